What follows belongs to an exercise in optimizing a design on an open flow for small area, a short achievable clock period and few clock cycles per item; a production flow would make more cautious choices.
Where RTL was checked, it was by simulation tests only, not by an equivalence proof against the original.
The runs stand in the order in which they began. Some may have run side by side, so a run need not build on the results above it, and the first need not be the original design.
The series may have gaps, and a smaller design here may also do less where the tests do not look.
Function not checked in runs 3 to 12: the RTL went through the layout flow alone.

`flow/design.v`:
```
`timescale 1ns/1ps
`default_nettype none
package sha256_pkg;
  typedef logic [32-1:0] sha256_word_t;
  typedef logic [512-1:0] sha256_block_t;
  typedef logic [256-1:0] sha256_state_t;
  typedef logic [$clog2(64)-1:0] round_idx_t;
  typedef logic [6-1:0] block_count_t;
  localparam sha256_state_t SHA256_IV = {
    32'h6a09e667, 32'hbb67ae85, 32'h3c6ef372, 32'ha54ff53a,
    32'h510e527f, 32'h9b05688c, 32'h1f83d9ab, 32'h5be0cd19
  };
  function automatic sha256_word_t sha256_k(input round_idx_t t);
    case (t)
      6'd0: sha256_k = 32'h428a2f98;
      6'd1: sha256_k = 32'h71374491;
      6'd2: sha256_k = 32'hb5c0fbcf;
      6'd3: sha256_k = 32'he9b5dba5;
      6'd4: sha256_k = 32'h3956c25b;
      6'd5: sha256_k = 32'h59f111f1;
      6'd6: sha256_k = 32'h923f82a4;
      6'd7: sha256_k = 32'hab1c5ed5;
      6'd8: sha256_k = 32'hd807aa98;
      6'd9: sha256_k = 32'h12835b01;
      6'd10: sha256_k = 32'h243185be;
      6'd11: sha256_k = 32'h550c7dc3;
      6'd12: sha256_k = 32'h72be5d74;
      6'd13: sha256_k = 32'h80deb1fe;
      6'd14: sha256_k = 32'h9bdc06a7;
      6'd15: sha256_k = 32'hc19bf174;
      6'd16: sha256_k = 32'he49b69c1;
      6'd17: sha256_k = 32'hefbe4786;
      6'd18: sha256_k = 32'h0fc19dc6;
      6'd19: sha256_k = 32'h240ca1cc;
      6'd20: sha256_k = 32'h2de92c6f;
      6'd21: sha256_k = 32'h4a7484aa;
      6'd22: sha256_k = 32'h5cb0a9dc;
      6'd23: sha256_k = 32'h76f988da;
      6'd24: sha256_k = 32'h983e5152;
      6'd25: sha256_k = 32'ha831c66d;
      6'd26: sha256_k = 32'hb00327c8;
      6'd27: sha256_k = 32'hbf597fc7;
      6'd28: sha256_k = 32'hc6e00bf3;
      6'd29: sha256_k = 32'hd5a79147;
      6'd30: sha256_k = 32'h06ca6351;
      6'd31: sha256_k = 32'h14292967;
      6'd32: sha256_k = 32'h27b70a85;
      6'd33: sha256_k = 32'h2e1b2138;
      6'd34: sha256_k = 32'h4d2c6dfc;
      6'd35: sha256_k = 32'h53380d13;
      6'd36: sha256_k = 32'h650a7354;
      6'd37: sha256_k = 32'h766a0abb;
      6'd38: sha256_k = 32'h81c2c92e;
      6'd39: sha256_k = 32'h92722c85;
      6'd40: sha256_k = 32'ha2bfe8a1;
      6'd41: sha256_k = 32'ha81a664b;
      6'd42: sha256_k = 32'hc24b8b70;
      6'd43: sha256_k = 32'hc76c51a3;
      6'd44: sha256_k = 32'hd192e819;
      6'd45: sha256_k = 32'hd6990624;
      6'd46: sha256_k = 32'hf40e3585;
      6'd47: sha256_k = 32'h106aa070;
      6'd48: sha256_k = 32'h19a4c116;
      6'd49: sha256_k = 32'h1e376c08;
      6'd50: sha256_k = 32'h2748774c;
      6'd51: sha256_k = 32'h34b0bcb5;
      6'd52: sha256_k = 32'h391c0cb3;
      6'd53: sha256_k = 32'h4ed8aa4a;
      6'd54: sha256_k = 32'h5b9cca4f;
      6'd55: sha256_k = 32'h682e6ff3;
      6'd56: sha256_k = 32'h748f82ee;
      6'd57: sha256_k = 32'h78a5636f;
      6'd58: sha256_k = 32'h84c87814;
      6'd59: sha256_k = 32'h8cc70208;
      6'd60: sha256_k = 32'h90befffa;
      6'd61: sha256_k = 32'ha4506ceb;
      6'd62: sha256_k = 32'hbef9a3f7;
      6'd63: sha256_k = 32'hc67178f2;
      default: sha256_k = 32'h00000000;
    endcase
  endfunction
  function automatic sha256_word_t rotr(input sha256_word_t x, input int n);
    rotr = (x >> n) | (x << (32 - n));
  endfunction
  function automatic sha256_word_t ch(input sha256_word_t x, y, z);
    ch = (x & y) ^ (~x & z);
  endfunction
  function automatic sha256_word_t maj(input sha256_word_t x, y, z);
    maj = (x & y) ^ (x & z) ^ (y & z);
  endfunction
  function automatic sha256_word_t big_sigma0(input sha256_word_t x);
    big_sigma0 = rotr(x, 2) ^ rotr(x, 13) ^ rotr(x, 22);
  endfunction
  function automatic sha256_word_t big_sigma1(input sha256_word_t x);
    big_sigma1 = rotr(x, 6) ^ rotr(x, 11) ^ rotr(x, 25);
  endfunction
  function automatic sha256_word_t small_sigma0(input sha256_word_t x);
    small_sigma0 = rotr(x, 7) ^ rotr(x, 18) ^ (x >> 3);
  endfunction
  function automatic sha256_word_t small_sigma1(input sha256_word_t x);
    small_sigma1 = rotr(x, 17) ^ rotr(x, 19) ^ (x >> 10);
  endfunction
endpackage
`default_nettype wire
`timescale 1ns/1ps
`default_nettype none
module message_schedule (
  input  wire logic                     clk,
  input  wire logic                     block_load,
  input  wire logic                     load,
  input  wire logic                     advance,
  input  wire sha256_pkg::sha256_block_t block,
  output sha256_pkg::sha256_word_t      w_t
);
  localparam int LAST = 16 - 1;
  sha256_pkg::sha256_block_t window;
  sha256_pkg::sha256_word_t  w_new;
  function automatic sha256_pkg::sha256_word_t word(input sha256_pkg::sha256_block_t b,
                                                    input int i);
    word = b[512 - 1 - 32*i -: 32];
  endfunction
  assign w_new = sha256_pkg::small_sigma1(word(window, LAST - 1)) + word(window, LAST - 6) +
                 sha256_pkg::small_sigma0(word(window, 1)) + word(window, 0);
  always_ff @(posedge clk or negedge block_load) begin
    if (!block_load) begin
      window <= '0;
    end else if (load) begin
      window <= block;
    end else if (advance) begin
      window <= {window[512 - 32 - 1:0], w_new};
    end
  end
  assign w_t = word(window, 0);
endmodule
`default_nettype wire
`timescale 1ns/1ps
`default_nettype none
module sha256_core (
  input  wire logic                     clk,
  input  wire logic                     block_load,
  input  wire logic                     core_start,
  input  wire sha256_pkg::sha256_block_t block,
  input  wire sha256_pkg::sha256_state_t chain_value,
  output logic                          core_done,
  output sha256_pkg::sha256_state_t     digest
);
  localparam int STATE_WORDS = 256 / 32;
  typedef enum logic [1:0] {
    CORE_IDLE,
    CORE_ROUNDS,
    CORE_FF
  } core_state_t;
  core_state_t               state;
  sha256_pkg::round_idx_t    round;
  sha256_pkg::sha256_state_t work;
  sha256_pkg::sha256_state_t work_next;
  sha256_pkg::sha256_word_t  w_t;
  sha256_pkg::sha256_word_t  t1;
  sha256_pkg::sha256_word_t  t2;
  logic                      sched_load;
  logic                      sched_advance;
  sha256_pkg::sha256_word_t  wa, wb, wc, wd, we, wf, wg, wh;
  assign {wa, wb, wc, wd, we, wf, wg, wh} = work;
  always_ff @(posedge clk or negedge block_load) begin
    if (!block_load) begin
      state <= CORE_IDLE;
      round <= '0;
    end else begin
      case (state)
        CORE_IDLE: begin
          round <= '0;
          if (core_start) state <= CORE_ROUNDS;
        end
        CORE_ROUNDS: begin
          round <= round + 1'b1;
          if (round == 6'(64 - 1)) state <= CORE_FF;
        end
        CORE_FF: state <= CORE_IDLE;
        default: state <= CORE_IDLE;
      endcase
    end
  end
  always_ff @(posedge clk) begin
    if (state == CORE_IDLE && core_start) begin
      work <= chain_value;
    end else if (state == CORE_ROUNDS) begin
      work <= work_next;
    end
  end
  always_comb begin
    t1 = wh + sha256_pkg::big_sigma1(we) + sha256_pkg::ch(we, wf, wg) +
         sha256_pkg::sha256_k(round) + w_t;
    t2 = sha256_pkg::big_sigma0(wa) + sha256_pkg::maj(wa, wb, wc);
    work_next = {t1 + t2, wa, wb, wc, wd + t1, we, wf, wg};
  end
  assign sched_load    = (state == CORE_IDLE) && !core_start;
  assign sched_advance = (state == CORE_ROUNDS);
  message_schedule u_sched (
    .clk        (clk),
    .block_load (block_load),
    .load       (sched_load),
    .advance    (sched_advance),
    .block      (block),
    .w_t        (w_t)
  );
  always_comb begin
    for (int i = 0; i < STATE_WORDS; i++) begin
      digest[i*32 +: 32] =
        work[i*32 +: 32] +
        chain_value[i*32 +: 32];
    end
  end
  assign core_done = (state == CORE_FF);
endmodule
`default_nettype wire
`timescale 1ns/1ps
`default_nettype none
module hash_chain_ctrl (
  input  wire logic                 clk,
  input  wire logic                 block_load,
  input  wire logic                 block_start,
  input  wire logic                 message_load,
  input  wire logic                 core_done,
  input  wire sha256_pkg::sha256_state_t digest,
  output logic                      core_start,
  output sha256_pkg::sha256_state_t chain_value,
  output logic                      block_ready,
  output logic                      done,
  output sha256_pkg::block_count_t  block_count
);
  typedef enum logic [1:0] {
    CTRL_IDLE,
    CTRL_HASHING,
    CTRL_COMPLETE
  } ctrl_state_t;
  ctrl_state_t state;
  logic        last_block;
  always_ff @(posedge clk or negedge block_load) begin
    if (!block_load) begin
      state       <= CTRL_IDLE;
      core_start  <= 1'b0;
      last_block  <= 1'b0;
      chain_value <= sha256_pkg::SHA256_IV;
      block_count <= '0;
    end else begin
      core_start <= 1'b0;
      case (state)
        CTRL_IDLE: begin
          if (block_start) begin
            core_start <= 1'b1;
            last_block <= !message_load;
            state      <= CTRL_HASHING;
          end
        end
        CTRL_HASHING: begin
          if (core_done) begin
            chain_value <= digest;
            block_count <= block_count + 1'b1;
            state       <= last_block ? CTRL_COMPLETE : CTRL_IDLE;
          end
        end
        CTRL_COMPLETE: state <= CTRL_COMPLETE;
        default:       state <= CTRL_IDLE;
      endcase
    end
  end
  assign block_ready = (state == CTRL_IDLE);
  assign done        = (state == CTRL_COMPLETE);
endmodule
`default_nettype wire
`timescale 1ns/1ps
`default_nettype none
module sha256_hasher (
  input  wire logic                     clk,
  input  wire logic                     block_load,
  input  wire logic                     block_start,
  input  wire logic                     message_load,
  input  wire sha256_pkg::sha256_block_t block,
  output logic                          block_ready,
  output logic                          done,
  output sha256_pkg::sha256_state_t     hash,
  output sha256_pkg::block_count_t      block_count
);
  logic          core_start;
  logic          core_done;
  sha256_pkg::sha256_state_t digest;
  hash_chain_ctrl u_ctrl (
    .clk          (clk),
    .block_load   (block_load),
    .block_start  (block_start),
    .message_load (message_load),
    .core_done    (core_done),
    .digest       (digest),
    .core_start   (core_start),
    .chain_value  (hash),
    .block_ready  (block_ready),
    .done         (done),
    .block_count  (block_count)
  );
  sha256_core u_core (
    .clk         (clk),
    .block_load  (block_load),
    .core_start  (core_start),
    .block       (block),
    .chain_value (hash),
    .core_done   (core_done),
    .digest      (digest)
  );
endmodule
`default_nettype wire
```
`flow/run.sh`:
```
#!/bin/bash
# synth_recipe.tcl (not shown) runs the flow's synth.tcl, then flattens the netlist and writes it again
# the make line also repeats each setting of config.mk as NAME=value (left out here)
make -C /OpenROAD-flow-scripts/flow DESIGN_CONFIG=/design/flow/config.mk WORK_HOME=/design/flow/orfs CLKGATE_MAP_FILE= SYNTH_SCRIPT=/design/flow/synth_recipe.tcl finish
```
`flow/config.mk`:
```
export PLATFORM = sky130hd
export DESIGN_NAME = sha256_hasher
export DESIGN_NICKNAME = sha256_hasher
export VERILOG_FILES = /design/flow/design.v
export SDC_FILE = /design/flow/constraint.sdc
export NUM_CORES = 4
export LEC_CHECK = 0
export CAP_MARGIN = 20
export CORE_MARGIN = 2
export CORE_UTILIZATION = 35
export PLACE_DENSITY = 0.5
export SLEW_MARGIN = 20
```
`flow/constraint.sdc`:
```
create_clock -name core_clock -period 8.8 [get_ports {clk}]
set_input_delay 1.7600 -clock core_clock [delete_from_list [all_inputs] [get_ports {clk}]]
set_output_delay 1.7600 -clock core_clock [all_outputs]
set_load 0.01 [all_outputs]
```
==> results of run 1 <==
==> timing repair <==
action,CTS,global route
endpoints found under the setup margin,4,27
resized for setup,4,52
pin swaps,0,7
hold buffers,0,0
==> layer usage <==
layer  wire length (um)  vias to the layer above
met1             135000                    32400
met4              15500                       54
met2             154000                     2033
met3              17500                      518
li1                   -                    30400
met5                353                        -
==> cells by family (layout without fill, tap and decap cells) <==
logic type | count (synthesis) | after routing
simple gates | 3223 | 3223
xor+xnor | 582 | 582
mux | 48 | 48
buf+inv | 912 | 1777
flops | 1042 | 1042
compound gates | 2016 | 2016
fa+ha+maj | 608 | 608
other cells | 0 | 14
==> state kept, by name, indices dropped and copies added, names as in the netlist <==
register	cells
u_ctrl.core_start	1
u_core.state	2
u_ctrl.last_block	1
u_ctrl.chain_value	256
u_ctrl.block_count	6
u_ctrl.state	2
u_core.work	256
u_core.u_sched.window	512
u_core.round	6
==> worst max-delay path by stage <==
stage                               start               end  slack, ns  depth (start not counted)
after floorplan           u_core.round[1]  u_core.work[255]       0.21                         32
after global placement    u_core.round[1]  u_core.work[255]      -0.20                         35
after detailed placement  u_core.round[1]  u_core.work[255]      -0.12                         35
after CTS                 u_core.round[0]  u_core.work[242]       0.01                         37
after global routing      u_core.round[1]  u_core.work[239]      -0.05                         37
final                     u_core.round[0]  u_core.work[241]       0.35                         36
==> cell type report <==
class                      count  area share
multi-input combinational   6477       0.460
sequential                  1042       0.312
timing repair buffer        1142       0.123
clock buffer                 202      0.0437
tap                         2672      0.0378
inverter                     393      0.0167
clock inverter                40     0.00656
antenna                       14    0.000396
==> synthesized netlist by cell type (27+ instances only) <==
cell and count:
sky130_fd_sc_hd__a211oi_1 46, sky130_fd_sc_hd__a21o_1 182, sky130_fd_sc_hd__a21oi_1 382, sky130_fd_sc_hd__a221o_1 33, sky130_fd_sc_hd__a31oi_1 517, sky130_fd_sc_hd__and3_1 37
sky130_fd_sc_hd__buf_1 34, sky130_fd_sc_hd__clkbuf_1 484, sky130_fd_sc_hd__dfrtp_1 650, sky130_fd_sc_hd__dfstp_2 136, sky130_fd_sc_hd__edfxtp_1 256, sky130_fd_sc_hd__fa_1 195
sky130_fd_sc_hd__ha_1 391, sky130_fd_sc_hd__inv_1 391, sky130_fd_sc_hd__nand2_1 2029, sky130_fd_sc_hd__nand2b_1 46, sky130_fd_sc_hd__nand3_1 76, sky130_fd_sc_hd__nor2_1 784
sky130_fd_sc_hd__nor2b_1 39, sky130_fd_sc_hd__nor3_1 102, sky130_fd_sc_hd__o211ai_1 27, sky130_fd_sc_hd__o21a_1 50, sky130_fd_sc_hd__o21ai_0 490, sky130_fd_sc_hd__o21bai_1 44
sky130_fd_sc_hd__o31ai_1 33, sky130_fd_sc_hd__xnor2_1 323, sky130_fd_sc_hd__xor2_1 257
==> stage by stage <==
stage / TNS, ns / setup slack [ns]
6_report: 0 / 0.347
5_1_grt: -0.154 / -0.0549
4_1_cts: 0 / 0.0146
3_5_place_dp: -0.308 / -0.120
3_3_place_gp: -0.382 / -0.198
2_1_floorplan: 0 / 0.214
==> impl_results.md, run 1 <==
* Wirelength per Cell at 26.9 um
* Cell area after synthesis at 71400 um2
* Critical Path Slowest Stage Cell: sky130_fd_sc_hd__xnor2_1
* Number of buffers and inverters on the critical path at 10
* Total routed wirelength at 322000 um
* Final Max Tran Viols at 0
* Final-report setup violation count at 0
* Number of buffers inserted by port buffering at 779
* Met1 capacity usage during global routing at 0.385
* Share of cells above drive strength 1 at 0.0893
* Height of the die at 456 um
* Via count normalized by instance count at 5.45
* Slew margin rel. at 0.199
* Vias in the first global route at 64200
* Pin slew with the least headroom to its limit at 1.20 ns
* Number of warnings printed during yosys synthesis at 3
* FF+latch count, synth at 1042
* Critical Path RT at 9.37 ns
* Routing usage on met3 at 0.0522
* Postcts setup bufs at 0
* Worst hold path class: register to register
* Post-route fraction of the period consumed by the critical path at 0.961
* Placed insts at 11700
* Slowest stage delay, CP at 0.61 ns
* Fillcell total at 20300
* Combinational family with the most area after synthesis: simple AND/OR/NAND/NOR gates
* Num CTS Buffers at 136
* Biggest fanout along the worst timing path at 5
* Kind of cell with the highest combined delay on the critical path: adder cells
* Drt pass-1 iters at 6
* Fraction of the yosys area taken by sequential cells at 0.386
* Area leader, netlist: sky130_fd_sc_hd__dfrtp_1
* Final design instance area without fill at 88400 um2
* Antenna violations before repair at 48
* Number of design-rule violations left by the first detailed-router iteration at 5306
* Via count at 65300
* CTS tree: done
* Initial standard-cell utilization of the core at 0.352
* Endpoint of the worst hold path: u_ctrl.state[1]
* Clk Latency, worst-skew pair at 0.85 ns
* Placed Instance Area at 83600 um2
* Number of non-filler instances in the completed layout at 12000
* Root Buffer Master: sky130_fd_sc_hd__clkbuf_16
* Synthesized netlist cell count at 8431
* Clock-pin slew on the worst setup and hold paths at 0.07 ns
* Critical path endpoint category: register
* # nets final at 10300
* Die boundary width at 456 um
* Area delta synth->final at 23.8%
* Met2 capacity usage during global routing at 0.504
* Pin count of the biggest net entering global routing at 225
* GRT Total Usage at 0.303
* Final Util at 0.436
* Post-synthesis xor/xnor area fraction at 0.0717
* # clock sinks at 1042
* Full die area at 208000 um2
* Dominant cells by area after synthesis: sky130_fd_sc_hd__dfrtp_1 23%, sky130_fd_sc_hd__edfxtp_1 11%, sky130_fd_sc_hd__nand2_1 11%
* Number of nets with antenna violations after routing at 0
* Arrival time at the worst endpoint at 9.02 ns
* Startpoint of the lowest-slack register-to-register path: u_core.round[0]
* Remaining Overflow, GRT at 0
* Compound-Gate Fraction of Synth Area at 0.178
* H-Tree Level Count at 4
* Fraction of the mapped netlist area in simple logic gates at 0.182
* Multi-input gate area at 40700 um2
* MaxCap Viol Count at 0
* GP Congestion at 0.972
* EDFF count, synth at 256
* Reg2reg end: u_core.work[241]
* Status: complete, no violations
* Highest-count cells in the layout ignoring fill and taps: 2027 x sky130_fd_sc_hd__nand2_1, 778 x sky130_fd_sc_hd__nor2_1, 778 x sky130_fd_sc_hd__clkdlybuf4s50_1
* Max Fclk at 118 MHz
* Buffer levels on the longest clock path at 3
* Mux cell area share after synthesis at 0.00854
* Worst hold stages at 1
* Most frequently used flop master after synthesis: sky130_fd_sc_hd__dfrtp_1
* Total I/O pin count at 780
* Post-DP HPWL at 253000 um
* Post-layout min period at 8.45 ns
* Number of nets produced by synthesis at 9533
* DRC errors left at 0
* Total number of placement rows at 165
* Share of synthesized cell area in full adder, half adder and majority cells at 0.126
* Clock Skew at 0.0455 ns
* Share of synthesized flip-flops with an asynchronous set or reset at 0.754
* Final Hold Slack at 0.480 ns
* Most common cell after layout, fill and taps aside: sky130_fd_sc_hd__nand2_1
* Final count of hold timing violations at 0
* Proportion of netlist area held by the largest area contributor at 0.228
* Global-route wire length before repair at 461000 um
* Worst-case reg-to-reg path depth at 36
* Critical path class: register to register
* Type of origin of the critical path: register
* R2R setup slack at 0.35 ns
* CORE AREA at 203000 um2
* Post-synth cell types at 92
* Startpoint of the lowest-slack hold path: u_ctrl.last_block
* Most used routing layer: met2
* Cell mode on critical path: sky130_fd_sc_hd__buf_4
* Footprint of the flip-flops and latches at 27500 um2
* Synth Area per Inst at 8.46 um2
Testbench counts, summed over its fixed seeds: cycles 34,684, blocks 516.
Power of run 1 is not shown: default switching activity piles up to over one toggle a cycle in this logic, so the estimate is an artifact.
==> run 2, diff against run 1 <==
==> flow/design.v (replaced) <==
`timescale 1ns/1ps
`default_nettype none
package sha256_pkg;
  typedef logic [32-1:0] sha256_word_t;
  typedef logic [512-1:0] sha256_block_t;
  typedef logic [256-1:0] sha256_state_t;
  typedef logic [$clog2(64)-1:0] round_idx_t;
  typedef logic [6-1:0] block_count_t;
  localparam sha256_state_t SHA256_IV = {
    32'h6a09e667, 32'hbb67ae85, 32'h3c6ef372, 32'ha54ff53a,
    32'h510e527f, 32'h9b05688c, 32'h1f83d9ab, 32'h5be0cd19
  };
  function automatic sha256_word_t sha256_k(input round_idx_t t);
    case (t)
      6'd0: sha256_k = 32'h428a2f98;
      6'd1: sha256_k = 32'h71374491;
      6'd2: sha256_k = 32'hb5c0fbcf;
      6'd3: sha256_k = 32'he9b5dba5;
      6'd4: sha256_k = 32'h3956c25b;
      6'd5: sha256_k = 32'h59f111f1;
      6'd6: sha256_k = 32'h923f82a4;
      6'd7: sha256_k = 32'hab1c5ed5;
      6'd8: sha256_k = 32'hd807aa98;
      6'd9: sha256_k = 32'h12835b01;
      6'd10: sha256_k = 32'h243185be;
      6'd11: sha256_k = 32'h550c7dc3;
      6'd12: sha256_k = 32'h72be5d74;
      6'd13: sha256_k = 32'h80deb1fe;
      6'd14: sha256_k = 32'h9bdc06a7;
      6'd15: sha256_k = 32'hc19bf174;
      6'd16: sha256_k = 32'he49b69c1;
      6'd17: sha256_k = 32'hefbe4786;
      6'd18: sha256_k = 32'h0fc19dc6;
      6'd19: sha256_k = 32'h240ca1cc;
      6'd20: sha256_k = 32'h2de92c6f;
      6'd21: sha256_k = 32'h4a7484aa;
      6'd22: sha256_k = 32'h5cb0a9dc;
      6'd23: sha256_k = 32'h76f988da;
      6'd24: sha256_k = 32'h983e5152;
      6'd25: sha256_k = 32'ha831c66d;
      6'd26: sha256_k = 32'hb00327c8;
      6'd27: sha256_k = 32'hbf597fc7;
      6'd28: sha256_k = 32'hc6e00bf3;
      6'd29: sha256_k = 32'hd5a79147;
      6'd30: sha256_k = 32'h06ca6351;
      6'd31: sha256_k = 32'h14292967;
      6'd32: sha256_k = 32'h27b70a85;
      6'd33: sha256_k = 32'h2e1b2138;
      6'd34: sha256_k = 32'h4d2c6dfc;
      6'd35: sha256_k = 32'h53380d13;
      6'd36: sha256_k = 32'h650a7354;
      6'd37: sha256_k = 32'h766a0abb;
      6'd38: sha256_k = 32'h81c2c92e;
      6'd39: sha256_k = 32'h92722c85;
      6'd40: sha256_k = 32'ha2bfe8a1;
      6'd41: sha256_k = 32'ha81a664b;
      6'd42: sha256_k = 32'hc24b8b70;
      6'd43: sha256_k = 32'hc76c51a3;
      6'd44: sha256_k = 32'hd192e819;
      6'd45: sha256_k = 32'hd6990624;
      6'd46: sha256_k = 32'hf40e3585;
      6'd47: sha256_k = 32'h106aa070;
      6'd48: sha256_k = 32'h19a4c116;
      6'd49: sha256_k = 32'h1e376c08;
      6'd50: sha256_k = 32'h2748774c;
      6'd51: sha256_k = 32'h34b0bcb5;
      6'd52: sha256_k = 32'h391c0cb3;
      6'd53: sha256_k = 32'h4ed8aa4a;
      6'd54: sha256_k = 32'h5b9cca4f;
      6'd55: sha256_k = 32'h682e6ff3;
      6'd56: sha256_k = 32'h748f82ee;
      6'd57: sha256_k = 32'h78a5636f;
      6'd58: sha256_k = 32'h84c87814;
      6'd59: sha256_k = 32'h8cc70208;
      6'd60: sha256_k = 32'h90befffa;
      6'd61: sha256_k = 32'ha4506ceb;
      6'd62: sha256_k = 32'hbef9a3f7;
      6'd63: sha256_k = 32'hc67178f2;
      default: sha256_k = 32'h00000000;
    endcase
  endfunction
  function automatic sha256_word_t rotr(input sha256_word_t x, input int n);
    rotr = (x >> n) | (x << (32 - n));
  endfunction
  function automatic sha256_word_t ch(input sha256_word_t x, y, z);
    ch = (x & y) ^ (~x & z);
  endfunction
  function automatic sha256_word_t maj(input sha256_word_t x, y, z);
    maj = (x & y) ^ (x & z) ^ (y & z);
  endfunction
  function automatic sha256_word_t big_sigma0(input sha256_word_t x);
    big_sigma0 = rotr(x, 2) ^ rotr(x, 13) ^ rotr(x, 22);
  endfunction
  function automatic sha256_word_t big_sigma1(input sha256_word_t x);
    big_sigma1 = rotr(x, 6) ^ rotr(x, 11) ^ rotr(x, 25);
  endfunction
  function automatic sha256_word_t small_sigma0(input sha256_word_t x);
    small_sigma0 = rotr(x, 7) ^ rotr(x, 18) ^ (x >> 3);
  endfunction
  function automatic sha256_word_t small_sigma1(input sha256_word_t x);
    small_sigma1 = rotr(x, 17) ^ rotr(x, 19) ^ (x >> 10);
  endfunction
endpackage
`default_nettype wire
`timescale 1ns/1ps
`default_nettype none
module sha256_hasher (
  input  wire logic                     clk,
  input  wire logic                     block_load,
  input  wire logic                     block_start,
  input  wire logic                     message_load,
  input  wire sha256_pkg::sha256_block_t block,
  output logic                          block_ready,
  output logic                          done,
  output sha256_pkg::sha256_state_t     hash,
  output sha256_pkg::block_count_t      block_count
);
  typedef logic [31:0] word_t;
  logic       st_run;     
  logic       st_ff;      
  logic       st_done;
  logic       last;       
  logic       ready_q;
  logic [5:0] cnt;
  logic       accept;
  logic       idle;
  assign accept = block_start & ready_q;
  assign idle   = !st_run && !st_ff;
  logic nx_run, nx_ff, nx_done, nx_last;
  always_comb begin
    nx_run  = accept | (st_run & (cnt != 6'd63));
    nx_ff   = st_run & (cnt == 6'd63);
    nx_done = st_done | (st_ff & last);
    nx_last = accept ? !message_load : last;
  end
  always_ff @(posedge clk or negedge block_load) begin
    if (!block_load) begin
      st_run      <= 1'b0;
      st_ff       <= 1'b0;
      st_done     <= 1'b0;
      last        <= 1'b0;
      ready_q     <= 1'b1;
      cnt         <= 6'd63;
      block_count <= '0;
    end else begin
      st_run  <= nx_run;
      st_ff   <= nx_ff;
      st_done <= nx_done;
      last    <= nx_last;
      ready_q <= !nx_done && !nx_run && !(nx_ff && nx_last);
      if (accept)                       cnt <= 6'd0;
      else if (st_run && cnt != 6'd63)  cnt <= cnt + 6'd1;
      if (accept) block_count <= block_count + 6'd1;
    end
  end
  assign block_ready = ready_q;
  assign done        = st_done;
  function automatic word_t wd(input logic [511:0] v, input int i);
    wd = v[511 - 32*i -: 32];
  endfunction
  logic [511:0] win;               
  word_t a, b, c, d, e, f, g;      
  word_t ps, pc;                   
  word_t H0, H1, H2, H3, H4, H5, H6, H7;
  assign hash = {H0, H1, H2, H3, H4, H5, H6, H7};
  word_t S0, S1, chv, mjv;
  assign S0  = sha256_pkg::big_sigma0(a);
  assign S1  = sha256_pkg::big_sigma1(e);
  assign chv = sha256_pkg::ch(e, f, g);
  assign mjv = sha256_pkg::maj(a, b, c);
  word_t s1, c1, s2, c2, s3, c3, s4, c4, s5, c5, s6, c6;
  always_comb begin
    s1 = ps ^ pc ^ chv;  c1 = ((ps & pc) | (ps & chv) | (pc & chv)) << 1;
    s2 = S0 ^ S1 ^ mjv;  c2 = ((S0 & S1) | (S0 & mjv) | (S1 & mjv)) << 1;
    s3 = s1 ^ c1 ^ s2;   c3 = ((s1 & c1) | (s1 & s2) | (c1 & s2)) << 1;
    s4 = s3 ^ c3 ^ c2;   c4 = ((s3 & c3) | (s3 & c2) | (c3 & c2)) << 1;
    s5 = s1 ^ c1 ^ S1;   c5 = ((s1 & c1) | (s1 & S1) | (c1 & S1)) << 1;
    s6 = s5 ^ c5 ^ d;    c6 = ((s5 & c5) | (s5 & d) | (c5 & d)) << 1;
  end
  word_t a_new, e_new;
  assign a_new = s4 + c4;
  assign e_new = s6 + c6;
  word_t gsel, wsel, kv, ps_n, pc_n;
  assign gsel = st_run ? g : H7;
  assign wsel = st_run ? wd(win, 1) : wd(block, 0);
  assign kv   = sha256_pkg::sha256_k(cnt + 6'd1);
  assign ps_n = gsel ^ kv ^ wsel;
  assign pc_n = ((gsel & kv) | (gsel & wsel) | (kv & wsel)) << 1;
  word_t x0, x1, y0, y1, w_new;
  always_comb begin : sched
    word_t u0, u1, u2;
    u0 = sha256_pkg::small_sigma1(wd(win, 14));
    u1 = wd(win, 9);
    u2 = sha256_pkg::small_sigma0(wd(win, 1));
    x0 = u0 ^ u1 ^ u2;  y0 = ((u0 & u1) | (u0 & u2) | (u1 & u2)) << 1;
    x1 = x0 ^ y0 ^ wd(win, 0);
    y1 = ((x0 & y0) | (x0 & wd(win, 0)) | (y0 & wd(win, 0))) << 1;
  end
  assign w_new = x1 + y1;
  logic  r61, r62, r63;
  word_t opa, ope, sa, se;
  assign r61 = st_run && cnt == 6'd61;
  assign r62 = st_run && cnt == 6'd62;
  assign r63 = st_run && cnt == 6'd63;
  always_comb begin
    opa = '0;
    ope = '0;
    if (r61)     begin opa = H3; ope = H7; end
    if (r62)     begin opa = H2; ope = H6; end
    if (r63)     begin opa = H1; ope = H5; end
    if (!st_run) begin opa = H0; ope = H4; end
  end
  assign sa = (idle ? '0 : a) + opa;
  assign se = (idle ? '0 : e) + ope;
  always_ff @(posedge clk) begin
    win <= accept ? block : {win[479:0], w_new};
    ps  <= ps_n;
    pc  <= pc_n;
    if (st_run) begin
      a <= a_new; b <= a; c <= b; d <= c;
      e <= e_new; f <= e; g <= f;
    end else begin
      a <= sa; b <= H1; c <= H2; d <= H3;
      e <= se; f <= H5; g <= H6;
    end
  end
  always_ff @(posedge clk or negedge block_load) begin
    if (!block_load) begin
      {H0, H1, H2, H3, H4, H5, H6, H7} <= sha256_pkg::SHA256_IV;
    end else begin
      if (r61)   begin H3 <= sa; H7 <= se; end
      if (r62)   begin H2 <= sa; H6 <= se; end
      if (r63)   begin H1 <= sa; H5 <= se; end
      if (st_ff) begin H0 <= sa; H4 <= se; end
    end
  end
endmodule
`default_nettype wire
==> impl_results.md, run 2 <==
* Area leader, netlist: sky130_fd_sc_hd__dfxtp_1
* Top post-synthesis cells by count: 1948 x sky130_fd_sc_hd__nand2_1, 799 x sky130_fd_sc_hd__dfxtp_1, 420 x sky130_fd_sc_hd__inv_1
* Total number of placement rows at 149 (-9.7%)
* Most common cell after layout, fill and taps aside: sky130_fd_sc_hd__nand2_1
* CTS hold repair buffers at 0 (unchanged)
* # clock sinks at 1072 (+2.9%)
* Type of origin of the critical path: register
* Kind of cell with the highest combined delay on the critical path: compound AO/OA/AOI/OAI gates
* Fraction of the yosys area taken by sequential cells at 0.397 (+0.0109)
* Most flops, register: win
* Flip-flop count of the largest register after layout at 512 (unchanged)
* Most frequently used flop master after synthesis: sky130_fd_sc_hd__dfxtp_1
* Initial standard-cell utilization of the core at 0.352 (-0.000417)
* Critical Path RT at 9.42 ns (+0.05 ns)
* Root Buffer Master: sky130_fd_sc_hd__clkbuf_16
* Worst-case reg-to-reg path depth at 18 (-50%)
* Postcts setup bufs at 0 (unchanged)
* Synthesized netlist cell count at 6626 (-21%)
* CP Capture Point: a[31]
* GRT Total Usage at 0.280 (-0.0224)
* Final design instance area without fill at 72100 um2 (-18%)
* Vias in the first global route at 48400 (-25%)
* Buffer levels on the longest clock path at 3 (unchanged)
* Worst hold path class: register to register
* Number of buffers and inverters on the critical path at 3 (-7)
* Share of synthesized flip-flops with an asynchronous set or reset at 0.255 (-0.500)
* Critical Path Start: cnt[0]
* Dominant cells by area after synthesis: sky130_fd_sc_hd__dfxtp_1 28%, sky130_fd_sc_hd__nand2_1 13%, sky130_fd_sc_hd__fa_1 9.6%
* Final count of hold timing violations at 0 (unchanged)
* Post-route fraction of the period consumed by the critical path at 0.763 (-0.198)
* R2R setup slack at 2.09 ns (+1.74 ns)
* Remaining Overflow, GRT at 0 (unchanged)
* Arrival time at the worst endpoint at 7.33 ns (-1.69 ns)
* Critical Path Slowest Stage Cell: sky130_fd_sc_hd__dfstp_2
* Worst slack, placed at 2.13 ns (+2.25 ns)
* Placed Instance Area at 67700 um2 (-19%)
* Max Fclk at 149 MHz (+26%)
* Startpoint of the lowest-slack register-to-register path: cnt[0]
* Most frequently used cell type in the post-synthesis netlist: sky130_fd_sc_hd__nand2_1
* Post-synth cell types at 85 (-7.6%)
* Post-layout min period at 6.71 ns (-1.74 ns)
* DRC errors left at 0 (unchanged)
* Slowest stage delay, CP at 0.80 ns (+0.19 ns)
* Number of nets with antenna violations after routing at 0 (unchanged)
* Proportion of netlist area held by the largest area contributor at 0.276 (+0.0478)
* Post-DP HPWL at 190000 um (-25%)
* Final critical-path setup slack at 2.09 ns (+1.74 ns)
* Biggest fanout along the worst timing path at 31 (+26)
* Antenna violations before repair at 53 (+10%)
* Clk Latency, worst-skew pair at 0.76 ns (-0.09 ns)
* Critical path endpoint category: register
* Number of design-rule violations left by the first detailed-router iteration at 4057 (-24%)
* Number of buffers inserted by port buffering at 779 (unchanged)
* Share of cells above drive strength 1 at 0.101 (+0.0114)
* Full die area at 169000 um2 (-19%)
* Critical Path Stages at 18 (-50%)
* Highest-count cells in the layout ignoring fill and taps: 1946 x sky130_fd_sc_hd__nand2_1, 799 x sky130_fd_sc_hd__dfxtp_1, 778 x sky130_fd_sc_hd__clkdlybuf4s50_1
* H-Tree Level Count at 4 (unchanged)
* Pin count of the biggest net entering global routing at 215 (-4.4%)
* Reg2reg end: a[31]
* Total I/O pin count at 780 (unchanged)
* Slew margin rel. at 0.253 (+0.0540)
* # nets final at 8153 (-21%)
* Area delta synth->final at 24.3%
* Final-report setup violation count at 0 (unchanged)
* Global-route wire length before repair at 345000 um (-25%)
* Num CTS Buffers at 130 (-4.4%)
* Number of nets produced by synthesis at 7591 (-20%)
* Synth Area per Inst at 8.75 um2 (+3.4%)
* Final Max Tran Viols at 0 (unchanged)
* Setup TNS Final at 0 ns (unchanged)
* Clock Skew at 0.0330 ns (-0.0125 ns)
* GP Congestion at 0.949 (-2.5%)
* Critical path class: register to register
* Wirelength per Cell at 25.4 um (-5.4%)
* Unrepaired setup endpoints after global routing: false
* Gates resized, CTS repair at 0 (-4)
* Via count normalized by instance count at 5.07 (-7.0%)
* MaxCap Viol Count at 0 (unchanged)
* Via count at 48200 (-26%)
* Critical path, cell by cell: buf_4 -> inv_1 -> ha_1 -> nor2_4 -> buf_4 -> a22oi_1 -> o21ai_0 -> ha_1 -> a21o_1 -> a21oi_2 -> nor2b_1 -> o41ai_2 -> o31ai_1 -> a2111oi_4 -> o31ai_1 -> a221oi_2 -> xnor2_1 -> mux2i_1
* EDFF count, synth at 0 (-100%)
* Status: complete, no violations
* Die boundary width at 411 um (-9.8%)
* CORE AREA at 165000 um2 (-19%)
* Cell area after synthesis at 58000 um2 (-19%)
* Total routed wirelength at 242000 um (-25%)
* Drt pass-1 iters at 6 (unchanged)
* Height of the die at 411 um (-9.8%)
* FF+latch count, synth at 1072 (+2.9%)
* Clock-pin slew on the worst setup and hold paths at 0.06 ns (about the same)
* CTS tree: done
* Number of warnings printed during yosys synthesis at 1 (-2)
* Pin slew with the least headroom to its limit at 1.12 ns (-0.0809 ns)
run 2: cell types whose count changed after synthesis, moves of 244 or more:
cell                       before  now
sky130_fd_sc_hd__dfxtp_1        0  799
sky130_fd_sc_hd__dfrtp_1      650  130
sky130_fd_sc_hd__a31oi_1      517   34
sky130_fd_sc_hd__nor2_1       784  172
sky130_fd_sc_hd__edfxtp_1     256    0
sky130_fd_sc_hd__mux2_2        23  267
run 2: cell type report:
| class | count | area, um2 |
|---|---|---|
| inverters | 422 | 1590 |
| fillers | 16400 | 92700 |
| repair buffers | 845 | 8390 |
| clock buffers | 193 | 3820 |
| flip-flops and latches | 1072 | 23000 |
| diodes | 20 | 50.0 |
| multi-input cells | 4717 | 32000 |
| clock inverters | 44 | 532 |
| well taps | 2189 | 2740 |
run 2: per-stage QoR:
step | hold slack, ns | instances | utilization
after floorplan | 0.399 | 6626 | -
after CTS | 0.410 | 9482 | 0.437
after global routing | 0.421 | 9488 | 0.437
after global placement | 0.404 | 9245 | 0.411
after detailed placement | 0.405 | 9245 | 0.411
final | 0.406 | 9502 | 0.437
run 2: worst min path at each step:
stage | from | end | slack (ns) | depth (start not counted)
6_report | win[259] | win[291] | 0.41 | 2
5_1_grt | win[237] | win[269] | 0.42 | 2
4_1_cts | win[162] | win[194] | 0.41 | 2
3_5_place_dp | win[366] | win[398] | 0.40 | 2
3_3_place_gp | win[377] | win[409] | 0.40 | 2
2_1_floorplan | win[68] | win[100] | 0.40 | 2
run 2: metal layers:
layer	global-route usage	share of wire
met1	0.344	0.41
met5	0	0.0014
met2	0.486	0.49
met4	0.0980	0.037
met3	0.0563	0.061
run 2: logic make-up (layout without fill, tap and decap cells):
| logic type | after synthesis | in the layout | share of synthesized area |
|---|---|---|---|
| DFF | 1072 | 1072 | 0.397 |
| AOI/OAI and AO/OA | 1101 | 1101 | 0.120 |
| muxes | 366 | 366 | 0.0689 |
| buffers and inverters | 837 | 1504 | 0.0543 |
| and+or+nand+nor | 2389 | 2389 | 0.165 |
| xor gates and xnor gates | 411 | 411 | 0.0621 |
| adders and majority gates | 450 | 450 | 0.133 |
| other | 0 | 20 | 0 |
run 2: worst register-to-register path, cell delays in order, from the launching register on:
cell and delay (ns):
sky130_fd_sc_hd__dfstp_2 0.80, sky130_fd_sc_hd__buf_4 0.37, sky130_fd_sc_hd__inv_1 0.38, sky130_fd_sc_hd__ha_1 0.44, sky130_fd_sc_hd__nor2_4 0.48, sky130_fd_sc_hd__buf_4 0.53, sky130_fd_sc_hd__a22oi_1 0.13, sky130_fd_sc_hd__o21ai_0 0.31
sky130_fd_sc_hd__ha_1 0.29, sky130_fd_sc_hd__a21o_1 0.20, sky130_fd_sc_hd__a21oi_2 0.18, sky130_fd_sc_hd__nor2b_1 0.09, sky130_fd_sc_hd__o41ai_2 0.46, sky130_fd_sc_hd__o31ai_1 0.34, sky130_fd_sc_hd__a2111oi_4 0.60, sky130_fd_sc_hd__o31ai_1 0.23
sky130_fd_sc_hd__a221oi_2 0.33, sky130_fd_sc_hd__xnor2_1 0.27, sky130_fd_sc_hd__mux2i_1 0.15
Testbench counts for the RTL of run 2, summed over its fixed seeds: cycles 33,764, blocks 516.
Power of run 2 is left out for the same reason.
==> run 3, diff against run 2 <==
--- a/flow/design.v
+++ b/flow/design.v
@@ -123,13 +123,14 @@
   logic       ready_q;
   logic [5:0] cnt;
   logic       accept;
-  logic       idle;
+  logic       idle;       
+  logic       r61, r62, r63;   
+  logic       use_sa;     
   assign accept = block_start & ready_q;
-  assign idle   = !st_run && !st_ff;
   logic nx_run, nx_ff, nx_done, nx_last;
   always_comb begin
     nx_run  = accept | (st_run & (cnt != 6'd63));
-    nx_ff   = st_run & (cnt == 6'd63);
+    nx_ff   = r63;
     nx_done = st_done | (st_ff & last);
     nx_last = accept ? !message_load : last;
   end
@@ -142,6 +143,11 @@
       ready_q     <= 1'b1;
       cnt         <= 6'd63;
       block_count <= '0;
+      idle        <= 1'b1;
+      r61         <= 1'b0;
+      r62         <= 1'b0;
+      r63         <= 1'b0;
+      use_sa      <= 1'b1;
     end else begin
       st_run  <= nx_run;
       st_ff   <= nx_ff;
@@ -151,12 +157,86 @@
       if (accept)                       cnt <= 6'd0;
       else if (st_run && cnt != 6'd63)  cnt <= cnt + 6'd1;
       if (accept) block_count <= block_count + 6'd1;
+      idle   <= !nx_run && !nx_ff;
+      r61    <= st_run && cnt == 6'd60;
+      r62    <= r61;
+      r63    <= r62;
+      use_sa <= !nx_run || (st_run && (cnt == 6'd60 || cnt == 6'd61 || cnt == 6'd62));
     end
   end
   assign block_ready = ready_q;
   assign done        = st_done;
   function automatic word_t wd(input logic [511:0] v, input int i);
     wd = v[511 - 32*i -: 32];
+  endfunction
+  function automatic word_t k_next(input logic [5:0] t);
+    case (t)
+      6'd0: k_next = 32'h71374491;
+      6'd1: k_next = 32'hb5c0fbcf;
+      6'd2: k_next = 32'he9b5dba5;
+      6'd3: k_next = 32'h3956c25b;
+      6'd4: k_next = 32'h59f111f1;
+      6'd5: k_next = 32'h923f82a4;
+      6'd6: k_next = 32'hab1c5ed5;
+      6'd7: k_next = 32'hd807aa98;
+      6'd8: k_next = 32'h12835b01;
+      6'd9: k_next = 32'h243185be;
+      6'd10: k_next = 32'h550c7dc3;
+      6'd11: k_next = 32'h72be5d74;
+      6'd12: k_next = 32'h80deb1fe;
+      6'd13: k_next = 32'h9bdc06a7;
+      6'd14: k_next = 32'hc19bf174;
+      6'd15: k_next = 32'he49b69c1;
+      6'd16: k_next = 32'hefbe4786;
+      6'd17: k_next = 32'h0fc19dc6;
+      6'd18: k_next = 32'h240ca1cc;
+      6'd19: k_next = 32'h2de92c6f;
+      6'd20: k_next = 32'h4a7484aa;
+      6'd21: k_next = 32'h5cb0a9dc;
+      6'd22: k_next = 32'h76f988da;
+      6'd23: k_next = 32'h983e5152;
+      6'd24: k_next = 32'ha831c66d;
+      6'd25: k_next = 32'hb00327c8;
+      6'd26: k_next = 32'hbf597fc7;
+      6'd27: k_next = 32'hc6e00bf3;
+      6'd28: k_next = 32'hd5a79147;
+      6'd29: k_next = 32'h06ca6351;
+      6'd30: k_next = 32'h14292967;
+      6'd31: k_next = 32'h27b70a85;
+      6'd32: k_next = 32'h2e1b2138;
+      6'd33: k_next = 32'h4d2c6dfc;
+      6'd34: k_next = 32'h53380d13;
+      6'd35: k_next = 32'h650a7354;
+      6'd36: k_next = 32'h766a0abb;
+      6'd37: k_next = 32'h81c2c92e;
+      6'd38: k_next = 32'h92722c85;
+      6'd39: k_next = 32'ha2bfe8a1;
+      6'd40: k_next = 32'ha81a664b;
+      6'd41: k_next = 32'hc24b8b70;
+      6'd42: k_next = 32'hc76c51a3;
+      6'd43: k_next = 32'hd192e819;
+      6'd44: k_next = 32'hd6990624;
+      6'd45: k_next = 32'hf40e3585;
+      6'd46: k_next = 32'h106aa070;
+      6'd47: k_next = 32'h19a4c116;
+      6'd48: k_next = 32'h1e376c08;
+      6'd49: k_next = 32'h2748774c;
+      6'd50: k_next = 32'h34b0bcb5;
+      6'd51: k_next = 32'h391c0cb3;
+      6'd52: k_next = 32'h4ed8aa4a;
+      6'd53: k_next = 32'h5b9cca4f;
+      6'd54: k_next = 32'h682e6ff3;
+      6'd55: k_next = 32'h748f82ee;
+      6'd56: k_next = 32'h78a5636f;
+      6'd57: k_next = 32'h84c87814;
+      6'd58: k_next = 32'h8cc70208;
+      6'd59: k_next = 32'h90befffa;
+      6'd60: k_next = 32'ha4506ceb;
+      6'd61: k_next = 32'hbef9a3f7;
+      6'd62: k_next = 32'hc67178f2;
+      6'd63: k_next = 32'h428a2f98;
+      default: k_next = 32'h00000000;
+    endcase
   endfunction
   logic [511:0] win;               
   word_t a, b, c, d, e, f, g;      
@@ -183,25 +263,10 @@
   word_t gsel, wsel, kv, ps_n, pc_n;
   assign gsel = st_run ? g : H7;
   assign wsel = st_run ? wd(win, 1) : wd(block, 0);
-  assign kv   = sha256_pkg::sha256_k(cnt + 6'd1);
+  assign kv   = k_next(cnt);
   assign ps_n = gsel ^ kv ^ wsel;
   assign pc_n = ((gsel & kv) | (gsel & wsel) | (kv & wsel)) << 1;
-  word_t x0, x1, y0, y1, w_new;
-  always_comb begin : sched
-    word_t u0, u1, u2;
-    u0 = sha256_pkg::small_sigma1(wd(win, 14));
-    u1 = wd(win, 9);
-    u2 = sha256_pkg::small_sigma0(wd(win, 1));
-    x0 = u0 ^ u1 ^ u2;  y0 = ((u0 & u1) | (u0 & u2) | (u1 & u2)) << 1;
-    x1 = x0 ^ y0 ^ wd(win, 0);
-    y1 = ((x0 & y0) | (x0 & wd(win, 0)) | (y0 & wd(win, 0))) << 1;
-  end
-  assign w_new = x1 + y1;
-  logic  r61, r62, r63;
-  word_t opa, ope, sa, se;
-  assign r61 = st_run && cnt == 6'd61;
-  assign r62 = st_run && cnt == 6'd62;
-  assign r63 = st_run && cnt == 6'd63;
+  word_t opa, ope, se;
   always_comb begin
     opa = '0;
     ope = '0;
@@ -210,7 +275,25 @@
     if (r63)     begin opa = H1; ope = H5; end
     if (!st_run) begin opa = H0; ope = H4; end
   end
-  assign sa = (idle ? '0 : a) + opa;
+  word_t x0, x1, y0, y1, w_new, sa;
+  always_comb begin : sched
+    word_t u0, u1, u2, u3;
+    if (use_sa) begin
+      u0 = idle ? '0 : a;
+      u1 = opa;
+      u2 = '0;
+      u3 = '0;
+    end else begin
+      u0 = sha256_pkg::small_sigma1(wd(win, 14));
+      u1 = wd(win, 9);
+      u2 = sha256_pkg::small_sigma0(wd(win, 1));
+      u3 = wd(win, 0);
+    end
+    x0 = u0 ^ u1 ^ u2;  y0 = ((u0 & u1) | (u0 & u2) | (u1 & u2)) << 1;
+    x1 = x0 ^ y0 ^ u3;  y1 = ((x0 & y0) | (x0 & u3) | (y0 & u3)) << 1;
+  end
+  assign w_new = x1 + y1;
+  assign sa    = w_new;
   assign se = (idle ? '0 : e) + ope;
   always_ff @(posedge clk) begin
     win <= accept ? block : {win[479:0], w_new};
--- a/flow/config.mk
+++ b/flow/config.mk
@@ -9,4 +9,5 @@
 export CORE_MARGIN = 2
 export CORE_UTILIZATION = 35
 export PLACE_DENSITY = 0.5
+export SETUP_SLACK_MARGIN = 4.0
 export SLEW_MARGIN = 20
==> impl_results.md, run 3 <==
* Status: complete, no violations
* Initial standard-cell utilization of the core at 0.352 (about the same)
* Antenna violations before repair at 49 (-7.5%)
* Pin count of the biggest net entering global routing at 178 (-17%)
* Startpoint of the lowest-slack register-to-register path: r62
* Area leader, netlist: sky130_fd_sc_hd__dfxtp_1
* Post-route fraction of the period consumed by the critical path at 0.608 (-0.155)
* Footprint of the flip-flops and latches at 23200 um2 (+0.98%)
* Clock Skew at 0.0551 ns (+0.0220 ns)
* Arrival time at the worst endpoint at 6.02 ns (-1.31 ns)
* CTS tree: done
* Type of origin of the critical path: register
* Proportion of netlist area held by the largest area contributor at 0.276 (about the same)
* Multi-input gate area at 34000 um2 (+6.2%)
* Via count at 48000 (-0.47%)
* Post-layout min period at 5.35 ns (-1.36 ns)
* Flip-flop count of the largest register after layout at 512 (unchanged)
* FF+latch count, synth at 1077 (+0.47%)
* Number of buffers inserted by port buffering at 779 (unchanged)
* Drt pass-1 iters at 6 (unchanged)
* Buffer levels on the longest clock path at 3 (unchanged)
* Post-synth cell types at 78 (-8.2%)
* Number of warnings printed during yosys synthesis at 1 (unchanged)
* Fraction of the yosys area taken by sequential cells at 0.399 (+0.00251)
* Most frequently used flop master after synthesis: sky130_fd_sc_hd__dfxtp_1
* Critical path endpoint category: register
* Max Fclk at 187 MHz (+25%)
* MaxCap Viol Count at 0 (unchanged)
* Vias in the first global route at 48800 (+0.97%)
* Full die area at 169000 um2 (about the same)
* EDFF count, synth at 0 (unchanged)
* Die boundary width at 411 um (about the same)
* Area delta synth->final at 31.5%
* Total number of placement rows at 149 (unchanged)
* Final Hold Slack at 0.418 ns (+0.0123 ns)
* Number of nets produced by synthesis at 7321 (-3.6%)
* Final count of hold timing violations at 0 (unchanged)
* Global-route wire length before repair at 379000 um (+9.7%)
* Pin slew with the least headroom to its limit at 1.27 ns (+0.154 ns)
* Biggest fanout along the worst timing path at 6 (-81%)
* Cell area after synthesis at 58000 um2 (about the same)
* Num CTS Buffers at 130 (unchanged)
* Clk Latency, worst-skew pair at 0.79 ns (+0.03 ns)
* Dominant cells by area after synthesis: sky130_fd_sc_hd__dfxtp_1 28%, sky130_fd_sc_hd__nand2_1 12%, sky130_fd_sc_hd__mux2_2 9.6%
* Most frequently used cell type in the post-synthesis netlist: sky130_fd_sc_hd__nand2_1
* Height of the die at 411 um (about the same)
* # clock sinks at 1077 (+0.47%)
* Clock-pin slew on the worst setup and hold paths at 0.06 ns (about the same)
* GP Congestion at 0.987 (+4.1%)
* Total routed wirelength at 274000 um (+13%)
* Critical Path Start: r62
* Share of cells above drive strength 1 at 0.198 (+0.0969)
* Via count normalized by instance count at 5.10 (+0.49%)
* Post-DP HPWL at 214000 um (+13%)
* Highest-count cells in the layout ignoring fill and taps: 1770 x sky130_fd_sc_hd__nand2_1, 778 x sky130_fd_sc_hd__clkdlybuf4s50_1, 756 x sky130_fd_sc_hd__dfxtp_1
* # nets final at 8048 (-1.3%)
* Number of nets with antenna violations after routing at 0 (unchanged)
* Unrepaired setup endpoints after global routing: true
* DRC errors left at 0 (unchanged)
* Remaining Overflow, GRT at 0 (unchanged)
* Total I/O pin count at 780 (unchanged)
* R2R setup slack at 3.45 ns (+1.36 ns)
* CORE AREA at 165000 um2 (unchanged)
* Fillcell total at 16000 (-2.6%)
* Startpoint of the lowest-slack hold path: win[141]
* GRT Total Usage at 0.317 (+0.0372)
* Critical Path RT at 9.47 ns (+0.05 ns)
* Root Buffer Master: sky130_fd_sc_hd__clkbuf_16
* Most common cell after layout, fill and taps aside: sky130_fd_sc_hd__nand2_1
* Top post-synthesis cells by count: 1780 x sky130_fd_sc_hd__nand2_1, 799 x sky130_fd_sc_hd__dfxtp_1, 496 x sky130_fd_sc_hd__mux2_2
* Synth Area per Inst at 9.09 um2 (+3.8%)
* Final Max Tran Viols at 0 (unchanged)
* Number of design-rule violations left by the first detailed-router iteration at 3938 (-2.9%)
* Setup TNS Final at 0 ns (unchanged)
* Wirelength per Cell at 29.1 um (+14%)
* Synthesized netlist cell count at 6379 (-3.7%)
* Final-report setup violation count at 0 (unchanged)
* Most flops, register: win
* Slew margin rel. at 0.151 (-0.103)
* Share of synthesized flip-flops with an asynchronous set or reset at 0.258 (+0.00346)
* H-Tree Level Count at 4 (unchanged)
* Worst hold path class: register to register
* Critical path class: register to register
* CTS hold repair buffers at 0 (unchanged)
run 3: changes by cell type after synthesis, sizes merged, moves of 14 or more:
| cell | before | now |
|---|---|---|
| nand2b | 20 | 57 |
| xnor2 | 287 | 257 |
| clkbuf | 374 | 354 |
| nor2b | 66 | 52 |
| a22oi | 97 | 66 |
| ha | 171 | 149 |
| o21ai | 376 | 272 |
| nand2 | 1948 | 1781 |
| mux2 | 267 | 496 |
| a21o | 100 | 84 |
| o221ai | 32 | 4 |
run 3: logic make-up (layout without fill, tap and decap cells):
logic type,Yosys count,count (layout),share of synthesized area
AOI/OAI and AO/OA,869,869,0.0929
other,0,9,0
and+or+nand+nor,2216,2216,0.153
xor gates and xnor gates,369,369,0.0560
muxes,604,604,0.116
buffers and inverters,817,1651,0.0543
DFF,1077,1077,0.399
adders and majority gates,427,427,0.128
run 3: worst max-delay path, stage by stage (launching register included):
cell and delay, ns:
sky130_fd_sc_hd__dfrtp_4 0.50, sky130_fd_sc_hd__nor2b_4 0.23, sky130_fd_sc_hd__clkbuf_16 0.20, sky130_fd_sc_hd__a22oi_2 0.05, sky130_fd_sc_hd__o21ai_1 0.16, sky130_fd_sc_hd__mux2i_1 0.14
sky130_fd_sc_hd__nand2_1 0.14, sky130_fd_sc_hd__o21ai_2 0.07, sky130_fd_sc_hd__fa_1 0.56, sky130_fd_sc_hd__inv_2 0.04, sky130_fd_sc_hd__fa_2 0.46, sky130_fd_sc_hd__fa_2 0.42
sky130_fd_sc_hd__a211o_1 0.33, sky130_fd_sc_hd__a2111oi_4 0.43, sky130_fd_sc_hd__nor3_4 0.14, sky130_fd_sc_hd__o211ai_2 0.26, sky130_fd_sc_hd__a21oi_2 0.12, sky130_fd_sc_hd__or3_4 0.35
sky130_fd_sc_hd__a21oi_4 0.19, sky130_fd_sc_hd__xnor2_4 0.15, sky130_fd_sc_hd__mux2_4 0.29
run 3: layout make-up:
| type | instances | area share |
|---|---|---|
| multi-input cells | 4485 | 0.446 |
| flip-flops and latches | 1077 | 0.305 |
| repair buffers | 989 | 0.131 |
| clock buffers | 200 | 0.0518 |
| well taps | 2189 | 0.0359 |
| inverters | 423 | 0.0209 |
| clock inverters | 39 | 0.00913 |
| diodes | 9 | 0.000295 |
run 3: final timing paths:
check / endpoint / depth (start not counted)
setup / recovery: win[29] / 20
setup reg to reg: win[29] / 20
min in group asynchronous: H7[1] / 1
max in group asynchronous: st_run / 2
hold / removal: win[173] / 2
hold reg to reg: win[173] / 2
run 3: per-stage QoR:
| stage | utilization | setup WS (ns) | instance area [um2] | std cells |
|---|---|---|---|---|
| final | 0.463 | 3.45 | 76200 | 9411 |
| after global routing | 0.462 | 3.31 | 76200 | 9404 |
| after CTS | 0.454 | 3.54 | 74900 | 9348 |
| after detailed placement | 0.411 | 2.05 | 67700 | 9020 |
| after global placement | 0.410 | 2.13 | 67600 | 9020 |
| after floorplan | - | 3.99 | 58100 | 6379 |
run 3: routing by layer:
layer  vias to the layer above  part of all wire  GRT usage  wire (um)
li1                      22200                 -          -          -
met1                     23600              0.41      0.397     113000
met2                      1662              0.47      0.527     129000
met3                       473             0.065     0.0705      17800
met4                        38             0.048      0.132      13100
met5                         -           0.00092          0        252
run 3: what timing repair did:
item | in CTS | in global routing
endpoints found under the setup margin | 307 | 194
resized for setup | 369 | 188
setup buffers | 87 | 53
pin swaps | 75 | 75
gates cloned | 2 | 1
Power of run 3 is left out for the same reason.
==> run 4, diff against run 3 <==
--- a/flow/config.mk
+++ b/flow/config.mk
@@ -9,5 +9,5 @@
 export CORE_MARGIN = 2
 export CORE_UTILIZATION = 35
 export PLACE_DENSITY = 0.5
-export SETUP_SLACK_MARGIN = 4.0
+export SETUP_SLACK_MARGIN = 3.3
 export SLEW_MARGIN = 20
==> impl_results.md, run 4 <==
* Status: complete, no violations
* Arrival time at the worst endpoint at 6.12 ns (+0.10 ns)
* # nets final at 7940 (-1.3%)
* Cell area after synthesis at 58000 um2 (unchanged)
* FF+latch count, synth at 1077 (unchanged)
* Fillcell total at 16300 (+1.8%)
* Wirelength per Cell at 28.1 um (-3.5%)
* Pin slew with the least headroom to its limit at 1.14 ns (-0.134 ns)
* Endpoint of the worst hold path: win[148]
* Max Fclk at 183 MHz (-2.3%)
* MaxCap Viol Count at 0 (unchanged)
* Remaining Overflow, GRT at 0 (unchanged)
* Combinational family with the most area after synthesis: simple AND/OR/NAND/NOR gates
* Worst hold stages at 2 (unchanged)
* Kind of cell with the highest combined delay on the critical path: adder cells
* Post-layout min period at 5.48 ns (+0.124 ns)
* R2R setup slack at 3.32 ns (-0.12 ns)
* Area delta synth->final at 26.3%
* GRT Total Usage at 0.302 (-0.0154)
* Share of synthesized flip-flops with an asynchronous set or reset at 0.258 (unchanged)
* Reg2reg end: a[29]
* Number of buffers inserted by port buffering at 779 (unchanged)
* Highest-count cells in the layout ignoring fill and taps: 1779 x sky130_fd_sc_hd__nand2_1, 781 x sky130_fd_sc_hd__dfxtp_1, 778 x sky130_fd_sc_hd__clkdlybuf4s50_1
* Post-synth cell types at 78 (unchanged)
* Number of nets with antenna violations after routing at 0 (unchanged)
* Clk Latency, worst-skew pair at 0.77 ns (-0.02 ns)
* Slowest stage delay, CP at 0.53 ns (-0.03 ns)
* Die boundary width at 411 um (unchanged)
* Worst hold path class: register to register
* Total number of placement rows at 149 (unchanged)
* Height of the die at 411 um (unchanged)
* Proportion of netlist area held by the largest area contributor at 0.276 (unchanged)
* CORE AREA at 165000 um2 (unchanged)
* Number of nets produced by synthesis at 7321 (unchanged)
* Final count of hold timing violations at 0 (unchanged)
* Total I/O pin count at 780 (unchanged)
* Most frequently used cell type in the post-synthesis netlist: sky130_fd_sc_hd__nand2_1
* Type of origin of the critical path: register
* CTS hold repair buffers at 0 (unchanged)
* Post-synthesis xor/xnor area fraction at 0.0560 (unchanged)
* # clock sinks at 1077 (unchanged)
* Via count normalized by instance count at 5.07 (-0.54%)
* Multi-input gate area at 32300 um2 (-5.0%)
* H-Tree Level Count at 4 (unchanged)
* Fraction of the yosys area taken by sequential cells at 0.399 (unchanged)
* Post-route fraction of the period consumed by the critical path at 0.622 (+0.0141)
* Clock Skew at 0.0539 ns (-0.00118 ns)
* Number of design-rule violations left by the first detailed-router iteration at 3786 (-3.9%)
* GP Congestion at 0.997 (+0.99%)
* Critical Path RT at 9.45 ns (-0.02 ns)
* Critical path, cell by cell: nor2b_4 -> buf_12 -> a22oi_2 -> o21ai_1 -> mux2i_1 -> nand2_1 -> o21ai_2 -> fa_1 -> fa_1 -> inv_2 -> ha_4 -> fa_2 -> a211o_1 -> a2111oi_4 -> buf_4 -> nor3_4 -> o211ai_2 -> a21oi_2 -> or3_4 -> a21oi_4 -> xnor2_4 -> mux2_4
* Footprint of the flip-flops and latches at 23200 um2 (-0.26%)
* Antenna violations before repair at 51 (+4.1%)
* Full die area at 169000 um2 (unchanged)
* Critical path endpoint category: register
* Flip-flop count of the largest register after layout at 512 (unchanged)
* Most frequently used flop master after synthesis: sky130_fd_sc_hd__dfxtp_1
* Startpoint of the lowest-slack register-to-register path: r61
* Critical Path Start: r61
* Critical Path Slowest Stage Cell: sky130_fd_sc_hd__fa_1
* Cell mode on critical path: sky130_fd_sc_hd__fa_1
* Worst-case reg-to-reg path depth at 22 (+10%)
* Area leader, netlist: sky130_fd_sc_hd__dfxtp_1
* Number of buffers and inverters on the critical path at 3 (+1)
* Clock-pin slew on the worst setup and hold paths at 0.06 ns (about the same)
* EDFF count, synth at 0 (unchanged)
* Top post-synthesis cells by count: 1780 x sky130_fd_sc_hd__nand2_1, 799 x sky130_fd_sc_hd__dfxtp_1, 496 x sky130_fd_sc_hd__mux2_2
* Most flops, register: win
* Vias in the first global route at 47400 (-2.9%)
* Synth Area per Inst at 9.09 um2 (unchanged)
* Root Buffer Master: sky130_fd_sc_hd__clkbuf_16
* CTS tree: done
* Dominant cells by area after synthesis: sky130_fd_sc_hd__dfxtp_1 28%, sky130_fd_sc_hd__nand2_1 12%, sky130_fd_sc_hd__mux2_2 9.6%
* Unrepaired setup endpoints after global routing: true
* Final-report setup violation count at 0 (unchanged)
* DRC errors left at 0 (unchanged)
* Via count at 47100 (-1.7%)
* Number of warnings printed during yosys synthesis at 1 (unchanged)
* Startpoint of the lowest-slack hold path: win[116]
* Share of cells above drive strength 1 at 0.153 (-0.0446)
* Final Max Tran Viols at 0 (unchanged)
* Biggest fanout along the worst timing path at 6 (unchanged)
* Compound-Gate Fraction of Synth Area at 0.0929 (unchanged)
* Initial standard-cell utilization of the core at 0.352 (unchanged)
* Post-DP HPWL at 207000 um (-3.3%)
* Synthesized netlist cell count at 6379 (unchanged)
* Fraction of the mapped netlist area in simple logic gates at 0.153 (unchanged)
* Global-route wire length before repair at 362000 um (-4.3%)
* Pin count of the biggest net entering global routing at 223 (+25%)
* Slew margin rel. at 0.240 (+0.0893)
* Mux cell area share after synthesis at 0.116 (unchanged)
* Buffer levels on the longest clock path at 3 (unchanged)
* Share of synthesized cell area in full adder, half adder and majority cells at 0.128 (unchanged)
* Critical path class: register to register
* Total routed wirelength at 261000 um (-4.6%)
* Setup TNS Final at 0 ns (unchanged)
* Num CTS Buffers at 130 (unchanged)
* Most common cell after layout, fill and taps aside: sky130_fd_sc_hd__nand2_1
* Drt pass-1 iters at 7 (+1)
[run 4: cell count changes in the layout (fill, tap and decap cells not counted), moves of 16 or more]
| cell | change |
|---|---|
| sky130_fd_sc_hd__fa_1 | +23 |
| sky130_fd_sc_hd__o21ai_0 | +34 |
| sky130_fd_sc_hd__mux2_2 | +39 |
| sky130_fd_sc_hd__buf_6 | -32 |
| sky130_fd_sc_hd__dfxtp_1 | +25 |
| sky130_fd_sc_hd__ha_4 | -27 |
| sky130_fd_sc_hd__xnor2_2 | -28 |
| sky130_fd_sc_hd__xnor2_1 | +35 |
| sky130_fd_sc_hd__mux2_4 | -39 |
| sky130_fd_sc_hd__a21oi_1 | +21 |
| sky130_fd_sc_hd__ha_1 | +32 |
| sky130_fd_sc_hd__fa_2 | -23 |
| sky130_fd_sc_hd__o21ai_1 | -16 |
| sky130_fd_sc_hd__buf_4 | -58 |
[run 4: worst max-delay path by stage]
stage / slack (ns) / to / cells past startpoint
final: 3.32 / a[29] / 22
after floorplan: 3.36 / win[29] / 20
after CTS: 3.21 / a[19] / 19
after global placement: 2.05 / H3[27] / 14
after global routing: 3.19 / a[29] / 22
after detailed placement: 2.05 / H1[23] / 16
[run 4: logic make-up (layout without fill, tap and decap cells)]
kind of cell | count (synthesis) | count (layout)
and+or+nand+nor | 2216 | 2216
DFF | 1077 | 1077
AOI/OAI and AO/OA | 869 | 869
buffers and inverters | 817 | 1536
muxes | 604 | 604
adders and majority gates | 427 | 427
xor gates and xnor gates | 369 | 369
other | 0 | 11
[run 4: final cells by class]
cell class / instances / share of cell area
well taps: 2189 / 0.0374
diodes: 11 / 0.000376
repair buffers: 881 / 0.121
clock inverters: 42 / 0.00993
multi-input cells: 4485 / 0.441
inverters: 423 / 0.0218
clock buffers: 190 / 0.0519
flip-flops and latches: 1077 / 0.317
[run 4: worst register-to-register path, cell delays in order (launching register included)]
cell and delay (ns):
sky130_fd_sc_hd__dfrtp_4 0.52, sky130_fd_sc_hd__nor2b_4 0.16, sky130_fd_sc_hd__buf_12 0.14, sky130_fd_sc_hd__a22oi_2 0.11, sky130_fd_sc_hd__o21ai_1 0.08, sky130_fd_sc_hd__mux2i_1 0.25, sky130_fd_sc_hd__nand2_1 0.10, sky130_fd_sc_hd__o21ai_2 0.08
sky130_fd_sc_hd__fa_1 0.45, sky130_fd_sc_hd__fa_1 0.53, sky130_fd_sc_hd__inv_2 0.05, sky130_fd_sc_hd__ha_4 0.16, sky130_fd_sc_hd__fa_2 0.43, sky130_fd_sc_hd__a211o_1 0.33, sky130_fd_sc_hd__a2111oi_4 0.29, sky130_fd_sc_hd__buf_4 0.19
sky130_fd_sc_hd__nor3_4 0.07, sky130_fd_sc_hd__o211ai_2 0.29, sky130_fd_sc_hd__a21oi_2 0.12, sky130_fd_sc_hd__or3_4 0.35, sky130_fd_sc_hd__a21oi_4 0.21, sky130_fd_sc_hd__xnor2_4 0.16, sky130_fd_sc_hd__mux2_4 0.31
[run 4: stage by stage]
stage | util | cell area, um2 | hold slack, ns | instances | setup WS [ns]
6_report | 0.444 | 73200 | 0.408 | 9298 | 3.32
5_1_grt | 0.444 | 73200 | 0.432 | 9295 | 3.19
4_1_cts | 0.441 | 72800 | 0.400 | 9269 | 3.21
3_5_place_dp | 0.410 | 67600 | 0.405 | 9014 | 2.05
3_3_place_gp | 0.410 | 67500 | 0.401 | 9014 | 2.05
2_1_floorplan | - | 58000 | 0.352 | 6379 | 3.36
[run 4: what timing repair did]
action / CTS / global route
pin swaps: 13 / 30
setup endpoints to repair: 197 / 127
cloned: 0 / 1
setup buffers: 23 / 17
gates resized for setup: 88 / 67
[run 4: layer usage]
layer / GRT usage / vias up / routed length, um
li1: - / 22000 / -
met1: 0.381 / 23100 / 109000
met2: 0.507 / 1568 / 125000
met3: 0.0621 / 439 / 16000
met4: 0.113 / 50 / 10700
met5: 0 / - / 317
Power of run 4 is left out for the same reason.
==> run 5, diff against run 4 <==
--- a/flow/design.v
+++ b/flow/design.v
@@ -116,52 +116,58 @@
   output sha256_pkg::block_count_t      block_count
 );
   typedef logic [31:0] word_t;
-  logic       st_run;     
-  logic       st_ff;      
+  logic       st_run;          
+  logic       st_ff;           
+  logic       st_pre;          
+  logic       pend;            
   logic       st_done;
-  logic       last;       
+  logic       last;            
   logic       ready_q;
+  logic       busy;            
+  logic       r61, r62, r63;   
   logic [5:0] cnt;
   logic       accept;
-  logic       idle;       
-  logic       r61, r62, r63;   
-  logic       use_sa;     
+  logic       start;           
   assign accept = block_start & ready_q;
-  logic nx_run, nx_ff, nx_done, nx_last;
+  assign start  = st_pre | (st_ff & pend);
+  logic nx_run, nx_ff, nx_done, nx_last, nx_idle;
   always_comb begin
-    nx_run  = accept | (st_run & (cnt != 6'd63));
+    nx_run  = start | (st_run & !r63);
     nx_ff   = r63;
-    nx_done = st_done | (st_ff & last);
+    nx_done = st_done | (st_ff & last & !pend);
     nx_last = accept ? !message_load : last;
+    nx_idle = !nx_run && !nx_ff && !nx_done && !(accept && !st_run);
   end
   always_ff @(posedge clk or negedge block_load) begin
     if (!block_load) begin
       st_run      <= 1'b0;
       st_ff       <= 1'b0;
+      st_pre      <= 1'b0;
+      pend        <= 1'b0;
       st_done     <= 1'b0;
       last        <= 1'b0;
       ready_q     <= 1'b1;
-      cnt         <= 6'd63;
-      block_count <= '0;
-      idle        <= 1'b1;
+      busy        <= 1'b0;
       r61         <= 1'b0;
       r62         <= 1'b0;
       r63         <= 1'b0;
-      use_sa      <= 1'b1;
+      cnt         <= 6'd63;
+      block_count <= '0;
     end else begin
       st_run  <= nx_run;
       st_ff   <= nx_ff;
+      st_pre  <= accept && !st_run;
+      pend    <= accept && st_run;
       st_done <= nx_done;
       last    <= nx_last;
-      ready_q <= !nx_done && !nx_run && !(nx_ff && nx_last);
-      if (accept)                       cnt <= 6'd0;
-      else if (st_run && cnt != 6'd63)  cnt <= cnt + 6'd1;
+      ready_q <= nx_idle || (r62 && !last);
+      busy    <= nx_run || nx_ff;
+      r61     <= st_run && cnt == 6'd60;
+      r62     <= r61;
+      r63     <= r62;
+      if (start)                       cnt <= 6'd0;
+      else if (st_run && cnt != 6'd63) cnt <= cnt + 6'd1;
       if (accept) block_count <= block_count + 6'd1;
-      idle   <= !nx_run && !nx_ff;
-      r61    <= st_run && cnt == 6'd60;
-      r62    <= r61;
-      r63    <= r62;
-      use_sa <= !nx_run || (st_run && (cnt == 6'd60 || cnt == 6'd61 || cnt == 6'd62));
     end
   end
   assign block_ready = ready_q;
@@ -240,7 +246,7 @@
   endfunction
   logic [511:0] win;               
   word_t a, b, c, d, e, f, g;      
-  word_t ps, pc;                   
+  word_t p;                        
   word_t H0, H1, H2, H3, H4, H5, H6, H7;
   assign hash = {H0, H1, H2, H3, H4, H5, H6, H7};
   word_t S0, S1, chv, mjv;
@@ -248,25 +254,33 @@
   assign S1  = sha256_pkg::big_sigma1(e);
   assign chv = sha256_pkg::ch(e, f, g);
   assign mjv = sha256_pkg::maj(a, b, c);
-  word_t s1, c1, s2, c2, s3, c3, s4, c4, s5, c5, s6, c6;
+  word_t s1, c1, s2, c2, s3, c3, s4, c4, s5, c5;
   always_comb begin
-    s1 = ps ^ pc ^ chv;  c1 = ((ps & pc) | (ps & chv) | (pc & chv)) << 1;
-    s2 = S0 ^ S1 ^ mjv;  c2 = ((S0 & S1) | (S0 & mjv) | (S1 & mjv)) << 1;
-    s3 = s1 ^ c1 ^ s2;   c3 = ((s1 & c1) | (s1 & s2) | (c1 & s2)) << 1;
-    s4 = s3 ^ c3 ^ c2;   c4 = ((s3 & c3) | (s3 & c2) | (c3 & c2)) << 1;
-    s5 = s1 ^ c1 ^ S1;   c5 = ((s1 & c1) | (s1 & S1) | (c1 & S1)) << 1;
-    s6 = s5 ^ c5 ^ d;    c6 = ((s5 & c5) | (s5 & d) | (c5 & d)) << 1;
+    s1 = p ^ chv ^ mjv;  c1 = ((p & chv) | (p & mjv) | (chv & mjv)) << 1;
+    s2 = s1 ^ c1 ^ S0;   c2 = ((s1 & c1) | (s1 & S0) | (c1 & S0)) << 1;
+    s3 = s2 ^ c2 ^ S1;   c3 = ((s2 & c2) | (s2 & S1) | (c2 & S1)) << 1;
+    s4 = p ^ chv ^ d;    c4 = ((p & chv) | (p & d) | (chv & d)) << 1;
+    s5 = s4 ^ c4 ^ S1;   c5 = ((s4 & c4) | (s4 & S1) | (c4 & S1)) << 1;
   end
   word_t a_new, e_new;
-  assign a_new = s4 + c4;
-  assign e_new = s6 + c6;
-  word_t gsel, wsel, kv, ps_n, pc_n;
+  assign a_new = s3 + c3;
+  assign e_new = s5 + c5;
+  word_t gsel, kv, p_n;
   assign gsel = st_run ? g : H7;
-  assign wsel = st_run ? wd(win, 1) : wd(block, 0);
   assign kv   = k_next(cnt);
-  assign ps_n = gsel ^ kv ^ wsel;
-  assign pc_n = ((gsel & kv) | (gsel & wsel) | (kv & wsel)) << 1;
-  word_t opa, ope, se;
+  assign p_n  = gsel + kv + wd(win, 0);
+  word_t w_new;
+  always_comb begin : sched
+    word_t u0, u1, u2, u3, x0, x1, y0, y1;
+    u0 = sha256_pkg::small_sigma1(wd(win, 14));
+    u1 = wd(win, 9);
+    u2 = sha256_pkg::small_sigma0(wd(win, 1));
+    u3 = wd(win, 0);
+    x0 = u0 ^ u1 ^ u2;  y0 = ((u0 & u1) | (u0 & u2) | (u1 & u2)) << 1;
+    x1 = x0 ^ y0 ^ u3;  y1 = ((x0 & y0) | (x0 & u3) | (y0 & u3)) << 1;
+    w_new = x1 + y1;
+  end
+  word_t opa, ope, sa, se;
   always_comb begin
     opa = '0;
     ope = '0;
@@ -275,30 +289,11 @@
     if (r63)     begin opa = H1; ope = H5; end
     if (!st_run) begin opa = H0; ope = H4; end
   end
-  word_t x0, x1, y0, y1, w_new, sa;
-  always_comb begin : sched
-    word_t u0, u1, u2, u3;
-    if (use_sa) begin
-      u0 = idle ? '0 : a;
-      u1 = opa;
-      u2 = '0;
-      u3 = '0;
-    end else begin
-      u0 = sha256_pkg::small_sigma1(wd(win, 14));
-      u1 = wd(win, 9);
-      u2 = sha256_pkg::small_sigma0(wd(win, 1));
-      u3 = wd(win, 0);
-    end
-    x0 = u0 ^ u1 ^ u2;  y0 = ((u0 & u1) | (u0 & u2) | (u1 & u2)) << 1;
-    x1 = x0 ^ y0 ^ u3;  y1 = ((x0 & y0) | (x0 & u3) | (y0 & u3)) << 1;
-  end
-  assign w_new = x1 + y1;
-  assign sa    = w_new;
-  assign se = (idle ? '0 : e) + ope;
+  assign sa = (busy ? a : '0) + opa;
+  assign se = (busy ? e : '0) + ope;
   always_ff @(posedge clk) begin
     win <= accept ? block : {win[479:0], w_new};
-    ps  <= ps_n;
-    pc  <= pc_n;
+    p   <= p_n;
     if (st_run) begin
       a <= a_new; b <= a; c <= b; d <= c;
       e <= e_new; f <= e; g <= f;
--- a/flow/config.mk
+++ b/flow/config.mk
@@ -9,5 +9,5 @@
 export CORE_MARGIN = 2
 export CORE_UTILIZATION = 35
 export PLACE_DENSITY = 0.5
-export SETUP_SLACK_MARGIN = 3.3
+export SETUP_SLACK_MARGIN = 4.3
 export SLEW_MARGIN = 20
==> impl_results.md, run 5 <==
* Total number of placement rows at 148 (-0.67%)
* Via count at 47000 (-0.21%)
* Total I/O pin count at 780 (unchanged)
* H-Tree Level Count at 3 (-1)
* DRC errors left at 0 (unchanged)
* Proportion of netlist area held by the largest area contributor at 0.267 (-0.00901)
* Pin count of the biggest net entering global routing at 218 (-2.2%)
* Share of cells above drive strength 1 at 0.215 (+0.0616)
* Number of buffers inserted by port buffering at 779 (unchanged)
* Placed Instance Area at 67700 um2 (+0.27%)
* Remaining Overflow, GRT at 0 (unchanged)
* Highest-count cells in the layout ignoring fill and taps: 1661 x sky130_fd_sc_hd__nand2_1, 778 x sky130_fd_sc_hd__clkdlybuf4s50_1, 695 x sky130_fd_sc_hd__dfxtp_1
* Drt pass-1 iters at 5 (-2)
* Wirelength per Cell at 26.2 um (-6.7%)
* Arrival time at the worst endpoint at 5.69 ns (-0.43 ns)
* Fraction of the yosys area taken by sequential cells at 0.391 (-0.00783)
* Die boundary width at 410 um (-0.32%)
* # nets final at 8050 (+1.4%)
* Number of nets produced by synthesis at 7260 (-0.83%)
* Post-synth cell types at 77 (-1.3%)
* Antenna violations before repair at 35 (-31%)
* GP Congestion at 0.941 (-5.6%)
* Final Max Tran Viols at 0 (unchanged)
* Status: complete, no violations
* Critical Path Slowest Stage Cell: sky130_fd_sc_hd__dfstp_4
* GRT Total Usage at 0.285 (-0.0173)
* Worst slack, placed at 2.22 ns (+0.175 ns)
* Most flops, register: win
* Area delta synth->final at 31.5%
* Post-layout min period at 5.00 ns (-0.480 ns)
* Fillcell total at 15700 (-3.3%)
* Most frequently used cell type in the post-synthesis netlist: sky130_fd_sc_hd__nand2_1
* Pin slew with the least headroom to its limit at 1.06 ns (-0.0756 ns)
* Critical path endpoint category: register
* Final critical-path setup slack at 3.80 ns (+0.480 ns)
* Setup TNS Final at 0 ns (unchanged)
* Critical path, cell by cell: clkinvlp_4 -> buf_8 -> ha_4 -> nand2_8 -> buf_4 -> a221oi_4 -> a21oi_2 -> a21oi_4 -> fa_2 -> inv_2 -> fa_2 -> nor2b_2 -> o211ai_1 -> nand3_2 -> a41oi_4 -> o31ai_4 -> a21oi_2 -> a31oi_4 -> a211o_1 -> o31ai_2 -> xnor2_1
* Slew margin rel. at 0.290 (+0.0504)
* EDFF count, synth at 0 (unchanged)
* Total routed wirelength at 245000 um (-6.1%)
* Root Buffer Master: sky130_fd_sc_hd__clkbuf_16
* Clk Latency, worst-skew pair at 0.77 ns (about the same)
* CTS hold repair buffers at 0 (unchanged)
* Final count of hold timing violations at 0 (unchanged)
* Clock-pin slew on the worst setup and hold paths at 0.06 ns (about the same)
* Share of synthesized flip-flops with an asynchronous set or reset at 0.266 (+0.00835)
* Number of warnings printed during yosys synthesis at 1 (unchanged)
* CORE AREA at 163000 um2 (-1.0%)
* Post-route fraction of the period consumed by the critical path at 0.568 (-0.0545)
* Slowest stage delay, CP at 0.67 ns (+0.14 ns)
* Area leader, netlist: sky130_fd_sc_hd__dfxtp_1
* Clock Skew at 0.0383 ns (-0.0156 ns)
* Top post-synthesis cells by count: 1672 x sky130_fd_sc_hd__nand2_1, 768 x sky130_fd_sc_hd__dfxtp_1, 526 x sky130_fd_sc_hd__mux2_2
* Via count normalized by instance count at 5.03 (-0.86%)
* CTS tree: done
* Vias in the first global route at 48300 (+1.8%)
* Max Fclk at 200 MHz (+9.6%)
* Most frequently used flop master after synthesis: sky130_fd_sc_hd__dfxtp_1
* Worst hold path class: register to register
* # clock sinks at 1047 (-2.8%)
* Full die area at 168000 um2 (-0.63%)
* Critical path class: register to register
* Final design instance area without fill at 75800 um2 (+3.5%)
* Final-report setup violation count at 0 (unchanged)
* Cell area after synthesis at 57600 um2 (-0.64%)
* Critical Path RT at 9.50 ns (+0.05 ns)
* Initial standard-cell utilization of the core at 0.353 (+0.00132)
* Flip-flop count of the largest register after layout at 512 (unchanged)
* Height of the die at 410 um (-0.32%)
* Final Hold Slack at 0.416 ns (+0.00807 ns)
* Global-route wire length before repair at 347000 um (-4.3%)
* Num CTS Buffers at 119 (-8.5%)
* MaxCap Viol Count at 0 (unchanged)
* Most common cell after layout, fill and taps aside: sky130_fd_sc_hd__nand2_1
* Biggest fanout along the worst timing path at 7 (+1)
* FF+latch count, synth at 1047 (-2.8%)
* Number of design-rule violations left by the first detailed-router iteration at 3330 (-12%)
* Type of origin of the critical path: register
* Unrepaired setup endpoints after global routing: true
* Dominant cells by area after synthesis: sky130_fd_sc_hd__dfxtp_1 27%, sky130_fd_sc_hd__nand2_1 11%, sky130_fd_sc_hd__mux2_2 10%
* Synth Area per Inst at 9.18 um2 (+1.0%)
* Post-DP HPWL at 189000 um (-8.7%)
* Number of nets with antenna violations after routing at 0 (unchanged)
* Synthesized netlist cell count at 6275 (-1.6%)
* Buffer levels on the longest clock path at 3 (unchanged)
run 5: per-layer routing:
metal  global-route usage  part of all wire
met5                    0            0.0010
met4                0.139             0.055
met3               0.0548             0.059
met2                0.487              0.48
met1                0.341              0.40
run 5: layout make-up:
class | count | area [um2] | share of cell area
inverter | 350 | 1350 | 0.0178
clock inverter | 53 | 736 | 0.00971
antenna | 12 | 30.0 | 0.000396
sequential | 1047 | 22700 | 0.300
clock buffer | 175 | 3460 | 0.0457
tap | 2175 | 2720 | 0.0359
timing repair buffer | 1007 | 10100 | 0.133
multi-input combinational | 4540 | 34700 | 0.457
run 5: final timing paths:
check,cells after the start,endpoint,slack (ns),start
min in group asynchronous,1,H1[1],0.99,block_load
min reg2reg,2,win[223],0.42,win[191]
min,2,win[223],0.42,win[191]
max in group asynchronous,3,cnt[0],5.94,block_load
max reg2reg,21,p[31],3.80,cnt[0]
max,21,p[31],3.80,cnt[0]
run 5: metrics by stage:
stage	utilization	instances
final	0.464	9359
after global routing	0.464	9353
after CTS	0.456	9295
after detailed placement	0.415	8962
after global placement	0.415	8962
after floorplan	-	6275
run 5: cell families (layout without fill, tap and decap cells):
logic type | count (synthesis) | in the layout | share of synthesized area
compound gates | 874 | 874 | 0.0962
xor+xnor | 428 | 428 | 0.0651
fa+ha+maj | 499 | 499 | 0.140
buf+inv | 688 | 1585 | 0.0448
flops | 1047 | 1047 | 0.391
mux | 555 | 555 | 0.110
other cells | 0 | 12 | 0
simple gates | 2184 | 2184 | 0.153
run 5: repair_timing:
action,CTS,global route
setup buffers,101,51
gates resized for setup,324,230
pin swaps,113,136
cloned,4,1
endpoints found under the setup margin,221,145
run 5: worst max-delay path: cells and delay by family (launching register included):
family / cells / cell delay, ns
flops: 1 / 0.67
fa+ha+maj: 3 / 1.14
buf+inv: 4 / 0.56
compound gates: 10 / 2.11
xor+xnor: 1 / 0.14
simple gates: 3 / 0.31
Power of run 5 is left out for the same reason.
==> run 6, diff against run 5 <==
==> flow/flow/run.sh (new file) <==
#!/bin/bash
# The standard layout (standard.sh, unchanged synthesis and steps),
# except that the port buffers are made from the smallest buffer cell.
set -euo pipefail
export BUFFER_PORTS_ARGS="-buffer_cell sky130_fd_sc_hd__buf_1"
bash standard.sh > standard.log 2>&1
==> flow/standard.sh (new file) <==
#!/bin/bash
# synth_recipe.tcl (not shown) runs the flow's synth.tcl, then flattens the netlist and writes it again
# the make line also repeats each setting of config.mk as NAME=value (left out here)
make -C /OpenROAD-flow-scripts/flow DESIGN_CONFIG=/design/flow/config.mk WORK_HOME=/design/flow/orfs CLKGATE_MAP_FILE= SYNTH_SCRIPT=/design/flow/synth_recipe.tcl "${@:-finish}"
removed: flow/run.sh
==> impl_results.md, run 6 <==
* Worst hold path class: register to register
* Worst-case reg-to-reg path depth at 20 (-4.8%)
* Number of nets produced by synthesis at 7260 (unchanged)
* Proportion of netlist area held by the largest area contributor at 0.267 (unchanged)
* Number of warnings printed during yosys synthesis at 1 (unchanged)
* Final critical-path setup slack at 3.74 ns (-0.0606 ns)
* Fraction of the yosys area taken by sequential cells at 0.391 (unchanged)
* Post-synth cell types at 77 (unchanged)
* Clock-pin slew on the worst setup and hold paths at 0.06 ns (about the same)
* # nets final at 8044 (-0.075%)
* Top post-synthesis cells by count: 1672 x sky130_fd_sc_hd__nand2_1, 768 x sky130_fd_sc_hd__dfxtp_1, 526 x sky130_fd_sc_hd__mux2_2
* Startpoint of the lowest-slack register-to-register path: cnt[0]
* Total I/O pin count at 780 (unchanged)
* Fraction of the mapped netlist area in simple logic gates at 0.153 (unchanged)
* Global-route wire length before repair at 336000 um (-3.0%)
* Reg2reg end: p[31]
* Setup TNS Final at 0 ns (unchanged)
* Total routed wirelength at 236000 um (-3.8%)
* Total number of placement rows at 148 (unchanged)
* Critical path endpoint category: register
* Unrepaired setup endpoints after global routing: true
* Arrival time at the worst endpoint at 5.75 ns (+0.06 ns)
* Num CTS Buffers at 120 (+0.84%)
* Post-layout min period at 5.06 ns (+0.0606 ns)
* Max Fclk at 198 MHz (-1.2%)
* Most frequently used cell type in the post-synthesis netlist: sky130_fd_sc_hd__nand2_1
* Cell area after synthesis at 57600 um2 (unchanged)
* Root Buffer Master: sky130_fd_sc_hd__clkbuf_16
* Biggest fanout along the worst timing path at 8 (+1)
* Flip-flop count of the largest register after layout at 512 (unchanged)
* Worst slack, placed at 2.66 ns (+0.437 ns)
* Mux cell area share after synthesis at 0.110 (unchanged)
* DRC errors left at 0 (unchanged)
* Combinational family with the most area after synthesis: simple AND/OR/NAND/NOR gates
* Via count at 47100 (+0.089%)
* Post-DP HPWL at 182000 um (-4.2%)
* Placed Instance Area at 62900 um2 (-7.2%)
* Pin count of the biggest net entering global routing at 172 (-21%)
* Fillcell total at 16300 (+3.4%)
* Status: complete, no violations
* Share of synthesized cell area in full adder, half adder and majority cells at 0.140 (unchanged)
* Antenna violations before repair at 13 (-63%)
* Final Hold Slack at 0.403 ns (-0.0131 ns)
* Remaining Overflow, GRT at 0 (unchanged)
* Number of nets with antenna violations after routing at 0 (unchanged)
* Post-synthesis xor/xnor area fraction at 0.0651 (unchanged)
* Vias in the first global route at 48000 (-0.55%)
* Clk Latency, worst-skew pair at 0.77 ns (about the same)
* Number of buffers inserted by port buffering at 779 (unchanged)
* Critical path class: register to register
* Die boundary width at 410 um (unchanged)
* Dominant cells by area after synthesis: sky130_fd_sc_hd__dfxtp_1 27%, sky130_fd_sc_hd__nand2_1 11%, sky130_fd_sc_hd__mux2_2 10%
* Critical Path Start: cnt[0]
* H-Tree Level Count at 3 (unchanged)
* Share of cells above drive strength 1 at 0.213 (-0.00143)
* MaxCap Viol Count at 0 (unchanged)
* Footprint of the flip-flops and latches at 22700 um2 (about the same)
* Number of design-rule violations left by the first detailed-router iteration at 3329 (-0.030%)
* Final count of hold timing violations at 0 (unchanged)
* CP Capture Point: p[31]
* Highest-count cells in the layout ignoring fill and taps: 1657 x sky130_fd_sc_hd__nand2_1, 778 x sky130_fd_sc_hd__buf_1, 695 x sky130_fd_sc_hd__dfxtp_1
* Pin slew with the least headroom to its limit at 0.992 ns (-0.0728 ns)
* Final Max Tran Viols at 0 (unchanged)
* CTS tree: done
* Via count normalized by instance count at 5.04 (+0.33%)
* CTS hold repair buffers at 0 (unchanged)
* Clock Skew at 0.0316 ns (-0.00671 ns)
* Multi-input gate area at 34700 um2 (about the same)
* Type of origin of the critical path: register
* EDFF count, synth at 0 (unchanged)
* Most flops, register: win
* Full die area at 168000 um2 (unchanged)
* Initial standard-cell utilization of the core at 0.353 (unchanged)
* Synth Area per Inst at 9.18 um2 (unchanged)
* Area leader, netlist: sky130_fd_sc_hd__dfxtp_1
* Drt pass-1 iters at 6 (+1)
* CORE AREA at 163000 um2 (unchanged)
* Critical Path RT at 9.49 ns (about the same)
* Buffer levels on the longest clock path at 3 (unchanged)
* Slew margin rel. at 0.339 (+0.0486)
* Most frequently used flop master after synthesis: sky130_fd_sc_hd__dfxtp_1
* # clock sinks at 1047 (unchanged)
* Post-route fraction of the period consumed by the critical path at 0.575 (+0.00689)
* Area delta synth->final at 23.0%
* Share of synthesized flip-flops with an asynchronous set or reset at 0.266 (unchanged)
* GP Congestion at 0.963 (+2.3%)
* Synthesized netlist cell count at 6275 (unchanged)
* GRT Total Usage at 0.274 (-0.0106)
* Compound-Gate Fraction of Synth Area at 0.0962 (unchanged)
* FF+latch count, synth at 1047 (unchanged)
* Final design instance area without fill at 70800 um2 (-6.5%)
* R2R setup slack at 3.74 ns (-0.06 ns)
* Wirelength per Cell at 25.2 um (-3.6%)
* Height of the die at 410 um (unchanged)
* Final-report setup violation count at 0 (unchanged)
* Most common cell after layout, fill and taps aside: sky130_fd_sc_hd__nand2_1
==> run 6: worst max-delay path, cell delays in order, from the launching register on <==
cell and delay (ns):
sky130_fd_sc_hd__dfstp_4 0.67, sky130_fd_sc_hd__clkinvlp_4 0.16, sky130_fd_sc_hd__buf_6 0.15, sky130_fd_sc_hd__ha_4 0.40, sky130_fd_sc_hd__nor2_4 0.10, sky130_fd_sc_hd__nor2_2 0.16, sky130_fd_sc_hd__nor2_1 0.09, sky130_fd_sc_hd__a211oi_2 0.23
sky130_fd_sc_hd__a211oi_1 0.08, sky130_fd_sc_hd__a21oi_2 0.34, sky130_fd_sc_hd__fa_1 0.48, sky130_fd_sc_hd__ha_1 0.33, sky130_fd_sc_hd__nand2_1 0.13, sky130_fd_sc_hd__o21ai_1 0.12, sky130_fd_sc_hd__or2_2 0.35, sky130_fd_sc_hd__a21oi_4 0.19
sky130_fd_sc_hd__a31o_2 0.21, sky130_fd_sc_hd__a31oi_4 0.05, sky130_fd_sc_hd__a211o_1 0.31, sky130_fd_sc_hd__o31ai_2 0.24, sky130_fd_sc_hd__xnor2_1 0.15
==> run 6: worst min-delay path by stage <==
| stage | from | endpoint | cells after the start |
|---|---|---|---|
| 6_report | win[388] | win[420] | 2 |
| 2_1_floorplan | r61 | r62 | 0 |
| 5_1_grt | win[169] | win[201] | 2 |
| 4_1_cts | win[388] | win[420] | 2 |
| 3_5_place_dp | win[30] | win[62] | 2 |
| 3_3_place_gp | win[323] | win[355] | 2 |
==> run 6: metal layers <==
layer	routed length [um]	up-vias	track usage
met5	96	-	0
met4	14700	14	0.146
met3	12800	449	0.0461
met2	113000	1522	0.465
met1	95200	22900	0.331
li1	-	22200	-
==> run 6: repair_timing <==
item | CTS | global route
gates cloned | 1 | 0
gates resized for setup | 287 | 258
endpoints found under the setup margin | 224 | 145
setup buffers | 97 | 61
pin swaps | 94 | 133
==> run 6: metrics by stage <==
stage | cells | utilization
6_report | 9337 | 0.434
5_1_grt | 9335 | 0.434
4_1_cts | 9273 | 0.424
3_5_place_dp | 8953 | 0.385
3_3_place_gp | 8953 | 0.385
2_1_floorplan | 6275 | -
==> run 6: logic make-up (layout without fill, tap and decap cells) <==
kind of cell	count (synthesis)	in the layout
mux	555	555
compound gates	874	874
buf+inv	688	1572
simple gates	2184	2184
fa+ha+maj	499	499
other cells	0	3
xor+xnor	428	428
flops	1047	1047
==> run 6: layout make-up <==
type                    count  share of cell area
multi-input cells        4540               0.489
flip-flops and latches   1047               0.321
repair buffers           1000              0.0723
clock buffers             175              0.0502
well taps                2175              0.0384
inverters                 350              0.0189
clock inverters            47             0.00954
diodes                      3            0.000106
Power of run 6 is left out for the same reason.
==> run 7, diff against run 6 <==
--- a/flow/design.v
+++ b/flow/design.v
@@ -100,6 +100,42 @@
   function automatic sha256_word_t small_sigma1(input sha256_word_t x);
     small_sigma1 = rotr(x, 17) ^ rotr(x, 19) ^ (x >> 10);
   endfunction
+  function automatic sha256_word_t add_bk(input sha256_word_t x, input sha256_word_t y);
+    logic [31:0] gg, pp, hp;
+    hp = x ^ y;
+    gg = x & y;
+    pp = hp;
+    for (int l = 0; l < 5; l++) begin
+      for (int i = (2 << l) - 1; i < 32; i += (2 << l)) begin
+        gg[i] = gg[i] | (pp[i] & gg[i - (1 << l)]);
+        pp[i] = pp[i] & pp[i - (1 << l)];
+      end
+    end
+    for (int l = 3; l >= 0; l--) begin
+      for (int i = 3 * (1 << l) - 1; i < 32; i += (2 << l)) begin
+        gg[i] = gg[i] | (pp[i] & gg[i - (1 << l)]);
+        pp[i] = pp[i] & pp[i - (1 << l)];
+      end
+    end
+    add_bk = hp ^ {gg[30:0], 1'b0};
+  endfunction
+  function automatic sha256_word_t add_ks_sel(input sha256_word_t x, input sha256_word_t y,
+                                              input logic sel, input sha256_word_t alt);
+    logic [31:0] gg, pp, hp, cy, o0, o1;
+    hp = x ^ y;
+    gg = x & y;
+    pp = hp;
+    for (int l = 0; l < 5; l++) begin
+      for (int i = 31; i >= (1 << l); i--) begin
+        gg[i] = gg[i] | (pp[i] & gg[i - (1 << l)]);
+        pp[i] = pp[i] & pp[i - (1 << l)];
+      end
+    end
+    cy = {gg[30:0], 1'b0};
+    o0 = sel ? hp : alt;
+    o1 = sel ? ~hp : alt;
+    for (int i = 0; i < 32; i++) add_ks_sel[i] = cy[i] ? o1[i] : o0[i];
+  endfunction
 endpackage
 `default_nettype wire
 `timescale 1ns/1ps
@@ -175,73 +211,73 @@
   function automatic word_t wd(input logic [511:0] v, input int i);
     wd = v[511 - 32*i -: 32];
   endfunction
-  function automatic word_t k_next(input logic [5:0] t);
+  function automatic word_t k_next2(input logic [5:0] t);
     case (t)
-      6'd0: k_next = 32'h71374491;
-      6'd1: k_next = 32'hb5c0fbcf;
-      6'd2: k_next = 32'he9b5dba5;
-      6'd3: k_next = 32'h3956c25b;
-      6'd4: k_next = 32'h59f111f1;
-      6'd5: k_next = 32'h923f82a4;
-      6'd6: k_next = 32'hab1c5ed5;
-      6'd7: k_next = 32'hd807aa98;
-      6'd8: k_next = 32'h12835b01;
-      6'd9: k_next = 32'h243185be;
-      6'd10: k_next = 32'h550c7dc3;
-      6'd11: k_next = 32'h72be5d74;
-      6'd12: k_next = 32'h80deb1fe;
-      6'd13: k_next = 32'h9bdc06a7;
-      6'd14: k_next = 32'hc19bf174;
-      6'd15: k_next = 32'he49b69c1;
-      6'd16: k_next = 32'hefbe4786;
-      6'd17: k_next = 32'h0fc19dc6;
-      6'd18: k_next = 32'h240ca1cc;
-      6'd19: k_next = 32'h2de92c6f;
-      6'd20: k_next = 32'h4a7484aa;
-      6'd21: k_next = 32'h5cb0a9dc;
-      6'd22: k_next = 32'h76f988da;
-      6'd23: k_next = 32'h983e5152;
-      6'd24: k_next = 32'ha831c66d;
-      6'd25: k_next = 32'hb00327c8;
-      6'd26: k_next = 32'hbf597fc7;
-      6'd27: k_next = 32'hc6e00bf3;
-      6'd28: k_next = 32'hd5a79147;
-      6'd29: k_next = 32'h06ca6351;
-      6'd30: k_next = 32'h14292967;
-      6'd31: k_next = 32'h27b70a85;
-      6'd32: k_next = 32'h2e1b2138;
-      6'd33: k_next = 32'h4d2c6dfc;
-      6'd34: k_next = 32'h53380d13;
-      6'd35: k_next = 32'h650a7354;
-      6'd36: k_next = 32'h766a0abb;
-      6'd37: k_next = 32'h81c2c92e;
-      6'd38: k_next = 32'h92722c85;
-      6'd39: k_next = 32'ha2bfe8a1;
-      6'd40: k_next = 32'ha81a664b;
-      6'd41: k_next = 32'hc24b8b70;
-      6'd42: k_next = 32'hc76c51a3;
-      6'd43: k_next = 32'hd192e819;
-      6'd44: k_next = 32'hd6990624;
-      6'd45: k_next = 32'hf40e3585;
-      6'd46: k_next = 32'h106aa070;
-      6'd47: k_next = 32'h19a4c116;
-      6'd48: k_next = 32'h1e376c08;
-      6'd49: k_next = 32'h2748774c;
-      6'd50: k_next = 32'h34b0bcb5;
-      6'd51: k_next = 32'h391c0cb3;
-      6'd52: k_next = 32'h4ed8aa4a;
-      6'd53: k_next = 32'h5b9cca4f;
-      6'd54: k_next = 32'h682e6ff3;
-      6'd55: k_next = 32'h748f82ee;
-      6'd56: k_next = 32'h78a5636f;
-      6'd57: k_next = 32'h84c87814;
-      6'd58: k_next = 32'h8cc70208;
-      6'd59: k_next = 32'h90befffa;
-      6'd60: k_next = 32'ha4506ceb;
-      6'd61: k_next = 32'hbef9a3f7;
-      6'd62: k_next = 32'hc67178f2;
-      6'd63: k_next = 32'h428a2f98;
-      default: k_next = 32'h00000000;
+      6'd0: k_next2 = 32'hb5c0fbcf;
+      6'd1: k_next2 = 32'he9b5dba5;
+      6'd2: k_next2 = 32'h3956c25b;
+      6'd3: k_next2 = 32'h59f111f1;
+      6'd4: k_next2 = 32'h923f82a4;
+      6'd5: k_next2 = 32'hab1c5ed5;
+      6'd6: k_next2 = 32'hd807aa98;
+      6'd7: k_next2 = 32'h12835b01;
+      6'd8: k_next2 = 32'h243185be;
+      6'd9: k_next2 = 32'h550c7dc3;
+      6'd10: k_next2 = 32'h72be5d74;
+      6'd11: k_next2 = 32'h80deb1fe;
+      6'd12: k_next2 = 32'h9bdc06a7;
+      6'd13: k_next2 = 32'hc19bf174;
+      6'd14: k_next2 = 32'he49b69c1;
+      6'd15: k_next2 = 32'hefbe4786;
+      6'd16: k_next2 = 32'h0fc19dc6;
+      6'd17: k_next2 = 32'h240ca1cc;
+      6'd18: k_next2 = 32'h2de92c6f;
+      6'd19: k_next2 = 32'h4a7484aa;
+      6'd20: k_next2 = 32'h5cb0a9dc;
+      6'd21: k_next2 = 32'h76f988da;
+      6'd22: k_next2 = 32'h983e5152;
+      6'd23: k_next2 = 32'ha831c66d;
+      6'd24: k_next2 = 32'hb00327c8;
+      6'd25: k_next2 = 32'hbf597fc7;
+      6'd26: k_next2 = 32'hc6e00bf3;
+      6'd27: k_next2 = 32'hd5a79147;
+      6'd28: k_next2 = 32'h06ca6351;
+      6'd29: k_next2 = 32'h14292967;
+      6'd30: k_next2 = 32'h27b70a85;
+      6'd31: k_next2 = 32'h2e1b2138;
+      6'd32: k_next2 = 32'h4d2c6dfc;
+      6'd33: k_next2 = 32'h53380d13;
+      6'd34: k_next2 = 32'h650a7354;
+      6'd35: k_next2 = 32'h766a0abb;
+      6'd36: k_next2 = 32'h81c2c92e;
+      6'd37: k_next2 = 32'h92722c85;
+      6'd38: k_next2 = 32'ha2bfe8a1;
+      6'd39: k_next2 = 32'ha81a664b;
+      6'd40: k_next2 = 32'hc24b8b70;
+      6'd41: k_next2 = 32'hc76c51a3;
+      6'd42: k_next2 = 32'hd192e819;
+      6'd43: k_next2 = 32'hd6990624;
+      6'd44: k_next2 = 32'hf40e3585;
+      6'd45: k_next2 = 32'h106aa070;
+      6'd46: k_next2 = 32'h19a4c116;
+      6'd47: k_next2 = 32'h1e376c08;
+      6'd48: k_next2 = 32'h2748774c;
+      6'd49: k_next2 = 32'h34b0bcb5;
+      6'd50: k_next2 = 32'h391c0cb3;
+      6'd51: k_next2 = 32'h4ed8aa4a;
+      6'd52: k_next2 = 32'h5b9cca4f;
+      6'd53: k_next2 = 32'h682e6ff3;
+      6'd54: k_next2 = 32'h748f82ee;
+      6'd55: k_next2 = 32'h78a5636f;
+      6'd56: k_next2 = 32'h84c87814;
+      6'd57: k_next2 = 32'h8cc70208;
+      6'd58: k_next2 = 32'h90befffa;
+      6'd59: k_next2 = 32'ha4506ceb;
+      6'd60: k_next2 = 32'hbef9a3f7;
+      6'd61: k_next2 = 32'hc67178f2;
+      6'd62: k_next2 = 32'h428a2f98;
+      6'd63: k_next2 = 32'h71374491;
+      default: k_next2 = 32'h00000000;
     endcase
   endfunction
   logic [511:0] win;               
@@ -262,13 +298,13 @@
     s4 = p ^ chv ^ d;    c4 = ((p & chv) | (p & d) | (chv & d)) << 1;
     s5 = s4 ^ c4 ^ S1;   c5 = ((s4 & c4) | (s4 & S1) | (c4 & S1)) << 1;
   end
-  word_t a_new, e_new;
-  assign a_new = s3 + c3;
-  assign e_new = s5 + c5;
   word_t gsel, kv, p_n;
   assign gsel = st_run ? g : H7;
-  assign kv   = k_next(cnt);
-  assign p_n  = gsel + kv + wd(win, 0);
+  always_ff @(posedge clk) kv <= nx_run ? k_next2(cnt) : 32'h428a2f98;
+  word_t pp_s, pp_c;
+  assign pp_s = gsel ^ kv ^ wd(win, 0);
+  assign pp_c = ((gsel & kv) | (gsel & wd(win, 0)) | (kv & wd(win, 0))) << 1;
+  assign p_n  = sha256_pkg::add_bk(pp_s, pp_c);
   word_t w_new;
   always_comb begin : sched
     word_t u0, u1, u2, u3, x0, x1, y0, y1;
@@ -289,17 +325,19 @@
     if (r63)     begin opa = H1; ope = H5; end
     if (!st_run) begin opa = H0; ope = H4; end
   end
-  assign sa = (busy ? a : '0) + opa;
-  assign se = (busy ? e : '0) + ope;
+  assign sa = sha256_pkg::add_bk(busy ? a : '0, opa);
+  assign se = sha256_pkg::add_bk(busy ? e : '0, ope);
   always_ff @(posedge clk) begin
     win <= accept ? block : {win[479:0], w_new};
     p   <= p_n;
+    a <= sha256_pkg::add_ks_sel(s3, c3, st_run, sa);
+    e <= sha256_pkg::add_ks_sel(s5, c5, st_run, se);
     if (st_run) begin
-      a <= a_new; b <= a; c <= b; d <= c;
-      e <= e_new; f <= e; g <= f;
+      b <= a; c <= b; d <= c;
+      f <= e; g <= f;
     end else begin
-      a <= sa; b <= H1; c <= H2; d <= H3;
-      e <= se; f <= H5; g <= H6;
+      b <= H1; c <= H2; d <= H3;
+      f <= H5; g <= H6;
     end
   end
   always_ff @(posedge clk or negedge block_load) begin
==> impl_results.md, run 7 <==
* Status: complete, no violations
* Kind of cell with the highest combined delay on the critical path: compound AO/OA/AOI/OAI gates
* Max Fclk at 212 MHz (+7.1%)
* Setup TNS Final at 0 ns (unchanged)
* Area delta synth->final at 22.1%
* Highest-count cells in the layout ignoring fill and taps: 1627 x sky130_fd_sc_hd__nand2_1, 778 x sky130_fd_sc_hd__buf_1, 742 x sky130_fd_sc_hd__dfxtp_1
* Initial standard-cell utilization of the core at 0.353 (about the same)
* Drt pass-1 iters at 7 (+1)
* MaxCap Viol Count at 0 (unchanged)
* Pin count of the biggest net entering global routing at 197 (+15%)
* Synth Area per Inst at 9.28 um2 (+1.1%)
* Post-DP HPWL at 174000 um (-4.2%)
* Final count of hold timing violations at 0 (unchanged)
* Clk Latency, worst-skew pair at 0.78 ns (about the same)
* Synthesized netlist cell count at 6113 (-2.6%)
* Die boundary width at 407 um (-0.76%)
* CTS tree: done
* Proportion of netlist area held by the largest area contributor at 0.282 (+0.0154)
* Global-route wire length before repair at 327000 um (-2.9%)
* Fillcell total at 16100 (-1.1%)
* Number of nets with antenna violations after routing at 0 (unchanged)
* Slowest stage delay, CP at 0.56 ns (-0.11 ns)
* Critical path class: register to register
* Pin slew with the least headroom to its limit at 1.02 ns (+0.0299 ns)
* Post-route fraction of the period consumed by the critical path at 0.537 (-0.0378)
* Number of design-rule violations left by the first detailed-router iteration at 3219 (-3.3%)
* Type of origin of the critical path: register
* H-Tree Level Count at 4 (+1)
* Final Util at 0.431 (-0.00359)
* CORE AREA at 161000 um2 (-1.5%)
* Final-report setup violation count at 0 (unchanged)
* Cell area after synthesis at 56700 um2 (-1.5%)
* Antenna violations before repair at 42 (+29)
* Worst hold path class: register to register
* Critical Path Slowest Stage Cell: sky130_fd_sc_hd__dfrtp_4
* Critical Path RT at 9.46 ns (-0.03 ns)
* Buffer levels on the longest clock path at 3 (unchanged)
* Dominant cells by area after synthesis: sky130_fd_sc_hd__dfxtp_1 28%, sky130_fd_sc_hd__nand2_1 11%, sky130_fd_sc_hd__fa_1 10%
* Number of non-filler instances in the completed layout at 9146 (-2.0%)
* GRT Total Usage at 0.275 (+0.000543)
* DRC errors left at 0 (unchanged)
* Top post-synthesis cells by count: 1629 x sky130_fd_sc_hd__nand2_1, 800 x sky130_fd_sc_hd__dfxtp_1, 390 x sky130_fd_sc_hd__mux2_2
* GP Congestion at 0.942 (-2.2%)
* Total routed wirelength at 232000 um (-1.6%)
* Vias in the first global route at 46300 (-3.5%)
* Remaining Overflow, GRT at 0 (unchanged)
* Final Max Tran Viols at 0 (unchanged)
* Height of the die at 407 um (-0.76%)
* Placed insts at 8745 (-2.3%)
* Number of buffers inserted by port buffering at 779 (unchanged)
* Number of nets produced by synthesis at 7124 (-1.9%)
* Most frequently used flop master after synthesis: sky130_fd_sc_hd__dfxtp_1
* Total number of placement rows at 147 (-0.68%)
* Num CTS Buffers at 130 (+8.3%)
* Cell mode on critical path: sky130_fd_sc_hd__a21o_1
* Number of buffers and inverters on the critical path at 1 (-1)
* Via count normalized by instance count at 5.03 (-0.31%)
* Biggest fanout along the worst timing path at 6 (-2)
* # nets final at 7875 (-2.1%)
* Arrival time at the worst endpoint at 5.38 ns (-0.37 ns)
* Post-layout min period at 4.72 ns (-0.333 ns)
* Post-synth cell types at 82 (+6.5%)
* Total I/O pin count at 780 (unchanged)
* Flip-flop count of the largest register after layout at 512 (unchanged)
* Clock Skew at 0.0364 ns (+0.00476 ns)
* Most frequently used cell type in the post-synthesis netlist: sky130_fd_sc_hd__nand2_1
* Clock-pin slew on the worst setup and hold paths at 0.06 ns (about the same)
* Critical path, cell by cell: buf_16 -> mux2_4 -> fa_1 -> ha_4 -> a21o_1 -> a21o_1 -> a221o_1 -> a221oi_2 -> o31ai_4 -> a2111oi_4 -> o311ai_2 -> a21o_1 -> a21o_1 -> fa_2 -> xor2_1 -> xnor2_1 -> xnor2_1
* Number of warnings printed during yosys synthesis at 1 (unchanged)
* Fraction of the yosys area taken by sequential cells at 0.409 (+0.0174)
* Wirelength per Cell at 25.3 um (+0.48%)
* FF+latch count, synth at 1079 (+3.1%)
* Critical path endpoint category: register
* Share of cells above drive strength 1 at 0.173 (-0.0398)
* Footprint of the flip-flops and latches at 23400 um2 (+2.7%)
* Multi-input gate area at 32100 um2 (-7.3%)
* Most common cell after layout, fill and taps aside: sky130_fd_sc_hd__nand2_1
* Slew margin rel. at 0.319 (-0.0199)
* Most flops, register: win
* Share of synthesized flip-flops with an asynchronous set or reset at 0.259 (-0.00790)
* EDFF count, synth at 0 (unchanged)
* Via count at 46000 (-2.4%)
* Unrepaired setup endpoints after global routing: true
* Root Buffer Master: sky130_fd_sc_hd__clkbuf_16
* Area leader, netlist: sky130_fd_sc_hd__dfxtp_1
* Full die area at 165000 um2 (-1.5%)
* # clock sinks at 1079 (+3.1%)
==> run 7: worst reg2reg max path, delay by kind of cell (launching register included) <==
family,cells,cell delay [ns]
xor+xnor,3,0.44
mux,1,0.32
compound gates,9,2.06
flops,1,0.56
fa+ha+maj,3,1.06
buf+inv,1,0.19
==> run 7: timing repair <==
item	CTS	global route
endpoints found under the hold margin	0	0
setup endpoints to repair	277	108
resized for setup	241	101
pin swaps	96	68
hold buffers	0	0
gates cloned	15	2
setup buffers	99	31
==> run 7: per-stage QoR <==
stage | setup WS (ns) | hold WS, ns | cell area (um2)
2_1_floorplan | 4.09 | 0.352 | 57100
3_3_place_gp | 2.73 | 0.404 | 61700
3_5_place_dp | 2.70 | 0.406 | 61700
4_1_cts | 3.99 | 0.403 | 68400
5_1_grt | 3.91 | 0.429 | 69200
6_report | 4.08 | 0.411 | 69200
==> run 7: logic make-up after synthesis <==
kind of cell | Yosys count | synth area share
AO/OA/AOI/OAI | 871 | 0.0981
flip-flops | 1079 | 0.409
AND/OR/NAND/NOR | 2124 | 0.150
multiplexers | 420 | 0.0838
adder cells (fa/ha/maj) | 524 | 0.153
XOR/XNOR | 386 | 0.0596
buffers and inverters | 709 | 0.0469
==> run 7: final timing paths <==
path                                 end  depth (start not counted)  slack, ns       start
worst min register to register  win[321]                          2       0.41    win[289]
worst max register to register     p[31]                         17       4.08      st_run
worst min-delay path            win[321]                          2       0.41    win[289]
min in group asynchronous         H3[28]                          1       1.07  block_load
max in group asynchronous            r63                          2       6.11  block_load
worst max-delay path               p[31]                         17       4.08      st_run
==> run 7: per-layer routing <==
| layer | vias to the layer above | share of wire | global-route usage |
|---|---|---|---|
| met1 | 22600 | 0.40 | 0.330 |
| met2 | 1400 | 0.49 | 0.473 |
| li1 | 21600 | - | - |
| met3 | 412 | 0.059 | 0.0582 |
| met4 | 38 | 0.045 | 0.116 |
| met5 | - | 0.0011 | 0 |
==> run 7: area by class of cell <==
cell class	count	area share
clock buffers	194	0.0535
inverters	357	0.0194
flip-flops and latches	1079	0.337
multi-input cells	4325	0.464
diodes	16	0.000578
well taps	2160	0.0390
clock inverters	44	0.0107
repair buffers	971	0.0748
Power of run 7 is left out for the same reason.
==> run 8, diff against run 7 <==
--- a/flow/design.v
+++ b/flow/design.v
@@ -100,25 +100,6 @@
   function automatic sha256_word_t small_sigma1(input sha256_word_t x);
     small_sigma1 = rotr(x, 17) ^ rotr(x, 19) ^ (x >> 10);
   endfunction
-  function automatic sha256_word_t add_bk(input sha256_word_t x, input sha256_word_t y);
-    logic [31:0] gg, pp, hp;
-    hp = x ^ y;
-    gg = x & y;
-    pp = hp;
-    for (int l = 0; l < 5; l++) begin
-      for (int i = (2 << l) - 1; i < 32; i += (2 << l)) begin
-        gg[i] = gg[i] | (pp[i] & gg[i - (1 << l)]);
-        pp[i] = pp[i] & pp[i - (1 << l)];
-      end
-    end
-    for (int l = 3; l >= 0; l--) begin
-      for (int i = 3 * (1 << l) - 1; i < 32; i += (2 << l)) begin
-        gg[i] = gg[i] | (pp[i] & gg[i - (1 << l)]);
-        pp[i] = pp[i] & pp[i - (1 << l)];
-      end
-    end
-    add_bk = hp ^ {gg[30:0], 1'b0};
-  endfunction
   function automatic sha256_word_t add_ks_sel(input sha256_word_t x, input sha256_word_t y,
                                               input logic sel, input sha256_word_t alt);
     logic [31:0] gg, pp, hp, cy, o0, o1;
@@ -304,7 +285,7 @@
   word_t pp_s, pp_c;
   assign pp_s = gsel ^ kv ^ wd(win, 0);
   assign pp_c = ((gsel & kv) | (gsel & wd(win, 0)) | (kv & wd(win, 0))) << 1;
-  assign p_n  = sha256_pkg::add_bk(pp_s, pp_c);
+  assign p_n  = pp_s + pp_c;
   word_t w_new;
   always_comb begin : sched
     word_t u0, u1, u2, u3, x0, x1, y0, y1;
@@ -325,8 +306,8 @@
     if (r63)     begin opa = H1; ope = H5; end
     if (!st_run) begin opa = H0; ope = H4; end
   end
-  assign sa = sha256_pkg::add_bk(busy ? a : '0, opa);
-  assign se = sha256_pkg::add_bk(busy ? e : '0, ope);
+  assign sa = (busy ? a : '0) + opa;
+  assign se = (busy ? e : '0) + ope;
   always_ff @(posedge clk) begin
     win <= accept ? block : {win[479:0], w_new};
     p   <= p_n;
==> impl_results.md, run 8 <==
* Status: complete, no violations
* Critical path, cell by cell: mux2_2 -> fa_1 -> fa_1 -> inv_1 -> fa_1 -> inv_1 -> ha_1 -> a21o_1 -> nor4_4 -> buf_6 -> buf_6 -> o31ai_4 -> buf_4 -> a21oi_4 -> xnor2_1 -> o211ai_1
* # clock sinks at 1079 (unchanged)
* Fraction of the mapped netlist area in simple logic gates at 0.162 (+0.0119)
* FF+latch count, synth at 1079 (unchanged)
* Most frequently used flop master after synthesis: sky130_fd_sc_hd__dfxtp_1
* Root Buffer Master: sky130_fd_sc_hd__clkbuf_16
* Number of buffers and inverters on the critical path at 5 (+4)
* Share of cells above drive strength 1 at 0.174 (+0.000382)
* Endpoint of the worst hold path: win[55]
* Wirelength per Cell at 27.0 um (+6.7%)
* Biggest fanout along the worst timing path at 6 (unchanged)
* Arrival time at the worst endpoint at 5.24 ns (-0.14 ns)
* Most common cell after layout, fill and taps aside: sky130_fd_sc_hd__nand2_1
* Total number of placement rows at 150 (+2.0%)
* Share of synthesized flip-flops with an asynchronous set or reset at 0.259 (unchanged)
* Area delta synth->final at 18.9%
* Cell area after synthesis at 58800 um2 (+3.6%)
* GRT Total Usage at 0.290 (+0.0153)
* Dominant cells by area after synthesis: sky130_fd_sc_hd__dfxtp_1 27%, sky130_fd_sc_hd__nand2_1 11%, sky130_fd_sc_hd__mux2_2 9.9%
* Compound-Gate Fraction of Synth Area at 0.101 (+0.00256)
* DRC errors left at 0 (unchanged)
* Type of origin of the critical path: register
* Most frequently used cell type in the post-synthesis netlist: sky130_fd_sc_hd__nand2_1
* Placed insts at 9105 (+4.1%)
* Cell mode on critical path: sky130_fd_sc_hd__fa_1
* Fraction of the yosys area taken by sequential cells at 0.394 (-0.0142)
* Critical Path RT at 9.47 ns (about the same)
* Final-report setup violation count at 0 (unchanged)
* Post-synth cell types at 89 (+8.5%)
* Worst hold path class: register to register
* Clock Skew at 0.0909 ns (+0.0545 ns)
* CTS tree: done
* Share of synthesized cell area in full adder, half adder and majority cells at 0.134 (-0.0193)
* Max Fclk at 219 MHz (+3.4%)
* Die boundary width at 414 um (+1.8%)
* Area leader, netlist: sky130_fd_sc_hd__dfxtp_1
* # nets final at 8074 (+2.5%)
* Remaining Overflow, GRT at 0 (unchanged)
* Startpoint of the lowest-slack hold path: win[23]
* Setup TNS Final at 0 ns (unchanged)
* H-Tree Level Count at 3 (-1)
* Combinational family with the most area after synthesis: simple AND/OR/NAND/NOR gates
* Post-route fraction of the period consumed by the critical path at 0.519 (-0.0176)
* Height of the die at 414 um (+1.8%)
* Clock-pin slew on the worst setup and hold paths at 0.06 ns (about the same)
* Number of warnings printed during yosys synthesis at 1 (unchanged)
* Via count at 48800 (+6.2%)
* Antenna violations before repair at 33 (-21%)
* Startpoint of the lowest-slack register-to-register path: e[24]
* Critical path class: register to register
* Placed Instance Area at 63700 um2 (+3.2%)
* Number of nets produced by synthesis at 7396 (+3.8%)
* Most flops, register: win
* Final design instance area without fill at 69900 um2 (+0.98%)
* Final Util at 0.418 (-0.0121)
* Pin count of the biggest net entering global routing at 161 (-18%)
* Flip-flop count of the largest register after layout at 512 (unchanged)
* CTS hold repair buffers at 0 (unchanged)
* Total I/O pin count at 780 (unchanged)
* Proportion of netlist area held by the largest area contributor at 0.273 (-0.00984)
* Number of non-filler instances in the completed layout at 9429 (+3.1%)
* R2R setup slack at 4.23 ns (+0.15 ns)
* Top post-synthesis cells by count: 1721 x sky130_fd_sc_hd__nand2_1, 800 x sky130_fd_sc_hd__dfxtp_1, 519 x sky130_fd_sc_hd__mux2_2
* Worst-case reg-to-reg path depth at 16 (-1)
* EDFF count, synth at 0 (unchanged)
* Unrepaired setup endpoints after global routing: true
* Initial standard-cell utilization of the core at 0.352 (-0.00101)
* Number of buffers inserted by port buffering at 779 (unchanged)
* Post-layout min period at 4.57 ns (-0.155 ns)
* Total routed wirelength at 255000 um (+10%)
* CORE AREA at 167000 um2 (+3.9%)
* Number of design-rule violations left by the first detailed-router iteration at 3648 (+13%)
* Buffer levels on the longest clock path at 3 (unchanged)
* Full die area at 171000 um2 (+3.6%)
* Kind of cell with the highest combined delay on the critical path: adder cells
* Synthesized netlist cell count at 6424 (+5.1%)
* MaxCap Viol Count at 0 (unchanged)
* Via count normalized by instance count at 5.18 (+3.1%)
* Vias in the first global route at 48500 (+4.8%)
* Final Max Tran Viols at 0 (unchanged)
* Reg2reg end: a[31]
* Final count of hold timing violations at 0 (unchanged)
* Highest-count cells in the layout ignoring fill and taps: 1719 x sky130_fd_sc_hd__nand2_1, 779 x sky130_fd_sc_hd__buf_1, 732 x sky130_fd_sc_hd__dfxtp_1
* Drt pass-1 iters at 8 (+1)
* Worst hold stages at 2 (unchanged)
* Pin slew with the least headroom to its limit at 1.12 ns (+0.0952 ns)
* Post-DP HPWL at 197000 um (+13%)
* Critical Path Slowest Stage Cell: sky130_fd_sc_hd__dfxtp_1
* Slowest stage delay, CP at 0.70 ns (+0.14 ns)
* Slew margin rel. at 0.249 (-0.0699)
* Clk Latency, worst-skew pair at 0.82 ns (+0.04 ns)
* Synth Area per Inst at 9.15 um2 (-1.4%)
* Num CTS Buffers at 121 (-6.9%)
* Post-synthesis xor/xnor area fraction at 0.0613 (+0.00165)
* Critical path endpoint category: register
* Global-route wire length before repair at 356000 um (+8.9%)
* Mux cell area share after synthesis at 0.104 (+0.0202)
* Number of nets with antenna violations after routing at 0 (unchanged)
* GP Congestion at 0.988 (+4.9%)
[run 8: changes by cell type after synthesis, moves of 20 or more]
cell	delta
sky130_fd_sc_hd__a21oi_1	-113
sky130_fd_sc_hd__clkbuf_1	+20
sky130_fd_sc_hd__fa_1	-44
sky130_fd_sc_hd__inv_1	-32
sky130_fd_sc_hd__mux2_2	+129
sky130_fd_sc_hd__nand2_1	+92
sky130_fd_sc_hd__nand3_1	+28
sky130_fd_sc_hd__nor2_1	-33
sky130_fd_sc_hd__nor3_1	+26
sky130_fd_sc_hd__o21ai_0	+94
sky130_fd_sc_hd__o22ai_1	-32
sky130_fd_sc_hd__o31ai_1	+20
sky130_fd_sc_hd__xnor2_1	+29
[run 8: per-stage QoR]
stage	hold WS [ns]	setup WS [ns]
floorplan	0.352	4.35
global placement	0.403	3.10
detailed placement	0.405	3.04
CTS	0.386	4.20
global route	0.408	4.14
finish	0.380	4.23
[run 8: cell type report]
| type | count | area (um2) |
|---|---|---|
| Fill cell | 16900 | 97100 |
| Multi-Input combinational cell | 4656 | 33900 |
| Sequential cell | 1079 | 23400 |
| Timing Repair Buffer | 915 | 4270 |
| Clock buffer | 175 | 3440 |
| Tap cell | 2204 | 2760 |
| Inverter | 329 | 1230 |
| Clock inverter | 54 | 843 |
| Antenna cell | 17 | 42.5 |
[run 8: what timing repair did]
| action | in CTS | in global routing |
|---|---|---|
| setup buffers | 39 | 37 |
| gates resized for setup | 179 | 145 |
| hold endpoints to repair | 0 | 0 |
| pin swaps | 34 | 66 |
| gates cloned | 2 | 0 |
| setup endpoints to repair | 250 | 134 |
[run 8: routing by layer]
metal | routed length, um | vias to the layer above | GRT usage
met4 | 14700 | 34 | 0.144
met1 | 97200 | 24100 | 0.331
met5 | 225 | - | 0
met2 | 130000 | 1575 | 0.520
li1 | - | 22700 | -
met3 | 13200 | 507 | 0.0484
[run 8: logic make-up after synthesis]
| group | Yosys count |
|---|---|
| muxes | 544 |
| adders and majority gates | 485 |
| DFF | 1079 |
| buffers and inverters | 689 |
| AOI/OAI and AO/OA | 909 |
| xor gates and xnor gates | 411 |
| and+or+nand+nor | 2307 |
[run 8: how the worst max path moves through the flow]
stage,from,to,slack (ns),cells past startpoint
floorplan,st_run,p[31],4.35,17
global placement,st_run,H7[29],3.10,13
detailed placement,st_run,H7[29],3.04,13
CTS,e[13],a[30],4.20,18
global route,e[5],a[31],4.14,20
finish,e[24],a[31],4.23,16
[run 8: worst register-to-register path: stages, from the launching register on]
cell and delay (ns):
sky130_fd_sc_hd__dfxtp_1 0.70, sky130_fd_sc_hd__mux2_2 0.48, sky130_fd_sc_hd__fa_1 0.50, sky130_fd_sc_hd__fa_1 0.51, sky130_fd_sc_hd__inv_1 0.05, sky130_fd_sc_hd__fa_1 0.47
sky130_fd_sc_hd__inv_1 0.05, sky130_fd_sc_hd__ha_1 0.32, sky130_fd_sc_hd__a21o_1 0.30, sky130_fd_sc_hd__nor4_4 0.06, sky130_fd_sc_hd__buf_6 0.15, sky130_fd_sc_hd__buf_6 0.12
sky130_fd_sc_hd__o31ai_4 0.25, sky130_fd_sc_hd__buf_4 0.16, sky130_fd_sc_hd__a21oi_4 0.04, sky130_fd_sc_hd__xnor2_1 0.15, sky130_fd_sc_hd__o211ai_1 0.09
Power of run 8 is left out for the same reason.
==> run 9, diff against run 8 <==
--- a/flow/design.v
+++ b/flow/design.v
@@ -133,57 +133,56 @@
   output sha256_pkg::block_count_t      block_count
 );
   typedef logic [31:0] word_t;
-  logic       st_run;          
-  logic       st_ff;           
-  logic       st_pre;          
-  logic       pend;            
+  logic       m2;              
+  logic       er;              
+  logic       ar;              
+  logic       w60, r61, r62, r63, af;   
+  logic       pend, pend2;     
   logic       st_done;
   logic       last;            
   logic       ready_q;
-  logic       busy;            
-  logic       r61, r62, r63;   
-  logic [5:0] cnt;
+  logic [5:0] ce;
   logic       accept;
-  logic       start;           
   assign accept = block_start & ready_q;
-  assign start  = st_pre | (st_ff & pend);
-  logic nx_run, nx_ff, nx_done, nx_last, nx_idle;
+  logic nx_er, nx_done, nx_idle;
   always_comb begin
-    nx_run  = start | (st_run & !r63);
-    nx_ff   = r63;
-    nx_done = st_done | (st_ff & last & !pend);
-    nx_last = accept ? !message_load : last;
-    nx_idle = !nx_run && !nx_ff && !nx_done && !(accept && !st_run);
+    nx_er   = m2 | (er & (ce != 6'd63));
+    nx_done = st_done | (af & last & !pend2);
+    nx_idle = !accept && !nx_er && !er && !r63 && !nx_done;
   end
   always_ff @(posedge clk or negedge block_load) begin
     if (!block_load) begin
-      st_run      <= 1'b0;
-      st_ff       <= 1'b0;
-      st_pre      <= 1'b0;
+      m2          <= 1'b0;
+      er          <= 1'b0;
+      ar          <= 1'b0;
+      w60         <= 1'b0;
+      r61         <= 1'b0;
+      r62         <= 1'b0;
+      r63         <= 1'b0;
+      af          <= 1'b0;
       pend        <= 1'b0;
+      pend2       <= 1'b0;
       st_done     <= 1'b0;
       last        <= 1'b0;
       ready_q     <= 1'b1;
-      busy        <= 1'b0;
-      r61         <= 1'b0;
-      r62         <= 1'b0;
-      r63         <= 1'b0;
-      cnt         <= 6'd63;
+      ce          <= 6'd63;
       block_count <= '0;
     end else begin
-      st_run  <= nx_run;
-      st_ff   <= nx_ff;
-      st_pre  <= accept && !st_run;
-      pend    <= accept && st_run;
-      st_done <= nx_done;
-      last    <= nx_last;
-      ready_q <= nx_idle || (r62 && !last);
-      busy    <= nx_run || nx_ff;
-      r61     <= st_run && cnt == 6'd60;
+      m2      <= accept;
+      er      <= nx_er;
+      ar      <= er;
+      w60     <= er && ce == 6'd60;
+      r61     <= w60;
       r62     <= r61;
       r63     <= r62;
-      if (start)                       cnt <= 6'd0;
-      else if (st_run && cnt != 6'd63) cnt <= cnt + 6'd1;
+      af      <= r63;
+      pend    <= accept && r62;
+      pend2   <= pend;
+      st_done <= nx_done;
+      if (accept) last <= !message_load;
+      ready_q <= nx_idle || (r61 && !last);
+      if (m2)                      ce <= 6'd0;
+      else if (er && ce != 6'd63)  ce <= ce + 6'd1;
       if (accept) block_count <= block_count + 6'd1;
     end
   end
@@ -192,8 +191,8 @@
   function automatic word_t wd(input logic [511:0] v, input int i);
     wd = v[511 - 32*i -: 32];
   endfunction
-  function automatic word_t k_next2(input logic [5:0] t);
-    case (t)
+  function automatic word_t k_next2(input logic [5:0] c);
+    case (c)
       6'd0: k_next2 = 32'hb5c0fbcf;
       6'd1: k_next2 = 32'he9b5dba5;
       6'd2: k_next2 = 32'h3956c25b;
@@ -261,63 +260,75 @@
       default: k_next2 = 32'h00000000;
     endcase
   endfunction
-  logic [511:0] win;               
-  word_t a, b, c, d, e, f, g;      
-  word_t p;                        
+  function automatic word_t csa_s(input word_t x, input word_t y, input word_t z);
+    csa_s = x ^ y ^ z;
+  endfunction
+  function automatic word_t csa_c(input word_t x, input word_t y, input word_t z);
+    csa_c = ((x & y) | (x & z) | (y & z)) << 1;
+  endfunction
+  logic [511:0] win;           
+  word_t a, b, c;              
+  word_t e, f, g;              
+  word_t t1;                   
+  word_t p;                    
+  word_t kv;                   
   word_t H0, H1, H2, H3, H4, H5, H6, H7;
   assign hash = {H0, H1, H2, H3, H4, H5, H6, H7};
-  word_t S0, S1, chv, mjv;
+  word_t S1, chv, dsel, t1_n, e_s1, e_c1, e_s2, e_c2;
+  assign S1   = sha256_pkg::big_sigma1(e);
+  assign chv  = sha256_pkg::ch(e, f, g);
+  assign dsel = ar ? c : H3;
+  assign t1_n = csa_s(p, S1, chv) + csa_c(p, S1, chv);
+  assign e_s1 = csa_s(dsel, p, chv);
+  assign e_c1 = csa_c(dsel, p, chv);
+  assign e_s2 = csa_s(e_s1, e_c1, S1);
+  assign e_c2 = csa_c(e_s1, e_c1, S1);
+  word_t S0, mjv, a_s, a_c;
   assign S0  = sha256_pkg::big_sigma0(a);
-  assign S1  = sha256_pkg::big_sigma1(e);
-  assign chv = sha256_pkg::ch(e, f, g);
   assign mjv = sha256_pkg::maj(a, b, c);
-  word_t s1, c1, s2, c2, s3, c3, s4, c4, s5, c5;
-  always_comb begin
-    s1 = p ^ chv ^ mjv;  c1 = ((p & chv) | (p & mjv) | (chv & mjv)) << 1;
-    s2 = s1 ^ c1 ^ S0;   c2 = ((s1 & c1) | (s1 & S0) | (c1 & S0)) << 1;
-    s3 = s2 ^ c2 ^ S1;   c3 = ((s2 & c2) | (s2 & S1) | (c2 & S1)) << 1;
-    s4 = p ^ chv ^ d;    c4 = ((p & chv) | (p & d) | (chv & d)) << 1;
-    s5 = s4 ^ c4 ^ S1;   c5 = ((s4 & c4) | (s4 & S1) | (c4 & S1)) << 1;
-  end
-  word_t gsel, kv, p_n;
-  assign gsel = st_run ? g : H7;
-  always_ff @(posedge clk) kv <= nx_run ? k_next2(cnt) : 32'h428a2f98;
-  word_t pp_s, pp_c;
-  assign pp_s = gsel ^ kv ^ wd(win, 0);
-  assign pp_c = ((gsel & kv) | (gsel & wd(win, 0)) | (kv & wd(win, 0))) << 1;
-  assign p_n  = pp_s + pp_c;
-  word_t w_new;
-  always_comb begin : sched
-    word_t u0, u1, u2, u3, x0, x1, y0, y1;
-    u0 = sha256_pkg::small_sigma1(wd(win, 14));
-    u1 = wd(win, 9);
-    u2 = sha256_pkg::small_sigma0(wd(win, 1));
-    u3 = wd(win, 0);
-    x0 = u0 ^ u1 ^ u2;  y0 = ((u0 & u1) | (u0 & u2) | (u1 & u2)) << 1;
-    x1 = x0 ^ y0 ^ u3;  y1 = ((x0 & y0) | (x0 & u3) | (y0 & u3)) << 1;
-    w_new = x1 + y1;
-  end
+  assign a_s = csa_s(t1, S0, mjv);
+  assign a_c = csa_c(t1, S0, mjv);
+  word_t gsel, p_n;
+  assign gsel = er ? g : H7;
+  assign p_n  = csa_s(gsel, kv, wd(win, 0)) + csa_c(gsel, kv, wd(win, 0));
+  word_t m_s1, m_c1, m_s2, m_c2, u0, u2;
+  assign u0   = sha256_pkg::small_sigma1(wd(win, 14));
+  assign u2   = sha256_pkg::small_sigma0(wd(win, 1));
+  assign m_s1 = csa_s(wd(win, 9), u2, wd(win, 0));
+  assign m_c1 = csa_c(wd(win, 9), u2, wd(win, 0));
+  assign m_s2 = csa_s(m_s1, m_c1, u0);
+  assign m_c2 = csa_c(m_s1, m_c1, u0);
   word_t opa, ope, sa, se;
   always_comb begin
     opa = '0;
     ope = '0;
-    if (r61)     begin opa = H3; ope = H7; end
-    if (r62)     begin opa = H2; ope = H6; end
-    if (r63)     begin opa = H1; ope = H5; end
-    if (!st_run) begin opa = H0; ope = H4; end
+    if (r61) opa = H3;
+    if (r62) opa = H2;
+    if (r63) opa = H1;
+    if (!ar) opa = H0;
+    if (w60) ope = H7;
+    if (r61) ope = H6;
+    if (r62) ope = H5;
+    if (!er) ope = H4;
   end
-  assign sa = (busy ? a : '0) + opa;
-  assign se = (busy ? e : '0) + ope;
+  assign sa = ((ar || af) ? a : '0) + opa;
+  assign se = ((er || r63) ? e : '0) + ope;
   always_ff @(posedge clk) begin
-    win <= accept ? block : {win[479:0], w_new};
+    win <= {win[479:0], sha256_pkg::add_ks_sel(m_s2, m_c2, !accept, wd(block, 15))};
+    if (accept) win[511:32] <= block[511:32];
+    kv  <= nx_er ? k_next2(ce) : 32'h428a2f98;
     p   <= p_n;
-    a <= sha256_pkg::add_ks_sel(s3, c3, st_run, sa);
-    e <= sha256_pkg::add_ks_sel(s5, c5, st_run, se);
-    if (st_run) begin
-      b <= a; c <= b; d <= c;
+    t1  <= t1_n;
+    a   <= sha256_pkg::add_ks_sel(a_s, a_c, ar, sa);
+    e   <= sha256_pkg::add_ks_sel(e_s2, e_c2, er, se);
+    if (ar) begin
+      b <= a; c <= b;
+    end else begin
+      b <= H1; c <= H2;
+    end
+    if (er) begin
       f <= e; g <= f;
     end else begin
-      b <= H1; c <= H2; d <= H3;
       f <= H5; g <= H6;
     end
   end
@@ -325,10 +336,11 @@
     if (!block_load) begin
       {H0, H1, H2, H3, H4, H5, H6, H7} <= sha256_pkg::SHA256_IV;
     end else begin
-      if (r61)   begin H3 <= sa; H7 <= se; end
-      if (r62)   begin H2 <= sa; H6 <= se; end
-      if (r63)   begin H1 <= sa; H5 <= se; end
-      if (st_ff) begin H0 <= sa; H4 <= se; end
+      if (w60) H7 <= se;
+      if (r61) begin H3 <= sa; H6 <= se; end
+      if (r62) begin H2 <= sa; H5 <= se; end
+      if (r63) begin H1 <= sa; H4 <= se; end
+      if (af)  H0 <= sa;
     end
   end
 endmodule
--- a/flow/config.mk
+++ b/flow/config.mk
@@ -9,5 +9,5 @@
 export CORE_MARGIN = 2
 export CORE_UTILIZATION = 35
 export PLACE_DENSITY = 0.5
-export SETUP_SLACK_MARGIN = 4.3
+export SETUP_SLACK_MARGIN = 4.7
 export SLEW_MARGIN = 20
==> impl_results.md, run 9 <==
* Proportion of netlist area held by the largest area contributor at 0.273 (+0.000430)
* Critical Path Start: ar
* Unrepaired setup endpoints after global routing: true
* Vias in the first global route at 48800 (+0.55%)
* Num CTS Buffers at 130 (+7.4%)
* Share of cells above drive strength 1 at 0.212 (+0.0380)
* Metal1 wirelength at 103000 um (+6.3%)
* H-Tree Level Count at 4 (+1)
* FF+latch count, synth at 1081 (+0.19%)
* Clock Skew at 0.0366 ns (-0.0543 ns)
* Multi-input gate area at 35600 um2 (+5.0%)
* Most frequently used flop master after synthesis: sky130_fd_sc_hd__dfxtp_1
* Post-DP HPWL at 185000 um (-6.1%)
* Biggest fanout along the worst timing path at 6 (unchanged)
* Antenna violations before repair at 27 (-18%)
* Post-synth cell types at 74 (-17%)
* Remaining Overflow, GRT at 0 (unchanged)
* Number of design-rule violations left by the first detailed-router iteration at 3705 (+1.6%)
* Fraction of the yosys area taken by sequential cells at 0.396 (+0.00148)
* Dominant cells by area after synthesis: sky130_fd_sc_hd__dfxtp_1 27%, sky130_fd_sc_hd__nand2_1 10%, sky130_fd_sc_hd__mux2_2 9.9%
* Type of origin of the critical path: register
* Buffer levels on the longest clock path at 3 (unchanged)
* Most flops, register: win
* Post-route fraction of the period consumed by the critical path at 0.531 (+0.0123)
* Root Buffer Master: sky130_fd_sc_hd__clkbuf_16
* Clk Latency, worst-skew pair at 0.81 ns (about the same)
* # nets final at 8224 (+1.9%)
* Number of nets with antenna violations after routing at 0 (unchanged)
* CP Capture Point: e[29]
* # clock sinks at 1081 (+0.19%)
* Full die area at 171000 um2 (-0.16%)
* Final Max Tran Viols at 0 (unchanged)
* EDFF count, synth at 0 (unchanged)
* Pin slew with the least headroom to its limit at 1.08 ns (-0.0405 ns)
* Total number of placement rows at 150 (unchanged)
* R2R setup slack at 4.12 ns (-0.11 ns)
* CORE AREA at 167000 um2 (-0.11%)
* Global-route wire length before repair at 345000 um (-2.9%)
* DRC errors left at 0 (unchanged)
* Initial standard-cell utilization of the core at 0.352 (about the same)
* Via count at 49000 (+0.42%)
* Final Hold Slack at 0.355 ns (-0.0257 ns)
* Max Fclk at 214 MHz (-2.3%)
* Synthesized netlist cell count at 6435 (+0.17%)
* Slew margin rel. at 0.273 (+0.0242)
* Worst hold stages at 0 (-2)
* Number of buffers inserted by port buffering at 779 (unchanged)
* Most common cell after layout, fill and taps aside: sky130_fd_sc_hd__nand2_1
* Post-layout min period at 4.68 ns (+0.108 ns)
* Via count normalized by instance count at 5.11 (-1.2%)
* Status: complete, no violations
* Pin count of the biggest net entering global routing at 193 (+20%)
* Height of the die at 413 um (about the same)
* Startpoint of the lowest-slack register-to-register path: ar
* CTS hold repair buffers at 0 (unchanged)
* Flip-flop count of the largest register after layout at 512 (unchanged)
* Share of synthesized flip-flops with an asynchronous set or reset at 0.260 (+0.00137)
* Critical path endpoint category: register
* Highest-count cells in the layout ignoring fill and taps: 1623 x sky130_fd_sc_hd__nand2_1, 778 x sky130_fd_sc_hd__buf_1, 751 x sky130_fd_sc_hd__dfxtp_1
* Most frequently used cell type in the post-synthesis netlist: sky130_fd_sc_hd__nand2_1
* Synth Area per Inst at 9.12 um2 (-0.33%)
* Total I/O pin count at 780 (unchanged)
* Highest routed metal layer: met5
* Worst-case reg-to-reg path depth at 18 (+2)
* Number of warnings printed during yosys synthesis at 1 (unchanged)
* GRT Total Usage at 0.279 (-0.0106)
* Routed wl met3 at 16400 um (+25%)
* Final-report setup violation count at 0 (unchanged)
* Die boundary width at 413 um (about the same)
* Footprint of the flip-flops and latches at 23400 um2 (about the same)
* GP Congestion at 0.979 (-0.97%)
* Critical Path RT at 9.48 ns (about the same)
* Final design instance area without fill at 73500 um2 (+5.2%)
* Detailed route wirelength on metal2 at 113000 um (-13%)
* Reg2reg end: e[29]
* Wirelength per Cell at 25.6 um (-5.5%)
* Arrival time at the worst endpoint at 5.36 ns (+0.12 ns)
* MaxCap Viol Count at 0 (unchanged)
* Placed Instance Area at 63800 um2 (+0.26%)
* Area delta synth->final at 25.4%
* Top post-synthesis cells by count: 1628 x sky130_fd_sc_hd__nand2_1, 800 x sky130_fd_sc_hd__dfxtp_1, 514 x sky130_fd_sc_hd__mux2_2
* Critical path class: register to register
* Final count of hold timing violations at 0 (unchanged)
* Clock-pin slew on the worst setup and hold paths at 0.06 ns (about the same)
* Setup TNS Final at 0 ns (unchanged)
* Cell area after synthesis at 58700 um2 (-0.16%)
* Total routed wirelength at 245000 um (-3.9%)
* Drt pass-1 iters at 6 (-2)
* CTS tree: done
* Number of nets produced by synthesis at 7406 (+0.14%)
* Worst hold path class: register to register
* Fillcell total at 16400 (-3.0%)
* Area leader, netlist: sky130_fd_sc_hd__dfxtp_1
run 9: cell count changes in the layout (fill, tap and decap cells not counted), moves of 57 or more:
cell                      delta
sky130_fd_sc_hd__buf_4      +70
sky130_fd_sc_hd__xnor2_1    -66
sky130_fd_sc_hd__mux2_4     +57
sky130_fd_sc_hd__nor2b_1    +65
sky130_fd_sc_hd__nand2_1    -96
sky130_fd_sc_hd__mux2_2     -63
sky130_fd_sc_hd__and2_1     -58
sky130_fd_sc_hd__inv_1      +80
run 9: worst min-delay path by stage:
stage          startpoint  endpoint  slack, ns
2_1_floorplan        pend     pend2       0.33
3_3_place_gp         pend     pend2       0.34
5_1_grt              pend     pend2       0.37
4_1_cts              pend     pend2       0.36
6_report             pend     pend2       0.35
3_5_place_dp         pend     pend2       0.34
run 9: routing by layer:
layer / track usage / up-vias
met2: 0.448 / 1667
met4: 0.133 / 6
met1: 0.356 / 24100
met3: 0.0616 / 403
li1: - / 22900
met5: 0 / -
run 9: kinds of logic after synthesis:
kind of cell	synth area share
AND/OR/NAND/NOR	0.149
flip-flops	0.396
buffers and inverters	0.0487
XOR/XNOR	0.0676
AO/OA/AOI/OAI	0.101
adder cells (fa/ha/maj)	0.130
multiplexers	0.107
run 9: what timing repair did:
action                     CTS  global route
resized for setup          363           325
setup endpoints to repair  263           192
setup buffers              109            78
pin swaps                  139           150
gates cloned                13             3
run 9: area by class of cell:
class | count | share of cell area
multi-input cells | 4593 | 0.485
clock inverters | 46 | 0.00781
diodes | 23 | 0.000783
inverters | 416 | 0.0214
flip-flops and latches | 1081 | 0.318
clock buffers | 194 | 0.0527
repair buffers | 1031 | 0.0775
well taps | 2204 | 0.0375
run 9: critical path: stages (launching register included):
cell and delay [ns]:
sky130_fd_sc_hd__dfrtp_4 0.57, sky130_fd_sc_hd__buf_12 0.17, sky130_fd_sc_hd__mux2_4 0.30, sky130_fd_sc_hd__fa_1 0.50, sky130_fd_sc_hd__inv_2 0.04, sky130_fd_sc_hd__fa_1 0.55
sky130_fd_sc_hd__inv_2 0.05, sky130_fd_sc_hd__ha_4 0.27, sky130_fd_sc_hd__o21ai_2 0.05, sky130_fd_sc_hd__o21ai_2 0.24, sky130_fd_sc_hd__nand2_2 0.14, sky130_fd_sc_hd__o41ai_4 0.42
sky130_fd_sc_hd__o22ai_2 0.16, sky130_fd_sc_hd__o211ai_1 0.23, sky130_fd_sc_hd__buf_4 0.18, sky130_fd_sc_hd__a41oi_4 0.11, sky130_fd_sc_hd__nor2b_2 0.18, sky130_fd_sc_hd__xnor2_1 0.13
sky130_fd_sc_hd__mux2_2 0.27
run 9: stage by stage:
step,util,worst slack [ns],std cells
floorplan,-,4.58,6435
global placement,0.383,2.88,9122
detailed placement,0.383,2.89,9122
CTS,0.427,4.23,9484
global route,0.441,4.07,9584
finish,0.441,4.12,9588
Power of run 9 is left out for the same reason.
==> run 10, diff against run 9 <==
--- a/flow/config.mk
+++ b/flow/config.mk
@@ -9,5 +9,5 @@
 export CORE_MARGIN = 2
 export CORE_UTILIZATION = 35
 export PLACE_DENSITY = 0.5
-export SETUP_SLACK_MARGIN = 4.7
+export SETUP_SLACK_MARGIN = 4.4
 export SLEW_MARGIN = 20
==> impl_results.md, run 10 <==
* Most common cell after layout, fill and taps aside: sky130_fd_sc_hd__nand2_1
* Unrepaired setup endpoints after global routing: true
* Root Buffer Master: sky130_fd_sc_hd__clkbuf_16
* Synth Area per Inst at 9.12 um2 (unchanged)
* Via count normalized by instance count at 5.10 (-0.22%)
* Slew margin rel. at 0.268 (-0.00523)
* Share of synthesized flip-flops with an asynchronous set or reset at 0.260 (unchanged)
* Via count at 48500 (-1.1%)
* GP Congestion at 0.970 (-0.92%)
* Critical path, cell by cell: buf_8 -> buf_6 -> buf_16 -> mux2_4 -> fa_1 -> inv_2 -> fa_1 -> inv_2 -> ha_4 -> o211ai_1 -> buf_4 -> buf_6 -> o41ai_4 -> o22ai_4 -> o211ai_1 -> buf_4 -> a41oi_4 -> nor2b_4 -> xnor2_2 -> mux2_4
* Routing usage on met3 at 0.0750 (+0.0135)
* Wirelength per Cell at 25.6 um (+0.29%)
* Post-layout min period at 4.73 ns (+0.0534 ns)
* Fraction of the yosys area taken by sequential cells at 0.396 (unchanged)
* Post-DP HPWL at 187000 um (+1.1%)
* Final-report setup violation count at 0 (unchanged)
* Clk Latency, worst-skew pair at 0.80 ns (about the same)
* Number of nets produced by synthesis at 7406 (unchanged)
* Synthesized netlist cell count at 6435 (unchanged)
* Footprint of the flip-flops and latches at 23300 um2 (-0.25%)
* Total I/O pin count at 780 (unchanged)
* Max Fclk at 211 MHz (-1.1%)
* Startpoint of the lowest-slack register-to-register path: ar
* Pin slew with the least headroom to its limit at 1.09 ns (+0.0100 ns)
* CTS tree: done
* Number of non-filler instances in the completed layout at 9503 (-0.89%)
* # nets final at 8150 (-0.90%)
* MaxCap Viol Count at 0 (unchanged)
* Antenna violations before repair at 27 (unchanged)
* Number of design-rule violations left by the first detailed-router iteration at 4014 (+8.3%)
* Number of buffers and inverters on the critical path at 8 (+4)
* Dominant cells by area after synthesis: sky130_fd_sc_hd__dfxtp_1 27%, sky130_fd_sc_hd__nand2_1 10%, sky130_fd_sc_hd__mux2_2 9.9%
* Type of origin of the critical path: register
* Met2 capacity usage during global routing at 0.438 (-0.0100)
* Final Hold Slack at 0.348 ns (-0.00641 ns)
* Biggest fanout along the worst timing path at 3 (-3)
* Number of warnings printed during yosys synthesis at 1 (unchanged)
* Initial standard-cell utilization of the core at 0.352 (unchanged)
* Share of cells above drive strength 1 at 0.176 (-0.0358)
* Global-route wire length before repair at 342000 um (-1.0%)
* Worst hold path class: register to register
* Kind of cell with the highest combined delay on the critical path: adder cells
* Remaining Overflow, GRT at 0 (unchanged)
* # clock sinks at 1081 (unchanged)
* Most used routing layer: met2
* Die boundary width at 413 um (unchanged)
* Highest-count cells in the layout ignoring fill and taps: 1623 x sky130_fd_sc_hd__nand2_1, 778 x sky130_fd_sc_hd__buf_1, 768 x sky130_fd_sc_hd__dfxtp_1
* FF+latch count, synth at 1081 (unchanged)
* Status: complete, no violations
* Final count of hold timing violations at 0 (unchanged)
* Fillcell total at 16700 (+1.7%)
* Height of the die at 413 um (unchanged)
* Post-synth cell types at 74 (unchanged)
* Flip-flop count of the largest register after layout at 512 (unchanged)
* Total number of placement rows at 150 (unchanged)
* Proportion of netlist area held by the largest area contributor at 0.273 (unchanged)
* Post-route fraction of the period consumed by the critical path at 0.537 (+0.00606)
* Number of buffers inserted by port buffering at 779 (unchanged)
* Most frequently used cell type in the post-synthesis netlist: sky130_fd_sc_hd__nand2_1
* CTS hold repair buffers at 0 (unchanged)
* Placed insts at 9121 (-0.011%)
* Setup TNS Final at 0 ns (unchanged)
* Final Max Tran Viols at 0 (unchanged)
* Full die area at 171000 um2 (unchanged)
* Most flops, register: win
* Met1 capacity usage during global routing at 0.369 (+0.0126)
* GRT Total Usage at 0.278 (-0.00155)
* Most frequently used flop master after synthesis: sky130_fd_sc_hd__dfxtp_1
* Critical Path Slowest Stage Cell: sky130_fd_sc_hd__fa_1
* Num CTS Buffers at 130 (unchanged)
* Critical path endpoint category: register
* Critical Path RT at 9.47 ns (about the same)
* Area delta synth->final at 21.2%
* Clock-pin slew on the worst setup and hold paths at 0.06 ns (about the same)
* Drt pass-1 iters at 5 (-1)
* H-Tree Level Count at 4 (unchanged)
* Top post-synthesis cells by count: 1628 x sky130_fd_sc_hd__nand2_1, 800 x sky130_fd_sc_hd__dfxtp_1, 514 x sky130_fd_sc_hd__mux2_2
* Arrival time at the worst endpoint at 5.40 ns (+0.04 ns)
* Area leader, netlist: sky130_fd_sc_hd__dfxtp_1
* Vias in the first global route at 47700 (-2.2%)
* Buffer levels on the longest clock path at 3 (unchanged)
* Number of nets with antenna violations after routing at 0 (unchanged)
* Slowest stage delay, CP at 0.55 ns (-0.02 ns)
* Critical path class: register to register
* Cell area after synthesis at 58700 um2 (unchanged)
* Startpoint of the lowest-slack hold path: pend
* DRC errors left at 0 (unchanged)
* Critical Path Start: ar
* Multi-input gate area at 34100 um2 (-4.2%)
* Pin count of the biggest net entering global routing at 170 (-12%)
* CORE AREA at 167000 um2 (unchanged)
* Total routed wirelength at 244000 um (-0.60%)
* Clock Skew at 0.0434 ns (+0.00671 ns)
* EDFF count, synth at 0 (unchanged)
## run 10: final timing paths
kind                       endpoint  slack (ns)  cells after the start
max                           e[29]        4.07                     20
min                           pend2        0.35                      0
max reg2reg                   e[29]        4.07                     20
min reg2reg                   pend2        0.35                      0
max in group asynchronous    H7[16]        6.05                      3
min in group asynchronous     H5[1]        0.97                      1
## run 10: area by class of cell
class	instances	area share
Antenna cell	16	0.000563
Multi-Input combinational cell	4598	0.480
Sequential cell	1081	0.328
Tap cell	2204	0.0388
Clock inverter	45	0.0105
Clock buffer	191	0.0522
Timing Repair Buffer	952	0.0679
Inverter	416	0.0221
## run 10: repair_timing
| item | 4_1_cts | 5_1_grt |
|---|---|---|
| pin swaps | 51 | 65 |
| gates cloned | 7 | 3 |
| endpoints found under the setup margin | 237 | 126 |
| gates resized for setup | 221 | 143 |
| setup buffers | 78 | 42 |
## run 10: cell families after synthesis
kind of cell    after synthesis  synth area share
fa+ha+maj                   486             0.130
mux                         559             0.107
simple gates               2146             0.149
xor+xnor                    453            0.0676
buf+inv                     761            0.0487
compound gates              949             0.101
flops                      1081             0.396
## run 10: layer usage
metal,wire length [um],vias to the layer above,part of all wire
met5,112,-,0.00046
met4,8400,16,0.035
met3,20100,346,0.083
met2,110000,1711,0.45
met1,105000,23700,0.43
li1,-,22700,-
## run 10: metrics by stage
stage          setup slack [ns]  cell area, um2  utilization
5_1_grt                    3.94           71100        0.426
3_5_place_dp               3.00           63600        0.381
2_1_floorplan              4.39           58700            -
3_3_place_gp               3.10           63600        0.381
6_report                   4.07           71100        0.426
4_1_cts                    4.18           70000        0.419
Power of run 10 is left out for the same reason.
==> run 11, diff against run 10 <==
--- a/flow/design.v
+++ b/flow/design.v
@@ -134,6 +134,8 @@
 );
   typedef logic [31:0] word_t;
   logic       m2;              
+  logic       m1;              
+  logic       ag, eg;          
   logic       er;              
   logic       ar;              
   logic       w60, r61, r62, r63, af;   
@@ -153,6 +155,9 @@
   always_ff @(posedge clk or negedge block_load) begin
     if (!block_load) begin
       m2          <= 1'b0;
+      m1          <= 1'b0;
+      ag          <= 1'b0;
+      eg          <= 1'b0;
       er          <= 1'b0;
       ar          <= 1'b0;
       w60         <= 1'b0;
@@ -169,6 +174,9 @@
       block_count <= '0;
     end else begin
       m2      <= accept;
+      m1      <= m2;
+      ag      <= er || r63;       
+      eg      <= nx_er || r62;    
       er      <= nx_er;
       ar      <= er;
       w60     <= er && ce == 6'd60;
@@ -274,22 +282,22 @@
   word_t kv;                   
   word_t H0, H1, H2, H3, H4, H5, H6, H7;
   assign hash = {H0, H1, H2, H3, H4, H5, H6, H7};
-  word_t S1, chv, dsel, t1_n, e_s1, e_c1, e_s2, e_c2;
+  word_t S1, chv, dsel, t_s, t_c, t1_n, e_s2, e_c2;
   assign S1   = sha256_pkg::big_sigma1(e);
   assign chv  = sha256_pkg::ch(e, f, g);
-  assign dsel = ar ? c : H3;
-  assign t1_n = csa_s(p, S1, chv) + csa_c(p, S1, chv);
-  assign e_s1 = csa_s(dsel, p, chv);
-  assign e_c1 = csa_c(dsel, p, chv);
-  assign e_s2 = csa_s(e_s1, e_c1, S1);
-  assign e_c2 = csa_c(e_s1, e_c1, S1);
+  assign dsel = m1 ? H3 : c;
+  assign t_s  = csa_s(p, chv, S1);
+  assign t_c  = csa_c(p, chv, S1);
+  assign t1_n = t_s + t_c;
+  assign e_s2 = csa_s(t_s, t_c, dsel);
+  assign e_c2 = csa_c(t_s, t_c, dsel);
   word_t S0, mjv, a_s, a_c;
   assign S0  = sha256_pkg::big_sigma0(a);
   assign mjv = sha256_pkg::maj(a, b, c);
   assign a_s = csa_s(t1, S0, mjv);
   assign a_c = csa_c(t1, S0, mjv);
   word_t gsel, p_n;
-  assign gsel = er ? g : H7;
+  assign gsel = m2 ? H7 : g;
   assign p_n  = csa_s(gsel, kv, wd(win, 0)) + csa_c(gsel, kv, wd(win, 0));
   word_t m_s1, m_c1, m_s2, m_c2, u0, u2;
   assign u0   = sha256_pkg::small_sigma1(wd(win, 14));
@@ -299,20 +307,10 @@
   assign m_s2 = csa_s(m_s1, m_c1, u0);
   assign m_c2 = csa_c(m_s1, m_c1, u0);
   word_t opa, ope, sa, se;
-  always_comb begin
-    opa = '0;
-    ope = '0;
-    if (r61) opa = H3;
-    if (r62) opa = H2;
-    if (r63) opa = H1;
-    if (!ar) opa = H0;
-    if (w60) ope = H7;
-    if (r61) ope = H6;
-    if (r62) ope = H5;
-    if (!er) ope = H4;
-  end
-  assign sa = ((ar || af) ? a : '0) + opa;
-  assign se = ((er || r63) ? e : '0) + ope;
+  assign opa = ({32{r61}} & H3) | ({32{r62}} & H2) | ({32{r63}} & H1) | ({32{!ar}} & H0);
+  assign ope = ({32{w60}} & H7) | ({32{r61}} & H6) | ({32{r62}} & H5) | ({32{!er}} & H4);
+  assign sa = (ag ? a : '0) + opa;
+  assign se = (eg ? e : '0) + ope;
   always_ff @(posedge clk) begin
     win <= {win[479:0], sha256_pkg::add_ks_sel(m_s2, m_c2, !accept, wd(block, 15))};
     if (accept) win[511:32] <= block[511:32];
--- a/flow/config.mk
+++ b/flow/config.mk
@@ -9,5 +9,5 @@
 export CORE_MARGIN = 2
 export CORE_UTILIZATION = 35
 export PLACE_DENSITY = 0.5
-export SETUP_SLACK_MARGIN = 4.4
+export SETUP_SLACK_MARGIN = 4.7
 export SLEW_MARGIN = 20
==> impl_results.md, run 11 <==
* Flip-flop count of the largest register after layout at 512 (unchanged)
* Critical path endpoint category: register
* Critical Path RT at 9.43 ns (-0.04 ns)
* Via count normalized by instance count at 5.13 (+0.51%)
* Pin slew with the least headroom to its limit at 1.04 ns (-0.0432 ns)
* Worst-case reg-to-reg path depth at 17 (-15%)
* Synthesized netlist cell count at 6279 (-2.4%)
* Area leader, netlist: sky130_fd_sc_hd__dfxtp_1
* Via count at 47600 (-1.8%)
* Post-route fraction of the period consumed by the critical path at 0.492 (-0.0453)
* Endpoint of the worst hold path: pend2
* CORE AREA at 163000 um2 (-2.6%)
* CTS hold repair buffers at 0 (unchanged)
* Final Max Tran Viols at 0 (unchanged)
* Share of synthesized flip-flops with an asynchronous set or reset at 0.262 (+0.00205)
* Post-layout min period at 4.33 ns (-0.399 ns)
* Antenna violations before repair at 29 (+7.4%)
* Type of origin of the critical path: register
* Arrival time at the worst endpoint at 4.96 ns (-0.44 ns)
* Clock-pin slew on the worst setup and hold paths at 0.06 ns (about the same)
* Max Fclk at 231 MHz (+9.2%)
* Most flops, register: win
* Critical path class: register to register
* Final critical-path setup slack at 4.47 ns (+0.399 ns)
* Total routed wirelength at 250000 um (+2.5%)
* Height of the die at 409 um (-1.2%)
* Initial standard-cell utilization of the core at 0.352 (+0.000643)
* Total I/O pin count at 780 (unchanged)
* Startpoint of the lowest-slack hold path: pend
* Final Util at 0.428 (+0.00227)
* Reg2reg end: e[27]
* Status: complete, no violations
* Cell area after synthesis at 57300 um2 (-2.4%)
* Drt pass-1 iters at 5 (unchanged)
* Worst hold stages at 0 (unchanged)
* Pin count of the biggest net entering global routing at 196 (+15%)
* Full die area at 167000 um2 (-2.4%)
* GRT Total Usage at 0.292 (+0.0137)
* Final count of hold timing violations at 0 (unchanged)
* R2R setup slack at 4.47 ns (+0.40 ns)
* Post-synth cell types at 86 (+16%)
* Global-route wire length before repair at 352000 um (+3.0%)
* Buffer levels on the longest clock path at 3 (unchanged)
* Total number of placement rows at 148 (-1.3%)
* Vias in the first global route at 48800 (+2.2%)
* Number of design-rule violations left by the first detailed-router iteration at 3563 (-11%)
* Num CTS Buffers at 130 (unchanged)
* CTS tree: done
* # nets final at 7935 (-2.6%)
* Final-report setup violation count at 0 (unchanged)
* Number of buffers inserted by port buffering at 779 (unchanged)
* # clock sinks at 1084 (+0.28%)
* Die boundary width at 409 um (-1.2%)
* Wirelength per Cell at 26.9 um (+4.9%)
* MaxCap Viol Count at 0 (unchanged)
* Post-DP HPWL at 190000 um (+1.7%)
* Synth Area per Inst at 9.12 um2 (about the same)
* Highest-count cells in the layout ignoring fill and taps: 1625 x sky130_fd_sc_hd__nand2_1, 778 x sky130_fd_sc_hd__buf_1, 726 x sky130_fd_sc_hd__dfxtp_1
* Proportion of netlist area held by the largest area contributor at 0.280 (+0.00664)
* Slew margin rel. at 0.305 (+0.0364)
* Unrepaired setup endpoints after global routing: true
* Setup TNS Final at 0 ns (unchanged)
* FF+latch count, synth at 1084 (+0.28%)
* Clk Latency, worst-skew pair at 0.79 ns (about the same)
* Startpoint of the lowest-slack register-to-register path: e[16]
* Most common cell after layout, fill and taps aside: sky130_fd_sc_hd__nand2_1
* Number of warnings printed during yosys synthesis at 1 (unchanged)
* Final Hold Slack at 0.364 ns (+0.0161 ns)
* Area delta synth->final at 21.6%
* Biggest fanout along the worst timing path at 4 (+1)
* Most frequently used cell type in the post-synthesis netlist: sky130_fd_sc_hd__nand2_1
* Share of cells above drive strength 1 at 0.171 (-0.00467)
* Number of nets produced by synthesis at 7219 (-2.5%)
* Fillcell total at 16400 (-2.0%)
* Root Buffer Master: sky130_fd_sc_hd__clkbuf_16
* H-Tree Level Count at 4 (unchanged)
* Fraction of the yosys area taken by sequential cells at 0.407 (+0.0109)
* Number of nets with antenna violations after routing at 0 (unchanged)
* Dominant cells by area after synthesis: sky130_fd_sc_hd__dfxtp_1 28%, sky130_fd_sc_hd__nand2_1 11%, sky130_fd_sc_hd__mux2_2 8.0%
* Worst hold path class: register to register
* DRC errors left at 0 (unchanged)
* Most frequently used flop master after synthesis: sky130_fd_sc_hd__dfxtp_1
* Top post-synthesis cells by count: 1627 x sky130_fd_sc_hd__nand2_1, 800 x sky130_fd_sc_hd__dfxtp_1, 405 x sky130_fd_sc_hd__mux2_2
* Worst slack, placed at 3.53 ns (+0.536 ns)
* EDFF count, synth at 0 (unchanged)
* GP Congestion at 1.00 (+3.6%)
* Remaining Overflow, GRT at 0 (unchanged)
* Clock Skew at 0.0525 ns (+0.00917 ns)
-- run 11: changes by cell type in the layout (fill, tap and decap cells not counted), sizes merged, moves of 24 or more --
cell,previous run,this run
buf,947,923
and2,16,73
fa,219,188
a221o,4,66
inv,423,357
a22oi,65,3
mux2,514,405
nor2b,99,38
-- run 11: stage by stage --
step | std cells | area [um2]
6_report | 9286 | 69700
4_1_cts | 9243 | 68600
3_3_place_gp | 8929 | 62100
3_5_place_dp | 8929 | 62100
2_1_floorplan | 6279 | 57300
5_1_grt | 9280 | 69600
-- run 11: metal layers --
| layer | up-vias | track usage | routed length, um |
|---|---|---|---|
| li1 | 22200 | - | - |
| met1 | 23300 | 0.336 | 96700 |
| met2 | 1588 | 0.507 | 121000 |
| met3 | 466 | 0.0556 | 14300 |
| met4 | 26 | 0.161 | 17200 |
| met5 | - | 0 | 187 |
-- run 11: critical path: stages (launching register included) --
cell	delay, ns
sky130_fd_sc_hd__dfxtp_4	0.40
sky130_fd_sc_hd__xor2_4	0.21
sky130_fd_sc_hd__xnor2_4	0.14
sky130_fd_sc_hd__fa_1	0.57
sky130_fd_sc_hd__inv_2	0.05
sky130_fd_sc_hd__fa_1	0.54
sky130_fd_sc_hd__ha_4	0.21
sky130_fd_sc_hd__o21a_1	0.20
sky130_fd_sc_hd__o2111ai_2	0.22
sky130_fd_sc_hd__o22ai_4	0.14
sky130_fd_sc_hd__a211oi_4	0.25
sky130_fd_sc_hd__buf_6	0.15
sky130_fd_sc_hd__nor3_4	0.05
sky130_fd_sc_hd__or3_4	0.42
sky130_fd_sc_hd__and2_4	0.16
sky130_fd_sc_hd__or3_1	0.30
sky130_fd_sc_hd__nand3_1	0.08
sky130_fd_sc_hd__o21ai_1	0.07
-- run 11: cell families (layout without fill, tap and decap cells) --
kind of cell    Yosys count  after routing  synth area share
xor+xnor                455            455            0.0697
fa+ha+maj               455            455             0.123
simple gates           2134           2134             0.152
compound gates          981            981             0.111
mux                     471            471            0.0918
flops                  1084           1084             0.407
other cells               0              9                 0
buf+inv                 699           1522            0.0458
-- run 11: worst max path at each step --
stage / startpoint / end / slack [ns] / cells after the start
2_1_floorplan: e[3] / e[27] / 4.66 / 15
3_3_place_gp: ar / H1[30] / 3.60 / 14
3_5_place_dp: ar / H3[30] / 3.53 / 14
4_1_cts: win[464] / win[25] / 4.47 / 16
5_1_grt: e[16] / e[27] / 4.37 / 17
6_report: e[16] / e[27] / 4.47 / 17
-- run 11: timing repair --
action / CTS / global route
cloned: 3 / 4
setup buffers: 72 / 30
resized for setup: 260 / 146
pin swaps: 75 / 106
endpoints found under the setup margin: 240 / 139
-- run 11: final cells by class --
| cell class | instances | area, um2 | area share |
|---|---|---|---|
| clock inverter | 50 | 826 | 0.0119 |
| antenna | 9 | 22.5 | 0.000323 |
| tap | 2175 | 2720 | 0.0391 |
| multi-input combinational | 4496 | 32900 | 0.472 |
| inverter | 352 | 1330 | 0.0191 |
| timing repair buffer | 931 | 4580 | 0.0658 |
| clock buffer | 189 | 3750 | 0.0539 |
| sequential | 1084 | 23500 | 0.338 |
Power of run 11 is left out for the same reason.
==> run 12, diff against run 11 <==
--- a/flow/config.mk
+++ b/flow/config.mk
@@ -8,6 +8,7 @@
 export CAP_MARGIN = 20
 export CORE_MARGIN = 2
 export CORE_UTILIZATION = 35
+export CTS_CLUSTER_SIZE = 30
 export PLACE_DENSITY = 0.5
 export SETUP_SLACK_MARGIN = 4.7
 export SLEW_MARGIN = 20
==> impl_results.md, run 12 <==
* Slew margin rel. at 0.305 (unchanged)
* Post-DP HPWL at 190000 um (unchanged)
* Clock Skew at 0.0525 ns (unchanged)
* Initial standard-cell utilization of the core at 0.352 (unchanged)
* Highest-count cells in the layout ignoring fill and taps: 1625 x sky130_fd_sc_hd__nand2_1, 778 x sky130_fd_sc_hd__buf_1, 726 x sky130_fd_sc_hd__dfxtp_1
* Post-route fraction of the period consumed by the critical path at 0.492 (unchanged)
* Flip-flop count of the largest register after layout at 512 (unchanged)
* Number of buffers and inverters on the critical path at 2 (unchanged)
* CP Capture Point: e[27]
* Buffer levels on the longest clock path at 3 (unchanged)
* Number of nets produced by synthesis at 7219 (unchanged)
* Total I/O pin count at 780 (unchanged)
* Critical path endpoint category: register
* Share of synthesized flip-flops with an asynchronous set or reset at 0.262 (unchanged)
* Global-route wire length before repair at 352000 um (unchanged)
* Post-layout min period at 4.33 ns (unchanged)
* Total routed wirelength at 250000 um (unchanged)
* Via count normalized by instance count at 5.13 (unchanged)
* Kind of cell with the highest combined delay on the critical path: adder cells
* Pin slew with the least headroom to its limit at 1.04 ns (unchanged)
* Root Buffer Master: sky130_fd_sc_hd__clkbuf_16
* Worst hold path class: register to register
* Height of the die at 409 um (unchanged)
* Setup TNS Final at 0 ns (unchanged)
* Type of origin of the critical path: register
* Synth Area per Inst at 9.12 um2 (unchanged)
* Critical path class: register to register
* Critical Path Start: e[16]
* H-Tree Level Count at 4 (unchanged)
* Number of nets with antenna violations after routing at 0 (unchanged)
* Proportion of netlist area held by the largest area contributor at 0.280 (unchanged)
* Cell area after synthesis at 57300 um2 (unchanged)
* Fraction of the yosys area taken by sequential cells at 0.407 (unchanged)
* EDFF count, synth at 0 (unchanged)
* Full die area at 167000 um2 (unchanged)
* Synthesized netlist cell count at 6279 (unchanged)
* Area delta synth->final at 21.6% (unchanged)
* Top post-synthesis cells by count: 1627 x sky130_fd_sc_hd__nand2_1, 800 x sky130_fd_sc_hd__dfxtp_1, 405 x sky130_fd_sc_hd__mux2_2
* MaxCap Viol Count at 0 (unchanged)
* Arrival time at the worst endpoint at 4.96 ns (about the same)
* Final count of hold timing violations at 0 (unchanged)
* CTS tree: done
* Max Fclk at 231 MHz (unchanged)
* Area leader, netlist: sky130_fd_sc_hd__dfxtp_1
* # nets final at 7935 (unchanged)
* Antenna violations before repair at 29 (unchanged)
* Number of buffers inserted by port buffering at 779 (unchanged)
* DRC errors left at 0 (unchanged)
* Wirelength per Cell at 26.9 um (unchanged)
* Reg2reg end: e[27]
* Drt pass-1 iters at 5 (unchanged)
* Final Max Tran Viols at 0 (unchanged)
* Remaining Overflow, GRT at 0 (unchanged)
* CORE AREA at 163000 um2 (unchanged)
* Most common cell after layout, fill and taps aside: sky130_fd_sc_hd__nand2_1
* Final-report setup violation count at 0 (unchanged)
* Num CTS Buffers at 130 (unchanged)
* Slowest stage delay, CP at 0.57 ns (about the same)
* Critical Path RT at 9.43 ns (about the same)
* Clk Latency, worst-skew pair at 0.79 ns (about the same)
* Most flops, register: win
* GRT Total Usage at 0.292 (unchanged)
* Biggest fanout along the worst timing path at 4 (unchanged)
* Post-synth cell types at 86 (unchanged)
* # clock sinks at 1084 (unchanged)
* Pin count of the biggest net entering global routing at 196 (unchanged)
* Critical Path Slowest Stage Cell: sky130_fd_sc_hd__fa_1
* Most frequently used flop master after synthesis: sky130_fd_sc_hd__dfxtp_1
* Clock-pin slew on the worst setup and hold paths at 0.06 ns (about the same)
* Critical path, cell by cell: xor2_4 -> xnor2_4 -> fa_1 -> inv_2 -> fa_1 -> ha_4 -> o21a_1 -> o2111ai_2 -> o22ai_4 -> a211oi_4 -> buf_6 -> nor3_4 -> or3_4 -> and2_4 -> or3_1 -> nand3_1 -> o21ai_1
* Unrepaired setup endpoints after global routing: true
* GP Congestion at 1.00 (unchanged)
* Most frequently used cell type in the post-synthesis netlist: sky130_fd_sc_hd__nand2_1
* Worst-case reg-to-reg path depth at 17 (unchanged)
* Startpoint of the lowest-slack register-to-register path: e[16]
* R2R setup slack at 4.47 ns (about the same)
* FF+latch count, synth at 1084 (unchanged)
* Share of cells above drive strength 1 at 0.171 (unchanged)
* Dominant cells by area after synthesis: sky130_fd_sc_hd__dfxtp_1 28%, sky130_fd_sc_hd__nand2_1 11%, sky130_fd_sc_hd__mux2_2 8.0%
* Number of design-rule violations left by the first detailed-router iteration at 3563 (unchanged)
* Status: complete, no violations
* Die boundary width at 409 um (unchanged)
* Number of warnings printed during yosys synthesis at 1 (unchanged)
* Cell mode on critical path: sky130_fd_sc_hd__fa_1
* Critical Path Stages at 17 (unchanged)
* Via count at 47600 (unchanged)
* Total number of placement rows at 148 (unchanged)
* Vias in the first global route at 48800 (unchanged)
run 12: cell counts after synthesis:
No cell type changed its count.
run 12: final cells by class:
cell class	count	area (um2)
Antenna cell	9	22.5
Clock buffer	189	3750
Clock inverter	50	826
Fill cell	16400	92900
Inverter	352	1330
Multi-Input combinational cell	4496	32900
Sequential cell	1084	23500
Tap cell	2175	2720
Timing Repair Buffer	931	4580
run 12: per-stage QoR:
| stage | cell area (um2) | utilization | hold slack, ns | instances | setup slack, ns |
|---|---|---|---|---|---|
| 3_5_place_dp | 62100 | 0.382 | 0.354 | 8929 | 3.53 |
| 2_1_floorplan | 57300 | - | 0.331 | 6279 | 4.66 |
| 4_1_cts | 68600 | 0.422 | 0.368 | 9243 | 4.47 |
| 6_report | 69700 | 0.428 | 0.364 | 9286 | 4.47 |
| 5_1_grt | 69600 | 0.428 | 0.372 | 9280 | 4.37 |
| 3_3_place_gp | 62100 | 0.382 | 0.334 | 8929 | 3.60 |
run 12: worst min-delay path by stage:
stage          startpoint     to  slack, ns  cells past startpoint
6_report             pend  pend2       0.36                      0
5_1_grt              pend  pend2       0.37                      0
4_1_cts              pend  pend2       0.37                      0
3_5_place_dp         pend  pend2       0.35                      0
3_3_place_gp         pend  pend2       0.33                      0
2_1_floorplan        pend  pend2       0.33                      0
run 12: routing by layer:
| metal | wire length, um | vias to the layer above | GRT usage | part of all wire |
|---|---|---|---|---|
| li1 | - | 22200 | - | - |
| met1 | 96700 | 23300 | 0.336 | 0.39 |
| met2 | 121000 | 1588 | 0.507 | 0.49 |
| met3 | 14300 | 466 | 0.0556 | 0.057 |
| met4 | 17200 | 26 | 0.161 | 0.069 |
| met5 | 187 | - | 0 | 0.00075 |
run 12: repair_timing:
action                     4_1_cts  5_1_grt
gates cloned                     3        4
setup buffers                   72       30
hold buffers                     0        0
setup endpoints to repair      240      139
gates resized for setup        260      146
pin swaps                       75      106
run 12: cells by family (layout without fill, tap and decap cells):
family / after synthesis / in the layout / synth area share
AOI/OAI and AO/OA: 981 / 981 / 0.111
buffers and inverters: 699 / 1522 / 0.0458
and+or+nand+nor: 2134 / 2134 / 0.152
adders and majority gates: 455 / 455 / 0.123
DFF: 1084 / 1084 / 0.407
xor gates and xnor gates: 455 / 455 / 0.0697
muxes: 471 / 471 / 0.0918
other: 0 / 9 / 0
Power of run 12 is left out for the same reason.
==> run 13, diff against run 12 <==
--- a/flow/design.v
+++ b/flow/design.v
@@ -136,6 +136,7 @@
   logic       m2;              
   logic       m1;              
   logic       ag, eg;          
+  logic [1:0] ph;              
   logic       er;              
   logic       ar;              
   logic       w60, r61, r62, r63, af;   
@@ -152,6 +153,9 @@
     nx_done = st_done | (af & last & !pend2);
     nx_idle = !accept && !nx_er && !er && !r63 && !nx_done;
   end
+  logic rot_a, rot_e;
+  assign rot_a = r61 | r62 | r63 | (!ar & !st_done);
+  assign rot_e = w60 | r61 | r62 | (!er & !nx_done);
   always_ff @(posedge clk or negedge block_load) begin
     if (!block_load) begin
       m2          <= 1'b0;
@@ -170,6 +174,7 @@
       st_done     <= 1'b0;
       last        <= 1'b0;
       ready_q     <= 1'b1;
+      ph          <= 2'd1;
       ce          <= 6'd63;
       block_count <= '0;
     end else begin
@@ -188,7 +193,8 @@
       pend2   <= pend;
       st_done <= nx_done;
       if (accept) last <= !message_load;
-      ready_q <= nx_idle || (r61 && !last);
+      ph      <= af ? 2'd0 : ph + 2'd1;
+      ready_q <= (nx_idle && (af ? 2'd0 : ph + 2'd1) == 2'd1) || (r61 && !last);
       if (m2)                      ce <= 6'd0;
       else if (er && ce != 6'd63)  ce <= ce + 6'd1;
       if (accept) block_count <= block_count + 6'd1;
@@ -280,12 +286,12 @@
   word_t t1;                   
   word_t p;                    
   word_t kv;                   
-  word_t H0, H1, H2, H3, H4, H5, H6, H7;
-  assign hash = {H0, H1, H2, H3, H4, H5, H6, H7};
+  word_t A0, A1, A2, A3, E0, E1, E2, E3;
+  assign hash = {A0, A1, A2, A3, E0, E1, E2, E3};
   word_t S1, chv, dsel, t_s, t_c, t1_n, e_s2, e_c2;
   assign S1   = sha256_pkg::big_sigma1(e);
   assign chv  = sha256_pkg::ch(e, f, g);
-  assign dsel = m1 ? H3 : c;
+  assign dsel = m1 ? A2 : c;
   assign t_s  = csa_s(p, chv, S1);
   assign t_c  = csa_c(p, chv, S1);
   assign t1_n = t_s + t_c;
@@ -297,7 +303,7 @@
   assign a_s = csa_s(t1, S0, mjv);
   assign a_c = csa_c(t1, S0, mjv);
   word_t gsel, p_n;
-  assign gsel = m2 ? H7 : g;
+  assign gsel = m2 ? E2 : g;
   assign p_n  = csa_s(gsel, kv, wd(win, 0)) + csa_c(gsel, kv, wd(win, 0));
   word_t m_s1, m_c1, m_s2, m_c2, u0, u2;
   assign u0   = sha256_pkg::small_sigma1(wd(win, 14));
@@ -306,11 +312,9 @@
   assign m_c1 = csa_c(wd(win, 9), u2, wd(win, 0));
   assign m_s2 = csa_s(m_s1, m_c1, u0);
   assign m_c2 = csa_c(m_s1, m_c1, u0);
-  word_t opa, ope, sa, se;
-  assign opa = ({32{r61}} & H3) | ({32{r62}} & H2) | ({32{r63}} & H1) | ({32{!ar}} & H0);
-  assign ope = ({32{w60}} & H7) | ({32{r61}} & H6) | ({32{r62}} & H5) | ({32{!er}} & H4);
-  assign sa = (ag ? a : '0) + opa;
-  assign se = (eg ? e : '0) + ope;
+  word_t sa, se;
+  assign sa = (ag ? a : '0) + A3;
+  assign se = (eg ? e : '0) + E3;
   always_ff @(posedge clk) begin
     win <= {win[479:0], sha256_pkg::add_ks_sel(m_s2, m_c2, !accept, wd(block, 15))};
     if (accept) win[511:32] <= block[511:32];
@@ -319,26 +323,21 @@
     t1  <= t1_n;
     a   <= sha256_pkg::add_ks_sel(a_s, a_c, ar, sa);
     e   <= sha256_pkg::add_ks_sel(e_s2, e_c2, er, se);
-    if (ar) begin
-      b <= a; c <= b;
-    end else begin
-      b <= H1; c <= H2;
-    end
+    b <= (ar && !m2) ? a : A0;
+    c <= b;
     if (er) begin
       f <= e; g <= f;
     end else begin
-      f <= H5; g <= H6;
+      f <= E0; g <= E1;
     end
   end
   always_ff @(posedge clk or negedge block_load) begin
     if (!block_load) begin
-      {H0, H1, H2, H3, H4, H5, H6, H7} <= sha256_pkg::SHA256_IV;
+      {A0, A1, A2, A3} <= {sha256_pkg::SHA256_IV[159:128], sha256_pkg::SHA256_IV[255:160]};
+      {E0, E1, E2, E3} <= {sha256_pkg::SHA256_IV[63:0], sha256_pkg::SHA256_IV[127:64]};
     end else begin
-      if (w60) H7 <= se;
-      if (r61) begin H3 <= sa; H6 <= se; end
-      if (r62) begin H2 <= sa; H5 <= se; end
-      if (r63) begin H1 <= sa; H4 <= se; end
-      if (af)  H0 <= sa;
+      if (rot_a) {A0, A1, A2, A3} <= {sa, A0, A1, A2};
+      if (rot_e) {E0, E1, E2, E3} <= {se, E0, E1, E2};
     end
   end
 endmodule
--- a/flow/config.mk
+++ b/flow/config.mk
@@ -8,7 +8,6 @@
 export CAP_MARGIN = 20
 export CORE_MARGIN = 2
 export CORE_UTILIZATION = 35
-export CTS_CLUSTER_SIZE = 30
 export PLACE_DENSITY = 0.5
 export SETUP_SLACK_MARGIN = 4.7
 export SLEW_MARGIN = 20
==> impl_results.md, run 13 <==
* Via count at 47200 (-0.95%)
* Share of cells above drive strength 1 at 0.119 (-0.0519)
* Buffer levels on the longest clock path at 3 (unchanged)
* Via count normalized by instance count at 5.07 (-1.1%)
* CTS tree: done
* Most common cell after layout, fill and taps aside: sky130_fd_sc_hd__nand2_1
* Clock Skew at 0.0627 ns (+0.0101 ns)
* Number of non-filler instances in the completed layout at 9300 (+0.15%)
* Wirelength per Cell at 25.7 um (-4.6%)
* Global-route wire length before repair at 335000 um (-4.9%)
* Critical path endpoint category: register
* Total number of placement rows at 146 (-1.4%)
* Area leader, netlist: sky130_fd_sc_hd__dfxtp_1
* Most flops, register: win
* Slew margin rel. at 0.291 (-0.0142)
* Dominant cells by area after synthesis: sky130_fd_sc_hd__dfxtp_1 29%, sky130_fd_sc_hd__nand2_1 15%, sky130_fd_sc_hd__dfstp_2 6.8%
* Status: complete, no violations
* Arrival time at the worst endpoint at 4.89 ns (-0.07 ns)
* Post-route fraction of the period consumed by the critical path at 0.483 (-0.00891)
* Clk Latency, worst-skew pair at 0.81 ns (+0.02 ns)
* Fillcell total at 15900 (-2.6%)
* Post-layout min period at 4.25 ns (-0.0784 ns)
* Synth Area per Inst at 8.63 um2 (-5.4%)
* Kind of cell with the highest combined delay on the critical path: compound AO/OA/AOI/OAI gates
* GP Congestion at 0.976 (-2.9%)
* Critical path, cell by cell: xor2_1 -> xnor2_1 -> fa_1 -> fa_1 -> inv_1 -> ha_1 -> nand3_1 -> a21oi_2 -> a21oi_4 -> o311ai_4 -> a221oi_4 -> o21ai_2 -> a221o_2 -> a211oi_4 -> xor2_1 -> a21oi_1
* Slowest stage delay, CP at 0.50 ns (-0.07 ns)
* Total I/O pin count at 780 (unchanged)
* Drt pass-1 iters at 5 (unchanged)
* Share of synthesized flip-flops with an asynchronous set or reset at 0.263 (+0.00136)
* Remaining Overflow, GRT at 0 (unchanged)
* Post-synth cell types at 93 (+8.1%)
* # clock sinks at 1086 (+0.18%)
* Placed Instance Area at 60200 um2 (-3.0%)
* Area delta synth->final at 19.7%
* Critical path class: register to register
* Number of buffers and inverters on the critical path at 1 (-1)
* MaxCap Viol Count at 0 (unchanged)
* Fraction of the yosys area taken by sequential cells at 0.420 (+0.0131)
* Number of warnings printed during yosys synthesis at 1 (unchanged)
* EDFF count, synth at 0 (unchanged)
* CORE AREA at 158000 um2 (-2.8%)
* Pin slew with the least headroom to its limit at 1.06 ns (+0.0212 ns)
* Die boundary width at 403 um (-1.4%)
* Number of design-rule violations left by the first detailed-router iteration at 4172 (+17%)
* Unrepaired setup endpoints after global routing: true
* Antenna violations before repair at 34 (+17%)
* Placed insts at 8992 (+0.71%)
* Height of the die at 403 um (-1.4%)
* Total routed wirelength at 239000 um (-4.5%)
* Setup TNS Final at 0 ns (unchanged)
* Top post-synthesis cells by count: 2239 x sky130_fd_sc_hd__nand2_1, 800 x sky130_fd_sc_hd__dfxtp_1, 309 x sky130_fd_sc_hd__clkbuf_1
* Final-report setup violation count at 0 (unchanged)
* Root Buffer Master: sky130_fd_sc_hd__clkbuf_16
* H-Tree Level Count at 4 (unchanged)
* FF+latch count, synth at 1086 (+0.18%)
* Most frequently used flop master after synthesis: sky130_fd_sc_hd__dfxtp_1
* Synthesized netlist cell count at 6442 (+2.6%)
* Critical Path Slowest Stage Cell: sky130_fd_sc_hd__fa_1
* Clock-pin slew on the worst setup and hold paths at 0.06 ns (about the same)
* Number of nets with antenna violations after routing at 0 (unchanged)
* Num CTS Buffers at 131 (+0.77%)
* Pin count of the biggest net entering global routing at 238 (+21%)
* GRT Total Usage at 0.287 (-0.00464)
* Critical Path RT at 9.44 ns (about the same)
* CTS hold repair buffers at 0 (unchanged)
* Final design instance area without fill at 66600 um2 (-4.5%)
* Number of nets produced by synthesis at 7382 (+2.3%)
* Most frequently used cell type in the post-synthesis netlist: sky130_fd_sc_hd__nand2_1
* Post-DP HPWL at 189000 um (-0.82%)
* Cell area after synthesis at 55600 um2 (-2.9%)
* Final count of hold timing violations at 0 (unchanged)
* Type of origin of the critical path: register
* Flip-flop count of the largest register after layout at 512 (unchanged)
* Proportion of netlist area held by the largest area contributor at 0.288 (+0.00837)
* Final Max Tran Viols at 0 (unchanged)
* Vias in the first global route at 45700 (-6.3%)
* DRC errors left at 0 (unchanged)
* Initial standard-cell utilization of the core at 0.352 (about the same)
* # nets final at 8044 (+1.4%)
* Highest-count cells in the layout ignoring fill and taps: 2237 x sky130_fd_sc_hd__nand2_1, 778 x sky130_fd_sc_hd__buf_1, 726 x sky130_fd_sc_hd__dfxtp_1
* Biggest fanout along the worst timing path at 4 (unchanged)
* Worst hold path class: register to register
* Number of buffers inserted by port buffering at 779 (unchanged)
* Full die area at 162000 um2 (-2.9%)
* Max Fclk at 235 MHz (+1.8%)
## run 13: changes by cell type after synthesis, sizes merged, moves of 23 or more
cell | before | now
nand2 | 1627 | 2239
mux2 | 405 | 163
a221o | 66 | 4
inv | 349 | 310
a21oi | 267 | 236
a22o | 26 | 3
## run 13: logic make-up after synthesis
logic type	after synthesis	synth area share
compound gates	829	0.0943
xor+xnor	450	0.0709
fa+ha+maj	455	0.126
buf+inv	648	0.0437
flops	1086	0.420
mux	230	0.0460
simple gates	2744	0.199
## run 13: worst paths after layout
path | from | to | slack, ns | cells past startpoint
hold / removal | b[16] | c[16] | 0.33 | 0
min in group asynchronous | block_load | A2[1] | 1.10 | 1
max in group asynchronous | block_load | E0[18] | 6.32 | 2
setup reg to reg | win[464] | win[30] | 4.55 | 16
hold reg to reg | b[16] | c[16] | 0.33 | 0
setup / recovery | win[464] | win[30] | 4.55 | 16
## run 13: layout make-up
cell class              count  area (um2)  area share
diodes                     15        37.5    0.000564
clock inverters            52         915      0.0137
well taps                2072        2590      0.0390
flip-flops and latches   1086       23500       0.353
repair buffers            864        3680      0.0553
multi-input cells        4708       30800       0.463
clock buffers             190        3810      0.0573
inverters                 313        1180      0.0178
## run 13: what timing repair did
action,4_1_cts,5_1_grt
gates resized for setup,122,141
pin swaps,37,80
endpoints found under the setup margin,65,56
setup buffers,18,32
gates cloned,1,0
## run 13: metrics by stage
stage | hold WS (ns) | setup WS [ns] | util
CTS | 0.320 | 4.53 | 0.415
detailed placement | 0.335 | 4.01 | 0.381
global route | 0.332 | 4.42 | 0.421
finish | 0.330 | 4.55 | 0.421
floorplan | 0.331 | 4.74 | -
global placement | 0.339 | 3.96 | 0.381
## run 13: per-layer routing
metal	share of wire	routed length, um	vias up	GRT usage
met5	0.00060	142	-	0
met3	0.068	16300	286	0.0547
met1	0.46	111000	23000	0.409
met2	0.44	105000	1753	0.444
li1	-	-	22100	-
met4	0.025	6020	22	0.0724
Testbench counts for the RTL of run 13, summed over its fixed seeds: cycles 33,988, blocks 516.
Power of run 13 is left out for the same reason.
==> run 14, diff against run 13 <==
--- a/flow/config.mk
+++ b/flow/config.mk
@@ -8,6 +8,8 @@
 export CAP_MARGIN = 20
 export CORE_MARGIN = 2
 export CORE_UTILIZATION = 35
+export CTS_CLUSTER_DIAMETER = 100
+export CTS_CLUSTER_SIZE = 20
 export PLACE_DENSITY = 0.5
 export SETUP_SLACK_MARGIN = 4.7
 export SLEW_MARGIN = 20
==> impl_results.md, run 14 <==
* Status: complete, no violations
* # clock sinks at 1086 (unchanged)
* Highest-count cells in the layout ignoring fill and taps: 2236 x sky130_fd_sc_hd__nand2_1, 778 x sky130_fd_sc_hd__buf_1, 730 x sky130_fd_sc_hd__dfxtp_1
* Max Fclk at 236 MHz (+0.56%)
* Top post-synthesis cells by count: 2239 x sky130_fd_sc_hd__nand2_1, 800 x sky130_fd_sc_hd__dfxtp_1, 309 x sky130_fd_sc_hd__clkbuf_1
* Total routed wirelength at 238000 um (-0.24%)
* Synth Area per Inst at 8.63 um2 (unchanged)
* Slew margin rel. at 0.234 (-0.0560)
* Synthesized netlist cell count at 6442 (unchanged)
* Full die area at 162000 um2 (unchanged)
* Antenna violations before repair at 35 (+2.9%)
* GRT Total Usage at 0.285 (-0.00154)
* Post-route fraction of the period consumed by the critical path at 0.481 (-0.00267)
* Biggest fanout along the worst timing path at 4 (unchanged)
* Remaining Overflow, GRT at 0 (unchanged)
* Share of cells above drive strength 1 at 0.108 (-0.0119)
* EDFF count, synth at 0 (unchanged)
* FF+latch count, synth at 1086 (unchanged)
* Proportion of netlist area held by the largest area contributor at 0.288 (unchanged)
* Area delta synth->final at 15.3%
* Clk Latency, worst-skew pair at 0.74 ns (-0.07 ns)
* Die boundary width at 403 um (unchanged)
* Post-DP HPWL at 189000 um (unchanged)
* Via count at 46700 (-0.98%)
* Num CTS Buffers at 68 (-48%)
* CORE AREA at 158000 um2 (unchanged)
* Fillcell total at 16200 (+1.4%)
* Post-layout min period at 4.23 ns (-0.0235 ns)
* # nets final at 7990 (-0.67%)
* Buffer levels on the longest clock path at 3 (unchanged)
* Pin slew with the least headroom to its limit at 1.15 ns (+0.0840 ns)
* Most frequently used flop master after synthesis: sky130_fd_sc_hd__dfxtp_1
* Number of nets produced by synthesis at 7382 (unchanged)
* Wirelength per Cell at 25.9 um (+1.1%)
* Worst hold path class: register to register
* Number of design-rule violations left by the first detailed-router iteration at 4321 (+3.6%)
* Critical path endpoint category: register
* Vias in the first global route at 45200 (-1.1%)
* Most flops, register: win
* Type of origin of the critical path: register
* Root Buffer Master: sky130_fd_sc_hd__clkbuf_16
* Final count of hold timing violations at 0 (unchanged)
* Via count normalized by instance count at 5.09 (+0.38%)
* MaxCap Viol Count at 0 (unchanged)
* CTS hold repair buffers at 0 (unchanged)
* Post-synth cell types at 93 (unchanged)
* Number of buffers inserted by port buffering at 779 (unchanged)
* Most common cell after layout, fill and taps aside: sky130_fd_sc_hd__nand2_1
* Cell area after synthesis at 55600 um2 (unchanged)
* Arrival time at the worst endpoint at 4.82 ns (-0.07 ns)
* Number of warnings printed during yosys synthesis at 1 (unchanged)
* Total number of placement rows at 146 (unchanged)
* Area leader, netlist: sky130_fd_sc_hd__dfxtp_1
* Fraction of the yosys area taken by sequential cells at 0.420 (unchanged)
* Critical Path RT at 9.39 ns (-0.05 ns)
* Drt pass-1 iters at 5 (unchanged)
* Initial standard-cell utilization of the core at 0.352 (unchanged)
* Most frequently used cell type in the post-synthesis netlist: sky130_fd_sc_hd__nand2_1
* R2R setup slack at 4.57 ns (+0.02 ns)
* Share of synthesized flip-flops with an asynchronous set or reset at 0.263 (unchanged)
* Number of nets with antenna violations after routing at 0 (unchanged)
* Clock Skew at 0.0910 ns (+0.0283 ns)
* Dominant cells by area after synthesis: sky130_fd_sc_hd__dfxtp_1 29%, sky130_fd_sc_hd__nand2_1 15%, sky130_fd_sc_hd__dfstp_2 6.8%
* GP Congestion at 0.976 (unchanged)
* Flip-flop count of the largest register after layout at 512 (unchanged)
* Pin count of the biggest net entering global routing at 238 (unchanged)
* Total I/O pin count at 780 (unchanged)
* Final-report setup violation count at 0 (unchanged)
* Critical path class: register to register
* DRC errors left at 0 (unchanged)
* Final Max Tran Viols at 0 (unchanged)
* Setup TNS Final at 0 ns (unchanged)
* Clock-pin slew on the worst setup and hold paths at 0.09 ns (+0.03 ns)
* H-Tree Level Count at 3 (-1)
* Height of the die at 403 um (unchanged)
* Unrepaired setup endpoints after global routing: true
* Global-route wire length before repair at 333000 um (-0.42%)
* CTS tree: done
run 14: cell counts after synthesis:
Identical to the previous run, type by type.
run 14: kinds of logic (layout without fill, tap and decap cells):
family / Yosys count / count (layout) / share of synthesized area
XOR/XNOR: 450 / 450 / 0.0709
multiplexers: 230 / 230 / 0.0460
adder cells (fa/ha/maj): 455 / 455 / 0.126
AND/OR/NAND/NOR: 2744 / 2744 / 0.199
flip-flops: 1086 / 1086 / 0.420
buffers and inverters: 648 / 1294 / 0.0437
AO/OA/AOI/OAI: 829 / 829 / 0.0943
other: 0 / 14 / 0
run 14: layout make-up:
type / count / area [um2] / area share
Sequential cell: 1086 / 23500 / 0.367
Clock inverter: 18 / 300 / 0.00468
Inverter: 313 / 1180 / 0.0184
Tap cell: 2072 / 2590 / 0.0404
Antenna cell: 14 / 35.0 / 0.000546
Multi-Input combinational cell: 4708 / 31000 / 0.483
Timing Repair Buffer: 873 / 3760 / 0.0586
Clock buffer: 90 / 1780 / 0.0278
run 14: stage by stage:
stage                     area, um2  instances  hold slack, ns  setup WS, ns  utilization
after floorplan               55600       6442           0.331          4.74            -
after global placement        60200       8992           0.339          3.96        0.381
after detailed placement      60200       8992           0.335          4.01        0.381
after CTS                     63000       9129           0.337          4.49        0.399
after global routing          64100       9170           0.360          4.42        0.406
final                         64100       9174           0.335          4.57        0.406
run 14: what timing repair did:
| action | CTS | global route |
|---|---|---|
| setup buffers | 28 | 31 |
| cloned | 1 | 0 |
| gates resized for setup | 132 | 157 |
| setup endpoints to repair | 70 | 50 |
| pin swaps | 48 | 92 |
run 14: critical path, cell delays in order (launching register included):
cell and delay, ns:
sky130_fd_sc_hd__dfxtp_4 0.41, sky130_fd_sc_hd__xor2_2 0.20, sky130_fd_sc_hd__xnor2_2 0.22, sky130_fd_sc_hd__fa_1 0.48, sky130_fd_sc_hd__fa_1 0.49, sky130_fd_sc_hd__inv_1 0.04, sky130_fd_sc_hd__ha_1 0.30, sky130_fd_sc_hd__o21ai_2 0.09
sky130_fd_sc_hd__a21oi_2 0.09, sky130_fd_sc_hd__a21oi_4 0.23, sky130_fd_sc_hd__o311ai_4 0.14, sky130_fd_sc_hd__a221oi_4 0.32, sky130_fd_sc_hd__o21ai_2 0.12, sky130_fd_sc_hd__a221o_2 0.42, sky130_fd_sc_hd__a211oi_4 0.25, sky130_fd_sc_hd__xor2_1 0.18
sky130_fd_sc_hd__a21oi_1 0.08
run 14: routing by layer:
layer,vias up,global-route usage,routed length (um)
met5,-,0,148
met4,22,0.0760,5940
met3,236,0.0432,15100
met2,1634,0.442,106000
met1,22900,0.412,111000
li1,21900,-,-
run 14: worst paths after layout:
| path | from | to | depth (start not counted) |
|---|---|---|---|
| max | win[461] | win[30] | 16 |
| min | pend | pend2 | 0 |
| max reg2reg | win[461] | win[30] | 16 |
| min reg2reg | pend | pend2 | 0 |
| max in group asynchronous | block_load | E2[25] | 2 |
| min in group asynchronous | block_load | A3[16] | 1 |
Power of run 14 is left out for the same reason.
==> run 15, diff against run 14 <==
--- a/flow/config.mk
+++ b/flow/config.mk
@@ -8,8 +8,8 @@
 export CAP_MARGIN = 20
 export CORE_MARGIN = 2
 export CORE_UTILIZATION = 35
-export CTS_CLUSTER_DIAMETER = 100
-export CTS_CLUSTER_SIZE = 20
+export CTS_CLUSTER_DIAMETER = 120
+export CTS_CLUSTER_SIZE = 25
 export PLACE_DENSITY = 0.5
 export SETUP_SLACK_MARGIN = 4.7
 export SLEW_MARGIN = 20
==> impl_results.md, run 15 <==
* Final-report setup violation count at 0 (unchanged)
* Total I/O pin count at 780 (unchanged)
* CTS hold repair buffers at 0 (unchanged)
* Total number of placement rows at 146 (unchanged)
* MaxCap Viol Count at 0 (unchanged)
* Global-route wire length before repair at 332000 um (-0.42%)
* Pin slew with the least headroom to its limit at 1.26 ns (+0.112 ns)
* Vias in the first global route at 45000 (-0.48%)
* Unrepaired setup endpoints after global routing: true
* Number of design-rule violations left by the first detailed-router iteration at 4347 (+0.60%)
* Worst-case reg-to-reg path depth at 16 (unchanged)
* CP Capture Point: win[30]
* EDFF count, synth at 0 (unchanged)
* Flip-flop count of the largest register after layout at 512 (unchanged)
* Slowest stage delay, CP at 0.51 ns (+0.02 ns)
* Kind of cell with the highest combined delay on the critical path: compound AO/OA/AOI/OAI gates
* Post-synth cell types at 93 (unchanged)
* Critical path endpoint category: register
* CORE AREA at 158000 um2 (unchanged)
* Via count normalized by instance count at 5.07 (-0.44%)
* Clock Skew at 0.0692 ns (-0.0218 ns)
* Clock-pin slew on the worst setup and hold paths at 0.11 ns (+0.02 ns)
* Synth Area per Inst at 8.63 um2 (unchanged)
* Final count of hold timing violations at 0 (unchanged)
* Setup TNS Final at 0 ns (unchanged)
* # clock sinks at 1086 (unchanged)
* # nets final at 7981 (-0.11%)
* Critical Path Slowest Stage Cell: sky130_fd_sc_hd__fa_1
* Max Fclk at 238 MHz (+0.58%)
* Fillcell total at 16200 (+0.28%)
* Cell area after synthesis at 55600 um2 (unchanged)
* Critical Path Stages at 16 (unchanged)
* Full die area at 162000 um2 (unchanged)
* Drt pass-1 iters at 6 (+1)
* Critical path, cell by cell: xor2_4 -> xnor2_2 -> fa_1 -> fa_1 -> inv_2 -> ha_4 -> a211oi_4 -> o21ai_2 -> a21oi_4 -> o311ai_4 -> a221oi_4 -> o21ai_2 -> a221o_2 -> a211oi_4 -> xor2_1 -> a21oi_1
* Share of cells above drive strength 1 at 0.107 (-0.000181)
* Highest-count cells in the layout ignoring fill and taps: 2236 x sky130_fd_sc_hd__nand2_1, 778 x sky130_fd_sc_hd__buf_1, 725 x sky130_fd_sc_hd__dfxtp_1
* Number of buffers and inverters on the critical path at 1 (unchanged)
* FF+latch count, synth at 1086 (unchanged)
* Biggest fanout along the worst timing path at 4 (unchanged)
* Synthesized netlist cell count at 6442 (unchanged)
* Final Util at 0.404 (-0.00222)
* Remaining Overflow, GRT at 0 (unchanged)
* Via count at 46500 (-0.54%)
* Antenna violations before repair at 39 (+11%)
* Critical path class: register to register
* Placed insts at 8992 (unchanged)
* Number of non-filler instances in the completed layout at 9165 (-0.098%)
* Arrival time at the worst endpoint at 4.80 ns (-0.02 ns)
* Number of nets with antenna violations after routing at 0 (unchanged)
* Initial standard-cell utilization of the core at 0.352 (unchanged)
* Buffer levels on the longest clock path at 3 (unchanged)
* Startpoint of the lowest-slack register-to-register path: win[457]
* Most frequently used cell type in the post-synthesis netlist: sky130_fd_sc_hd__nand2_1
* Proportion of netlist area held by the largest area contributor at 0.288 (unchanged)
* Status: complete, no violations
* Post-layout min period at 4.20 ns (-0.0242 ns)
* Type of origin of the critical path: register
* Fraction of the yosys area taken by sequential cells at 0.420 (unchanged)
* Pin count of the biggest net entering global routing at 238 (unchanged)
* Post-DP HPWL at 189000 um (unchanged)
* Dominant cells by area after synthesis: sky130_fd_sc_hd__dfxtp_1 29%, sky130_fd_sc_hd__nand2_1 15%, sky130_fd_sc_hd__dfstp_2 6.8%
* H-Tree Level Count at 2 (-1)
* Num CTS Buffers at 52 (-24%)
* Most flops, register: win
* Slew margin rel. at 0.160 (-0.0747)
* Total routed wirelength at 237000 um (-0.49%)
* Worst hold path class: register to register
* Critical Path RT at 9.39 ns (about the same)
* DRC errors left at 0 (unchanged)
* Share of synthesized flip-flops with an asynchronous set or reset at 0.263 (unchanged)
* Die boundary width at 403 um (unchanged)
* Critical Path Start: win[457]
* Top post-synthesis cells by count: 2239 x sky130_fd_sc_hd__nand2_1, 800 x sky130_fd_sc_hd__dfxtp_1, 309 x sky130_fd_sc_hd__clkbuf_1
* Most frequently used flop master after synthesis: sky130_fd_sc_hd__dfxtp_1
* Area delta synth->final at 14.7%
* Number of buffers inserted by port buffering at 779 (unchanged)
* Root Buffer Master: sky130_fd_sc_hd__clkbuf_16
* Height of the die at 403 um (unchanged)
* Reg2reg end: win[30]
* Final Max Tran Viols at 0 (unchanged)
* Number of nets produced by synthesis at 7382 (unchanged)
* GRT Total Usage at 0.283 (-0.00202)
* Area leader, netlist: sky130_fd_sc_hd__dfxtp_1
* Wirelength per Cell at 25.8 um (-0.39%)
* GP Congestion at 0.976 (unchanged)
* Most common cell after layout, fill and taps aside: sky130_fd_sc_hd__nand2_1
* CTS tree: done
* R2R setup slack at 4.60 ns (+0.02 ns)
* Post-route fraction of the period consumed by the critical path at 0.478 (-0.00275)
* Number of warnings printed during yosys synthesis at 1 (unchanged)
* Clk Latency, worst-skew pair at 0.74 ns (about the same)
run 15: kinds of logic after synthesis:
family,Yosys count,share of synthesized area
muxes,230,0.0460
and+or+nand+nor,2744,0.199
buffers and inverters,648,0.0437
AOI/OAI and AO/OA,829,0.0943
DFF,1086,0.420
xor gates and xnor gates,450,0.0709
adders and majority gates,455,0.126
run 15: cell type report:
| class | count | area (um2) | area share |
|---|---|---|---|
| inverters | 313 | 1180 | 0.0185 |
| well taps | 2072 | 2590 | 0.0406 |
| repair buffers | 880 | 3820 | 0.0598 |
| diodes | 21 | 52.6 | 0.000824 |
| flip-flops and latches | 1086 | 23500 | 0.369 |
| clock inverters | 11 | 181 | 0.00284 |
| clock buffers | 74 | 1380 | 0.0217 |
| multi-input cells | 4708 | 31000 | 0.486 |
run 15: worst min-delay path by stage:
stage / start / end / slack (ns) / depth (start not counted)
2_1_floorplan: pend / pend2 / 0.33 / 0
3_3_place_gp: b[21] / c[21] / 0.34 / 0
3_5_place_dp: pend / pend2 / 0.33 / 0
4_1_cts: pend / pend2 / 0.34 / 0
5_1_grt: pend / pend2 / 0.36 / 0
6_report: b[9] / c[9] / 0.34 / 0
run 15: through the flow:
step	setup slack (ns)	area, um2	hold slack (ns)
after floorplan	4.74	55600	0.331
after global placement	3.96	60200	0.339
after detailed placement	4.01	60200	0.335
after CTS	4.49	62500	0.338
after global routing	4.47	63800	0.356
final	4.60	63800	0.340
run 15: layer usage:
| layer | track usage | share of wire | up-vias |
|---|---|---|---|
| met2 | 0.443 | 0.44 | 1623 |
| met3 | 0.0460 | 0.064 | 231 |
| met1 | 0.408 | 0.47 | 22700 |
| met5 | 0 | 0.00076 | - |
| met4 | 0.0654 | 0.025 | 28 |
| li1 | - | - | 21900 |
run 15: what timing repair did:
item	in CTS	in global routing
setup endpoints to repair	68	54
cloned	1	0
gates resized for setup	136	177
setup buffers	24	42
pin swaps	45	84
Power of run 15 is left out for the same reason.
==> run 16, diff against run 15 <==
--- a/flow/config.mk
+++ b/flow/config.mk
@@ -8,8 +8,8 @@
 export CAP_MARGIN = 20
 export CORE_MARGIN = 2
 export CORE_UTILIZATION = 35
-export CTS_CLUSTER_DIAMETER = 120
-export CTS_CLUSTER_SIZE = 25
+export CTS_CLUSTER_DIAMETER = 100
+export CTS_CLUSTER_SIZE = 20
 export PLACE_DENSITY = 0.5
-export SETUP_SLACK_MARGIN = 4.7
+export SETUP_SLACK_MARGIN = 5.0
 export SLEW_MARGIN = 20
==> impl_results.md, run 16 <==
* Status: complete, no violations
* Post-DP HPWL at 184000 um (-2.7%)
* Fraction of the yosys area taken by sequential cells at 0.420 (unchanged)
* Area leader, netlist: sky130_fd_sc_hd__dfxtp_1
* R2R setup slack at 4.50 ns (-0.09 ns)
* Max Fclk at 233 MHz (-2.1%)
* Num CTS Buffers at 68 (+31%)
* Post-synth cell types at 93 (unchanged)
* Most flops, register: win
* # nets final at 8052 (+0.89%)
* Clock-pin slew on the worst setup and hold paths at 0.09 ns (-0.02 ns)
* Area delta synth->final at 18.3%
* DRC errors left at 0 (unchanged)
* Arrival time at the worst endpoint at 4.86 ns (+0.06 ns)
* Synthesized netlist cell count at 6442 (unchanged)
* CORE AREA at 158000 um2 (unchanged)
* Final count of hold timing violations at 0 (unchanged)
* Pin count of the biggest net entering global routing at 221 (-7.1%)
* Number of buffers inserted by port buffering at 779 (unchanged)
* Global-route wire length before repair at 328000 um (-1.3%)
* Unrepaired setup endpoints after global routing: true
* Number of non-filler instances in the completed layout at 9229 (+0.70%)
* Post-synthesis xor/xnor area fraction at 0.0709 (unchanged)
* Fraction of the mapped netlist area in simple logic gates at 0.199 (unchanged)
* Buffer levels on the longest clock path at 3 (unchanged)
* Post-layout min period at 4.30 ns (+0.0923 ns)
* Synth Area per Inst at 8.63 um2 (unchanged)
* Root Buffer Master: sky130_fd_sc_hd__clkbuf_16
* Most frequently used cell type in the post-synthesis netlist: sky130_fd_sc_hd__nand2_1
* Compound-Gate Fraction of Synth Area at 0.0943 (unchanged)
* Critical path class: register to register
* H-Tree Level Count at 3 (+1)
* EDFF count, synth at 0 (unchanged)
* FF+latch count, synth at 1086 (unchanged)
* Total I/O pin count at 780 (unchanged)
* # clock sinks at 1086 (unchanged)
* Drt pass-1 iters at 6 (unchanged)
* Clock Skew at 0.0528 ns (-0.0164 ns)
* Critical Path RT at 9.36 ns (-0.03 ns)
* CTS hold repair buffers at 0 (unchanged)
* Biggest fanout along the worst timing path at 4 (unchanged)
* MaxCap Viol Count at 0 (unchanged)
* Placed insts at 8992 (unchanged)
* Proportion of netlist area held by the largest area contributor at 0.288 (unchanged)
* Full die area at 162000 um2 (unchanged)
* Number of design-rule violations left by the first detailed-router iteration at 4771 (+9.8%)
* Final-report setup violation count at 0 (unchanged)
* Post-route fraction of the period consumed by the critical path at 0.488 (+0.0105)
* Number of nets produced by synthesis at 7382 (unchanged)
* Setup TNS Final at 0 ns (unchanged)
* Final Max Tran Viols at 0 (unchanged)
* Slew margin rel. at 0.240 (+0.0807)
* Most common cell after layout, fill and taps aside: sky130_fd_sc_hd__nand2_1
* Total routed wirelength at 233000 um (-1.5%)
* CTS tree: done
* Die boundary width at 403 um (unchanged)
* Vias in the first global route at 45300 (+0.70%)
* Number of nets with antenna violations after routing at 0 (unchanged)
* Flip-flop count of the largest register after layout at 512 (unchanged)
* GRT Total Usage at 0.279 (-0.00449)
* Number of warnings printed during yosys synthesis at 1 (unchanged)
* Placed Instance Area at 60400 um2 (+0.19%)
* Final design instance area without fill at 65800 um2 (+3.1%)
* Share of cells above drive strength 1 at 0.134 (+0.0269)
* Height of the die at 403 um (unchanged)
* Via count normalized by instance count at 5.06 (-0.18%)
* Most frequently used flop master after synthesis: sky130_fd_sc_hd__dfxtp_1
* Dominant cells by area after synthesis: sky130_fd_sc_hd__dfxtp_1 29%, sky130_fd_sc_hd__nand2_1 15%, sky130_fd_sc_hd__dfstp_2 6.8%
* Via count at 46700 (+0.51%)
* Pin slew with the least headroom to its limit at 1.14 ns (-0.121 ns)
* Final Util at 0.416 (+0.0125)
* Total number of placement rows at 146 (unchanged)
* Worst hold path class: register to register
* Share of synthesized cell area in full adder, half adder and majority cells at 0.126 (unchanged)
* Critical path endpoint category: register
* Combinational family with the most area after synthesis: simple AND/OR/NAND/NOR gates
* Type of origin of the critical path: register
* Cell area after synthesis at 55600 um2 (unchanged)
* Initial standard-cell utilization of the core at 0.352 (unchanged)
* Mux cell area share after synthesis at 0.0460 (unchanged)
* GP Congestion at 0.972 (-0.40%)
* Clk Latency, worst-skew pair at 0.72 ns (-0.02 ns)
* Share of synthesized flip-flops with an asynchronous set or reset at 0.263 (unchanged)
* Wirelength per Cell at 25.3 um (-2.2%)
* Antenna violations before repair at 20 (-49%)
* Top post-synthesis cells by count: 2239 x sky130_fd_sc_hd__nand2_1, 800 x sky130_fd_sc_hd__dfxtp_1, 309 x sky130_fd_sc_hd__clkbuf_1
* Highest-count cells in the layout ignoring fill and taps: 2233 x sky130_fd_sc_hd__nand2_1, 778 x sky130_fd_sc_hd__buf_1, 719 x sky130_fd_sc_hd__dfxtp_1
* Remaining Overflow, GRT at 0 (unchanged)
==> run 16: repair_timing <==
item | CTS | global route
gates cloned | 1 | 0
endpoints found under the setup margin | 91 | 80
pin swaps | 123 | 115
resized for setup | 281 | 209
setup buffers | 75 | 46
==> run 16: area by class of cell <==
class / instances / area, um2
fill: 15900 / 92200
clock inverter: 17 / 272
inverter: 313 / 1190
tap: 2072 / 2590
timing repair buffer: 935 / 4350
sequential: 1086 / 23600
clock buffer: 91 / 1830
antenna: 7 / 17.5
multi-input combinational: 4708 / 31900
==> run 16: worst paths after layout <==
kind	startpoint	to	cells past startpoint
worst max-delay path	win[457]	win[30]	16
worst min-delay path	pend	pend2	0
worst max register to register	win[457]	win[30]	16
worst min register to register	pend	pend2	0
max in group asynchronous	block_load	er	2
min in group asynchronous	block_load	A3[16]	1
==> run 16: logic make-up after synthesis <==
| kind of cell | after synthesis |
|---|---|
| compound gates | 829 |
| xor+xnor | 450 |
| fa+ha+maj | 455 |
| buf+inv | 648 |
| flops | 1086 |
| mux | 230 |
| simple gates | 2744 |
==> run 16: per-layer routing <==
metal | vias up | wire (um) | share of wire | GRT usage
met5 | - | 12 | 0.000051 | 0
met2 | 1567 | 104000 | 0.45 | 0.437
met4 | 2 | 6440 | 0.028 | 0.0726
met1 | 22800 | 108000 | 0.46 | 0.400
met3 | 241 | 14300 | 0.061 | 0.0408
li1 | 22000 | - | - | -
==> run 16: worst max-delay path, cell delays in order, from the launching register on <==
cell                       delay, ns
sky130_fd_sc_hd__dfxtp_4        0.39
sky130_fd_sc_hd__xor2_4         0.20
sky130_fd_sc_hd__xnor2_2        0.14
sky130_fd_sc_hd__fa_1           0.45
sky130_fd_sc_hd__fa_1           0.51
sky130_fd_sc_hd__inv_2          0.05
sky130_fd_sc_hd__ha_4           0.22
sky130_fd_sc_hd__a211oi_4       0.29
sky130_fd_sc_hd__o21ai_4        0.10
sky130_fd_sc_hd__a21oi_4        0.28
sky130_fd_sc_hd__o311ai_4       0.15
sky130_fd_sc_hd__a221oi_4       0.28
sky130_fd_sc_hd__o21ai_2        0.11
sky130_fd_sc_hd__a221o_2        0.39
sky130_fd_sc_hd__a211oi_4       0.31
sky130_fd_sc_hd__xor2_1         0.22
sky130_fd_sc_hd__a21oi_1        0.08
==> run 16: metrics by stage <==
| step | hold slack (ns) | worst slack, ns |
|---|---|---|
| 6_report | 0.353 | 4.50 |
| 3_5_place_dp | 0.339 | 4.32 |
| 2_1_floorplan | 0.331 | 4.84 |
| 5_1_grt | 0.354 | 4.37 |
| 3_3_place_gp | 0.338 | 4.39 |
| 4_1_cts | 0.357 | 4.53 |
Power of run 16 is left out for the same reason.
==> run 17, diff against run 16 <==
--- a/flow/config.mk
+++ b/flow/config.mk
@@ -7,9 +7,9 @@
 export LEC_CHECK = 0
 export CAP_MARGIN = 20
 export CORE_MARGIN = 2
-export CORE_UTILIZATION = 35
+export CORE_UTILIZATION = 50
 export CTS_CLUSTER_DIAMETER = 100
 export CTS_CLUSTER_SIZE = 20
-export PLACE_DENSITY = 0.5
-export SETUP_SLACK_MARGIN = 5.0
+export PLACE_DENSITY = 0.65
+export SETUP_SLACK_MARGIN = 4.7
 export SLEW_MARGIN = 20
==> impl_results.md, run 17 <==
* Fillcell total at 10200 (-36%)
* Highest-count cells in the layout ignoring fill and taps: 2235 x sky130_fd_sc_hd__nand2_1, 778 x sky130_fd_sc_hd__buf_1, 717 x sky130_fd_sc_hd__dfxtp_1
* Area delta synth->final at 14.0%
* # nets final at 8000 (-0.65%)
* Most frequently used flop master after synthesis: sky130_fd_sc_hd__dfxtp_1
* Remaining Overflow, GRT at 0 (unchanged)
* DRC errors left at 0 (unchanged)
* Arrival time at the worst endpoint at 4.82 ns (-0.04 ns)
* Setup TNS Final at 0 ns (unchanged)
* Final Util at 0.573 (+0.157)
* Max Fclk at 232 MHz (-0.18%)
* Status: complete, no violations
* Clock Skew at 0.0626 ns (+0.00976 ns)
* Final Max Tran Viols at 0 (unchanged)
* H-Tree Level Count at 3 (unchanged)
* Antenna violations before repair at 29 (+45%)
* Post-route fraction of the period consumed by the critical path at 0.489 (+0.000902)
* Critical path class: register to register
* Placed insts at 8411 (-6.5%)
* Flip-flop count of the largest register after layout at 512 (unchanged)
* Most common cell after layout, fill and taps aside: sky130_fd_sc_hd__nand2_1
* Share of synthesized flip-flops with an asynchronous set or reset at 0.263 (unchanged)
* GP Congestion at 0.995 (+2.3%)
* Global-route wire length before repair at 310000 um (-5.3%)
* Pin count of the biggest net entering global routing at 228 (+3.2%)
* Wirelength per Cell at 25.4 um (+0.55%)
* CTS tree: done
* CORE AREA at 111000 um2 (-30%)
* Number of design-rule violations left by the first detailed-router iteration at 4670 (-2.1%)
* Unrepaired setup endpoints after global routing: true
* GRT Total Usage at 0.376 (+0.0971)
* Clock-pin slew on the worst setup and hold paths at 0.10 ns (about the same)
* Final count of hold timing violations at 0 (unchanged)
* Via count normalized by instance count at 5.48 (+8.3%)
* Cell area after synthesis at 55600 um2 (unchanged)
* Synth Area per Inst at 8.63 um2 (unchanged)
* FF+latch count, synth at 1086 (unchanged)
* Share of cells above drive strength 1 at 0.108 (-0.0263)
* # clock sinks at 1086 (unchanged)
* Number of buffers inserted by port buffering at 779 (unchanged)
* MaxCap Viol Count at 0 (unchanged)
* Worst hold path class: register to register
* Number of nets with antenna violations after routing at 0 (unchanged)
* Final-report setup violation count at 0 (unchanged)
* Height of the die at 337 um (-16%)
* Top post-synthesis cells by count: 2239 x sky130_fd_sc_hd__nand2_1, 800 x sky130_fd_sc_hd__dfxtp_1, 309 x sky130_fd_sc_hd__clkbuf_1
* Via count at 47200 (+0.97%)
* Root Buffer Master: sky130_fd_sc_hd__clkbuf_16
* Vias in the first global route at 45100 (-0.54%)
* Die boundary width at 337 um (-16%)
* Initial standard-cell utilization of the core at 0.503 (+0.151)
* Post-layout min period at 4.30 ns (+0.00794 ns)
* Critical Path RT at 9.31 ns (-0.05 ns)
* Number of non-filler instances in the completed layout at 8602 (-6.8%)
* Total number of placement rows at 122 (-16%)
* Post-synth cell types at 93 (unchanged)
* Proportion of netlist area held by the largest area contributor at 0.288 (unchanged)
* Post-DP HPWL at 172000 um (-6.4%)
* Most frequently used cell type in the post-synthesis netlist: sky130_fd_sc_hd__nand2_1
* Number of warnings printed during yosys synthesis at 1 (unchanged)
* Fraction of the yosys area taken by sequential cells at 0.420 (unchanged)
* Total I/O pin count at 780 (unchanged)
* EDFF count, synth at 0 (unchanged)
* Pin slew with the least headroom to its limit at 1.09 ns (-0.0482 ns)
* Number of nets produced by synthesis at 7382 (unchanged)
* Full die area at 114000 um2 (-30%)
* Area leader, netlist: sky130_fd_sc_hd__dfxtp_1
* Critical path endpoint category: register
* Biggest fanout along the worst timing path at 3 (-1)
* Drt pass-1 iters at 6 (unchanged)
* Num CTS Buffers at 66 (-2.9%)
* Slew margin rel. at 0.273 (+0.0322)
* Clk Latency, worst-skew pair at 0.68 ns (-0.04 ns)
* Buffer levels on the longest clock path at 3 (unchanged)
* Total routed wirelength at 219000 um (-6.3%)
* Type of origin of the critical path: register
* Synthesized netlist cell count at 6442 (unchanged)
* Dominant cells by area after synthesis: sky130_fd_sc_hd__dfxtp_1 29%, sky130_fd_sc_hd__nand2_1 15%, sky130_fd_sc_hd__dfstp_2 6.8%
* Most flops, register: win
==> run 17: worst paths after layout <==
path                                  from       to  slack [ns]  depth (start not counted)
min in group asynchronous       block_load    A0[2]        1.16                          1
worst min register to register        b[4]     c[4]        0.34                          0
worst max register to register    win[449]  win[25]        4.50                         16
worst min-delay path                  b[4]     c[4]        0.34                          0
max in group asynchronous       block_load       er        5.89                          3
worst max-delay path              win[449]  win[25]        4.50                         16
==> run 17: what timing repair did <==
item	4_1_cts	5_1_grt
pin swaps	57	80
gates resized for setup	160	151
setup buffers	31	36
endpoints found under the setup margin	61	131
gates cloned	1	1
hold buffers	0	0
==> run 17: kinds of logic (layout without fill, tap and decap cells) <==
| family | count (synthesis) | after routing | synth area share |
|---|---|---|---|
| AO/OA/AOI/OAI | 829 | 829 | 0.0943 |
| XOR/XNOR | 450 | 450 | 0.0709 |
| adder cells (fa/ha/maj) | 455 | 455 | 0.126 |
| buffers and inverters | 648 | 1303 | 0.0437 |
| flip-flops | 1086 | 1086 | 0.420 |
| multiplexers | 230 | 230 | 0.0460 |
| other | 0 | 17 | 0 |
| AND/OR/NAND/NOR | 2744 | 2744 | 0.199 |
==> run 17: metrics by stage <==
step	cell area, um2	worst slack [ns]	hold WS, ns
floorplan	55600	4.74	0.331
global placement	59500	4.08	0.337
detailed placement	59500	4.01	0.342
CTS	62300	4.50	0.340
global route	63400	4.39	0.352
finish	63400	4.50	0.335
==> run 17: metal layers <==
layer	track usage	routed length, um
met1	0.504	91200
met2	0.595	99100
met3	0.0744	18400
met4	0.152	9700
met5	0	101
==> run 17: area by class of cell <==
type,count,area [um2],share of cell area
Antenna cell,17,42.5,0.000671
Clock buffer,99,1820,0.0287
Clock inverter,6,90.1,0.00142
Inverter,313,1180,0.0187
Multi-Input combinational cell,4708,31000,0.489
Sequential cell,1086,23500,0.372
Tap cell,1488,1860,0.0294
Timing Repair Buffer,885,3870,0.0610
==> run 17: worst max-delay path, stage by stage (launching register included) <==
cell and delay [ns]:
sky130_fd_sc_hd__dfxtp_1 0.68, sky130_fd_sc_hd__xor2_1 0.15, sky130_fd_sc_hd__xnor2_1 0.28, sky130_fd_sc_hd__fa_1 0.49
sky130_fd_sc_hd__fa_1 0.50, sky130_fd_sc_hd__inv_1 0.05, sky130_fd_sc_hd__ha_1 0.20, sky130_fd_sc_hd__a21o_1 0.18
sky130_fd_sc_hd__a21o_1 0.21, sky130_fd_sc_hd__a221oi_4 0.34, sky130_fd_sc_hd__o21ai_2 0.11, sky130_fd_sc_hd__buf_4 0.14
sky130_fd_sc_hd__buf_6 0.11, sky130_fd_sc_hd__a31o_4 0.24, sky130_fd_sc_hd__a21oi_4 0.15, sky130_fd_sc_hd__xor2_2 0.23
sky130_fd_sc_hd__o21ai_1 0.08
Power of run 17 is left out for the same reason.
==> run 18, diff against run 17 <==
--- a/flow/config.mk
+++ b/flow/config.mk
@@ -7,9 +7,9 @@
 export LEC_CHECK = 0
 export CAP_MARGIN = 20
 export CORE_MARGIN = 2
-export CORE_UTILIZATION = 50
+export CORE_UTILIZATION = 35
 export CTS_CLUSTER_DIAMETER = 100
 export CTS_CLUSTER_SIZE = 20
-export PLACE_DENSITY = 0.65
-export SETUP_SLACK_MARGIN = 4.7
+export PLACE_DENSITY = 0.5
+export SETUP_SLACK_MARGIN = 4.1
 export SLEW_MARGIN = 20
==> impl_results.md, run 18 <==
* Max Fclk at 223 MHz (-4.0%)
* Via count normalized by instance count at 5.07 (-7.4%)
* Critical Path Start: e[2]
* Post-route fraction of the period consumed by the critical path at 0.510 (+0.0205)
* Vias in the first global route at 45200 (+0.36%)
* Drt pass-1 iters at 6 (unchanged)
* Multi-input gate area at 29900 um2 (-3.5%)
* Total number of placement rows at 146 (+20%)
* Number of nets produced by synthesis at 7382 (unchanged)
* R2R setup slack at 4.31 ns (-0.18 ns)
* Setup TNS Final at 0 ns (unchanged)
* CTS tree: done
* GRT Total Usage at 0.279 (-0.0969)
* Initial standard-cell utilization of the core at 0.352 (-0.151)
* Placed Instance Area at 60200 um2 (+1.2%)
* DRC errors left at 0 (unchanged)
* Total I/O pin count at 780 (unchanged)
* Wirelength per Cell at 25.5 um (+0.20%)
* Highest-count cells in the layout ignoring fill and taps: 2238 x sky130_fd_sc_hd__nand2_1, 787 x sky130_fd_sc_hd__dfxtp_1, 778 x sky130_fd_sc_hd__buf_1
* # clock sinks at 1086 (unchanged)
* Proportion of netlist area held by the largest area contributor at 0.288 (unchanged)
* Height of the die at 403 um (+19%)
* Final count of hold timing violations at 0 (unchanged)
* Area leader, netlist: sky130_fd_sc_hd__dfxtp_1
* Footprint of the flip-flops and latches at 23400 um2 (-0.70%)
* Fillcell total at 16400 (+60%)
* Number of buffers inserted by port buffering at 779 (unchanged)
* Critical path, cell by cell: mux2_2 -> fa_1 -> fa_1 -> ha_1 -> a21o_1 -> a21oi_1 -> o21a_1 -> o22ai_2 -> a21oi_2 -> o21ai_0 -> a31oi_1 -> o21ai_1 -> xor2_1 -> mux2_2
* Dominant cells by area after synthesis: sky130_fd_sc_hd__dfxtp_1 29%, sky130_fd_sc_hd__nand2_1 15%, sky130_fd_sc_hd__dfstp_2 6.8%
* Worst hold path class: register to register
* EDFF count, synth at 0 (unchanged)
* Startpoint of the lowest-slack hold path: b[10]
* Critical Path Slowest Stage Cell: sky130_fd_sc_hd__fa_1
* Buffer levels on the longest clock path at 3 (unchanged)
* Worst slack, placed at 4.09 ns (+0.0757 ns)
* MaxCap Viol Count at 0 (unchanged)
* Clk Latency, worst-skew pair at 0.71 ns (+0.03 ns)
* Clock Skew at 0.0379 ns (-0.0247 ns)
* Share of synthesized flip-flops with an asynchronous set or reset at 0.263 (unchanged)
* Most frequently used flop master after synthesis: sky130_fd_sc_hd__dfxtp_1
* Critical path class: register to register
* Post-synth cell types at 93 (unchanged)
* Final Max Tran Viols at 0 (unchanged)
* Number of design-rule violations left by the first detailed-router iteration at 4247 (-9.1%)
* Most flops, register: win
* # nets final at 7927 (-0.91%)
* Slowest stage delay, CP at 0.60 ns (-0.08 ns)
* CTS hold repair buffers at 0 (unchanged)
* Antenna violations before repair at 35 (+21%)
* Number of nets with antenna violations after routing at 0 (unchanged)
* FF+latch count, synth at 1086 (unchanged)
* Critical path endpoint category: register
* Unrepaired setup endpoints after global routing: true
* Most frequently used cell type in the post-synthesis netlist: sky130_fd_sc_hd__nand2_1
* Num CTS Buffers at 67 (+1.5%)
* Number of warnings printed during yosys synthesis at 1 (unchanged)
* Biggest fanout along the worst timing path at 6 (+3)
* Cell area after synthesis at 55600 um2 (unchanged)
* Type of origin of the critical path: register
* Startpoint of the lowest-slack register-to-register path: e[2]
* Arrival time at the worst endpoint at 5.09 ns (+0.27 ns)
* Placed insts at 8989 (+6.9%)
* Most common cell after layout, fill and taps aside: sky130_fd_sc_hd__nand2_1
* GP Congestion at 0.988 (-0.70%)
* Remaining Overflow, GRT at 0 (unchanged)
* Via count at 46200 (-2.0%)
* Pin count of the biggest net entering global routing at 223 (-2.2%)
* Full die area at 162000 um2 (+42%)
* Final critical-path setup slack at 4.31 ns (-0.181 ns)
* Kind of cell with the highest combined delay on the critical path: compound AO/OA/AOI/OAI gates
* CORE AREA at 158000 um2 (+43%)
* Synth Area per Inst at 8.63 um2 (unchanged)
* Total routed wirelength at 232000 um (+6.1%)
* Final-report setup violation count at 0 (unchanged)
* Slew margin rel. at 0.301 (+0.0288)
* Root Buffer Master: sky130_fd_sc_hd__clkbuf_16
* Number of buffers and inverters on the critical path at 0 (-3)
* Fraction of the yosys area taken by sequential cells at 0.420 (unchanged)
* Synthesized netlist cell count at 6442 (unchanged)
* Number of non-filler instances in the completed layout at 9110 (+5.9%)
* Die boundary width at 403 um (+19%)
* Final design instance area without fill at 62300 um2 (-1.6%)
* Area delta synth->final at 12.1%
* Critical Path RT at 9.41 ns (+0.10 ns)
* H-Tree Level Count at 3 (unchanged)
* Global-route wire length before repair at 327000 um (+5.5%)
* Share of cells above drive strength 1 at 0.0706 (-0.0373)
* Post-layout min period at 4.49 ns (+0.181 ns)
* Post-DP HPWL at 185000 um (+7.8%)
* Top post-synthesis cells by count: 2239 x sky130_fd_sc_hd__nand2_1, 800 x sky130_fd_sc_hd__dfxtp_1, 309 x sky130_fd_sc_hd__clkbuf_1
* Pin slew with the least headroom to its limit at 1.05 ns (-0.0432 ns)
* Clock-pin slew on the worst setup and hold paths at 0.10 ns (about the same)
* Flip-flop count of the largest register after layout at 512 (unchanged)
* Status: complete, no violations
-- run 18: cell counts after synthesis --
No cell type changed its count.
-- run 18: cell type report --
type / instances / share of cell area
diodes: 11 / 0.000442
clock buffers: 95 / 0.0293
multi-input cells: 4708 / 0.479
inverters: 313 / 0.0190
clock inverters: 14 / 0.00315
well taps: 2072 / 0.0416
flip-flops and latches: 1086 / 0.375
repair buffers: 811 / 0.0521
-- run 18: metal layers --
| layer | share of wire | up-vias | track usage | wire length, um |
|---|---|---|---|---|
| met2 | 0.44 | 1601 | 0.432 | 102000 |
| met4 | 0.029 | 20 | 0.0772 | 6640 |
| met3 | 0.065 | 252 | 0.0458 | 15200 |
| li1 | - | 21800 | - | - |
| met5 | 0.00048 | - | 0 | 111 |
| met1 | 0.47 | 22600 | 0.400 | 108000 |
-- run 18: worst paths after layout --
kind | endpoint | depth (start not counted)
min | c[10] | 0
min in group asynchronous | A1[18] | 1
max reg2reg | e[27] | 14
max | e[27] | 14
max in group asynchronous | er | 2
min reg2reg | c[10] | 0
-- run 18: cell families (layout without fill, tap and decap cells) --
group / count (synthesis) / after routing / synth area share
and+or+nand+nor: 2744 / 2744 / 0.199
DFF: 1086 / 1086 / 0.420
AOI/OAI and AO/OA: 829 / 829 / 0.0943
buffers and inverters: 648 / 1233 / 0.0437
adders and majority gates: 455 / 455 / 0.126
xor gates and xnor gates: 450 / 450 / 0.0709
muxes: 230 / 230 / 0.0460
other: 0 / 11 / 0
-- run 18: what timing repair did --
item                       CTS  global route
setup buffers                0             1
setup endpoints to repair    0            15
resized for setup            0            19
-- run 18: through the flow --
stage | hold WS [ns] | util
after CTS | 0.346 | 0.394
after detailed placement | 0.335 | 0.381
after global routing | 0.357 | 0.394
after floorplan | 0.331 | -
final | 0.354 | 0.394
after global placement | 0.337 | 0.381
Power of run 18 is left out for the same reason.
==> run 19, diff against run 18 <==
--- a/flow/config.mk
+++ b/flow/config.mk
@@ -11,5 +11,5 @@
 export CTS_CLUSTER_DIAMETER = 100
 export CTS_CLUSTER_SIZE = 20
 export PLACE_DENSITY = 0.5
-export SETUP_SLACK_MARGIN = 4.1
+export SETUP_SLACK_MARGIN = 4.4
 export SLEW_MARGIN = 20
==> impl_results.md, run 19 <==
* Status: complete, no violations
* Setup TNS Final at 0 ns (unchanged)
* Type of origin of the critical path: register
* Startpoint of the lowest-slack hold path: b[10]
* Slew margin rel. at 0.298 (-0.00297)
* Met2 capacity usage during global routing at 0.432 (about the same)
* EDFF count, synth at 0 (unchanged)
* Most frequently used flop master after synthesis: sky130_fd_sc_hd__dfxtp_1
* Clock Skew at 0.0376 ns (-0.000251 ns)
* Drt pass-1 iters at 6 (unchanged)
* Buffer levels on the longest clock path at 3 (unchanged)
* Synth Area per Inst at 8.63 um2 (unchanged)
* Final count of hold timing violations at 0 (unchanged)
* Total I/O pin count at 780 (unchanged)
* Root Buffer Master: sky130_fd_sc_hd__clkbuf_16
* Pin slew with the least headroom to its limit at 1.05 ns (+0.00445 ns)
* Proportion of netlist area held by the largest area contributor at 0.288 (unchanged)
* Total routed wirelength at 232000 um (about the same)
* Area leader, netlist: sky130_fd_sc_hd__dfxtp_1
* Worst hold stages at 0 (unchanged)
* CORE AREA at 158000 um2 (unchanged)
* Full die area at 162000 um2 (unchanged)
* Wirelength per Cell at 25.4 um (about the same)
* Number of warnings printed during yosys synthesis at 1 (unchanged)
* Total number of placement rows at 146 (unchanged)
* Max Fclk at 233 MHz (+4.3%)
* Number of nets with antenna violations after routing at 0 (unchanged)
* DRC errors left at 0 (unchanged)
* Initial standard-cell utilization of the core at 0.352 (unchanged)
* Met1 capacity usage during global routing at 0.401 (about the same)
* Number of nets produced by synthesis at 7382 (unchanged)
* Number of design-rule violations left by the first detailed-router iteration at 4118 (-3.0%)
* Clock-pin slew on the worst setup and hold paths at 0.09 ns (about the same)
* Kind of cell with the highest combined delay on the critical path: compound AO/OA/AOI/OAI gates
* Biggest fanout along the worst timing path at 6 (unchanged)
* # nets final at 7940 (+0.16%)
* FF+latch count, synth at 1086 (unchanged)
* Num CTS Buffers at 67 (unchanged)
* GP Congestion at 0.988 (unchanged)
* Highest-count cells in the layout ignoring fill and taps: 2238 x sky130_fd_sc_hd__nand2_1, 778 x sky130_fd_sc_hd__buf_1, 755 x sky130_fd_sc_hd__dfxtp_1
* Global-route wire length before repair at 327000 um (about the same)
* Reg2reg end: e[27]
* Fraction of the yosys area taken by sequential cells at 0.420 (unchanged)
* Critical Path Slowest Stage Cell: sky130_fd_sc_hd__dfxtp_1
* Pin count of the biggest net entering global routing at 223 (unchanged)
* Area delta synth->final at 12.9%
* Via count at 46300 (+0.071%)
* Clk Latency, worst-skew pair at 0.71 ns (about the same)
* Final-report setup violation count at 0 (unchanged)
* Most common cell after layout, fill and taps aside: sky130_fd_sc_hd__nand2_1
* GRT Total Usage at 0.279 (about the same)
* Routing usage on met3 at 0.0457 (-0.0000793)
* Antenna violations before repair at 37 (+5.7%)
* Critical Path RT at 9.41 ns (about the same)
* Dominant cells by area after synthesis: sky130_fd_sc_hd__dfxtp_1 29%, sky130_fd_sc_hd__nand2_1 15%, sky130_fd_sc_hd__dfstp_2 6.8%
* Via count normalized by instance count at 5.07 (about the same)
* Synthesized netlist cell count at 6442 (unchanged)
* Final Max Tran Viols at 0 (unchanged)
* Remaining Overflow, GRT at 0 (unchanged)
* Endpoint of the worst hold path: c[10]
* Slowest stage delay, CP at 0.56 ns (-0.04 ns)
* Most frequently used cell type in the post-synthesis netlist: sky130_fd_sc_hd__nand2_1
* Height of the die at 403 um (unchanged)
* # clock sinks at 1086 (unchanged)
* Most used routing layer: met2
* Post-route fraction of the period consumed by the critical path at 0.489 (-0.0210)
* Critical path, cell by cell: xnor2_1 -> xnor2_1 -> fa_1 -> fa_1 -> ha_1 -> o21a_1 -> o2111ai_1 -> o22ai_4 -> a21oi_2 -> o21ai_0 -> a31oi_1 -> o21ai_1 -> xor2_1 -> mux2_2
* Vias in the first global route at 45200 (+0.053%)
* Worst hold path class: register to register
* Worst-case reg-to-reg path depth at 14 (unchanged)
* Cell area after synthesis at 55600 um2 (unchanged)
* H-Tree Level Count at 3 (unchanged)
* Post-DP HPWL at 185000 um (unchanged)
* R2R setup slack at 4.50 ns (+0.19 ns)
* CTS hold repair buffers at 0 (unchanged)
* Share of synthesized flip-flops with an asynchronous set or reset at 0.263 (unchanged)
* CTS tree: done
* Post-synth cell types at 93 (unchanged)
* Die boundary width at 403 um (unchanged)
* Unrepaired setup endpoints after global routing: true
* MaxCap Viol Count at 0 (unchanged)
* Startpoint of the lowest-slack register-to-register path: e[29]
* Number of buffers and inverters on the critical path at 0 (unchanged)
* Most flops, register: win
* Critical path endpoint category: register
* Top post-synthesis cells by count: 2239 x sky130_fd_sc_hd__nand2_1, 800 x sky130_fd_sc_hd__dfxtp_1, 309 x sky130_fd_sc_hd__clkbuf_1
* Share of cells above drive strength 1 at 0.0821 (+0.0115)
* Arrival time at the worst endpoint at 4.91 ns (-0.18 ns)
* Number of buffers inserted by port buffering at 779 (unchanged)
* Critical Path Start: e[29]
* Flip-flop count of the largest register after layout at 512 (unchanged)
* Critical path class: register to register
* Post-layout min period at 4.30 ns (-0.185 ns)
run 19: cell types whose count changed in the layout (fill, tap and decap cells not counted), moves of 12 or more:
cell,before,now
sky130_fd_sc_hd__buf_4,25,37
sky130_fd_sc_hd__dfxtp_1,787,755
sky130_fd_sc_hd__dfxtp_2,13,33
sky130_fd_sc_hd__dfxtp_4,0,12
sky130_fd_sc_hd__xnor2_1,302,288
sky130_fd_sc_hd__xnor2_2,1,15
run 19: worst reg2reg max path: cells and delay by family (launching register included):
| kind | cells | cell delay (ns) |
|---|---|---|
| flops | 1 | 0.56 |
| mux | 1 | 0.27 |
| compound gates | 7 | 1.46 |
| fa+ha+maj | 3 | 1.30 |
| xor+xnor | 3 | 0.61 |
run 19: per-stage QoR:
step / setup slack [ns] / instances / util / hold WS (ns) / cell area, um2
3_5_place_dp: 4.09 / 8989 / 0.381 / 0.335 / 60200
2_1_floorplan: 4.55 / 6442 / - / 0.331 / 55600
4_1_cts: 4.34 / 9099 / 0.394 / 0.346 / 62300
6_report: 4.50 / 9122 / 0.397 / 0.354 / 62800
5_1_grt: 4.33 / 9117 / 0.397 / 0.356 / 62800
3_3_place_gp: 4.11 / 8989 / 0.381 / 0.337 / 60200
run 19: cell families (layout without fill, tap and decap cells):
group,Yosys count,after routing,share of synthesized area
buf+inv,648,1246,0.0437
simple gates,2744,2744,0.199
mux,230,230,0.0460
compound gates,829,829,0.0943
fa+ha+maj,455,455,0.126
other cells,0,10,0
xor+xnor,450,450,0.0709
flops,1086,1086,0.420
run 19: cell type report:
type | instances | area [um2]
well taps | 2072 | 2590
clock inverters | 14 | 196
flip-flops and latches | 1086 | 23500
repair buffers | 824 | 3350
diodes | 10 | 25.0
fillers | 16300 | 95300
multi-input cells | 4708 | 30100
clock buffers | 95 | 1820
inverters | 313 | 1180
run 19: routing by layer:
| metal | vias up | share of wire | routed length, um |
|---|---|---|---|
| met5 | - | 0.00052 | 120 |
| met4 | 22 | 0.029 | 6660 |
| met3 | 262 | 0.070 | 16300 |
| met2 | 1631 | 0.44 | 102000 |
| met1 | 22500 | 0.46 | 107000 |
| li1 | 21800 | - | - |
run 19: worst max path at each step:
stage                     slack, ns  depth (start not counted)       end
after floorplan                4.55                         15     p[31]
after global placement         4.11                          6  win[458]
after detailed placement       4.09                          6  win[458]
after CTS                      4.34                         16   win[30]
after global routing           4.33                         17   win[30]
final                          4.50                         14     e[27]
run 19: what timing repair did:
item / 4_1_cts / 5_1_grt
pin swaps: 1 / 23
setup buffers: 1 / 13
resized for setup: 21 / 88
endpoints found under the hold margin: 0 / 0
endpoints found under the setup margin: 21 / 33
Power of run 19 is left out for the same reason.
==> run 20, diff against run 19 <==
--- a/flow/config.mk
+++ b/flow/config.mk
@@ -11,5 +11,6 @@
 export CTS_CLUSTER_DIAMETER = 100
 export CTS_CLUSTER_SIZE = 20
 export PLACE_DENSITY = 0.5
-export SETUP_SLACK_MARGIN = 4.4
+export SETUP_SLACK_MARGIN = 4.7
 export SLEW_MARGIN = 20
+export TNS_END_PERCENT = 20
==> impl_results.md, run 20 <==
* CORE AREA at 158000 um2 (unchanged)
* Final Max Tran Viols at 0 (unchanged)
* CTS hold repair buffers at 0 (unchanged)
* Biggest fanout along the worst timing path at 4 (-2)
* H-Tree Level Count at 3 (unchanged)
* Remaining Overflow, GRT at 0 (unchanged)
* Antenna violations before repair at 35 (-5.4%)
* Clk Latency, worst-skew pair at 0.74 ns (+0.03 ns)
* Die boundary width at 403 um (unchanged)
* Pin slew with the least headroom to its limit at 1.23 ns (+0.177 ns)
* Total number of placement rows at 146 (unchanged)
* Synth Area per Inst at 8.63 um2 (unchanged)
* Most frequently used flop master after synthesis: sky130_fd_sc_hd__dfxtp_1
* Most frequently used cell type in the post-synthesis netlist: sky130_fd_sc_hd__nand2_1
* Placed Instance Area at 60200 um2 (about the same)
* Reg2reg end: win[30]
* Fraction of the mapped netlist area in simple logic gates at 0.199 (unchanged)
* Type of origin of the critical path: register
* Number of warnings printed during yosys synthesis at 1 (unchanged)
* Startpoint of the lowest-slack register-to-register path: win[473]
* Initial standard-cell utilization of the core at 0.352 (unchanged)
* Post-synth cell types at 93 (unchanged)
* # nets final at 7977 (+0.47%)
* Share of synthesized flip-flops with an asynchronous set or reset at 0.263 (unchanged)
* Height of the die at 403 um (unchanged)
* Compound-Gate Fraction of Synth Area at 0.0943 (unchanged)
* Post-DP HPWL at 189000 um (+1.9%)
* Setup TNS Final at 0 ns (unchanged)
* Post-route fraction of the period consumed by the critical path at 0.479 (-0.00989)
* Share of synthesized cell area in full adder, half adder and majority cells at 0.126 (unchanged)
* Clock Skew at 0.0894 ns (+0.0517 ns)
* Flip-flop count of the largest register after layout at 512 (unchanged)
* # clock sinks at 1086 (unchanged)
* Synthesized netlist cell count at 6442 (unchanged)
* Final-report setup violation count at 0 (unchanged)
* Buffer levels on the longest clock path at 3 (unchanged)
* Post-synthesis xor/xnor area fraction at 0.0709 (unchanged)
* Wirelength per Cell at 25.9 um (+1.9%)
* MaxCap Viol Count at 0 (unchanged)
* Fraction of the yosys area taken by sequential cells at 0.420 (unchanged)
* Highest-count cells in the layout ignoring fill and taps: 2238 x sky130_fd_sc_hd__nand2_1, 778 x sky130_fd_sc_hd__buf_1, 732 x sky130_fd_sc_hd__dfxtp_1
* Arrival time at the worst endpoint at 4.81 ns (-0.10 ns)
* Share of cells above drive strength 1 at 0.0994 (+0.0173)
* GP Congestion at 0.976 (-1.2%)
* Vias in the first global route at 45200 (-0.14%)
* Status: complete, no violations
* Kind of cell with the highest combined delay on the critical path: compound AO/OA/AOI/OAI gates
* Cell mode on critical path: sky130_fd_sc_hd__fa_1
* Top post-synthesis cells by count: 2239 x sky130_fd_sc_hd__nand2_1, 800 x sky130_fd_sc_hd__dfxtp_1, 309 x sky130_fd_sc_hd__clkbuf_1
* Root Buffer Master: sky130_fd_sc_hd__clkbuf_16
* Critical Path Slowest Stage Cell: sky130_fd_sc_hd__dfxtp_1
* Worst-case reg-to-reg path depth at 15 (+1)
* Area leader, netlist: sky130_fd_sc_hd__dfxtp_1
* Max Fclk at 237 MHz (+2.1%)
* Post-layout min period at 4.21 ns (-0.0870 ns)
* Pin count of the biggest net entering global routing at 238 (+6.7%)
* GRT Total Usage at 0.285 (+0.00601)
* Critical Path Stages at 15 (+1)
* Worst hold path class: register to register
* Startpoint of the lowest-slack hold path: pend
* Most common cell after layout, fill and taps aside: sky130_fd_sc_hd__nand2_1
* Most flops, register: win
* CTS tree: done
* Slew margin rel. at 0.180 (-0.118)
* Area delta synth->final at 14.6%
* Cell area after synthesis at 55600 um2 (unchanged)
* Critical path endpoint category: register
* EDFF count, synth at 0 (unchanged)
* Drt pass-1 iters at 6 (unchanged)
* Proportion of netlist area held by the largest area contributor at 0.288 (unchanged)
* Total I/O pin count at 780 (unchanged)
* Num CTS Buffers at 68 (+1.5%)
* R2R setup slack at 4.59 ns (+0.09 ns)
* Critical path, cell by cell: xnor2_1 -> fa_1 -> fa_1 -> inv_1 -> ha_1 -> nand3_2 -> a21oi_2 -> a21oi_4 -> o311ai_4 -> a221oi_4 -> o21ai_2 -> a221o_2 -> a211oi_4 -> xor2_1 -> a21oi_1
* Critical Path RT at 9.40 ns (about the same)
* Critical path class: register to register
* Number of nets produced by synthesis at 7382 (unchanged)
* Combinational family with the most area after synthesis: simple AND/OR/NAND/NOR gates
* Number of buffers inserted by port buffering at 779 (unchanged)
* Unrepaired setup endpoints after global routing: true
* Number of design-rule violations left by the first detailed-router iteration at 4366 (+6.0%)
* Full die area at 162000 um2 (unchanged)
* Number of buffers and inverters on the critical path at 1 (+1)
* CP Capture Point: win[30]
* Worst hold stages at 0 (unchanged)
* Dominant cells by area after synthesis: sky130_fd_sc_hd__dfxtp_1 29%, sky130_fd_sc_hd__nand2_1 15%, sky130_fd_sc_hd__dfstp_2 6.8%
* DRC errors left at 0 (unchanged)
* Critical Path Start: win[473]
* Global-route wire length before repair at 333000 um (+1.7%)
* Total routed wirelength at 238000 um (+2.4%)
* Via count normalized by instance count at 5.08 (about the same)
* Clock-pin slew on the worst setup and hold paths at 0.09 ns (about the same)
* Final count of hold timing violations at 0 (unchanged)
* Via count at 46500 (+0.53%)
* Number of nets with antenna violations after routing at 0 (unchanged)
* FF+latch count, synth at 1086 (unchanged)
* Mux cell area share after synthesis at 0.0460 (unchanged)
* Slowest stage delay, CP at 0.68 ns (+0.12 ns)
* Final design instance area without fill at 63700 um2 (+1.5%)
==> run 20: cell counts after synthesis <==
Identical to the previous run, type by type.
==> run 20: stage by stage <==
| step | cells | util | worst slack [ns] | hold slack [ns] |
|---|---|---|---|---|
| 6_report | 9163 | 0.403 | 4.59 | 0.337 |
| 5_1_grt | 9157 | 0.403 | 4.35 | 0.360 |
| 3_3_place_gp | 8992 | 0.381 | 3.96 | 0.339 |
| 4_1_cts | 9121 | 0.398 | 4.49 | 0.337 |
| 3_5_place_dp | 8992 | 0.381 | 4.01 | 0.335 |
| 2_1_floorplan | 6442 | - | 4.74 | 0.331 |
==> run 20: area by class of cell <==
cell class / instances / area, um2
Antenna cell: 16 / 40.0
Clock buffer: 90 / 1780
Clock inverter: 18 / 300
Fill cell: 16200 / 94300
Inverter: 313 / 1180
Multi-Input combinational cell: 4708 / 30600
Sequential cell: 1086 / 23500
Tap cell: 2072 / 2590
Timing Repair Buffer: 860 / 3660
==> run 20: logic make-up (layout without fill, tap and decap cells) <==
kind of cell	count (synthesis)	count (layout)
fa+ha+maj	455	455
mux	230	230
simple gates	2744	2744
flops	1086	1086
buf+inv	648	1281
xor+xnor	450	450
other cells	0	16
compound gates	829	829
==> run 20: metal layers <==
metal	up-vias	wire [um]	GRT usage
li1	21900	-	-
met2	1706	105000	0.442
met4	22	5860	0.0753
met5	-	138	0
met3	234	15700	0.0431
met1	22600	111000	0.412
==> run 20: worst min path at each step <==
| stage | endpoint | slack (ns) |
|---|---|---|
| 3_5_place_dp | pend2 | 0.33 |
| 2_1_floorplan | pend2 | 0.33 |
| 3_3_place_gp | c[21] | 0.34 |
| 4_1_cts | pend2 | 0.34 |
| 6_report | pend2 | 0.34 |
| 5_1_grt | pend2 | 0.36 |
==> run 20: what timing repair did <==
| item | CTS | global route |
|---|---|---|
| pin swaps | 43 | 59 |
| gates resized for setup | 103 | 128 |
| hold endpoints to repair | 0 | 0 |
| endpoints found under the setup margin | 70 | 70 |
| cloned | 1 | 0 |
| setup buffers | 20 | 26 |
Power of run 20 is left out for the same reason.

## static timing again, ports no longer ideal
In the flow no input, the clock included, has a driving cell. The finished layouts below were timed again as built, in two steps. Step 1, drivers: a clkbuf_16 drives clk and a buf_2 each remaining input, both assumed. Step 2, shift: input delay + t, output delay - t, t = (earliest + latest rising clock arrival at the registers) / 2. This alone moves slack from input paths to output paths. Three values: ideal ports, drivers, drivers and shift; two values: the first two.
| run | t, ns | setup WS [ns] | worst hold slack (ns) | slew at the worst register clock pin (ns) | cell pins on the clock port's net |
|---|---|---|---|---|---|
| run 1 | 0.920 | 0.347 / 0.347 / 0.347 | 0.480 / 0.480 / 0.480 | 0.07 / 0.07 | 1 |
| run 2 | 0.835 | 2.086 / 2.086 / 2.086 | 0.406 / 0.406 / 0.406 | 0.06 / 0.06 | 1 |
| run 3 | 0.863 | 3.449 / 3.449 / 3.449 | 0.418 / 0.418 / 0.418 | 0.07 / 0.07 | 1 |
| run 4 | 0.838 | 3.325 / 3.325 / 3.325 | 0.408 / 0.408 / 0.408 | 0.07 / 0.07 | 1 |
| run 5 | 0.839 | 3.805 / 3.805 / 3.805 | 0.416 / 0.416 / 0.416 | 0.07 / 0.07 | 1 |
| run 6 | 0.837 | 3.744 / 3.744 / 3.744 | 0.403 / 0.403 / 0.403 | 0.07 / 0.07 | 1 |
| run 7 | 0.849 | 4.077 / 4.077 / 4.077 | 0.411 / 0.411 / 0.411 | 0.06 / 0.06 | 1 |
| run 8 | 0.857 | 4.232 / 4.232 / 4.232 | 0.380 / 0.380 / 0.380 | 0.07 / 0.07 | 1 |
| run 9 | 0.881 | 4.123 / 4.123 / 4.091 | 0.355 / 0.355 / 0.355 | 0.07 / 0.07 | 1 |
| run 10 | 0.857 | 4.070 / 4.070 / 3.997 | 0.348 / 0.348 / 0.348 | 0.07 / 0.07 | 1 |
| run 11 | 0.845 | 4.469 / 4.469 / 4.459 | 0.364 / 0.364 / 0.364 | 0.07 / 0.07 | 1 |
| run 12 | 0.845 | 4.469 / 4.469 / 4.459 | 0.364 / 0.364 / 0.364 | 0.07 / 0.07 | 1 |
| run 13 | 0.859 | 4.548 / 4.548 / 4.142 | 0.330 / 0.330 / 0.330 | 0.07 / 0.07 | 1 |
| run 14 | 0.781 | 4.571 / 4.571 / 4.097 | 0.335 / 0.335 / 0.335 | 0.10 / 0.10 | 1 |
| run 15 | 0.786 | 4.595 / 4.595 / 4.093 | 0.340 / 0.340 / 0.340 | 0.12 / 0.12 | 1 |
| run 16 | 0.779 | 4.503 / 4.503 / 4.327 | 0.353 / 0.353 / 0.353 | 0.09 / 0.09 | 1 |
| run 17 | 0.726 | 4.495 / 4.495 / 4.126 | 0.335 / 0.335 / 0.335 | 0.10 / 0.10 | 1 |
| run 18 | 0.777 | 4.314 / 4.314 / 3.947 | 0.354 / 0.354 / 0.354 | 0.10 / 0.10 | 1 |
| run 19 | 0.780 | 4.500 / 4.500 / 3.996 | 0.354 / 0.354 / 0.354 | 0.09 / 0.09 | 1 |
| run 20 | 0.784 | 4.587 / 4.587 / 4.074 | 0.337 / 0.337 / 0.337 | 0.10 / 0.10 | 1 |
After both steps setup and hold are still met in every run listed. For run 20, which loses most, drivers alone change the setup slack by 0.000 ns; drivers and shift together by -0.513 ns.
